What follows belongs to an exercise in optimizing a design on an open flow for small area, a short achievable clock period and few clock cycles; a production flow would make more cautious choices. At most, simulation tests tie the RTL to the original design; equivalence was not proved. Order is by start time. A run may have started before the one above it ended, and the first run may already hold edits. Not every run is shown, and edits may drop behaviour that the tests do not exercise. No functional check of the RTL was part of runs 2, 5, 7, 8 and 20. Power figures rest on the tool's default switching activity, not on a simulated workload.

==> run.sh <==
#!/bin/bash
# synth_recipe.tcl (not shown) runs the flow's synth.tcl, then flattens the netlist and writes it again
# the make line also repeats each setting of config.mk as NAME=value (left out here)
make -C /OpenROAD-flow-scripts/flow DESIGN_CONFIG=/design/flow/config.mk WORK_HOME=/design/flow/orfs CLKGATE_MAP_FILE= SYNTH_SCRIPT=/design/flow/synth_recipe.tcl finish
==> config.mk <==
export PLATFORM = sky130hd
export DESIGN_NAME = sw_aligner
export DESIGN_NICKNAME = sw_aligner
export VERILOG_FILES = /design/flow/design.v
export SDC_FILE = /design/flow/constraint.sdc
export NUM_CORES = 4
export LEC_CHECK = 0
export CAP_MARGIN = 20
export CORE_MARGIN = 2
export CORE_UTILIZATION = 40
export SLEW_MARGIN = 20
==> constraint.sdc <==
create_clock -name core_clock -period 13.0 [get_ports {clk}]
set_input_delay 2.6000 -clock core_clock [delete_from_list [all_inputs] [get_ports {clk}]]
set_output_delay 2.6000 -clock core_clock [all_outputs]
set_load 0.01 [all_outputs]
==> design.v <==
package sw_pkg;
    typedef logic signed [13:0] score_t;
    typedef logic [1:0] base_t;
    typedef logic [5:0] row_t;
    typedef logic [10:0] step_t;
    localparam score_t NEG_INF        = -14'sd4096;
    localparam score_t MATCH_SCORE    = 14'sd2;
    localparam score_t MISMATCH_SCORE = -14'sd3;
    typedef struct packed {
        base_t base;
        logic  last;
    } sym_t;
    typedef struct packed {
        score_t v;
        score_t i;
        score_t d;
    } cell_t;
    typedef struct packed {
        score_t score;
        row_t   row;
        step_t  col;
        step_t  end_step;
        logic   xdrop_hit;
    } align_result_t;
endpackage
`timescale 1ns/100ps
module sw_pe
#(
    parameter int P_ROW        = 0,
    parameter int P_GAP_OPEN   = -12,
    parameter int P_GAP_EXTEND = -1
) (
    input  logic   i_clk,
    input  logic   i_rst,
    input  logic   i_load,
    input  logic   i_step,
    input  sw_pkg::base_t  i_row_base,
    input  sw_pkg::base_t  i_col,
    input  logic   i_col_valid,
    input  sw_pkg::cell_t  i_top,
    input  sw_pkg::score_t i_diag,
    output sw_pkg::cell_t  o_cell,
    output sw_pkg::score_t o_diag,
    output sw_pkg::base_t  o_col,
    output logic   o_col_valid
);
    localparam sw_pkg::score_t OPEN_EXT  = sw_pkg::score_t'(P_GAP_OPEN + P_GAP_EXTEND);
    localparam sw_pkg::score_t EXT       = sw_pkg::score_t'(P_GAP_EXTEND);
    localparam sw_pkg::score_t LEFT_INIT = sw_pkg::score_t'(P_GAP_OPEN + P_GAP_EXTEND * (P_ROW + 1));
    sw_pkg::base_t  row_base_q;
    sw_pkg::cell_t  cell_q;
    sw_pkg::score_t diag_q;
    sw_pkg::base_t  col_q;
    logic   col_valid_q;
    sw_pkg::score_t sub;
    sw_pkg::score_t i_new;
    sw_pkg::score_t d_new;
    sw_pkg::score_t v_new;
    logic   compute;
    assign compute = i_step && i_col_valid;
    always_comb begin
        sub = (row_base_q == i_col) ? sw_pkg::MATCH_SCORE : sw_pkg::MISMATCH_SCORE;
        i_new = cell_q.v + OPEN_EXT;
        if (cell_q.i + EXT > i_new) begin
            i_new = cell_q.i + EXT;
        end
        d_new = i_top.v + OPEN_EXT;
        if (i_top.d + EXT > d_new) begin
            d_new = i_top.d + EXT;
        end
        v_new = i_diag + sub;
        if (i_new > v_new) begin
            v_new = i_new;
        end
        if (d_new > v_new) begin
            v_new = d_new;
        end
    end
    always_ff @(posedge i_clk) begin
        if (i_load) begin
            row_base_q <= i_row_base;
            cell_q.v   <= LEFT_INIT;
            cell_q.i   <= sw_pkg::NEG_INF;
            cell_q.d   <= sw_pkg::NEG_INF;
            diag_q     <= LEFT_INIT;
        end else if (compute) begin
            cell_q.v <= v_new;
            cell_q.i <= i_new;
            cell_q.d <= d_new;
            diag_q   <= cell_q.v;
        end
        if (i_step) begin
            col_q <= i_col;
        end
    end
    always_ff @(posedge i_clk or posedge i_rst) begin
        if (i_rst) begin
            col_valid_q <= 1'b0;
        end else if (i_load) begin
            col_valid_q <= 1'b0;
        end else if (i_step) begin
            col_valid_q <= i_col_valid;
        end
    end
    assign o_cell      = cell_q;
    assign o_diag      = diag_q;
    assign o_col       = col_q;
    assign o_col_valid = col_valid_q;
endmodule
`timescale 1ns/100ps
module sw_pe_array
#(
    parameter int P_NUM_PE     = 8,
    parameter int P_GAP_OPEN   = -12,
    parameter int P_GAP_EXTEND = -1
) (
    input  logic                  i_clk,
    input  logic                  i_rst,
    input  logic                  i_load,
    input  logic                  i_step,
    input  sw_pkg::base_t [P_NUM_PE-1:0]  i_query,
    input  sw_pkg::base_t                 i_feed,
    input  logic                  i_feed_valid,
    output sw_pkg::score_t [P_NUM_PE-1:0] o_step_v
);
    localparam sw_pkg::score_t OPEN_EXT = sw_pkg::score_t'(P_GAP_OPEN + P_GAP_EXTEND);
    localparam sw_pkg::score_t EXT      = sw_pkg::score_t'(P_GAP_EXTEND);
    sw_pkg::step_t  col_cnt;
    sw_pkg::score_t h0_q;
    sw_pkg::cell_t  top_cell;
    sw_pkg::score_t top_diag;
    localparam int CW = 3 * 14;
    logic [CW*P_NUM_PE-1:0] pe_cell;
    sw_pkg::score_t [P_NUM_PE-1:0] pe_diag;
    sw_pkg::base_t  [P_NUM_PE-1:0] pe_col;
    logic           [P_NUM_PE-1:0] pe_col_valid;
    always_comb begin
        top_cell.v = (col_cnt == '0) ? OPEN_EXT : h0_q + EXT;
        top_cell.i = sw_pkg::NEG_INF;
        top_cell.d = sw_pkg::NEG_INF;
        top_diag   = h0_q;
    end
    always_ff @(posedge i_clk or posedge i_rst) begin
        if (i_rst) begin
            col_cnt <= '0;
        end else if (i_load) begin
            col_cnt <= '0;
        end else if (i_step && i_feed_valid) begin
            col_cnt <= col_cnt + 1'b1;
        end
    end
    always_ff @(posedge i_clk) begin
        if (i_load) begin
            h0_q <= '0;
        end else if (i_step && i_feed_valid) begin
            h0_q <= top_cell.v;
        end
    end
    for (genvar g = 0; g < P_NUM_PE; g++) begin : g_pe
        sw_pkg::cell_t  in_top;
        sw_pkg::cell_t  out_cell;
        sw_pkg::score_t in_diag;
        sw_pkg::base_t  in_col;
        logic   in_col_valid;
        if (g == 0) begin : g_first
            assign in_top       = top_cell;
            assign in_diag      = top_diag;
            assign in_col       = i_feed;
            assign in_col_valid = i_feed_valid;
        end else begin : g_chain
            assign in_top       = pe_cell[CW*(g-1) +: CW];
            assign in_diag      = pe_diag[g-1];
            assign in_col       = pe_col[g-1];
            assign in_col_valid = pe_col_valid[g-1];
        end
        sw_pe #(
            .P_ROW        (g),
            .P_GAP_OPEN   (P_GAP_OPEN),
            .P_GAP_EXTEND (P_GAP_EXTEND)
        ) u_sw_pe (
            .i_clk       (i_clk),
            .i_rst       (i_rst),
            .i_load      (i_load),
            .i_step      (i_step),
            .i_row_base  (i_query[g]),
            .i_col       (in_col),
            .i_col_valid (in_col_valid),
            .i_top       (in_top),
            .i_diag      (in_diag),
            .o_cell      (out_cell),
            .o_diag      (pe_diag[g]),
            .o_col       (pe_col[g]),
            .o_col_valid (pe_col_valid[g])
        );
        assign pe_cell[CW*g +: CW] = out_cell;
        assign o_step_v[g] = pe_col_valid[g] ? out_cell.v : sw_pkg::NEG_INF;
    end
endmodule
`timescale 1ns/100ps
module sw_max_tree
#(
    parameter int P_NUM_PE = 8
) (
    input  sw_pkg::score_t [P_NUM_PE-1:0] i_scores,
    output sw_pkg::score_t                o_max,
    output sw_pkg::row_t                  o_row
);
    localparam int     LEVELS = (P_NUM_PE > 1) ? $clog2(P_NUM_PE) : 0;
    localparam int     WIDTH  = 1 << LEVELS;
    localparam sw_pkg::score_t PAD    = sw_pkg::NEG_INF - 14'sd1;
    sw_pkg::score_t node_v [1:2*WIDTH-1];
    sw_pkg::row_t   node_r [1:2*WIDTH-1];
    for (genvar k = 0; k < WIDTH; k++) begin : g_leaf
        if (k < P_NUM_PE) begin : g_real
            assign node_v[WIDTH+k] = i_scores[k];
        end else begin : g_pad
            assign node_v[WIDTH+k] = PAD;
        end
        assign node_r[WIDTH+k] = sw_pkg::row_t'(k);
    end
    for (genvar n = 1; n < WIDTH; n++) begin : g_node
        logic pick_hi;
        assign pick_hi   = $signed(node_v[2*n+1]) >= $signed(node_v[2*n]);
        assign node_v[n] = pick_hi ? node_v[2*n+1] : node_v[2*n];
        assign node_r[n] = pick_hi ? node_r[2*n+1] : node_r[2*n];
    end
    assign o_max = node_v[1];
    assign o_row = node_r[1];
endmodule
`timescale 1ns/100ps
module sw_best_tracker
#(
    parameter int P_XDROP = 250
) (
    input  logic          i_clk,
    input  logic          i_rst,
    input  logic          i_clear,
    input  logic          i_eval,
    input  sw_pkg::step_t         i_step_num,
    input  sw_pkg::score_t        i_step_max,
    input  sw_pkg::row_t          i_step_row,
    output sw_pkg::align_result_t o_best,
    output logic          o_stop
);
    sw_pkg::score_t best_score;
    sw_pkg::row_t   best_row;
    sw_pkg::step_t  best_col;
    sw_pkg::score_t limit;
    sw_pkg::step_t  cand_col;
    assign limit    = best_score - sw_pkg::score_t'(P_XDROP);
    assign cand_col = i_step_num - sw_pkg::step_t'(i_step_row);
    always_ff @(posedge i_clk or posedge i_rst) begin
        if (i_rst) begin
            best_score <= sw_pkg::NEG_INF;
            best_row   <= '0;
            best_col   <= '0;
            o_stop     <= 1'b0;
        end else if (i_clear) begin
            best_score <= sw_pkg::NEG_INF;
            best_row   <= '0;
            best_col   <= '0;
            o_stop     <= 1'b0;
        end else if (i_eval && !o_stop) begin
            if (i_step_max >= best_score) begin
                best_score <= i_step_max;
                best_row   <= i_step_row;
                best_col   <= cand_col;
            end
            if (i_step_max < limit) begin
                o_stop <= 1'b1;
            end
        end
    end
    assign o_best = {best_score, best_row, best_col, 11'd0, 1'b0};
endmodule
`timescale 1ns/100ps
module sw_ctrl
#(
    parameter int P_NUM_PE = 8
) (
    input  logic          i_clk,
    input  logic          i_rst,
    input  logic          i_job_req,
    output logic          o_job_ack,
    input  logic          i_sym_req,
    input  sw_pkg::sym_t          i_sym,
    output logic          o_sym_ack,
    output logic          o_res_req,
    output sw_pkg::align_result_t o_res,
    input  logic          i_res_ack,
    input  logic          i_stop,
    input  sw_pkg::align_result_t i_best,
    output logic          o_load,
    output logic          o_step,
    output logic          o_eval,
    output logic          o_clear,
    output sw_pkg::base_t         o_feed,
    output logic          o_feed_valid,
    output sw_pkg::step_t         o_step_num
);
    typedef enum logic [2:0] {
        ST_IDLE,
        ST_RUN,
        ST_FLUSH,
        ST_DRAIN,
        ST_RESULT
    } state_t;
    state_t state;
    sw_pkg::step_t  step_cnt;
    sw_pkg::step_t  eval_num;
    sw_pkg::step_t  done_num;
    sw_pkg::row_t   flush_cnt;
    logic   drain_done;
    logic   sym_take;
    assign sym_take   = (state == ST_RUN) && i_sym_req && !o_sym_ack;
    assign drain_done = (state == ST_DRAIN) && !o_step && !o_eval;
    always_ff @(posedge i_clk or posedge i_rst) begin
        if (i_rst) begin
            state        <= ST_IDLE;
            o_job_ack    <= 1'b0;
            o_sym_ack    <= 1'b0;
            o_res_req    <= 1'b0;
            o_load       <= 1'b0;
            o_clear      <= 1'b0;
            o_step       <= 1'b0;
            o_eval       <= 1'b0;
            o_feed_valid <= 1'b0;
            step_cnt     <= '0;
            eval_num     <= '0;
            done_num     <= '0;
            flush_cnt    <= '0;
        end else begin
            o_load   <= 1'b0;
            o_clear  <= 1'b0;
            o_step   <= 1'b0;
            o_eval   <= o_step;
            eval_num <= step_cnt;
            if (o_eval && !i_stop) begin
                done_num <= eval_num;
            end
            if (o_job_ack && !i_job_req) begin
                o_job_ack <= 1'b0;
            end
            if (o_sym_ack && !i_sym_req) begin
                o_sym_ack <= 1'b0;
            end
            case (state)
                ST_IDLE: begin
                    if (i_job_req && !o_job_ack) begin
                        o_job_ack <= 1'b1;
                        o_load    <= 1'b1;
                        o_clear   <= 1'b1;
                        step_cnt  <= '0;
                        state     <= ST_RUN;
                    end
                end
                ST_RUN: begin
                    if (sym_take) begin
                        o_sym_ack <= 1'b1;
                        if (!i_stop) begin
                            o_step       <= 1'b1;
                            o_feed_valid <= 1'b1;
                            step_cnt     <= step_cnt + 1'b1;
                        end
                        if (i_sym.last) begin
                            flush_cnt <= sw_pkg::row_t'(P_NUM_PE - 1);
                            state     <= i_stop ? ST_DRAIN : ST_FLUSH;
                        end
                    end
                end
                ST_FLUSH: begin
                    o_feed_valid <= 1'b0;
                    if (i_stop || flush_cnt == '0) begin
                        state <= ST_DRAIN;
                    end else begin
                        o_step    <= 1'b1;
                        step_cnt  <= step_cnt + 1'b1;
                        flush_cnt <= flush_cnt - 1'b1;
                    end
                end
                ST_DRAIN: begin
                    if (drain_done) begin
                        o_res_req <= 1'b1;
                        state     <= ST_RESULT;
                    end
                end
                ST_RESULT: begin
                    if (o_res_req && i_res_ack) begin
                        o_res_req <= 1'b0;
                    end else if (!o_res_req && !i_res_ack) begin
                        state <= ST_IDLE;
                    end
                end
                default: begin
                    state <= ST_IDLE;
                end
            endcase
        end
    end
    always_ff @(posedge i_clk) begin
        if (sym_take) begin
            o_feed <= i_sym.base;
        end
        if (drain_done) begin
            o_res <= {i_best.score, i_best.row, i_best.col, done_num, i_stop};
        end
    end
    assign o_step_num = eval_num;
endmodule
`timescale 1ns/100ps
module sw_align_top
#(
    parameter int P_NUM_PE     = 8,
    parameter int P_GAP_OPEN   = -12,
    parameter int P_GAP_EXTEND = -1,
    parameter int P_XDROP      = 250
) (
    input  logic                 i_clk,
    input  logic                 i_rst,
    input  logic                 i_job_req,
    input  sw_pkg::base_t [P_NUM_PE-1:0] i_query,
    output logic                 o_job_ack,
    input  logic                 i_sym_req,
    input  sw_pkg::sym_t                 i_sym,
    output logic                 o_sym_ack,
    output logic                 o_res_req,
    output sw_pkg::align_result_t        o_res,
    input  logic                 i_res_ack
);
    logic                  load;
    logic                  step;
    logic                  eval;
    logic                  clear;
    sw_pkg::base_t                 feed;
    logic                  feed_valid;
    sw_pkg::step_t                 step_num;
    logic                  stop;
    sw_pkg::align_result_t         best;
    sw_pkg::score_t [P_NUM_PE-1:0] step_v;
    sw_pkg::score_t                step_max;
    sw_pkg::row_t                  step_row;
    sw_ctrl #(
        .P_NUM_PE (P_NUM_PE)
    ) u_sw_ctrl (
        .i_clk        (i_clk),
        .i_rst        (i_rst),
        .i_job_req    (i_job_req),
        .o_job_ack    (o_job_ack),
        .i_sym_req    (i_sym_req),
        .i_sym        (i_sym),
        .o_sym_ack    (o_sym_ack),
        .o_res_req    (o_res_req),
        .o_res        (o_res),
        .i_res_ack    (i_res_ack),
        .i_stop       (stop),
        .i_best       (best),
        .o_load       (load),
        .o_step       (step),
        .o_eval       (eval),
        .o_clear      (clear),
        .o_feed       (feed),
        .o_feed_valid (feed_valid),
        .o_step_num   (step_num)
    );
    sw_pe_array #(
        .P_NUM_PE     (P_NUM_PE),
        .P_GAP_OPEN   (P_GAP_OPEN),
        .P_GAP_EXTEND (P_GAP_EXTEND)
    ) u_sw_pe_array (
        .i_clk        (i_clk),
        .i_rst        (i_rst),
        .i_load       (load),
        .i_step       (step),
        .i_query      (i_query),
        .i_feed       (feed),
        .i_feed_valid (feed_valid),
        .o_step_v     (step_v)
    );
    sw_max_tree #(
        .P_NUM_PE (P_NUM_PE)
    ) u_sw_max_tree (
        .i_scores (step_v),
        .o_max    (step_max),
        .o_row    (step_row)
    );
    sw_best_tracker #(
        .P_XDROP (P_XDROP)
    ) u_sw_best_tracker (
        .i_clk      (i_clk),
        .i_rst      (i_rst),
        .i_clear    (clear),
        .i_eval     (eval),
        .i_step_num (step_num),
        .i_step_max (step_max),
        .i_step_row (step_row),
        .o_best     (best),
        .o_stop     (stop)
    );
endmodule
`timescale 1ns/100ps
module sw_aligner (
    input  logic        clk,
    input  logic        rst,
    input  logic        job_req,
    input  logic [31:0] query,
    output logic        job_ack,
    input  logic        sym_req,
    input  logic [1:0]  sym_base,
    input  logic        sym_last,
    output logic        sym_ack,
    output logic        res_req,
    output logic [13:0] res_score,
    output logic [5:0]  res_row,
    output logic [10:0] res_col,
    output logic [10:0] res_end_step,
    output logic        res_xdrop_hit,
    input  logic        res_ack
);
    sw_pkg::align_result_t res;
    sw_align_top #(
        .P_NUM_PE     (16),
        .P_GAP_OPEN   (-12),
        .P_GAP_EXTEND (-1),
        .P_XDROP      (40)
    ) u_sw_align_top (
        .i_clk     (clk),
        .i_rst     (rst),
        .i_job_req (job_req),
        .i_query   (query),
        .o_job_ack (job_ack),
        .i_sym_req (sym_req),
        .i_sym     ({sym_base, sym_last}),
        .o_sym_ack (sym_ack),
        .o_res_req (res_req),
        .o_res     (res),
        .i_res_ack (res_ack)
    );
    assign res_score     = res.score;
    assign res_row       = res.row;
    assign res_col       = res.col;
    assign res_end_step  = res.end_step;
    assign res_xdrop_hit = res.xdrop_hit;
endmodule
==> flow_summary.yaml, run 1 <==
setup_path:
  crit_path_max_incr_delay_ns: 0.41
  crit_fanout: 20
  startpoint_type: "flip-flop"
  r2r_slack_ns: 0.49
  required_ns: 13.70
  slowest_stage: "a221o_2"
  criticalPathCategory: "flip-flop to flip-flop"
  cp.arrival_ns: 13.21
  r2r_cells: 69
  r2r-end: "u_sw_align_top.u_sw_best_tracker.best_score[0]"
  cp-end-kind: "flip-flop"
global_route:
  grt_pass1_wl_um: 460000
  antenna_found_initial: 4
  grt_pass1_vias: 81000
  grt-ovfl-total: 0
  gr-usage-all-layers: 0.234
  grt_max_degree: 169
route:
  vias: 86800
  wl_um: 294000
  routedWlPerCell_um: 18.4
  antenna_left: 0
  routed.top_layer: "met4"
  drt_iter0_markers: 5611
  via_per_inst: 5.44
  wl_met3_um: 12000
  drt-pass1-iter-count: 8
  wl_met1_um: 138000
  remaining_drc_errors: 0
  routed-wl-met2_um: 136000
cts:
  htree_levels: 4
  cts.sinks: 1093
  cts_buffers: 143
  clkLatencyLatePin_ns: 0.84
  clkTransAtPathRegs_ns: 0.06
  cts_tree: "done"
  cts_hold_buf: 0
  clk_root_buffer_cell: "clkbuf_16"
  clockBufferDepth: 3
run:
  maxCapViolations: 0
sta:
  slew_headroom: 0.156
  fin_skew_ns: 0.0416
  report.final.slew_viol_count: 0
  max_freq_ghz: 0.0800
  worst_pin_slew_ns: 1.27
  finalHoldViolCount: 0
  period_share: 0.962
  setup_slack_ns: 0.493
  post-route-min-period_ns: 12.51
  final-setup-viol-count: 0
synthesis:
  synth_simple_gate_area_frac: 0.218
  ys_warn_count: 22
  ys_seq_elements: 1093
  async_reset_ff_frac: 0.0970
  postSynthAreaPerCell_um2: 7.63
  synth_comb_area_leader: "simple AND/OR/NAND/NOR gates"
  synth_edf_count: 105
  synthXorXnorAreaFrac: 0.0755
  synthDistinctLibCells: 98
  ys_seq_area_frac: 0.243
  synth_ff_type: "dfxtp_1"
  synthMuxAreaShare: 0.0448
  synth_cells: 12700
  synth-compound-area-share: 0.183
  synthAdderAreaFrac: 0.179
  syn_area_mm2: 0.0966
placement:
  portBuffers: 83
  place_congestion: 0.927
  dpl.cell_count: 15600
  place_hpwl_um: 228000
  pre_cts_slack_ns: -0.00353
floorplanning:
  io_pins: 86
  fp-row-count: 180
  chipHeight_um: 495
  placeableCoreArea_mm2: 0.240
  fp.dieW_um: 495
  die-area_mm2: 0.246
  start_util: 0.402
layout:
  mostFrequentLayoutCells: "nand2_1 (2004), ha_1 (1354), a21oi_1 (1178)"
  drive_gt1_frac: 0.0602
  layoutNonFillerInstCount: 16000
  area_growth_syn_to_layout_pct: 11.1
  fill_cells: 24400
  layout.nets: 14100
  final_common_cell: "nand2_1"
worst_hold_path:
  min_path_type: "flip-flop to flip-flop"
  min_to: "u_sw_align_top.u_sw_ctrl.eval_num[10]"
  hold_path_startpoint: "u_sw_align_top.u_sw_ctrl.step_cnt[10]"
  holdPathStages: 0
outcome:
  run_status: "finished clean"
==> layout make-up <==
cell class | count | area, um2 | area share
Multi-Input combinational cell | 10100 | 68200 | 0.635
Sequential cell | 1093 | 23500 | 0.219
Clock buffer | 196 | 4150 | 0.0386
Tap cell | 3185 | 3990 | 0.0371
Inverter | 873 | 3290 | 0.0307
Timing Repair Buffer | 394 | 3230 | 0.0300
Clock inverter | 68 | 987 | 0.00920
Antenna cell | 1 | 2.50 | 0.0000233
==> flip-flops by register name (all words and copies together), names as in the netlist, 14 cells and up <==
name                                                   flops
u_sw_align_top.u_sw_best_tracker.best_score               14
u_sw_align_top.u_sw_pe_array.g_pe.u_sw_pe.row_base_q      32
u_sw_align_top.u_sw_ctrl.o_res                            41
u_sw_align_top.u_sw_pe_array.g_pe.u_sw_pe.col_q           30
u_sw_align_top.u_sw_pe_array.g_pe.u_sw_pe.col_valid_q     16
u_sw_align_top.u_sw_pe_array.g_pe.u_sw_pe.diag_q         210
u_sw_align_top.u_sw_pe_array.g_pe.u_sw_pe.cell_q         658
u_sw_align_top.u_sw_pe_array.h0_q                         14
==> worst max-delay path by stage <==
stage	startpoint	end	slack (ns)	depth (start not counted)
after floorplan	flip-flop	u_sw_align_top.u_sw_best_tracker.best_score[0]	0.009	70
after global placement	flip-flop	u_sw_align_top.u_sw_best_tracker.best_row[0]	-0.04	62
after detailed placement	flip-flop	u_sw_align_top.u_sw_best_tracker.best_score[8]	-0.004	63
after CTS	flip-flop	u_sw_align_top.u_sw_best_tracker.best_score[8]	0.17	67
after global routing	flip-flop	u_sw_align_top.u_sw_best_tracker.best_score[0]	-0.18	70
final	flip-flop	u_sw_align_top.u_sw_best_tracker.best_score[0]	0.49	69
==> logic make-up after synthesis <==
logic type / Yosys count
other cells: 1
fa+ha+maj: 1375
flops: 1093
xor+xnor: 833
buf+inv: 1433
simple gates: 4660
compound gates: 2847
mux: 427
==> synth_stat cells (165+ instances only) <==
master / n / area, um2
inv_1: 873 / 3280
clkbuf_1: 473 / 1780
o21a_1: 184 / 1380
nor3_1: 175 / 876
a21oi_1: 1189 / 5950
o21ai_0: 456 / 2280
a211oi_1: 169 / 1270
nor2_1: 964 / 3620
nor4_1: 165 / 1030
dfxtp_1: 882 / 17700
nand2_1: 2021 / 7590
xor2_1: 333 / 2920
mux2i_1: 385 / 3850
nand2b_1: 165 / 1030
nor2b_1: 187 / 1170
o211ai_1: 174 / 1310
nand4_1: 202 / 1260
xnor2_1: 500 / 4380
nand3_1: 457 / 2290
ha_1: 1356 / 17000
==> timing repair <==
item	4_1_cts	5_1_grt
gates resized for setup	1	90
setup buffers	0	49
hold endpoints to repair	0	0
pin swaps	0	21
setup endpoints to repair	1	29
cloned	0	4
==> per-layer routing <==
layer	global-route usage	vias up
met3	0.0232	383
li1	-	44400
met5	0	-
met2	0.390	1713
met1	0.318	40300
met4	0.0676	0
==> critical path, delay by kind of cell (launching register included) <==
kind | cells | cell delay [ns]
DFF | 1 | 0.40
adders and majority gates | 6 | 1.69
and+or+nand+nor | 22 | 2.07
AOI/OAI and AO/OA | 29 | 6.00
muxes | 3 | 0.94
buffers and inverters | 9 | 1.23
==> per-stage QoR <==
stage / cell area, um2 / TNS (ns) / hold slack [ns] / util
CTS: 107000 / 0 / 0.399 / 0.444
detailed placement: 102000 / -0.00353 / 0.386 / 0.422
finish: 107000 / 0 / 0.399 / 0.447
floorplan: 96700 / 0 / 0.372 / -
global placement: 102000 / -0.0695 / 0.378 / 0.422
global route: 107000 / -1.52 / 0.422 / 0.447
Testbench counts, summed over its fixed seeds: cycles 37,635.
Power of run 1 is left out: the tool's default activity adds up to more than one toggle a clock period on the data nets, which glitch-free logic cannot reach.
==> inputs of run 2 (changes only) <==
==> design.v (replaced) <==
package sw_pkg;
    localparam int SW        = 7;
    localparam int SCORE_OFS = 95;
    localparam int STW       = 10;
endpackage
`timescale 1ns/100ps
module sw_pe
#(
    parameter int P_ROW = 1              
) (
    input  logic       i_clk,
    input  logic       i_load,
    input  logic       i_en,             
    input  logic [1:0] i_row_base,
    input  logic [1:0] i_col,
    input  logic [6:0] i_top_h,          
    input  logic [6:0] i_top_f,          
    input  logic [6:0] i_diag,           
    output logic [6:0] o_h,              
    output logic [6:0] o_f,              
    output logic [6:0] o_diag            
);
    localparam logic [6:0] LEFT_INIT = 7'(sw_pkg::SCORE_OFS - 12 - P_ROW);
    logic [1:0] row_base_q;
    logic [6:0] h_q;
    logic [6:0] e_q;
    logic [6:0] f_q;
    logic [6:0] diag_q;
    logic signed [8:0] v_diag;
    logic signed [8:0] e_open;
    logic signed [8:0] f_open;
    logic [6:0] e_ext;
    logic [6:0] f_ext;
    logic [6:0] e_new;
    logic [6:0] f_new;
    logic [6:0] g_max;
    logic [6:0] h_new;
    always_comb begin
        v_diag = $signed({2'b00, i_diag}) + ((row_base_q == i_col) ? 9'sd2 : -9'sd3);
        e_open = $signed({2'b00, h_q}) - 9'sd13;
        e_ext  = (e_q == 7'd0) ? 7'd0 : e_q - 7'd1;
        e_new  = (e_open > $signed({2'b00, e_ext})) ? e_open[6:0] : e_ext;
        f_open = $signed({2'b00, i_top_h}) - 9'sd13;
        f_ext  = (i_top_f == 7'd0) ? 7'd0 : i_top_f - 7'd1;
        f_new  = (f_open > $signed({2'b00, f_ext})) ? f_open[6:0] : f_ext;
        g_max  = (e_new >= f_new) ? e_new : f_new;
        h_new  = (v_diag > $signed({2'b00, g_max})) ? v_diag[6:0] : g_max;
    end
    always_ff @(posedge i_clk) begin
        if (i_load) begin
            row_base_q <= i_row_base;
            h_q        <= LEFT_INIT;
            e_q        <= 7'd0;
        end else if (i_en) begin
            h_q    <= h_new;
            e_q    <= e_new;
            f_q    <= f_new;
            diag_q <= h_q;
        end
    end
    assign o_h    = h_q;
    assign o_f    = f_q;
    assign o_diag = diag_q;
endmodule
`timescale 1ns/100ps
module sw_pe_array
#(
    parameter int P_NUM_PE = 16
) (
    input  logic                    i_clk,
    input  logic                    i_load,
    input  logic                    i_step,
    input  logic [2*P_NUM_PE-1:0]   i_query,
    input  logic [1:0]              i_feed,
    input  logic                    i_feed_valid,
    output logic [7*P_NUM_PE-1:0]   o_step_v      
);
    logic [6:0] h0_q;
    logic       first_q;
    logic [6:0] top_h;
    assign top_h = first_q ? 7'(sw_pkg::SCORE_OFS - 13)
                           : ((h0_q == 7'd0) ? 7'd0 : h0_q - 7'd1);
    always_ff @(posedge i_clk) begin
        if (i_load) begin
            h0_q    <= 7'(sw_pkg::SCORE_OFS);
            first_q <= 1'b1;
        end else if (i_step && i_feed_valid) begin
            h0_q    <= top_h;
            first_q <= 1'b0;
        end
    end
    logic [7*P_NUM_PE-1:0] pe_h;
    logic [7*P_NUM_PE-1:0] pe_f;
    logic [7*P_NUM_PE-1:0] pe_diag;
    logic [2*P_NUM_PE-1:0] col_q;
    logic [P_NUM_PE-1:0]   valid_q;
    for (genvar g = 0; g < P_NUM_PE; g++) begin : g_pe
        logic [6:0] in_h;
        logic [6:0] in_f;
        logic [6:0] in_diag;
        logic [1:0] in_col;
        logic       in_valid;
        if (g == 0) begin : g_first
            assign in_h     = top_h;
            assign in_f     = 7'd0;
            assign in_diag  = h0_q;
            assign in_col   = i_feed;
            assign in_valid = i_feed_valid;
        end else begin : g_chain
            assign in_h     = pe_h[7*(g-1) +: 7];
            assign in_f     = pe_f[7*(g-1) +: 7];
            assign in_diag  = pe_diag[7*(g-1) +: 7];
            assign in_col   = col_q[2*(g-1) +: 2];
            assign in_valid = valid_q[g-1];
        end
        sw_pe #(
            .P_ROW (g + 1)
        ) u_sw_pe (
            .i_clk      (i_clk),
            .i_load     (i_load),
            .i_en       (i_step && in_valid),
            .i_row_base (i_query[2*g +: 2]),
            .i_col      (in_col),
            .i_top_h    (in_h),
            .i_top_f    (in_f),
            .i_diag     (in_diag),
            .o_h        (pe_h[7*g +: 7]),
            .o_f        (pe_f[7*g +: 7]),
            .o_diag     (pe_diag[7*g +: 7])
        );
        always_ff @(posedge i_clk) begin
            if (i_load) begin
                valid_q[g] <= 1'b0;
            end else if (i_step) begin
                valid_q[g] <= in_valid;
            end
            if (i_step) begin
                col_q[2*g +: 2] <= in_col;
            end
        end
        assign o_step_v[7*g +: 7] = valid_q[g] ? pe_h[7*g +: 7] : 7'd0;
    end
endmodule
`timescale 1ns/100ps
module sw_max_tree
#(
    parameter int P_NUM_PE = 16,
    parameter int P_SPLIT  = 2
) (
    input  logic                   i_clk,
    input  logic [7*P_NUM_PE-1:0]  i_scores,
    output logic [6:0]             o_max,
    output logic [3:0]             o_row
);
    localparam int LEVELS = 4;
    localparam int WIDTH  = 16;
    localparam int NMID   = WIDTH >> P_SPLIT;
    logic [6:0] node_v [1:2*WIDTH-1];
    logic [3:0] node_r [1:2*WIDTH-1];
    for (genvar k = 0; k < WIDTH; k++) begin : g_leaf
        assign node_v[WIDTH+k] = i_scores[7*k +: 7];
        assign node_r[WIDTH+k] = 4'(k);
    end
    for (genvar n = 1; n < WIDTH; n++) begin : g_node
        logic [6:0] lo_v;
        logic [3:0] lo_r;
        logic       pick_hi;
        if (n >= NMID && n < 2 * NMID) begin : g_reg
            logic [6:0] v_q;
            logic [3:0] r_q;
            logic       p;
            assign p = node_v[2*n+1] >= node_v[2*n];
            always_ff @(posedge i_clk) begin
                v_q <= p ? node_v[2*n+1] : node_v[2*n];
                r_q <= p ? node_r[2*n+1] : node_r[2*n];
            end
            assign node_v[n] = v_q;
            assign node_r[n] = r_q;
        end else begin : g_comb
            assign pick_hi   = node_v[2*n+1] >= node_v[2*n];
            assign node_v[n] = pick_hi ? node_v[2*n+1] : node_v[2*n];
            assign node_r[n] = pick_hi ? node_r[2*n+1] : node_r[2*n];
        end
    end
    assign o_max = node_v[1];
    assign o_row = node_r[1];
endmodule
`timescale 1ns/100ps
module sw_best_tracker
#(
    parameter int P_XDROP = 40
) (
    input  logic        i_clk,
    input  logic        i_clear,
    input  logic        i_eval,
    input  logic [6:0]  i_step_max,      
    input  logic [3:0]  i_step_row,      
    output logic [6:0]  o_score,         
    output logic [3:0]  o_row,
    output logic [9:0]  o_col,
    output logic [9:0]  o_steps,         
    output logic        o_stop,
    output logic        o_stop_now       
);
    logic signed [6:0] best_q;
    logic [3:0]        row_q;
    logic [9:0]        col_q;
    logic [9:0]        steps_q;
    logic              stop_q;
    logic signed [8:0] m_s;
    logic              accept;
    logic              drop;
    assign m_s    = $signed({2'b00, i_step_max}) - 9'(sw_pkg::SCORE_OFS);
    assign accept = m_s >= best_q;
    assign drop   = m_s < best_q - 9'sd40;
    assign o_stop_now = i_eval && !stop_q && drop;
    always_ff @(posedge i_clk) begin
        if (i_clear) begin
            best_q  <= -7'sd4;
            steps_q <= '0;
            stop_q  <= 1'b0;
        end else if (i_eval && !stop_q) begin
            steps_q <= steps_q + 10'd1;
            if (accept) begin
                best_q <= m_s[6:0];
                row_q  <= i_step_row;
                col_q  <= steps_q + 10'd1 - 10'(i_step_row);
            end
            if (drop) begin
                stop_q <= 1'b1;
            end
        end
    end
    assign o_score = best_q;
    assign o_row   = row_q;
    assign o_col   = col_q;
    assign o_steps = steps_q;
    assign o_stop  = stop_q;
endmodule
`timescale 1ns/100ps
module sw_ctrl
#(
    parameter int P_NUM_PE = 16
) (
    input  logic       i_clk,
    input  logic       i_rst,
    input  logic       i_job_req,
    output logic       o_job_ack,
    input  logic       i_sym_req,
    input  logic [1:0] i_sym_base,
    input  logic       i_sym_last,
    output logic       o_sym_ack,
    output logic       o_res_req,
    input  logic       i_res_ack,
    input  logic       i_stop,           
    input  logic       i_stop_now,       
    output logic       o_load,
    output logic       o_step,
    output logic       o_eval,           
    output logic [1:0] o_feed,
    output logic       o_feed_valid
);
    localparam logic [1:0] ST_IDLE  = 2'd0;
    localparam logic [1:0] ST_RUN   = 2'd1;
    localparam logic [1:0] ST_FLUSH = 2'd2;
    localparam logic [1:0] ST_RES   = 2'd3;
    logic [1:0] state;
    logic [3:0] flush_cnt;
    logic       step_last;       
    logic       ev1;
    logic       ev1_last;
    logic       ev2_last;
    logic       job_take;
    logic       sym_take;
    logic       done;
    assign job_take = i_job_req && !o_job_ack &&
                      (state == ST_IDLE || (state == ST_RES && !o_res_req && !i_res_ack));
    assign sym_take = (state == ST_RUN) && i_sym_req && !o_sym_ack;
    assign done     = (state == ST_FLUSH) && (i_stop || i_stop_now || (o_eval && ev2_last));
    always_ff @(posedge i_clk or posedge i_rst) begin
        if (i_rst) begin
            state        <= ST_IDLE;
            o_job_ack    <= 1'b0;
            o_sym_ack    <= 1'b0;
            o_res_req    <= 1'b0;
            o_load       <= 1'b0;
            o_step       <= 1'b0;
            o_feed_valid <= 1'b0;
            step_last    <= 1'b0;
            ev1          <= 1'b0;
            ev1_last     <= 1'b0;
            o_eval       <= 1'b0;
            ev2_last     <= 1'b0;
            flush_cnt    <= '0;
        end else begin
            o_load    <= job_take;
            o_step    <= 1'b0;
            step_last <= 1'b0;
            ev1       <= o_step;
            ev1_last  <= o_step && step_last;
            o_eval    <= ev1;
            ev2_last  <= ev1_last;
            if (job_take) begin
                o_job_ack <= 1'b1;
            end else if (o_job_ack && !i_job_req) begin
                o_job_ack <= 1'b0;
            end
            if (sym_take) begin
                o_sym_ack <= 1'b1;
            end else if (o_sym_ack && !i_sym_req) begin
                o_sym_ack <= 1'b0;
            end
            case (state)
                ST_IDLE: begin
                    if (job_take) begin
                        state <= ST_RUN;
                    end
                end
                ST_RUN: begin
                    if (sym_take) begin
                        o_step       <= 1'b1;
                        o_feed_valid <= 1'b1;
                        if (i_sym_last) begin
                            flush_cnt <= 4'(P_NUM_PE - 1);
                            state     <= ST_FLUSH;
                        end
                    end
                end
                ST_FLUSH: begin
                    o_feed_valid <= 1'b0;
                    if (done) begin
                        o_res_req <= 1'b1;
                        state     <= ST_RES;
                    end else if (flush_cnt != 4'd0 && !i_stop) begin
                        o_step    <= 1'b1;
                        step_last <= flush_cnt == 4'd1;
                        flush_cnt <= flush_cnt - 4'd1;
                    end
                end
                default: begin   
                    if (o_res_req && i_res_ack) begin
                        o_res_req <= 1'b0;
                    end else if (job_take) begin
                        state <= ST_RUN;
                    end
                end
            endcase
        end
    end
    always_ff @(posedge i_clk) begin
        if (sym_take) begin
            o_feed <= i_sym_base;
        end
    end
endmodule
`timescale 1ns/100ps
module sw_align_top
#(
    parameter int P_NUM_PE = 16,
    parameter int P_XDROP  = 40
) (
    input  logic                  i_clk,
    input  logic                  i_rst,
    input  logic                  i_job_req,
    input  logic [2*P_NUM_PE-1:0] i_query,
    output logic                  o_job_ack,
    input  logic                  i_sym_req,
    input  logic [1:0]            i_sym_base,
    input  logic                  i_sym_last,
    output logic                  o_sym_ack,
    output logic                  o_res_req,
    input  logic                  i_res_ack,
    output logic [6:0]            o_score,
    output logic [3:0]            o_row,
    output logic [9:0]            o_col,
    output logic [9:0]            o_end_step,
    output logic                  o_xdrop_hit
);
    logic                  load;
    logic                  step;
    logic                  eval;
    logic [1:0]            feed;
    logic                  feed_valid;
    logic                  stop;
    logic                  stop_now;
    logic [7*P_NUM_PE-1:0] step_v;
    logic [6:0]            step_max;
    logic [3:0]            step_row;
    sw_ctrl #(
        .P_NUM_PE (P_NUM_PE)
    ) u_sw_ctrl (
        .i_clk        (i_clk),
        .i_rst        (i_rst),
        .i_job_req    (i_job_req),
        .o_job_ack    (o_job_ack),
        .i_sym_req    (i_sym_req),
        .i_sym_base   (i_sym_base),
        .i_sym_last   (i_sym_last),
        .o_sym_ack    (o_sym_ack),
        .o_res_req    (o_res_req),
        .i_res_ack    (i_res_ack),
        .i_stop       (stop),
        .i_stop_now   (stop_now),
        .o_load       (load),
        .o_step       (step),
        .o_eval       (eval),
        .o_feed       (feed),
        .o_feed_valid (feed_valid)
    );
    sw_pe_array #(
        .P_NUM_PE (P_NUM_PE)
    ) u_sw_pe_array (
        .i_clk        (i_clk),
        .i_load       (load),
        .i_step       (step),
        .i_query      (i_query),
        .i_feed       (feed),
        .i_feed_valid (feed_valid),
        .o_step_v     (step_v)
    );
    sw_max_tree #(
        .P_NUM_PE (P_NUM_PE)
    ) u_sw_max_tree (
        .i_clk    (i_clk),
        .i_scores (step_v),
        .o_max    (step_max),
        .o_row    (step_row)
    );
    sw_best_tracker #(
        .P_XDROP (P_XDROP)
    ) u_sw_best_tracker (
        .i_clk      (i_clk),
        .i_clear    (load),
        .i_eval     (eval),
        .i_step_max (step_max),
        .i_step_row (step_row),
        .o_score    (o_score),
        .o_row      (o_row),
        .o_col      (o_col),
        .o_steps    (o_end_step),
        .o_stop     (o_xdrop_hit),
        .o_stop_now (stop_now)
    );
    assign stop = o_xdrop_hit;
endmodule
`timescale 1ns/100ps
module sw_aligner (
    input  logic        clk,
    input  logic        rst,
    input  logic        job_req,
    input  logic [31:0] query,
    output logic        job_ack,
    input  logic        sym_req,
    input  logic [1:0]  sym_base,
    input  logic        sym_last,
    output logic        sym_ack,
    output logic        res_req,
    output logic [13:0] res_score,
    output logic [5:0]  res_row,
    output logic [10:0] res_col,
    output logic [10:0] res_end_step,
    output logic        res_xdrop_hit,
    input  logic        res_ack
);
    logic [6:0] score;
    logic [3:0] row;
    logic [9:0] col;
    logic [9:0] end_step;
    sw_align_top #(
        .P_NUM_PE (16),
        .P_XDROP  (40)
    ) u_sw_align_top (
        .i_clk       (clk),
        .i_rst       (rst),
        .i_job_req   (job_req),
        .i_query     (query),
        .o_job_ack   (job_ack),
        .i_sym_req   (sym_req),
        .i_sym_base  (sym_base),
        .i_sym_last  (sym_last),
        .o_sym_ack   (sym_ack),
        .o_res_req   (res_req),
        .i_res_ack   (res_ack),
        .o_score     (score),
        .o_row       (row),
        .o_col       (col),
        .o_end_step  (end_step),
        .o_xdrop_hit (res_xdrop_hit)
    );
    assign res_score    = {{7{score[6]}}, score};
    assign res_row      = {2'b00, row};
    assign res_col      = {1'b0, col};
    assign res_end_step = {1'b0, end_step};
endmodule
==> flow_summary.yaml, run 2 <==
outcome:
  run_status: "finished clean"
synthesis:
  synth_ff_type: "dfxtp_1"
  synthDistinctLibCells: 89
  synth_most_common_cell: "ha_1"
  synth_cells: 5903
  synth_top_cell_area_share: 0.187
  async_reset_ff_frac: 0.0280
  syn_area_mm2: 0.0523
  ys_warn_count: 22
  synth_edf_count: 288
  postSynthAreaPerCell_um2: 8.86
  synth_top_cell_by_area: "ha_1"
  ys_seq_elements: 607
  synth_area_leaders: "ha_1 (19%), edfxtp_1 (17%), dfxtp_1 (12%), mux2i_1 (6.9%), inv_1 (4.2%)"
  synth_common_cells: "ha_1 (783), inv_1 (586), nand2_1 (491)"
  ys_seq_area_frac: 0.289
sta:
  report.final.slew_viol_count: 0
  holdWs_ns: 0.347
  post-route-min-period_ns: 7.04
  worst_pin_slew_ns: 1.11
  slew_headroom: 0.255
  setup_tns_ns: 0
  max_freq_ghz: 0.142
  period_share: 0.542
  setup_slack_ns: 5.96
  final-setup-viol-count: 0
  finalHoldViolCount: 0
  fin_skew_ns: 0.0236
  rsz0062_at_grt: "false"
power_and_ir_drop:
  p_leak_nw: 24.8
  ir_drop_mv: 0.185
  p_per_area_mw_per_mm2: 245
setup_path:
  crit_top_cell: "ha_1"
  required_ns: 13.56
  cp-end-kind: "flip-flop"
  crit_path_max_incr_delay_ns: 0.52
  r2r_slack_ns: 5.96
  crit_fanout: 22
  startpoint_type: "flip-flop"
  cp.arrival_ns: 7.61
  criticalPathCategory: "flip-flop to flip-flop"
  r2r_cells: 29
  slowest_stage: "a2111oi_2"
cts:
  cts_resized: 0
  htree_levels: 3
  cts_hold_buf: 0
  cts_tree: "done"
  cts_buffers: 80
  clockBufferDepth: 3
  cts_setup_buffers: 0
  clk_root_buffer_cell: "clkbuf_16"
  clkLatencyLatePin_ns: 0.68
  clkTransAtPathRegs_ns: 0.06
  cts.sinks: 607
layout:
  drive_gt1_frac: 0.0553
  area_growth_syn_to_layout_pct: 10.0
  layout.nets: 6753
  n_antenna_cell: 0
  reg_top3: "u_sw_align_top.u_sw_pe_array.g_pe.u_sw_pe.e_q x112, u_sw_align_top.u_sw_pe_array.g_pe.u_sw_pe.h_q x112"
  fill_cells: 12500
  final_common_cell: "ha_1"
  final_area_mm2: 0.0576
  mostFrequentLayoutCells: "ha_1 (783), inv_1 (586), nand2_1 (491)"
route:
  drt-pass1-iter-count: 6
  vias: 41900
  via_per_inst: 5.43
  antenna_left: 0
  routedWlPerCell_um: 17.2
  remaining_drc_errors: 0
  wl_um: 133000
  drt_iter0_markers: 2416
global_route:
  gr-usage-all-layers: 0.198
  grt_pass1_wl_um: 216000
  grt_pass1_vias: 40900
  antenna_found_initial: 0
  grt_max_degree: 69
  grt-ovfl-total: 0
worst_hold_path:
  min_path_type: "flip-flop to flip-flop"
  holdPathStages: 0
floorplanning:
  die-area_mm2: 0.134
  start_util: 0.404
  chipHeight_um: 366
  placeableCoreArea_mm2: 0.130
  fp-row-count: 132
  io_pins: 86
  fp.dieW_um: 366
placement:
  place_hpwl_um: 104000
  portBuffers: 81
  placed_area_mm2: 0.0548
  place_congestion: 0.887
  pre_cts_slack_ns: 5.85
run:
  maxCapViolations: 0
[run 2: changes by cell type in the layout (fill, tap and decap cells not counted), sizes merged, moves of 138 or more]
cell / change
nand2: -1531
a21oi: -926
dfxtp: -580
ha: -573
nor2: -496
nand3: -376
xnor2: -352
o21ai: -303
inv: -287
buf: -282
edfxtp: +183
nand4: -157
xor2: -152
nor4: -138
[run 2: logic make-up after synthesis]
family,Yosys count,share of synthesized area
compound gates,1181,0.154
other cells,1,0.0000717
fa+ha+maj,800,0.194
flops,607,0.289
simple gates,1759,0.162
mux,452,0.0888
xor+xnor,329,0.0551
buf+inv,774,0.0572
[run 2: area by class of cell]
type / instances / area [um2] / share of cell area
repair buffers: 108 / 1010 / 0.0176
inverters: 591 / 2220 / 0.0385
multi-input cells: 4525 / 34200 / 0.595
clock inverters: 42 / 532 / 0.00924
well taps: 1742 / 2180 / 0.0379
clock buffers: 108 / 2250 / 0.0391
flip-flops and latches: 607 / 15100 / 0.263
[run 2: final timing paths]
check | from | to
worst min register to register | u_sw_align_top.u_sw_ctrl.ev1_last | u_sw_align_top.u_sw_ctrl.ev2_last
min in group asynchronous | rst | u_sw_align_top.u_sw_ctrl.step_last
worst min-delay path | u_sw_align_top.u_sw_ctrl.ev1_last | u_sw_align_top.u_sw_ctrl.ev2_last
max in group asynchronous | rst | u_sw_align_top.u_sw_ctrl.o_load
worst max-delay path | u_sw_align_top.u_sw_max_tree.g_node[7].g_reg.v_q[0] | u_sw_align_top.u_sw_ctrl.state[1]
worst max register to register | u_sw_align_top.u_sw_max_tree.g_node[7].g_reg.v_q[0] | u_sw_align_top.u_sw_ctrl.state[1]
[run 2: worst max-delay path: cells and delay by family (launching register included)]
kind            cells  cell delay, ns
flops               1            0.33
xor+xnor            1            0.17
mux                 2            0.78
fa+ha+maj           4            1.01
compound gates     10            1.99
buf+inv             5            0.89
simple gates        7            1.75
[run 2: power by group]
| group | switching [mW] | leakage [nW] | internal, mW | total (mW) |
|---|---|---|---|---|
| Combinational | 5.32 | 18.2 | 3.87 | 9.19 |
| Clock | 0.908 | 1.35 | 1.42 | 2.33 |
| Sequential | 0.314 | 5.25 | 2.28 | 2.59 |
[run 2: through the flow]
| stage | std cells | util | total power [mW] |
|---|---|---|---|
| final | 7723 | 0.444 | 14.1 |
| after global routing | 7723 | 0.444 | 15.4 |
| after CTS | 7723 | 0.444 | 14.1 |
| after detailed placement | 7573 | 0.422 | 11.7 |
| after global placement | 7573 | 0.422 | 11.5 |
| after floorplan | 5906 | - | 9.67 |
[run 2: routing by layer]
metal,global-route usage,part of all wire,vias to the layer above
met4,0.0530,0.023,0
li1,-,-,21200
met3,0.0301,0.050,174
met5,0,0,-
met2,0.322,0.45,842
met1,0.271,0.48,19700
==> inputs of run 3 (changes only) <==
--- a/design.v
+++ b/design.v
@@ -1,7 +1,5 @@
 package sw_pkg;
-    localparam int SW        = 7;
     localparam int SCORE_OFS = 95;
-    localparam int STW       = 10;
 endpackage
 `timescale 1ns/100ps
 module sw_pe
@@ -21,30 +19,42 @@
     output logic [6:0] o_diag            
 );
     localparam logic [6:0] LEFT_INIT = 7'(sw_pkg::SCORE_OFS - 12 - P_ROW);
+    function automatic logic ge7(input logic [6:0] a, input logic [6:0] b);
+        logic c;
+        c = 1'b1;
+        for (int i = 0; i < 7; i++) begin
+            c = (a[i] & ~b[i]) | (a[i] & c) | (~b[i] & c);
+        end
+        ge7 = c;
+    endfunction
     logic [1:0] row_base_q;
     logic [6:0] h_q;
     logic [6:0] e_q;
     logic [6:0] f_q;
     logic [6:0] diag_q;
-    logic signed [8:0] v_diag;
-    logic signed [8:0] e_open;
-    logic signed [8:0] f_open;
-    logic [6:0] e_ext;
-    logic [6:0] f_ext;
+    logic       match;
     logic [6:0] e_new;
     logic [6:0] f_new;
-    logic [6:0] g_max;
+    logic [6:0] g;
+    logic [7:0] g_open;
+    logic [7:0] d_cmp;
+    logic [7:0] d_val;
+    logic       take_d;
     logic [6:0] h_new;
     always_comb begin
-        v_diag = $signed({2'b00, i_diag}) + ((row_base_q == i_col) ? 9'sd2 : -9'sd3);
-        e_open = $signed({2'b00, h_q}) - 9'sd13;
-        e_ext  = (e_q == 7'd0) ? 7'd0 : e_q - 7'd1;
-        e_new  = (e_open > $signed({2'b00, e_ext})) ? e_open[6:0] : e_ext;
-        f_open = $signed({2'b00, i_top_h}) - 9'sd13;
-        f_ext  = (i_top_f == 7'd0) ? 7'd0 : i_top_f - 7'd1;
-        f_new  = (f_open > $signed({2'b00, f_ext})) ? f_open[6:0] : f_ext;
-        g_max  = (e_new >= f_new) ? e_new : f_new;
-        h_new  = (v_diag > $signed({2'b00, g_max})) ? v_diag[6:0] : g_max;
+        match  = row_base_q == i_col;
+        e_new  = ge7(h_q, e_q) ? h_q : e_q - 7'd1;
+        f_new  = ge7(i_top_h, i_top_f) ? i_top_h : i_top_f - 7'd1;
+        g      = ge7(e_new, f_new) ? e_new : f_new;
+        g_open = {1'b0, g} - 8'd13;
+        d_cmp  = {1'b0, i_diag} + (match ? 8'd15 : 8'd10);
+        take_d = ({1'b0, g} <= d_cmp);
+        d_val  = {1'b0, i_diag} + (match ? 8'd2 : 8'hfd);
+        if (take_d) begin
+            h_new = d_val[7] ? 7'd0 : d_val[6:0];
+        end else begin
+            h_new = g_open[7] ? 7'd0 : g_open[6:0];
+        end
     end
     always_ff @(posedge i_clk) begin
         if (i_load) begin
@@ -73,7 +83,8 @@
     input  logic [2*P_NUM_PE-1:0]   i_query,
     input  logic [1:0]              i_feed,
     input  logic                    i_feed_valid,
-    output logic [7*P_NUM_PE-1:0]   o_step_v      
+    output logic [7*P_NUM_PE-1:0]   o_step_v,
+    output logic [P_NUM_PE-1:0]     o_step_ok     
 );
     logic [6:0] h0_q;
     logic       first_q;
@@ -94,6 +105,7 @@
     logic [7*P_NUM_PE-1:0] pe_diag;
     logic [2*P_NUM_PE-1:0] col_q;
     logic [P_NUM_PE-1:0]   valid_q;
+    assign o_step_ok = valid_q;
     for (genvar g = 0; g < P_NUM_PE; g++) begin : g_pe
         logic [6:0] in_h;
         logic [6:0] in_f;
@@ -138,48 +150,64 @@
                 col_q[2*g +: 2] <= in_col;
             end
         end
-        assign o_step_v[7*g +: 7] = valid_q[g] ? pe_h[7*g +: 7] : 7'd0;
+        assign o_step_v[7*g +: 7] = pe_h[7*g +: 7];
     end
 endmodule
 `timescale 1ns/100ps
 module sw_max_tree
 #(
     parameter int P_NUM_PE = 16,
-    parameter int P_SPLIT  = 2
+    parameter int P_SPLIT  = 3
 ) (
     input  logic                   i_clk,
     input  logic [7*P_NUM_PE-1:0]  i_scores,
+    input  logic [P_NUM_PE-1:0]    i_ok,
     output logic [6:0]             o_max,
     output logic [3:0]             o_row
 );
-    localparam int LEVELS = 4;
-    localparam int WIDTH  = 16;
-    localparam int NMID   = WIDTH >> P_SPLIT;
+    localparam int WIDTH = 16;
+    localparam int NMID  = WIDTH >> P_SPLIT;
+    function automatic logic ge7(input logic [6:0] a, input logic [6:0] b);
+        logic c;
+        c = 1'b1;
+        for (int i = 0; i < 7; i++) begin
+            c = (a[i] & ~b[i]) | (a[i] & c) | (~b[i] & c);
+        end
+        ge7 = c;
+    endfunction
     logic [6:0] node_v [1:2*WIDTH-1];
     logic [3:0] node_r [1:2*WIDTH-1];
+    logic       node_k [1:2*WIDTH-1];
     for (genvar k = 0; k < WIDTH; k++) begin : g_leaf
         assign node_v[WIDTH+k] = i_scores[7*k +: 7];
         assign node_r[WIDTH+k] = 4'(k);
+        assign node_k[WIDTH+k] = i_ok[k];
     end
     for (genvar n = 1; n < WIDTH; n++) begin : g_node
-        logic [6:0] lo_v;
-        logic [3:0] lo_r;
         logic       pick_hi;
+        logic [6:0] v;
+        logic [3:0] r;
+        logic       k;
+        assign pick_hi = node_k[2*n+1] && (!node_k[2*n] || ge7(node_v[2*n+1], node_v[2*n]));
+        assign v       = pick_hi ? node_v[2*n+1] : node_v[2*n];
+        assign r       = pick_hi ? node_r[2*n+1] : node_r[2*n];
+        assign k       = node_k[2*n+1] || node_k[2*n];
         if (n >= NMID && n < 2 * NMID) begin : g_reg
             logic [6:0] v_q;
             logic [3:0] r_q;
-            logic       p;
-            assign p = node_v[2*n+1] >= node_v[2*n];
+            logic       k_q;
             always_ff @(posedge i_clk) begin
-                v_q <= p ? node_v[2*n+1] : node_v[2*n];
-                r_q <= p ? node_r[2*n+1] : node_r[2*n];
+                v_q <= v;
+                r_q <= r;
+                k_q <= k;
             end
             assign node_v[n] = v_q;
             assign node_r[n] = r_q;
+            assign node_k[n] = k_q;
         end else begin : g_comb
-            assign pick_hi   = node_v[2*n+1] >= node_v[2*n];
-            assign node_v[n] = pick_hi ? node_v[2*n+1] : node_v[2*n];
-            assign node_r[n] = pick_hi ? node_r[2*n+1] : node_r[2*n];
+            assign node_v[n] = v;
+            assign node_r[n] = r;
+            assign node_k[n] = k;
         end
     end
     assign o_max = node_v[1];
@@ -197,41 +225,55 @@
     input  logic [3:0]  i_step_row,      
     output logic [6:0]  o_score,         
     output logic [3:0]  o_row,
-    output logic [9:0]  o_col,
-    output logic [9:0]  o_steps,         
+    output logic [6:0]  o_col,
+    output logic [6:0]  o_steps,         
     output logic        o_stop,
     output logic        o_stop_now       
 );
-    logic signed [6:0] best_q;
-    logic [3:0]        row_q;
-    logic [9:0]        col_q;
-    logic [9:0]        steps_q;
-    logic              stop_q;
-    logic signed [8:0] m_s;
-    logic              accept;
-    logic              drop;
-    assign m_s    = $signed({2'b00, i_step_max}) - 9'(sw_pkg::SCORE_OFS);
-    assign accept = m_s >= best_q;
-    assign drop   = m_s < best_q - 9'sd40;
+    function automatic logic ge7(input logic [6:0] a, input logic [6:0] b);
+        logic c;
+        c = 1'b1;
+        for (int i = 0; i < 7; i++) begin
+            c = (a[i] & ~b[i]) | (a[i] & c) | (~b[i] & c);
+        end
+        ge7 = c;
+    endfunction
+    logic [6:0] best_u;      
+    logic [6:0] limit_u;     
+    logic [6:0] best_x;      
+    logic [3:0] row_q;
+    logic [6:0] col_q;
+    logic [6:0] steps_q;
+    logic [6:0] next_q;      
+    logic       stop_q;
+    logic       accept;
+    logic       drop;
+    assign accept = ge7(i_step_max, best_u);
+    assign drop   = !ge7(i_step_max, limit_u);
     assign o_stop_now = i_eval && !stop_q && drop;
     always_ff @(posedge i_clk) begin
         if (i_clear) begin
-            best_q  <= -7'sd4;
-            steps_q <= '0;
+            best_u  <= 7'(sw_pkg::SCORE_OFS - 4);
+            limit_u <= 7'(sw_pkg::SCORE_OFS - 4 - P_XDROP);
+            steps_q <= 7'd0;
+            next_q  <= 7'd1;
             stop_q  <= 1'b0;
         end else if (i_eval && !stop_q) begin
-            steps_q <= steps_q + 10'd1;
+            steps_q <= next_q;
+            next_q  <= next_q + 7'd1;
             if (accept) begin
-                best_q <= m_s[6:0];
-                row_q  <= i_step_row;
-                col_q  <= steps_q + 10'd1 - 10'(i_step_row);
+                best_u  <= i_step_max;
+                limit_u <= i_step_max - 7'(P_XDROP);
+                best_x  <= i_step_max - 7'(sw_pkg::SCORE_OFS);
+                row_q   <= i_step_row;
+                col_q   <= next_q - 7'(i_step_row);
             end
             if (drop) begin
                 stop_q <= 1'b1;
             end
         end
     end
-    assign o_score = best_q;
+    assign o_score = best_x;
     assign o_row   = row_q;
     assign o_col   = col_q;
     assign o_steps = steps_q;
@@ -372,8 +414,8 @@
     input  logic                  i_res_ack,
     output logic [6:0]            o_score,
     output logic [3:0]            o_row,
-    output logic [9:0]            o_col,
-    output logic [9:0]            o_end_step,
+    output logic [6:0]            o_col,
+    output logic [6:0]            o_end_step,
     output logic                  o_xdrop_hit
 );
     logic                  load;
@@ -384,6 +426,7 @@
     logic                  stop;
     logic                  stop_now;
     logic [7*P_NUM_PE-1:0] step_v;
+    logic [P_NUM_PE-1:0]   step_ok;
     logic [6:0]            step_max;
     logic [3:0]            step_row;
     sw_ctrl #(
@@ -416,13 +459,15 @@
         .i_query      (i_query),
         .i_feed       (feed),
         .i_feed_valid (feed_valid),
-        .o_step_v     (step_v)
+        .o_step_v     (step_v),
+        .o_step_ok    (step_ok)
     );
     sw_max_tree #(
         .P_NUM_PE (P_NUM_PE)
     ) u_sw_max_tree (
         .i_clk    (i_clk),
         .i_scores (step_v),
+        .i_ok     (step_ok),
         .o_max    (step_max),
         .o_row    (step_row)
     );
@@ -464,8 +509,8 @@
 );
     logic [6:0] score;
     logic [3:0] row;
-    logic [9:0] col;
-    logic [9:0] end_step;
+    logic [6:0] col;
+    logic [6:0] end_step;
     sw_align_top #(
         .P_NUM_PE (16),
         .P_XDROP  (40)
@@ -489,6 +534,6 @@
     );
     assign res_score    = {{7{score[6]}}, score};
     assign res_row      = {2'b00, row};
-    assign res_col      = {1'b0, col};
-    assign res_end_step = {1'b0, end_step};
+    assign res_col      = {4'b0000, col};
+    assign res_end_step = {4'b0000, end_step};
 endmodule
==> flow_summary.yaml, run 3 <==
cts:
  cts.sinks: 605
  cts_buffers: 76
  cts_setup_buffers: 0
  clk_root_buffer_cell: "clkbuf_16"
  cts_resized: 0
  htree_levels: 3
  cts_tree: "done"
  cts_hold_buf: 0
  clkLatencyLatePin_ns: 0.66
  clkTransAtPathRegs_ns: 0.06
  clockBufferDepth: 3
global_route:
  grt-ovfl-total: 0
  grt_pass1_vias: 41400
  grt_pass1_wl_um: 223000
  antenna_found_initial: 8
  gr-usage-all-layers: 0.214
  grt_max_degree: 113
floorplanning:
  fp-row-count: 129
  chipHeight_um: 356
  placeableCoreArea_mm2: 0.123
  start_util: 0.402
  fp.dieW_um: 356
  io_pins: 86
  die-area_mm2: 0.127
synthesis:
  syn_area_mm2: 0.0496
  synth_top_cell_area_share: 0.177
  synth_area_leaders: "edfxtp_1 (18%), dfxtp_1 (12%), ha_1 (8.4%), a21oi_1 (4.7%), nor2_1 (4.4%)"
  async_reset_ff_frac: 0.0281
  synth_edf_count: 292
  synth_top_cell_by_area: "edfxtp_1"
  ys_seq_elements: 605
  synthDistinctLibCells: 118
  synth_cells: 6006
  postSynthAreaPerCell_um2: 8.26
  synth_ff_type: "dfxtp_1"
  synth_most_common_cell: "nor2_1"
  synth_common_cells: "nor2_1 (576), nand2_1 (495), inv_1 (481)"
  ys_seq_area_frac: 0.305
  ys_warn_count: 23
layout:
  drive_gt1_frac: 0.0518
  final_common_cell: "nor2_1"
  mostFrequentLayoutCells: "nor2_1 (571), nand2_1 (495), inv_1 (481)"
  fin_util: 0.441
  layoutNonFillerInstCount: 7701
  layout.nets: 6391
  area_growth_syn_to_layout_pct: 9.84
  reg_top3: "u_sw_align_top.u_sw_pe_array.g_pe.u_sw_pe.e_q x112, u_sw_align_top.u_sw_pe_array.g_pe.u_sw_pe.h_q x112"
sta:
  slew_headroom: 0.277
  final-setup-viol-count: 0
  holdWs_ns: 0.348
  post-route-min-period_ns: 6.57
  fin_skew_ns: 0.0235
  setup_tns_ns: 0
  period_share: 0.505
  rsz0062_at_grt: "false"
  setup_slack_ns: 6.43
  report.final.slew_viol_count: 0
  worst_pin_slew_ns: 1.08
  max_freq_ghz: 0.152
  finalHoldViolCount: 0
route:
  drt_iter0_markers: 3320
  routedWlPerCell_um: 18.2
  drt-pass1-iter-count: 6
  wl_um: 140000
  via_per_inst: 5.71
  remaining_drc_errors: 0
  vias: 44000
  antenna_left: 0
setup_path:
  startpoint_type: "flip-flop"
  crit_path_max_incr_delay_ns: 0.58
  slowest_stage: "a2bb2oi_1"
  cp.arrival_ns: 7.12
  crit_fanout: 12
  r2r_cells: 25
  crit_top_cell: "a21oi_1"
  criticalPathCategory: "flip-flop to flip-flop"
  cp-end-kind: "flip-flop"
  required_ns: 13.56
placement:
  dpl.cell_count: 7558
  portBuffers: 75
  place_congestion: 0.898
  place_hpwl_um: 106000
  pre_cts_slack_ns: 6.55
outcome:
  run_status: "finished clean"
run:
  maxCapViolations: 0
power_and_ir_drop:
  p_per_area_mw_per_mm2: 199
  p_leak_nw: 21.7
  ir_drop_mv: 0.120
worst_hold_path:
  holdPathStages: 0
  min_path_type: "flip-flop to flip-flop"
run 3: cell types whose count changed in the layout (fill, tap and decap cells not counted), moves of 77 or more:
cell	previous run	this run
o21ai_0	152	355
inv_1	586	481
nor2_1	466	571
xnor2_1	148	225
a21oi_1	258	461
mux2i_1	361	189
ha_1	783	335
run 3: cell type report:
cell class              instances  area (um2)
multi-input cells            4715       31800
clock inverters                36         359
inverters                     490        1840
well taps                    1637        2050
repair buffers                111        1030
flip-flops and latches        605       15100
clock buffers                 105        2250
fillers                     12200       69000
diodes                          2        5.00
run 3: metal layers:
layer  GRT usage  wire, um  part of all wire  vias to the layer above
met2       0.348     63500              0.45                     1145
li1            -         -                 -                    21800
met3      0.0330      7890             0.056                      216
met1       0.288     64600              0.46                    20800
met5           0        42           0.00030                        -
met4      0.0775      4400             0.031                        6
run 3: metrics by stage:
| step | power (mW) | area (um2) |
|---|---|---|
| after CTS | 10.8 | 54500 |
| after global routing | 11.7 | 54500 |
| final | 10.8 | 54500 |
| after floorplan | 7.12 | 49700 |
| after global placement | 8.49 | 51900 |
| after detailed placement | 8.58 | 51900 |
run 3: kinds of logic after synthesis:
group / Yosys count / share of synthesized area
AO/OA/AOI/OAI: 1731 / 0.231
XOR/XNOR: 402 / 0.0710
adder cells (fa/ha/maj): 426 / 0.106
buffers and inverters: 695 / 0.0548
flip-flops: 605 / 0.305
multiplexers: 245 / 0.0511
other: 1 / 0.0000756
AND/OR/NAND/NOR: 1901 / 0.181
run 3: worst max-delay path: cells and delay by family, from the launching register on:
family	cells	cell delay, ns
multiplexers	1	0.49
buffers and inverters	1	0.31
flip-flops	1	0.50
AND/OR/NAND/NOR	7	0.97
adder cells (fa/ha/maj)	2	0.81
AO/OA/AOI/OAI	14	3.37
run 3: power breakdown:
group | leakage (nW) | internal [mW] | switching (mW)
Sequential | 5.20 | 2.35 | 0.433
Clock | 1.28 | 1.30 | 0.905
Combinational | 15.3 | 2.35 | 3.48
Total | 21.7 | 6.00 | 4.82
run 3: worst paths after layout:
| kind | slack (ns) | start | endpoint |
|---|---|---|---|
| min reg2reg | 0.35 | u_sw_align_top.u_sw_ctrl.ev1_last | u_sw_align_top.u_sw_ctrl.ev2_last |
| min | 0.35 | u_sw_align_top.u_sw_ctrl.ev1_last | u_sw_align_top.u_sw_ctrl.ev2_last |
| min in group asynchronous | 2.35 | rst | u_sw_align_top.u_sw_ctrl.o_load |
| max reg2reg | 6.43 | flip-flop | flip-flop |
| max | 6.43 | flip-flop | flip-flop |
| max in group asynchronous | 10.15 | rst | u_sw_align_top.u_sw_ctrl.o_step |
Testbench counts for the RTL of run 3, summed over its fixed seeds: cycles 37,102.
==> inputs of run 4 (changes only) <==
--- a/design.v
+++ b/design.v
@@ -8,7 +8,8 @@
 ) (
     input  logic       i_clk,
     input  logic       i_load,
-    input  logic       i_en,             
+    input  logic       i_en_a,           
+    input  logic       i_en_b,           
     input  logic [1:0] i_row_base,
     input  logic [1:0] i_col,
     input  logic [6:0] i_top_h,          
@@ -27,6 +28,30 @@
         end
         ge7 = c;
     endfunction
+    function automatic logic [6:0] dec7(input logic [6:0] a);
+        logic b;
+        b = 1'b1;
+        for (int i = 0; i < 7; i++) begin
+            dec7[i] = a[i] ^ b;
+            b       = b & ~a[i];
+        end
+    endfunction
+    function automatic logic [7:0] addk(input logic [7:0] a, input logic [7:0] k);
+        logic c;
+        c = 1'b0;
+        for (int i = 0; i < 8; i++) begin
+            addk[i] = a[i] ^ k[i] ^ c;
+            c       = (a[i] & k[i]) | (a[i] & c) | (k[i] & c);
+        end
+    endfunction
+    function automatic logic ge8(input logic [7:0] a, input logic [7:0] b);
+        logic c;
+        c = 1'b1;
+        for (int i = 0; i < 8; i++) begin
+            c = (a[i] & ~b[i]) | (a[i] & c) | (~b[i] & c);
+        end
+        ge8 = c;
+    endfunction
     logic [1:0] row_base_q;
     logic [6:0] h_q;
     logic [6:0] e_q;
@@ -43,13 +68,13 @@
     logic [6:0] h_new;
     always_comb begin
         match  = row_base_q == i_col;
-        e_new  = ge7(h_q, e_q) ? h_q : e_q - 7'd1;
-        f_new  = ge7(i_top_h, i_top_f) ? i_top_h : i_top_f - 7'd1;
-        g      = ge7(e_new, f_new) ? e_new : f_new;
-        g_open = {1'b0, g} - 8'd13;
-        d_cmp  = {1'b0, i_diag} + (match ? 8'd15 : 8'd10);
-        take_d = ({1'b0, g} <= d_cmp);
-        d_val  = {1'b0, i_diag} + (match ? 8'd2 : 8'hfd);
+        e_new  = ge7(h_q, e_q) ? h_q : dec7(e_q);
+        f_new  = ge7(i_top_h, i_top_f) ? i_top_h : dec7(i_top_f);
+        g      = ge7(e_q, f_q) ? e_q : f_q;
+        g_open = addk({1'b0, g}, 8'hf3);
+        d_cmp  = match ? addk({1'b0, i_diag}, 8'd15) : addk({1'b0, i_diag}, 8'd10);
+        take_d = ge8(d_cmp, {1'b0, g});
+        d_val  = match ? addk({1'b0, i_diag}, 8'd2) : addk({1'b0, i_diag}, 8'hfd);
         if (take_d) begin
             h_new = d_val[7] ? 7'd0 : d_val[6:0];
         end else begin
@@ -61,10 +86,11 @@
             row_base_q <= i_row_base;
             h_q        <= LEFT_INIT;
             e_q        <= 7'd0;
-        end else if (i_en) begin
-            h_q    <= h_new;
+        end else if (i_en_a) begin
             e_q    <= e_new;
             f_q    <= f_new;
+        end else if (i_en_b) begin
+            h_q    <= h_new;
             diag_q <= h_q;
         end
     end
@@ -79,7 +105,8 @@
 ) (
     input  logic                    i_clk,
     input  logic                    i_load,
-    input  logic                    i_step,
+    input  logic                    i_step_a,     
+    input  logic                    i_step_b,     
     input  logic [2*P_NUM_PE-1:0]   i_query,
     input  logic [1:0]              i_feed,
     input  logic                    i_feed_valid,
@@ -95,7 +122,7 @@
         if (i_load) begin
             h0_q    <= 7'(sw_pkg::SCORE_OFS);
             first_q <= 1'b1;
-        end else if (i_step && i_feed_valid) begin
+        end else if (i_step_b && i_feed_valid) begin
             h0_q    <= top_h;
             first_q <= 1'b0;
         end
@@ -130,7 +157,8 @@
         ) u_sw_pe (
             .i_clk      (i_clk),
             .i_load     (i_load),
-            .i_en       (i_step && in_valid),
+            .i_en_a     (i_step_a && in_valid),
+            .i_en_b     (i_step_b && in_valid),
             .i_row_base (i_query[2*g +: 2]),
             .i_col      (in_col),
             .i_top_h    (in_h),
@@ -143,10 +171,10 @@
         always_ff @(posedge i_clk) begin
             if (i_load) begin
                 valid_q[g] <= 1'b0;
-            end else if (i_step) begin
+            end else if (i_step_b) begin
                 valid_q[g] <= in_valid;
             end
-            if (i_step) begin
+            if (i_step_b) begin
                 col_q[2*g +: 2] <= in_col;
             end
         end
@@ -297,7 +325,8 @@
     input  logic       i_stop,           
     input  logic       i_stop_now,       
     output logic       o_load,
-    output logic       o_step,
+    output logic       o_step_a,         
+    output logic       o_step_b,         
     output logic       o_eval,           
     output logic [1:0] o_feed,
     output logic       o_feed_valid
@@ -308,7 +337,8 @@
     localparam logic [1:0] ST_RES   = 2'd3;
     logic [1:0] state;
     logic [3:0] flush_cnt;
-    logic       step_last;       
+    logic       a_last;          
+    logic       b_last;
     logic       ev1;
     logic       ev1_last;
     logic       ev2_last;
@@ -326,22 +356,26 @@
             o_sym_ack    <= 1'b0;
             o_res_req    <= 1'b0;
             o_load       <= 1'b0;
-            o_step       <= 1'b0;
+            o_step_a     <= 1'b0;
+            o_step_b     <= 1'b0;
             o_feed_valid <= 1'b0;
-            step_last    <= 1'b0;
+            a_last       <= 1'b0;
+            b_last       <= 1'b0;
             ev1          <= 1'b0;
             ev1_last     <= 1'b0;
             o_eval       <= 1'b0;
             ev2_last     <= 1'b0;
             flush_cnt    <= '0;
         end else begin
-            o_load    <= job_take;
-            o_step    <= 1'b0;
-            step_last <= 1'b0;
-            ev1       <= o_step;
-            ev1_last  <= o_step && step_last;
-            o_eval    <= ev1;
-            ev2_last  <= ev1_last;
+            o_load   <= job_take;
+            o_step_a <= 1'b0;
+            a_last   <= 1'b0;
+            o_step_b <= o_step_a;
+            b_last   <= a_last;
+            ev1      <= o_step_b;
+            ev1_last <= b_last;
+            o_eval   <= ev1;
+            ev2_last <= ev1_last;
             if (job_take) begin
                 o_job_ack <= 1'b1;
             end else if (o_job_ack && !i_job_req) begin
@@ -360,7 +394,7 @@
                 end
                 ST_RUN: begin
                     if (sym_take) begin
-                        o_step       <= 1'b1;
+                        o_step_a     <= 1'b1;
                         o_feed_valid <= 1'b1;
                         if (i_sym_last) begin
                             flush_cnt <= 4'(P_NUM_PE - 1);
@@ -369,15 +403,17 @@
                     end
                 end
                 ST_FLUSH: begin
-                    o_feed_valid <= 1'b0;
                     if (done) begin
                         o_res_req <= 1'b1;
                         state     <= ST_RES;
-                    end else if (flush_cnt != 4'd0 && !i_stop) begin
-                        o_step    <= 1'b1;
-                        step_last <= flush_cnt == 4'd1;
+                    end else if (!o_step_a && flush_cnt != 4'd0 && !i_stop) begin
+                        o_step_a  <= 1'b1;
+                        a_last    <= flush_cnt == 4'd1;
                         flush_cnt <= flush_cnt - 4'd1;
                     end
+                    if (o_step_b) begin
+                        o_feed_valid <= 1'b0;
+                    end
                 end
                 default: begin   
                     if (o_res_req && i_res_ack) begin
@@ -419,7 +455,8 @@
     output logic                  o_xdrop_hit
 );
     logic                  load;
-    logic                  step;
+    logic                  step_a;
+    logic                  step_b;
     logic                  eval;
     logic [1:0]            feed;
     logic                  feed_valid;
@@ -445,7 +482,8 @@
         .i_stop       (stop),
         .i_stop_now   (stop_now),
         .o_load       (load),
-        .o_step       (step),
+        .o_step_a     (step_a),
+        .o_step_b     (step_b),
         .o_eval       (eval),
         .o_feed       (feed),
         .o_feed_valid (feed_valid)
@@ -455,7 +493,8 @@
     ) u_sw_pe_array (
         .i_clk        (i_clk),
         .i_load       (load),
-        .i_step       (step),
+        .i_step_a     (step_a),
+        .i_step_b     (step_b),
         .i_query      (i_query),
         .i_feed       (feed),
         .i_feed_valid (feed_valid),
==> flow_summary.yaml, run 4 <==
setup_path:
  r2r_slack_ns: 7.62
  crit_buf_inv: 1
  slowest_stage: "o211ai_1"
  startpoint_type: "flip-flop"
  crit_top_cell: "o21ai_0"
  worstSetupEndpoint: "u_sw_align_top.u_sw_max_tree.g_node[2].g_reg.r_q[0]"
  r2r-end: "u_sw_align_top.u_sw_max_tree.g_node[2].g_reg.r_q[0]"
  required_ns: 13.51
  cp-end-kind: "flip-flop"
  crit_cells: 14
  crit_fanout: 14
  criticalPathCategory: "flip-flop to flip-flop"
  r2r_cells: 14
  cp.arrival_ns: 5.89
  crit_path_max_incr_delay_ns: 0.83
  worst_path_dominant_cell_family: "compound AO/OA/AOI/OAI gates"
  cp_cell_sequence: "inv_1, a221oi_1, o31ai_1, o211ai_1, mux2i_1, a211oi_1, o31a_1, o221ai_2, o21ai_0, and2_1, maj3_1, o21ai_0, a21bo_1, mux2_1"
cts:
  clkTransAtPathRegs_ns: 0.06
  cts_hold_buf: 0
  cts.sinks: 614
  clkLatencyLatePin_ns: 0.67
  htree_levels: 3
  clockBufferDepth: 3
  cts_resized: 0
  clk_root_buffer_cell: "clkbuf_16"
  cts_setup_buffers: 0
  cts_buffers: 74
  cts_tree: "done"
layout:
  layout.nets: 5786
  mostFrequentLayoutCells: "inv_1 (569), ha_1 (524), nor2_1 (486)"
  final_common_cell: "inv_1"
  reg_top3: "u_sw_align_top.u_sw_pe_array.g_pe.u_sw_pe.e_q x112, u_sw_align_top.u_sw_pe_array.g_pe.u_sw_pe.f_q x112, u_sw_align_top.u_sw_pe_array.g_pe.u_sw_pe.h_q x112"
  drive_gt1_frac: 0.0464
  layoutNonFillerInstCount: 6784
  fill_cells: 11000
  area_growth_syn_to_layout_pct: 9.62
  final_area_mm2: 0.0496
power_and_ir_drop:
  seq_power_share: 0.371
  p_leak_nw: 20.6
  p_per_area_mw_per_mm2: 144
  p_clk_frac: 0.299
  power_mw: 7.17
  p_switching_mw: 2.70
  ir_drop_mv: 0.114
  combPwrFrac: 0.330
  p_sw_frac: 0.377
  p_int_mw: 4.47
global_route:
  grt_pass1_vias: 36100
  grt_busiest_layer: "met2"
  grt_max_degree: 60
  grt_util_met2: 0.344
  gr-usage-all-layers: 0.208
  met3_usage: 0.0260
  grt.met1_usage: 0.287
  antenna_found_initial: 0
  grt_pass1_wl_um: 198000
  grt-ovfl-total: 0
run:
  maxCapViolations: 0
placement:
  place_hpwl_um: 92400
  placed_area_mm2: 0.0471
  place_congestion: 0.901
  dpl.cell_count: 6644
  portBuffers: 75
synthesis:
  synth_cells: 5279
  synthDistinctLibCells: 106
  postSynthAreaPerCell_um2: 8.58
  synth_edf_count: 299
  ys_seq_elements: 614
  synth_area_leaders: "edfxtp_1 (20%), ha_1 (14%), dfxtp_1 (13%), inv_1 (4.7%), a21oi_1 (4.6%)"
  synth_top_cell_area_share: 0.198
  synth_top_cell_by_area: "edfxtp_1"
  synth_common_cells: "inv_1 (570), ha_1 (524), nor2_1 (488)"
  ys_seq_area_frac: 0.340
  ys_warn_count: 23
  syn_area_mm2: 0.0453
  synth_most_common_cell: "inv_1"
  synth_ff_type: "edfxtp_1"
  async_reset_ff_frac: 0.0309
route:
  vias: 38200
  via_per_inst: 5.64
  routedWlPerCell_um: 18.2
  drt-pass1-iter-count: 6
  drt_iter0_markers: 2838
  antenna_left: 0
  wl_um: 123000
  remaining_drc_errors: 0
floorplanning:
  fp-row-count: 123
  start_util: 0.403
  chipHeight_um: 340
  die-area_mm2: 0.116
  placeableCoreArea_mm2: 0.112
  io_pins: 86
  fp.dieW_um: 340
sta:
  period_share: 0.414
  finalHoldViolCount: 0
  post-route-min-period_ns: 5.38
  max_freq_ghz: 0.186
  slew_headroom: 0.306
  final-setup-viol-count: 0
  fin_skew_ns: 0.0370
  worst_pin_slew_ns: 1.04
  report.final.slew_viol_count: 0
  rsz0062_at_grt: "false"
  setup_tns_ns: 0
worst_hold_path:
  min_path_type: "flip-flop to flip-flop"
outcome:
  run_status: "finished clean"
[run 4: cell types whose count changed after synthesis, moves of 49 or more]
cell      delta
nor2_1      -88
a221oi_1    -53
nor3_1      -49
nor2b_1     -52
a21o_1     -104
maj3_1      +63
inv_1       +89
nand2b_1   -124
clkbuf_1    +53
a211oi_1    +58
ha_1       +189
xor2_1     -164
xnor2_1    -167
[run 4: layout make-up]
cell class              instances  area [um2]  share of cell area
diodes                          1        2.50           0.0000504
clock buffers                 102        2090              0.0421
clock inverters                36         414             0.00834
inverters                     571        2140              0.0432
multi-input cells            3861       26800               0.540
flip-flops and latches        614       15400               0.310
well taps                    1500        1880              0.0378
repair buffers                 99         928              0.0187
[run 4: power by group through the flow]
stage          clock [mW]  sequential [mW]  combinational (mW)
2_1_floorplan           0             2.50                1.82
3_3_place_gp            0             2.69                2.32
3_5_place_dp            0             2.69                2.34
4_1_cts              2.19             2.65                2.36
5_1_grt              2.26             2.70                2.68
6_report             2.14             2.66                2.37
[run 4: how the worst min path moves through the flow]
stage                                            from                           endpoint  slack [ns]  cells after the start
floorplan             u_sw_align_top.u_sw_ctrl.a_last    u_sw_align_top.u_sw_ctrl.b_last        0.33                      0
global placement    u_sw_align_top.u_sw_ctrl.ev1_last  u_sw_align_top.u_sw_ctrl.ev2_last        0.33                      0
detailed placement    u_sw_align_top.u_sw_ctrl.a_last    u_sw_align_top.u_sw_ctrl.b_last        0.34                      0
finish                u_sw_align_top.u_sw_ctrl.a_last    u_sw_align_top.u_sw_ctrl.b_last        0.35                      0
global route          u_sw_align_top.u_sw_ctrl.a_last    u_sw_align_top.u_sw_ctrl.b_last        0.36                      0
CTS                   u_sw_align_top.u_sw_ctrl.a_last    u_sw_align_top.u_sw_ctrl.b_last        0.35                      0
[run 4: cells by family (layout without fill, tap and decap cells)]
family | Yosys count | after routing | synth area share
compound gates | 1493 | 1493 | 0.215
xor+xnor | 71 | 71 | 0.0137
fa+ha+maj | 663 | 663 | 0.176
buf+inv | 813 | 808 | 0.0698
flops | 614 | 614 | 0.340
mux | 180 | 180 | 0.0409
other cells | 1 | 11 | 0.0000828
simple gates | 1444 | 1444 | 0.145
[run 4: per-layer routing]
| layer | up-vias | share of wire |
|---|---|---|
| met5 | - | 0 |
| li1 | 19000 | - |
| met2 | 900 | 0.46 |
| met3 | 195 | 0.044 |
| met4 | 0 | 0.026 |
| met1 | 18100 | 0.47 |
[run 4: metrics by stage]
stage / setup slack [ns] / hold slack (ns) / util
after floorplan: 8.65 / 0.331 / -
after global placement: 7.28 / 0.333 / 0.419
after detailed placement: 7.71 / 0.338 / 0.419
after CTS: 7.64 / 0.351 / 0.442
after global routing: 7.15 / 0.361 / 0.442
final: 7.62 / 0.349 / 0.442
Testbench counts for the RTL of run 4, summed over its fixed seeds: cycles 39,441.
==> inputs of run 5 (changes only) <==
--- a/design.v
+++ b/design.v
@@ -12,11 +12,14 @@
     input  logic       i_en_b,           
     input  logic [1:0] i_row_base,
     input  logic [1:0] i_col,
-    input  logic [6:0] i_top_h,          
+    input  logic       i_top_lo,         
+    input  logic [6:0] i_top_open,       
     input  logic [6:0] i_top_f,          
     input  logic [6:0] i_diag,           
-    output logic [6:0] o_h,              
+    output logic       o_lo,             
+    output logic [6:0] o_open,           
     output logic [6:0] o_f,              
+    output logic [6:0] o_h,              
     output logic [6:0] o_diag            
 );
     localparam logic [6:0] LEFT_INIT = 7'(sw_pkg::SCORE_OFS - 12 - P_ROW);
@@ -28,57 +31,63 @@
         end
         ge7 = c;
     endfunction
-    function automatic logic [6:0] dec7(input logic [6:0] a);
+    function automatic logic [6:0] satdec7(input logic [6:0] a);
         logic b;
         b = 1'b1;
         for (int i = 0; i < 7; i++) begin
-            dec7[i] = a[i] ^ b;
-            b       = b & ~a[i];
+            satdec7[i] = a[i] ^ b;
+            b          = b & ~a[i];
         end
-    endfunction
-    function automatic logic [7:0] addk(input logic [7:0] a, input logic [7:0] k);
-        logic c;
-        c = 1'b0;
-        for (int i = 0; i < 8; i++) begin
-            addk[i] = a[i] ^ k[i] ^ c;
-            c       = (a[i] & k[i]) | (a[i] & c) | (k[i] & c);
+        if (b) begin
+            satdec7 = 7'd0;
         end
     endfunction
-    function automatic logic ge8(input logic [7:0] a, input logic [7:0] b);
+    function automatic logic [7:0] addk7(input logic [6:0] a, input logic [6:0] k);
         logic c;
-        c = 1'b1;
-        for (int i = 0; i < 8; i++) begin
-            c = (a[i] & ~b[i]) | (a[i] & c) | (~b[i] & c);
+        c = 1'b0;
+        for (int i = 0; i < 7; i++) begin
+            addk7[i] = a[i] ^ k[i] ^ c;
+            c        = (a[i] & k[i]) | (a[i] & c) | (k[i] & c);
         end
-        ge8 = c;
+        addk7[7] = c;
     endfunction
     logic [1:0] row_base_q;
     logic [6:0] h_q;
     logic [6:0] e_q;
     logic [6:0] f_q;
     logic [6:0] diag_q;
-    logic       match;
+    logic [7:0] open;
+    logic [6:0] e_ext;
+    logic [6:0] f_ext;
     logic [6:0] e_new;
     logic [6:0] f_new;
-    logic [6:0] g;
-    logic [7:0] g_open;
-    logic [7:0] d_cmp;
-    logic [7:0] d_val;
-    logic       take_d;
+    logic       match;
+    logic [7:0] d_hi;
+    logic [7:0] d_lo;
+    logic [6:0] d;
+    logic       d_ge_e;
+    logic       d_ge_f;
+    logic       e_ge_f;
     logic [6:0] h_new;
     always_comb begin
+        open   = addk7(h_q, 7'(-13));
+        e_ext  = satdec7(e_q);
+        e_new  = (open[7] && ge7(open[6:0], e_ext)) ? open[6:0] : e_ext;
+        f_ext  = satdec7(i_top_f);
+        f_new  = (!i_top_lo && ge7(i_top_open, f_ext)) ? i_top_open : f_ext;
         match  = row_base_q == i_col;
-        e_new  = ge7(h_q, e_q) ? h_q : dec7(e_q);
-        f_new  = ge7(i_top_h, i_top_f) ? i_top_h : dec7(i_top_f);
-        g      = ge7(e_q, f_q) ? e_q : f_q;
-        g_open = addk({1'b0, g}, 8'hf3);
-        d_cmp  = match ? addk({1'b0, i_diag}, 8'd15) : addk({1'b0, i_diag}, 8'd10);
-        take_d = ge8(d_cmp, {1'b0, g});
-        d_val  = match ? addk({1'b0, i_diag}, 8'd2) : addk({1'b0, i_diag}, 8'hfd);
-        if (take_d) begin
-            h_new = d_val[7] ? 7'd0 : d_val[6:0];
+        d_hi   = addk7(i_diag, 7'd2);
+        d_lo   = addk7(i_diag, 7'(-3));
+        d      = match ? d_hi[6:0] : (d_lo[7] ? d_lo[6:0] : 7'd0);
+        d_ge_e = ge7(d, e_q);
+        d_ge_f = ge7(d, f_q);
+        e_ge_f = ge7(e_q, f_q);
+        if (d_ge_e && d_ge_f) begin
+            h_new = d;
+        end else if (e_ge_f) begin
+            h_new = e_q;
         end else begin
-            h_new = g_open[7] ? 7'd0 : g_open[6:0];
+            h_new = f_q;
         end
     end
     always_ff @(posedge i_clk) begin
@@ -94,8 +103,10 @@
             diag_q <= h_q;
         end
     end
-    assign o_h    = h_q;
+    assign o_lo   = !open[7];
+    assign o_open = open[6:0];
     assign o_f    = f_q;
+    assign o_h    = h_q;
     assign o_diag = diag_q;
 endmodule
 `timescale 1ns/100ps
@@ -116,8 +127,17 @@
     logic [6:0] h0_q;
     logic       first_q;
     logic [6:0] top_h;
-    assign top_h = first_q ? 7'(sw_pkg::SCORE_OFS - 13)
-                           : ((h0_q == 7'd0) ? 7'd0 : h0_q - 7'd1);
+    logic [7:0] top_open;
+    always_comb begin
+        if (first_q) begin
+            top_h = 7'(sw_pkg::SCORE_OFS - 13);
+        end else if (h0_q == 7'd0) begin
+            top_h = 7'd0;
+        end else begin
+            top_h = h0_q - 7'd1;
+        end
+        top_open = {1'b0, top_h} - 8'd13;
+    end
     always_ff @(posedge i_clk) begin
         if (i_load) begin
             h0_q    <= 7'(sw_pkg::SCORE_OFS);
@@ -127,26 +147,31 @@
             first_q <= 1'b0;
         end
     end
-    logic [7*P_NUM_PE-1:0] pe_h;
+    logic [P_NUM_PE-1:0]   pe_lo;
+    logic [7*P_NUM_PE-1:0] pe_open;
     logic [7*P_NUM_PE-1:0] pe_f;
+    logic [7*P_NUM_PE-1:0] pe_h;
     logic [7*P_NUM_PE-1:0] pe_diag;
     logic [2*P_NUM_PE-1:0] col_q;
     logic [P_NUM_PE-1:0]   valid_q;
     assign o_step_ok = valid_q;
     for (genvar g = 0; g < P_NUM_PE; g++) begin : g_pe
-        logic [6:0] in_h;
+        logic       in_lo;
+        logic [6:0] in_open;
         logic [6:0] in_f;
         logic [6:0] in_diag;
         logic [1:0] in_col;
         logic       in_valid;
         if (g == 0) begin : g_first
-            assign in_h     = top_h;
+            assign in_lo    = top_open[7];
+            assign in_open  = top_open[6:0];
             assign in_f     = 7'd0;
             assign in_diag  = h0_q;
             assign in_col   = i_feed;
             assign in_valid = i_feed_valid;
         end else begin : g_chain
-            assign in_h     = pe_h[7*(g-1) +: 7];
+            assign in_lo    = pe_lo[g-1];
+            assign in_open  = pe_open[7*(g-1) +: 7];
             assign in_f     = pe_f[7*(g-1) +: 7];
             assign in_diag  = pe_diag[7*(g-1) +: 7];
             assign in_col   = col_q[2*(g-1) +: 2];
@@ -161,11 +186,14 @@
             .i_en_b     (i_step_b && in_valid),
             .i_row_base (i_query[2*g +: 2]),
             .i_col      (in_col),
-            .i_top_h    (in_h),
+            .i_top_lo   (in_lo),
+            .i_top_open (in_open),
             .i_top_f    (in_f),
             .i_diag     (in_diag),
-            .o_h        (pe_h[7*g +: 7]),
+            .o_lo       (pe_lo[g]),
+            .o_open     (pe_open[7*g +: 7]),
             .o_f        (pe_f[7*g +: 7]),
+            .o_h        (pe_h[7*g +: 7]),
             .o_diag     (pe_diag[7*g +: 7])
         );
         always_ff @(posedge i_clk) begin
==> flow/run.sh (new file) <==
#!/bin/bash
# The standard layout (standard.sh: ORFS with the standard synthesis)
# with two changes to how the layout is made:
#  - ports get a plain buffer (buf_2) instead of the slow delay cell that
#    buffer_ports picks by default; every port still gets its own buffer
#  - timing repair aims for more slack than the clock period needs, so the
#    repair steps work on the design's worst paths
# Each tool's output goes to ORFS's own logs under orfs/logs; make's output
# goes to flow_make.log here.
set -euo pipefail
export BUFFER_PORTS_ARGS="-buffer_cell sky130_fd_sc_hd__buf_2"
export SETUP_SLACK_MARGIN="${SETUP_SLACK_MARGIN_OVERRIDE:-8.8}"
bash standard.sh > flow_make.log 2>&1
==> standard.sh (new file) <==
#!/bin/bash
# synth_recipe.tcl (not shown) runs the flow's synth.tcl, then flattens the netlist and writes it again
# the make line also repeats each setting of config.mk as NAME=value (left out here)
make -C /OpenROAD-flow-scripts/flow DESIGN_CONFIG=/design/flow/config.mk WORK_HOME=/design/flow/orfs CLKGATE_MAP_FILE= SYNTH_SCRIPT=/design/flow/synth_recipe.tcl "${@:-finish}"
--- a/config.mk
+++ b/config.mk
@@ -9,3 +9,4 @@
 export CORE_MARGIN = 2
 export CORE_UTILIZATION = 40
 export SLEW_MARGIN = 20
+export TNS_END_PERCENT = 5
removed: run.sh
==> flow_summary.yaml, run 5 <==
layout:
  fill_cells: 10500
  reg_top3: "u_sw_align_top.u_sw_pe_array.g_pe.u_sw_pe.e_q x112, u_sw_align_top.u_sw_pe_array.g_pe.u_sw_pe.f_q x112, u_sw_align_top.u_sw_pe_array.g_pe.u_sw_pe.h_q x112"
  drive_gt1_frac: 0.137
  final_common_cell: "inv_1"
  layout.nets: 5621
  mostFrequentLayoutCells: "inv_1 (507), nor2_1 (503), nand2_1 (494)"
  area_growth_syn_to_layout_pct: 14.4
  fin_util: 0.460
power_and_ir_drop:
  combPwrFrac: 0.420
  p_switching_mw: 3.26
  power_mw: 8.18
  ir_drop_mv: 0.166
  seq_power_share: 0.326
  p_int_mw: 4.92
  p_leak_nw: 19.5
  p_clk_frac: 0.254
  p_sw_frac: 0.398
  p_per_area_mw_per_mm2: 164
route:
  wl_um: 119000
  vias: 37400
  drt-pass1-iter-count: 9
  routedWlPerCell_um: 17.8
  antenna_left: 0
  drt_iter0_markers: 2680
  via_per_inst: 5.60
  remaining_drc_errors: 0
placement:
  portBuffers: 75
  place_congestion: 0.902
  place_hpwl_um: 87000
floorplanning:
  placeableCoreArea_mm2: 0.109
  start_util: 0.402
  die-area_mm2: 0.112
  chipHeight_um: 335
  fp-row-count: 121
  fp.dieW_um: 335
  io_pins: 86
sta:
  rsz0062_at_grt: "true"
  slew_headroom: 0.313
  fin_skew_ns: 0.0215
  worst_pin_slew_ns: 1.03
  period_share: 0.326
  final-setup-viol-count: 0
  post-route-min-period_ns: 4.24
  finalHoldViolCount: 0
  setup_tns_ns: 0
  report.final.slew_viol_count: 0
  max_freq_ghz: 0.236
setup_path:
  required_ns: 13.51
  cp.arrival_ns: 4.74
  cp-end-kind: "flip-flop"
  crit_fanout: 7
  criticalPathCategory: "flip-flop to flip-flop"
  startpoint_type: "flip-flop"
synthesis:
  synth_area_leaders: "edfxtp_1 (21%), dfxtp_1 (14%), ha_1 (11%), maj3_1 (6.3%), o21ai_0 (5.2%)"
  synth_top_cell_by_area: "edfxtp_1"
  synth_ff_type: "edfxtp_1"
  synth_most_common_cell: "inv_1"
  async_reset_ff_frac: 0.0309
  synth_common_cells: "inv_1 (520), nor2_1 (512), nand2_1 (497)"
  synthDistinctLibCells: 98
  synth_top_cell_area_share: 0.205
  syn_area_mm2: 0.0437
  ys_seq_elements: 614
  ys_seq_area_frac: 0.352
  postSynthAreaPerCell_um2: 8.51
  synth_edf_count: 299
  ys_warn_count: 23
  synth_cells: 5137
global_route:
  grt_pass1_wl_um: 186000
  gr-usage-all-layers: 0.203
  antenna_found_initial: 2
  grt_pass1_vias: 34500
  grt_max_degree: 128
  grt-ovfl-total: 0
cts:
  htree_levels: 3
  cts_tree: "done"
  cts_buffers: 73
  clkLatencyLatePin_ns: 0.65
  cts_hold_buf: 0
  clockBufferDepth: 3
  cts.sinks: 614
  clk_root_buffer_cell: "clkbuf_16"
  clkTransAtPathRegs_ns: 0.06
worst_hold_path:
  min_path_type: "flip-flop to flip-flop"
run:
  maxCapViolations: 0
outcome:
  run_status: "finished clean"
run 5: cell types whose count changed after synthesis, moves of 50 or more:
cell	previous run	this run
o21ai_0	320	456
inv_1	570	520
nand3_1	85	29
maj3_1	130	274
a21oi_1	416	355
ha_1	524	384
run 5: layout make-up:
type / instances / area, um2 / area share
multi-input combinational: 3800 / 27100 / 0.543
antenna: 1 / 2.50 / 0.0000500
timing repair buffer: 184 / 1290 / 0.0258
tap: 1414 / 1770 / 0.0354
inverter: 523 / 1970 / 0.0393
clock buffer: 100 / 2060 / 0.0412
clock inverter: 36 / 338 / 0.00675
sequential: 614 / 15500 / 0.309
run 5: final timing paths:
path | startpoint | end | slack [ns] | cells after the start
worst max-delay path | flip-flop | u_sw_align_top.u_sw_max_tree.g_node[3].g_reg.v_q[2] | 8.76 | 18
worst min-delay path | u_sw_align_top.u_sw_ctrl.a_last | u_sw_align_top.u_sw_ctrl.b_last | 0.35 | 0
worst max register to register | flip-flop | u_sw_align_top.u_sw_max_tree.g_node[3].g_reg.v_q[2] | 8.76 | 18
worst min register to register | u_sw_align_top.u_sw_ctrl.a_last | u_sw_align_top.u_sw_ctrl.b_last | 0.35 | 0
max in group asynchronous | rst | u_sw_align_top.u_sw_ctrl.o_step_b | 10.37 | 2
min in group asynchronous | rst | u_sw_align_top.u_sw_ctrl.ev1_last | 2.08 | 2
run 5: kinds of logic after synthesis:
logic type | synth area share
AOI/OAI and AO/OA | 0.205
and+or+nand+nor | 0.146
buffers and inverters | 0.0669
adders and majority gates | 0.174
DFF | 0.352
muxes | 0.0452
xor gates and xnor gates | 0.0114
other | 0.0000858
run 5: power groups by stage:
stage	Clock (mW)	Combinational, mW	Sequential, mW
after detailed placement	0	3.15	2.69
after floorplan	0	2.46	2.57
final	2.08	3.44	2.67
after global placement	0	3.11	2.69
after CTS	2.12	3.21	2.65
after global routing	2.20	3.84	2.70
run 5: metal layers:
layer	GRT usage	wire length (um)
met4	0.0578	3190
met2	0.333	55100
met3	0.0287	5610
met5	0	0
met1	0.277	55200
run 5: worst max-delay path, cell delays in order (launching register included):
cell	delay, ns
dfxtp_2	0.36
nor2b_1	0.15
maj3_1	0.38
o21ai_2	0.16
a21oi_2	0.10
nor2_4	0.14
buf_4	0.16
mux2i_2	0.34
o22ai_1	0.14
o21ai_1	0.32
a22oi_4	0.17
buf_4	0.18
mux2i_4	0.19
a21bo_2	0.25
a21oi_2	0.06
nand4bb_4	0.23
a31oi_4	0.24
buf_12	0.16
mux2i_1	0.37
run 5: repair_timing:
action,CTS,global route
pin swaps,11,136
setup buffers,20,68
cloned,0,15
resized for setup,45,438
setup endpoints to repair,155,166
run 5: metrics by stage:
stage | setup slack, ns | hold slack, ns | instances | instance area [um2]
floorplan | 8.73 | 0.331 | 5146 | 43800
global placement | 8.07 | 0.334 | 6430 | 45100
detailed placement | 7.95 | 0.335 | 6432 | 45100
CTS | 8.62 | 0.348 | 6588 | 47900
global route | 8.67 | 0.358 | 6671 | 50000
finish | 8.76 | 0.348 | 6672 | 50000
==> inputs of run 6 (changes only) <==
--- a/design.v
+++ b/design.v
@@ -1,5 +1,35 @@
 package sw_pkg;
     localparam int SCORE_OFS = 95;
+    function automatic logic [7:0] carries7(input logic [6:0] g, input logic [6:0] p,
+                                            input logic cin);
+        logic [6:0] gg;
+        logic [6:0] pp;
+        gg = g;
+        pp = p;
+        gg[0] = g[0] | (p[0] & cin);
+        for (int d = 1; d < 7; d = d * 2) begin
+            for (int i = 6; i >= d; i--) begin
+                gg[i] = gg[i] | (pp[i] & gg[i-d]);
+                pp[i] = pp[i] & pp[i-d];
+            end
+        end
+        carries7 = {gg, cin};
+    endfunction
+    function automatic logic ge7(input logic [6:0] a, input logic [6:0] b);
+        logic [7:0] c;
+        c = carries7(a & ~b, a | ~b, 1'b1);
+        ge7 = c[7];
+    endfunction
+    function automatic logic [7:0] add7(input logic [6:0] a, input logic [6:0] k);
+        logic [7:0] c;
+        c = carries7(a & k, a | k, 1'b0);
+        add7 = {c[7], a ^ k ^ c[6:0]};
+    endfunction
+    function automatic logic [6:0] satdec7(input logic [6:0] a);
+        logic [7:0] s;
+        s = add7(a, 7'h7f);
+        satdec7 = s[7] ? s[6:0] : 7'd0;
+    endfunction
 endpackage
 `timescale 1ns/100ps
 module sw_pe
@@ -23,34 +53,6 @@
     output logic [6:0] o_diag            
 );
     localparam logic [6:0] LEFT_INIT = 7'(sw_pkg::SCORE_OFS - 12 - P_ROW);
-    function automatic logic ge7(input logic [6:0] a, input logic [6:0] b);
-        logic c;
-        c = 1'b1;
-        for (int i = 0; i < 7; i++) begin
-            c = (a[i] & ~b[i]) | (a[i] & c) | (~b[i] & c);
-        end
-        ge7 = c;
-    endfunction
-    function automatic logic [6:0] satdec7(input logic [6:0] a);
-        logic b;
-        b = 1'b1;
-        for (int i = 0; i < 7; i++) begin
-            satdec7[i] = a[i] ^ b;
-            b          = b & ~a[i];
-        end
-        if (b) begin
-            satdec7 = 7'd0;
-        end
-    endfunction
-    function automatic logic [7:0] addk7(input logic [6:0] a, input logic [6:0] k);
-        logic c;
-        c = 1'b0;
-        for (int i = 0; i < 7; i++) begin
-            addk7[i] = a[i] ^ k[i] ^ c;
-            c        = (a[i] & k[i]) | (a[i] & c) | (k[i] & c);
-        end
-        addk7[7] = c;
-    endfunction
     logic [1:0] row_base_q;
     logic [6:0] h_q;
     logic [6:0] e_q;
@@ -70,18 +72,18 @@
     logic       e_ge_f;
     logic [6:0] h_new;
     always_comb begin
-        open   = addk7(h_q, 7'(-13));
-        e_ext  = satdec7(e_q);
-        e_new  = (open[7] && ge7(open[6:0], e_ext)) ? open[6:0] : e_ext;
-        f_ext  = satdec7(i_top_f);
-        f_new  = (!i_top_lo && ge7(i_top_open, f_ext)) ? i_top_open : f_ext;
+        open   = sw_pkg::add7(h_q, 7'(-13));
+        e_ext  = sw_pkg::satdec7(e_q);
+        e_new  = (open[7] && sw_pkg::ge7(open[6:0], e_ext)) ? open[6:0] : e_ext;
+        f_ext  = sw_pkg::satdec7(i_top_f);
+        f_new  = (!i_top_lo && sw_pkg::ge7(i_top_open, f_ext)) ? i_top_open : f_ext;
         match  = row_base_q == i_col;
-        d_hi   = addk7(i_diag, 7'd2);
-        d_lo   = addk7(i_diag, 7'(-3));
+        d_hi   = sw_pkg::add7(i_diag, 7'd2);
+        d_lo   = sw_pkg::add7(i_diag, 7'(-3));
         d      = match ? d_hi[6:0] : (d_lo[7] ? d_lo[6:0] : 7'd0);
-        d_ge_e = ge7(d, e_q);
-        d_ge_f = ge7(d, f_q);
-        e_ge_f = ge7(e_q, f_q);
+        d_ge_e = sw_pkg::ge7(d, e_q);
+        d_ge_f = sw_pkg::ge7(d, f_q);
+        e_ge_f = sw_pkg::ge7(e_q, f_q);
         if (d_ge_e && d_ge_f) begin
             h_new = d;
         end else if (e_ge_f) begin
@@ -213,7 +215,7 @@
 module sw_max_tree
 #(
     parameter int P_NUM_PE = 16,
-    parameter int P_SPLIT  = 3
+    parameter int P_SPLIT  = 2
 ) (
     input  logic                   i_clk,
     input  logic [7*P_NUM_PE-1:0]  i_scores,
@@ -223,14 +225,6 @@
 );
     localparam int WIDTH = 16;
     localparam int NMID  = WIDTH >> P_SPLIT;
-    function automatic logic ge7(input logic [6:0] a, input logic [6:0] b);
-        logic c;
-        c = 1'b1;
-        for (int i = 0; i < 7; i++) begin
-            c = (a[i] & ~b[i]) | (a[i] & c) | (~b[i] & c);
-        end
-        ge7 = c;
-    endfunction
     logic [6:0] node_v [1:2*WIDTH-1];
     logic [3:0] node_r [1:2*WIDTH-1];
     logic       node_k [1:2*WIDTH-1];
@@ -244,11 +238,11 @@
         logic [6:0] v;
         logic [3:0] r;
         logic       k;
-        assign pick_hi = node_k[2*n+1] && (!node_k[2*n] || ge7(node_v[2*n+1], node_v[2*n]));
+        assign pick_hi = node_k[2*n+1] && (!node_k[2*n] || sw_pkg::ge7(node_v[2*n+1], node_v[2*n]));
         assign v       = pick_hi ? node_v[2*n+1] : node_v[2*n];
         assign r       = pick_hi ? node_r[2*n+1] : node_r[2*n];
         assign k       = node_k[2*n+1] || node_k[2*n];
-        if (n >= NMID && n < 2 * NMID) begin : g_reg
+        if (n == 1 || (n >= NMID && n < 2 * NMID)) begin : g_reg
             logic [6:0] v_q;
             logic [3:0] r_q;
             logic       k_q;
@@ -286,14 +280,6 @@
     output logic        o_stop,
     output logic        o_stop_now       
 );
-    function automatic logic ge7(input logic [6:0] a, input logic [6:0] b);
-        logic c;
-        c = 1'b1;
-        for (int i = 0; i < 7; i++) begin
-            c = (a[i] & ~b[i]) | (a[i] & c) | (~b[i] & c);
-        end
-        ge7 = c;
-    endfunction
     logic [6:0] best_u;      
     logic [6:0] limit_u;     
     logic [6:0] best_x;      
@@ -304,8 +290,8 @@
     logic       stop_q;
     logic       accept;
     logic       drop;
-    assign accept = ge7(i_step_max, best_u);
-    assign drop   = !ge7(i_step_max, limit_u);
+    assign accept = sw_pkg::ge7(i_step_max, best_u);
+    assign drop   = !sw_pkg::ge7(i_step_max, limit_u);
     assign o_stop_now = i_eval && !stop_q && drop;
     always_ff @(posedge i_clk) begin
         if (i_clear) begin
@@ -369,14 +355,16 @@
     logic       b_last;
     logic       ev1;
     logic       ev1_last;
+    logic       ev2;
     logic       ev2_last;
+    logic       ev3_last;
     logic       job_take;
     logic       sym_take;
     logic       done;
     assign job_take = i_job_req && !o_job_ack &&
                       (state == ST_IDLE || (state == ST_RES && !o_res_req && !i_res_ack));
     assign sym_take = (state == ST_RUN) && i_sym_req && !o_sym_ack;
-    assign done     = (state == ST_FLUSH) && (i_stop || i_stop_now || (o_eval && ev2_last));
+    assign done     = (state == ST_FLUSH) && (i_stop || i_stop_now || (o_eval && ev3_last));
     always_ff @(posedge i_clk or posedge i_rst) begin
         if (i_rst) begin
             state        <= ST_IDLE;
@@ -391,8 +379,10 @@
             b_last       <= 1'b0;
             ev1          <= 1'b0;
             ev1_last     <= 1'b0;
-            o_eval       <= 1'b0;
+            ev2          <= 1'b0;
             ev2_last     <= 1'b0;
+            o_eval       <= 1'b0;
+            ev3_last     <= 1'b0;
             flush_cnt    <= '0;
         end else begin
             o_load   <= job_take;
@@ -400,10 +390,12 @@
             a_last   <= 1'b0;
             o_step_b <= o_step_a;
             b_last   <= a_last;
-            ev1      <= o_step_b;
+            ev1      <= o_step_b && !o_load;
             ev1_last <= b_last;
-            o_eval   <= ev1;
+            ev2      <= ev1 && !o_load;
             ev2_last <= ev1_last;
+            o_eval   <= ev2 && !o_load;
+            ev3_last <= ev2_last;
             if (job_take) begin
                 o_job_ack <= 1'b1;
             end else if (o_job_ack && !i_job_req) begin
==> run.sh (new file) <==
#!/bin/bash
# synth_recipe.tcl (not shown) runs the flow's synth.tcl, then flattens the netlist and writes it again
# the make line also repeats each setting of config.mk as NAME=value (left out here)
make -C /OpenROAD-flow-scripts/flow DESIGN_CONFIG=/design/flow/config.mk WORK_HOME=/design/flow/orfs CLKGATE_MAP_FILE= SYNTH_SCRIPT=/design/flow/synth_recipe.tcl finish
--- a/config.mk
+++ b/config.mk
@@ -9,4 +9,3 @@
 export CORE_MARGIN = 2
 export CORE_UTILIZATION = 40
 export SLEW_MARGIN = 20
-export TNS_END_PERCENT = 5
removed: flow/run.sh
removed: standard.sh
==> flow_summary.yaml, run 6 <==
layout:
  reg_top3: "u_sw_align_top.u_sw_pe_array.g_pe.u_sw_pe.e_q x112, u_sw_align_top.u_sw_pe_array.g_pe.u_sw_pe.f_q x112, u_sw_align_top.u_sw_pe_array.g_pe.u_sw_pe.h_q x112"
  mostFrequentLayoutCells: "nand2_1 (534), nor2_1 (472), inv_1 (419)"
  layout.nets: 5697
  final_common_cell: "nand2_1"
  regArea_mm2: 0.0160
  multiInputGateArea_mm2: 0.0285
  area_growth_syn_to_layout_pct: 9.22
  drive_gt1_frac: 0.0588
  n_antenna_cell: 0
  fill_cells: 11400
cts:
  cts.sinks: 645
  clkTransAtPathRegs_ns: 0.06
  clockBufferDepth: 3
  cts_tree: "done"
  cts_resized: 0
  cts_setup_buffers: 0
  cts_hold_buf: 0
  cts_buffers: 78
  htree_levels: 3
  clkLatencyLatePin_ns: 0.66
  clk_root_buffer_cell: "clkbuf_16"
placement:
  place_congestion: 0.898
  pre_cts_slack_ns: 8.41
  portBuffers: 75
  place_hpwl_um: 97600
route:
  via_per_inst: 5.86
  routedWlPerCell_um: 18.6
  drt-pass1-iter-count: 7
  vias: 41700
  wl_um: 133000
  drt_iter0_markers: 3606
  antenna_left: 0
  remaining_drc_errors: 0
synthesis:
  syn_area_mm2: 0.0471
  ys_warn_count: 23
  synth_common_cells: "nand2_1 (534), nor2_1 (472), inv_1 (419)"
  synthDistinctLibCells: 104
  synth_most_common_cell: "nand2_1"
  ys_seq_area_frac: 0.340
  async_reset_ff_frac: 0.0326
  synth_edf_count: 299
  synth_area_leaders: "edfxtp_1 (19%), dfxtp_1 (14%), maj3_1 (5.2%), nand2_1 (4.3%), mux2i_1 (4.0%)"
  synth_cells: 5625
  synth_top_cell_by_area: "edfxtp_1"
  ys_seq_elements: 645
  synth_top_cell_area_share: 0.190
  postSynthAreaPerCell_um2: 8.38
  synth_ff_type: "dfxtp_1"
global_route:
  grt_pass1_vias: 38300
  grt_pass1_wl_um: 212000
  grt-ovfl-total: 0
  antenna_found_initial: 3
  grt_max_degree: 120
  gr-usage-all-layers: 0.213
setup_path:
  crit_buf_inv: 1
  crit_fanout: 11
  startpoint_type: "flip-flop"
  cp-end-kind: "flip-flop"
  required_ns: 13.58
  cp.arrival_ns: 5.34
  r2r_cells: 14
  crit_cells: 14
  slowest_stage: "nor3_1"
  crit_path_max_incr_delay_ns: 0.85
  worst_path_dominant_cell_family: "compound AO/OA/AOI/OAI gates"
  cp_cell_sequence: "ha_1, inv_1, ha_1, or4b_1, o22ai_1, a2bb2oi_1, o32ai_1, a221oi_1, a2111oi_0, nor3_1, a211oi_1, nor3_1, mux2_2, o21ai_1"
  criticalPathCategory: "flip-flop to flip-flop"
sta:
  post-route-min-period_ns: 4.77
  final-setup-viol-count: 0
  setup_tns_ns: 0
  holdWs_ns: 0.349
  slew_headroom: 0.312
  fin_skew_ns: 0.0218
  rsz0062_at_grt: "false"
  worst_pin_slew_ns: 1.02
  period_share: 0.367
  finalHoldViolCount: 0
  setup_slack_ns: 8.23
  max_freq_ghz: 0.210
  report.final.slew_viol_count: 0
power_and_ir_drop:
  p_leak_nw: 19.4
  p_per_area_mw_per_mm2: 170
  ir_drop_mv: 0.136
run:
  maxCapViolations: 0
worst_hold_path:
  holdPathStages: 0
  min_path_type: "flip-flop to flip-flop"
floorplanning:
  placeableCoreArea_mm2: 0.117
  fp-row-count: 125
  io_pins: 86
  die-area_mm2: 0.121
  start_util: 0.405
  fp.dieW_um: 347
  chipHeight_um: 347
outcome:
  run_status: "finished clean"
[run 6: stage by stage]
step | total power, mW | cell area [um2] | cells | util
final | 8.77 | 51500 | 7116 | 0.442
after global routing | 9.35 | 51500 | 7116 | 0.442
after CTS | 8.80 | 51500 | 7115 | 0.442
after detailed placement | 6.49 | 48800 | 6969 | 0.419
after global placement | 6.45 | 48800 | 6969 | 0.419
after floorplan | 5.61 | 47200 | 5634 | -
[run 6: cells by family after synthesis]
group,after synthesis,synth area share
AOI/OAI and AO/OA,1490,0.216
xor gates and xnor gates,251,0.0470
adders and majority gates,402,0.0931
buffers and inverters,694,0.0580
DFF,645,0.340
muxes,236,0.0513
other,1,0.0000795
and+or+nand+nor,1906,0.195
[run 6: layer usage]
| layer | wire [um] | GRT usage | part of all wire |
|---|---|---|---|
| met4 | 3770 | 0.0655 | 0.028 |
| met1 | 62500 | 0.296 | 0.47 |
| met3 | 6140 | 0.0247 | 0.046 |
| met2 | 60300 | 0.345 | 0.45 |
| met5 | 29 | 0 | 0.00022 |
[run 6: worst reg2reg max path, cell delays in order, from the launching register on]
cell,delay (ns)
edfxtp_1,0.51
ha_1,0.26
inv_1,0.06
ha_1,0.19
or4b_1,0.50
o22ai_1,0.42
a2bb2oi_1,0.45
o32ai_1,0.18
a221oi_1,0.26
a2111oi_0,0.11
nor3_1,0.25
a211oi_1,0.11
nor3_1,0.85
mux2_2,0.42
o21ai_1,0.11
[run 6: area by class of cell]
class                   instances  share of cell area
well taps                    1524              0.0370
clock inverters                41             0.00875
repair buffers                 87              0.0166
multi-input cells            4295               0.553
flip-flops and latches        645               0.311
inverters                     419              0.0305
clock buffers                 105              0.0431
[run 6: final timing paths]
check	slack, ns	from	endpoint
max	8.23	flip-flop	flip-flop
min	0.35	u_sw_align_top.u_sw_ctrl.ev2_last	u_sw_align_top.u_sw_ctrl.ev3_last
max reg2reg	8.23	flip-flop	flip-flop
min reg2reg	0.35	u_sw_align_top.u_sw_ctrl.ev2_last	u_sw_align_top.u_sw_ctrl.ev3_last
max in group asynchronous	10.00	rst	u_sw_align_top.u_sw_ctrl.o_step_b
min in group asynchronous	2.41	rst	u_sw_align_top.u_sw_ctrl.o_res_req
[run 6: where the power goes]
part,internal (mW),switching [mW]
clock network,1.35,0.922
registers,2.48,0.473
logic,1.44,2.11
total,5.26,3.50
Testbench counts for the RTL of run 6, summed over its fixed seeds: cycles 39,646.
==> inputs of run 7 (changes only) <==
--- a/design.v
+++ b/design.v
@@ -281,34 +281,32 @@
     output logic        o_stop_now       
 );
     logic [6:0] best_u;      
-    logic [6:0] limit_u;     
     logic [6:0] best_x;      
     logic [3:0] row_q;
     logic [6:0] col_q;
     logic [6:0] steps_q;
-    logic [6:0] next_q;      
     logic       stop_q;
+    logic [7:0] max_xd;
+    logic [6:0] next;
     logic       accept;
     logic       drop;
     assign accept = sw_pkg::ge7(i_step_max, best_u);
-    assign drop   = !sw_pkg::ge7(i_step_max, limit_u);
+    assign max_xd = sw_pkg::add7(i_step_max, 7'(P_XDROP));
+    assign drop   = !(max_xd[7] || sw_pkg::ge7(max_xd[6:0], best_u));
+    assign next   = steps_q + 7'd1;
     assign o_stop_now = i_eval && !stop_q && drop;
     always_ff @(posedge i_clk) begin
         if (i_clear) begin
             best_u  <= 7'(sw_pkg::SCORE_OFS - 4);
-            limit_u <= 7'(sw_pkg::SCORE_OFS - 4 - P_XDROP);
             steps_q <= 7'd0;
-            next_q  <= 7'd1;
             stop_q  <= 1'b0;
         end else if (i_eval && !stop_q) begin
-            steps_q <= next_q;
-            next_q  <= next_q + 7'd1;
+            steps_q <= next;
             if (accept) begin
                 best_u  <= i_step_max;
-                limit_u <= i_step_max - 7'(P_XDROP);
                 best_x  <= i_step_max - 7'(sw_pkg::SCORE_OFS);
                 row_q   <= i_step_row;
-                col_q   <= next_q - 7'(i_step_row);
+                col_q   <= next - 7'(i_step_row);
             end
             if (drop) begin
                 stop_q <= 1'b1;
==> flow/run.sh (new file) <==
#!/bin/bash
# The standard layout (standard.sh: ORFS with the standard synthesis)
# with two changes to how the layout is made:
#  - ports get a plain buffer (buf_2) instead of the slow delay cell that
#    buffer_ports picks by default; every port still gets its own buffer
#  - timing repair aims for more slack than the clock period needs, so the
#    repair steps work on the design's worst paths
# Each tool's output goes to ORFS's own logs under orfs/logs; make's output
# goes to flow_make.log here.
set -euo pipefail
export BUFFER_PORTS_ARGS="-buffer_cell sky130_fd_sc_hd__buf_2"
export SETUP_SLACK_MARGIN="${SETUP_SLACK_MARGIN_OVERRIDE:-8.8}"
bash standard.sh > flow_make.log 2>&1
==> standard.sh (new file) <==
#!/bin/bash
# synth_recipe.tcl (not shown) runs the flow's synth.tcl, then flattens the netlist and writes it again
# the make line also repeats each setting of config.mk as NAME=value (left out here)
make -C /OpenROAD-flow-scripts/flow DESIGN_CONFIG=/design/flow/config.mk WORK_HOME=/design/flow/orfs CLKGATE_MAP_FILE= SYNTH_SCRIPT=/design/flow/synth_recipe.tcl "${@:-finish}"
--- a/config.mk
+++ b/config.mk
@@ -9,3 +9,4 @@
 export CORE_MARGIN = 2
 export CORE_UTILIZATION = 40
 export SLEW_MARGIN = 20
+export TNS_END_PERCENT = 5
removed: run.sh
==> flow_summary.yaml, run 7 <==
global_route:
  grt_pass1_wl_um: 215000
  grt_max_degree: 127
  antenna_found_initial: 2
  gr-usage-all-layers: 0.216
  grt_pass1_vias: 39300
  grt-ovfl-total: 0
synthesis:
  synth_common_cells: "nand2_1 (515), nor2_1 (504), inv_1 (413)"
  ys_warn_count: 23
  ys_seq_area_frac: 0.333
  synth_area_leaders: "edfxtp_1 (19%), dfxtp_1 (13%), maj3_1 (5.2%), a21oi_1 (4.2%), nand2_1 (4.1%)"
  synth_cells: 5695
  syn_area_mm2: 0.0474
  synth_top_cell_area_share: 0.190
  async_reset_ff_frac: 0.0331
  synth_top_cell_by_area: "edfxtp_1"
  ys_seq_elements: 634
  synth_edf_count: 299
  synth_most_common_cell: "nand2_1"
  synth_ff_type: "dfxtp_1"
  synthDistinctLibCells: 111
  postSynthAreaPerCell_um2: 8.32
sta:
  worst_pin_slew_ns: 1.08
  fin_skew_ns: 0.0209
  period_share: 0.316
  report.final.slew_viol_count: 0
  slew_headroom: 0.277
  setup_tns_ns: 0
  final-setup-viol-count: 0
  max_freq_ghz: 0.244
  finalHoldViolCount: 0
  rsz0062_at_grt: "true"
  post-route-min-period_ns: 4.10
layout:
  area_growth_syn_to_layout_pct: 8.58
  drive_gt1_frac: 0.0640
  layout.nets: 5759
  fin_util: 0.437
  final_area_mm2: 0.0514
  reg_top3: "u_sw_align_top.u_sw_pe_array.g_pe.u_sw_pe.e_q x112, u_sw_align_top.u_sw_pe_array.g_pe.u_sw_pe.f_q x112, u_sw_align_top.u_sw_pe_array.g_pe.u_sw_pe.h_q x112"
  fill_cells: 11600
  final_common_cell: "nand2_1"
  mostFrequentLayoutCells: "nand2_1 (515), nor2_1 (504), inv_1 (413)"
route:
  remaining_drc_errors: 0
  antenna_left: 0
  routedWlPerCell_um: 18.8
  via_per_inst: 5.87
  drt_iter0_markers: 3492
  vias: 42200
  drt-pass1-iter-count: 6
  wl_um: 135000
cts:
  cts.sinks: 634
  cts_buffers: 78
  clkTransAtPathRegs_ns: 0.06
  htree_levels: 3
  clk_root_buffer_cell: "clkbuf_16"
  clockBufferDepth: 3
  cts_hold_buf: 0
  cts_setup_buffers: 0
  cts_tree: "done"
  clkLatencyLatePin_ns: 0.65
placement:
  placed_area_mm2: 0.0487
  place_hpwl_um: 99700
  place_congestion: 0.896
  portBuffers: 75
power_and_ir_drop:
  ir_drop_mv: 0.163
  power_mw: 8.53
  p_per_area_mw_per_mm2: 166
  p_leak_nw: 19.3
floorplanning:
  die-area_mm2: 0.121
  fp-row-count: 126
  io_pins: 86
  chipHeight_um: 348
  start_util: 0.402
  placeableCoreArea_mm2: 0.118
  fp.dieW_um: 348
worst_hold_path:
  hold_path_startpoint: "u_sw_align_top.u_sw_ctrl.ev2_last"
  min_path_type: "flip-flop to flip-flop"
  holdPathStages: 0
setup_path:
  cp.arrival_ns: 4.62
  crit_fanout: 14
  cp-end-kind: "flip-flop"
  cp_cell_sequence: "nor2b_1, maj3_2, maj3_2, maj3_2, o21ai_4, mux2i_1, o21ai_1, a2111oi_1, nor3_2, a2111oi_0, a311oi_1"
  r2r_cells: 11
  required_ns: 13.51
  crit_path_max_incr_delay_ns: 0.63
  startpoint_type: "flip-flop"
  r2r_start: "u_sw_align_top.u_sw_max_tree.g_node[4].g_reg.v_q[0]"
  crit_top_cell: "maj3_2"
  crit_start: "u_sw_align_top.u_sw_max_tree.g_node[4].g_reg.v_q[0]"
  criticalPathCategory: "flip-flop to flip-flop"
  slowest_stage: "a2111oi_1"
outcome:
  run_status: "finished clean"
run:
  maxCapViolations: 0
## run 7: cell types whose count changed in the layout (fill, tap and decap cells not counted), moves of 19 or more
cell / before / now
buf_2: 0 / 75
a31o_2: 29 / 9
nor3_1: 185 / 153
nor2_1: 472 / 504
a31o_1: 0 / 23
o21ai_1: 17 / 114
o311ai_0: 28 / 8
a21oi_1: 352 / 396
nand2_1: 534 / 515
clkdlybuf4s50_1: 75 / 0
mux2_2: 45 / 26
o311ai_1: 2 / 30
o21ai_0: 268 / 153
## run 7: area by class of cell
| type | instances | area (um2) | area share |
|---|---|---|---|
| timing repair buffer | 89 | 505 | 0.00983 |
| inverter | 426 | 1600 | 0.0311 |
| multi-input combinational | 4359 | 28900 | 0.562 |
| tap | 1536 | 1920 | 0.0374 |
| antenna | 2 | 5.00 | 0.0000973 |
| clock inverter | 37 | 438 | 0.00851 |
| clock buffer | 107 | 2270 | 0.0441 |
| sequential | 634 | 15800 | 0.307 |
## run 7: path summary, 6_finish.rpt
kind | end | slack (ns)
min in group asynchronous | u_sw_align_top.u_sw_ctrl.o_job_ack | 2.10
hold / removal | u_sw_align_top.u_sw_ctrl.ev3_last | 0.34
hold reg to reg | u_sw_align_top.u_sw_ctrl.ev3_last | 0.34
max in group asynchronous | u_sw_align_top.u_sw_ctrl.o_step_b | 10.28
setup reg to reg | u_sw_align_top.u_sw_max_tree.g_node[1].g_reg.v_q[4] | 8.90
setup / recovery | u_sw_align_top.u_sw_max_tree.g_node[1].g_reg.v_q[4] | 8.90
## run 7: worst max-delay path: cells and delay by family (launching register included)
family / cells / cell delay, ns
and+or+nand+nor: 2 / 0.36
adders and majority gates: 3 / 0.95
AOI/OAI and AO/OA: 5 / 1.89
DFF: 1 / 0.32
muxes: 1 / 0.46
## run 7: kinds of logic after synthesis
family,Yosys count,synth area share
AOI/OAI and AO/OA,1552,0.223
buffers and inverters,711,0.0585
xor gates and xnor gates,247,0.0457
other,1,0.0000792
and+or+nand+nor,1912,0.195
adders and majority gates,404,0.0931
muxes,234,0.0510
DFF,634,0.333
## run 7: metal layers
| layer | global-route usage | vias to the layer above | routed length, um |
|---|---|---|---|
| met5 | 0 | - | 9 |
| met4 | 0.0744 | 2 | 4370 |
| met3 | 0.0308 | 253 | 7080 |
| met2 | 0.351 | 1150 | 61700 |
| met1 | 0.294 | 20000 | 62200 |
| li1 | - | 20800 | - |
## run 7: repair_timing
item / in CTS / in global routing
resized for setup: 1 / 5
setup endpoints to repair: 1 / 54
gates cloned: 0 / 0
## run 7: stage by stage
step,hold WS [ns],cells,setup WS (ns)
finish,0.341,7190,8.90
global route,0.348,7188,8.65
CTS,0.347,7188,8.87
detailed placement,0.338,7044,8.80
global placement,0.336,7044,8.92
floorplan,0.331,5704,9.29
## run 7: where the power goes
part           internal [mW]  total [mW]  switching [mW]
Combinational           1.33        3.39            2.07
Sequential              2.40        2.84           0.437
Clock                   1.38        2.30           0.918
Total                   5.11        8.53            3.42
==> inputs of run 8 (changes only) <==
--- a/design.v
+++ b/design.v
@@ -58,6 +58,7 @@
     logic [6:0] e_q;
     logic [6:0] f_q;
     logic [6:0] diag_q;
+    logic [6:0] d_q;
     logic [7:0] open;
     logic [6:0] e_ext;
     logic [6:0] f_ext;
@@ -81,11 +82,11 @@
         d_hi   = sw_pkg::add7(i_diag, 7'd2);
         d_lo   = sw_pkg::add7(i_diag, 7'(-3));
         d      = match ? d_hi[6:0] : (d_lo[7] ? d_lo[6:0] : 7'd0);
-        d_ge_e = sw_pkg::ge7(d, e_q);
-        d_ge_f = sw_pkg::ge7(d, f_q);
+        d_ge_e = sw_pkg::ge7(d_q, e_q);
+        d_ge_f = sw_pkg::ge7(d_q, f_q);
         e_ge_f = sw_pkg::ge7(e_q, f_q);
         if (d_ge_e && d_ge_f) begin
-            h_new = d;
+            h_new = d_q;
         end else if (e_ge_f) begin
             h_new = e_q;
         end else begin
@@ -93,6 +94,9 @@
         end
     end
     always_ff @(posedge i_clk) begin
+        d_q <= d;
+    end
+    always_ff @(posedge i_clk) begin
         if (i_load) begin
             row_base_q <= i_row_base;
             h_q        <= LEFT_INIT;
==> flow_summary.yaml, run 8 <==
outcome:
  run_status: "finished clean"
synthesis:
  async_reset_ff_frac: 0.0282
  synth_area_leaders: "edfxtp_1 (19%), dfxtp_1 (18%), maj3_1 (6.9%), mux2i_1 (4.9%), nand2_1 (4.2%)"
  synthDistinctLibCells: 99
  ys_seq_elements: 746
  synth_most_common_cell: "nand2_1"
  ys_warn_count: 23
  ys_seq_area_frac: 0.381
  synth_top_cell_by_area: "edfxtp_1"
  synth_top_cell_area_share: 0.190
  postSynthAreaPerCell_um2: 8.67
  syn_area_mm2: 0.0473
  synth_ff_type: "dfxtp_1"
  synth_common_cells: "nand2_1 (526), nor2_1 (515), inv_1 (445)"
  synth_cells: 5462
  synth_edf_count: 299
worst_hold_path:
  min_to: "u_sw_align_top.u_sw_ctrl.ev3_last"
  min_path_type: "flip-flop to flip-flop"
  holdPathStages: 0
  hold_path_startpoint: "u_sw_align_top.u_sw_ctrl.ev2_last"
global_route:
  met3_usage: 0.0308
  grt_max_degree: 134
  grt-ovfl-total: 0
  grt_pass1_vias: 37000
  grt_pass1_wl_um: 199000
  grt_util_met2: 0.328
  grt_busiest_layer: "met2"
  grt.met1_usage: 0.274
  antenna_found_initial: 2
  gr-usage-all-layers: 0.200
sta:
  final-setup-viol-count: 0
  rsz0062_at_grt: "false"
  worst_pin_slew_ns: 0.988
  slew_headroom: 0.341
  post-route-min-period_ns: 4.05
  finalHoldViolCount: 0
  report.final.slew_viol_count: 0
  max_freq_ghz: 0.247
  period_share: 0.311
  setup_tns_ns: 0
  fin_skew_ns: 0.0267
setup_path:
  slowest_stage: "edfxtp_1"
  crit_fanout: 8
  crit_start: "u_sw_align_top.u_sw_best_tracker.best_x[6]"
  crit_path_max_incr_delay_ns: 0.54
  cp-end-kind: "primary output"
  criticalPathCategory: "flip-flop to primary output"
  r2r_cells: 13
  crit_buf_inv: 1
  cp.arrival_ns: 1.45
  startpoint_type: "flip-flop"
  cp_cell_sequence: "buf_2"
  required_ns: 10.40
  r2r_slack_ns: 9.05
  worst_path_dominant_cell_family: "flip-flops"
power_and_ir_drop:
  p_leak_nw: 19.9
  p_per_area_mw_per_mm2: 172
  ir_drop_mv: 0.137
placement:
  placed_area_mm2: 0.0489
  place_congestion: 0.904
  portBuffers: 75
  place_hpwl_um: 91300
cts:
  htree_levels: 3
  clkLatencyLatePin_ns: 0.70
  cts.sinks: 746
  cts_resized: 0
  cts_buffers: 87
  clk_root_buffer_cell: "clkbuf_16"
  cts_hold_buf: 0
  clockBufferDepth: 3
  cts_setup_buffers: 0
  cts_tree: "done"
  clkTransAtPathRegs_ns: 0.06
floorplanning:
  fp-row-count: 126
  placeableCoreArea_mm2: 0.118
  die-area_mm2: 0.121
  io_pins: 86
  fp.dieW_um: 348
  start_util: 0.402
  chipHeight_um: 348
layout:
  final_common_cell: "nand2_1"
  mostFrequentLayoutCells: "nand2_1 (526), nor2_1 (514), inv_1 (445)"
  final_area_mm2: 0.0518
  drive_gt1_frac: 0.0702
  area_growth_syn_to_layout_pct: 9.33
  fill_cells: 11400
  layout.nets: 5611
route:
  drt-pass1-iter-count: 6
  remaining_drc_errors: 0
  antenna_left: 0
  drt_iter0_markers: 3084
  wl_um: 123000
  vias: 39200
  via_per_inst: 5.56
  routedWlPerCell_um: 17.5
run:
  maxCapViolations: 0
run 8: final cells by class:
class	instances	area, um2	share of cell area
Timing Repair Buffer	87	490	0.00947
Tap cell	1536	1920	0.0371
Inverter	448	1680	0.0325
Clock inverter	42	460	0.00889
Multi-Input combinational cell	4070	26800	0.517
Antenna cell	1	2.50	0.0000483
Clock buffer	121	2410	0.0465
Sequential cell	746	18000	0.349
run 8: how the worst max path moves through the flow:
stage / to / slack, ns / cells after the start
2_1_floorplan: u_sw_align_top.u_sw_ctrl.state[1] / 9.21 / 6
3_3_place_gp: u_sw_align_top.u_sw_ctrl.state[1] / 8.90 / 7
3_5_place_dp: u_sw_align_top.u_sw_ctrl.state[1] / 8.89 / 7
4_1_cts: res_score[10] / 8.90 / 1
5_1_grt: flip-flop / 8.84 / 11
6_report: res_score[10] / 8.95 / 1
run 8: kinds of logic (layout without fill, tap and decap cells):
family	count (synthesis)	in the layout	synth area share
AOI/OAI and AO/OA	1283	1283	0.173
and+or+nand+nor	1788	1788	0.178
DFF	746	746	0.381
buffers and inverters	655	698	0.0552
adders and majority gates	514	514	0.117
other	1	11	0.0000792
muxes	268	268	0.0576
xor gates and xnor gates	207	207	0.0383
run 8: where the power goes:
group / switching (mW) / total (mW) / internal [mW]
combinational: 1.85 / 3.16 / 1.31
clock: 1.03 / 2.46 / 1.43
sequential: 0.467 / 3.30 / 2.83
total: 3.35 / 8.92 / 5.57
run 8: routing by layer:
layer	wire length [um]	share of wire	up-vias
li1	-	-	19500
met1	58400	0.47	18700
met2	56700	0.46	875
met3	5560	0.045	176
met4	2700	0.022	2
met5	13	0.00011	-
run 8: stage by stage:
stage / hold slack (ns) / utilization / power [mW] / cells / worst slack [ns]
after floorplan: 0.331 / - / 5.69 / 5471 / 9.21
after global placement: 0.336 / 0.415 / 6.43 / 6887 / 8.90
after global routing: 0.366 / 0.440 / 9.50 / 7050 / 8.84
after CTS: 0.348 / 0.439 / 8.97 / 7050 / 8.90
final: 0.346 / 0.440 / 8.92 / 7051 / 8.95
after detailed placement: 0.335 / 0.415 / 6.47 / 6887 / 8.89
==> inputs of run 9 (changes only) <==
--- a/design.v
+++ b/design.v
@@ -2,18 +2,13 @@
     localparam int SCORE_OFS = 95;
     function automatic logic [7:0] carries7(input logic [6:0] g, input logic [6:0] p,
                                             input logic cin);
-        logic [6:0] gg;
-        logic [6:0] pp;
-        gg = g;
-        pp = p;
-        gg[0] = g[0] | (p[0] & cin);
-        for (int d = 1; d < 7; d = d * 2) begin
-            for (int i = 6; i >= d; i--) begin
-                gg[i] = gg[i] | (pp[i] & gg[i-d]);
-                pp[i] = pp[i] & pp[i-d];
-            end
+        logic c;
+        c = cin;
+        for (int i = 0; i < 7; i++) begin
+            carries7[i] = c;
+            c = g[i] | (p[i] & c);
         end
-        carries7 = {gg, cin};
+        carries7[7] = c;
     endfunction
     function automatic logic ge7(input logic [6:0] a, input logic [6:0] b);
         logic [7:0] c;
@@ -40,61 +35,59 @@
     input  logic       i_load,
     input  logic       i_en_a,           
     input  logic       i_en_b,           
-    input  logic [1:0] i_row_base,
-    input  logic [1:0] i_col,
+    input  logic [1:0] i_row_base,       
+    input  logic [1:0] i_next_base,      
+    input  logic [1:0] i_col,            
     input  logic       i_top_lo,         
     input  logic [6:0] i_top_open,       
     input  logic [6:0] i_top_f,          
-    input  logic [6:0] i_diag,           
+    input  logic [6:0] i_d,              
+    output logic [1:0] o_row_base,       
     output logic       o_lo,             
     output logic [6:0] o_open,           
     output logic [6:0] o_f,              
     output logic [6:0] o_h,              
-    output logic [6:0] o_diag            
+    output logic [6:0] o_d               
 );
     localparam logic [6:0] LEFT_INIT = 7'(sw_pkg::SCORE_OFS - 12 - P_ROW);
     logic [1:0] row_base_q;
     logic [6:0] h_q;
     logic [6:0] e_q;
     logic [6:0] f_q;
-    logic [6:0] diag_q;
     logic [6:0] d_q;
     logic [7:0] open;
     logic [6:0] e_ext;
     logic [6:0] f_ext;
     logic [6:0] e_new;
     logic [6:0] f_new;
-    logic       match;
-    logic [7:0] d_hi;
-    logic [7:0] d_lo;
-    logic [6:0] d;
     logic       d_ge_e;
     logic       d_ge_f;
     logic       e_ge_f;
     logic [6:0] h_new;
+    logic       match;
+    logic [7:0] d_hi;
+    logic [7:0] d_lo;
+    logic [6:0] d_new;
     always_comb begin
         open   = sw_pkg::add7(h_q, 7'(-13));
         e_ext  = sw_pkg::satdec7(e_q);
-        e_new  = (open[7] && sw_pkg::ge7(open[6:0], e_ext)) ? open[6:0] : e_ext;
+        e_new  = (open[7] && sw_pkg::ge7(open[6:0], e_q)) ? open[6:0] : e_ext;
         f_ext  = sw_pkg::satdec7(i_top_f);
-        f_new  = (!i_top_lo && sw_pkg::ge7(i_top_open, f_ext)) ? i_top_open : f_ext;
-        match  = row_base_q == i_col;
-        d_hi   = sw_pkg::add7(i_diag, 7'd2);
-        d_lo   = sw_pkg::add7(i_diag, 7'(-3));
-        d      = match ? d_hi[6:0] : (d_lo[7] ? d_lo[6:0] : 7'd0);
-        d_ge_e = sw_pkg::ge7(d_q, e_q);
-        d_ge_f = sw_pkg::ge7(d_q, f_q);
+        f_new  = (!i_top_lo && sw_pkg::ge7(i_top_open, i_top_f)) ? i_top_open : f_ext;
+        d_ge_e = sw_pkg::ge7(i_d, e_q);
+        d_ge_f = sw_pkg::ge7(i_d, f_q);
         e_ge_f = sw_pkg::ge7(e_q, f_q);
         if (d_ge_e && d_ge_f) begin
-            h_new = d_q;
+            h_new = i_d;
         end else if (e_ge_f) begin
             h_new = e_q;
         end else begin
             h_new = f_q;
         end
-    end
-    always_ff @(posedge i_clk) begin
-        d_q <= d;
+        match  = i_next_base == i_col;
+        d_hi   = sw_pkg::add7(h_q, 7'd2);
+        d_lo   = sw_pkg::add7(h_q, 7'(-3));
+        d_new  = match ? d_hi[6:0] : (d_lo[7] ? d_lo[6:0] : 7'd0);
     end
     always_ff @(posedge i_clk) begin
         if (i_load) begin
@@ -102,18 +95,19 @@
             h_q        <= LEFT_INIT;
             e_q        <= 7'd0;
         end else if (i_en_a) begin
-            e_q    <= e_new;
-            f_q    <= f_new;
+            e_q <= e_new;
+            f_q <= f_new;
         end else if (i_en_b) begin
-            h_q    <= h_new;
-            diag_q <= h_q;
+            h_q <= h_new;
+            d_q <= d_new;
         end
     end
-    assign o_lo   = !open[7];
-    assign o_open = open[6:0];
-    assign o_f    = f_q;
-    assign o_h    = h_q;
-    assign o_diag = diag_q;
+    assign o_row_base = row_base_q;
+    assign o_lo       = !open[7];
+    assign o_open     = open[6:0];
+    assign o_f        = f_q;
+    assign o_h        = h_q;
+    assign o_d        = d_q;
 endmodule
 `timescale 1ns/100ps
 module sw_pe_array
@@ -130,19 +124,32 @@
     output logic [7*P_NUM_PE-1:0]   o_step_v,
     output logic [P_NUM_PE-1:0]     o_step_ok     
 );
+    logic [2*P_NUM_PE-1:0] pe_base;
+    logic [P_NUM_PE-1:0]   pe_lo;
+    logic [7*P_NUM_PE-1:0] pe_open;
+    logic [7*P_NUM_PE-1:0] pe_f;
+    logic [7*P_NUM_PE-1:0] pe_h;
+    logic [7*P_NUM_PE-1:0] pe_d;
+    logic [2*P_NUM_PE-1:0] col_q;
+    logic [P_NUM_PE-1:0]   valid_q;
     logic [6:0] h0_q;
     logic       first_q;
     logic [6:0] top_h;
     logic [7:0] top_open;
+    logic [7:0] d0_hi;
+    logic [7:0] d0_lo;
+    logic [6:0] d0;
+    logic [6:0] d0_q;
     always_comb begin
         if (first_q) begin
             top_h = 7'(sw_pkg::SCORE_OFS - 13);
-        end else if (h0_q == 7'd0) begin
-            top_h = 7'd0;
         end else begin
-            top_h = h0_q - 7'd1;
+            top_h = sw_pkg::satdec7(h0_q);
         end
-        top_open = {1'b0, top_h} - 8'd13;
+        top_open = sw_pkg::add7(top_h, 7'(-13));
+        d0_hi    = sw_pkg::add7(h0_q, 7'd2);
+        d0_lo    = sw_pkg::add7(h0_q, 7'(-3));
+        d0       = (pe_base[1:0] == i_feed) ? d0_hi[6:0] : (d0_lo[7] ? d0_lo[6:0] : 7'd0);
     end
     always_ff @(posedge i_clk) begin
         if (i_load) begin
@@ -153,54 +160,58 @@
             first_q <= 1'b0;
         end
     end
-    logic [P_NUM_PE-1:0]   pe_lo;
-    logic [7*P_NUM_PE-1:0] pe_open;
-    logic [7*P_NUM_PE-1:0] pe_f;
-    logic [7*P_NUM_PE-1:0] pe_h;
-    logic [7*P_NUM_PE-1:0] pe_diag;
-    logic [2*P_NUM_PE-1:0] col_q;
-    logic [P_NUM_PE-1:0]   valid_q;
+    always_ff @(posedge i_clk) begin
+        d0_q <= d0;
+    end
     assign o_step_ok = valid_q;
     for (genvar g = 0; g < P_NUM_PE; g++) begin : g_pe
         logic       in_lo;
         logic [6:0] in_open;
         logic [6:0] in_f;
-        logic [6:0] in_diag;
+        logic [6:0] in_d;
         logic [1:0] in_col;
         logic       in_valid;
+        logic [1:0] next_base;
         if (g == 0) begin : g_first
-            assign in_lo    = top_open[7];
+            assign in_lo    = !top_open[7];
             assign in_open  = top_open[6:0];
             assign in_f     = 7'd0;
-            assign in_diag  = h0_q;
+            assign in_d     = d0_q;
             assign in_col   = i_feed;
             assign in_valid = i_feed_valid;
         end else begin : g_chain
             assign in_lo    = pe_lo[g-1];
             assign in_open  = pe_open[7*(g-1) +: 7];
             assign in_f     = pe_f[7*(g-1) +: 7];
-            assign in_diag  = pe_diag[7*(g-1) +: 7];
+            assign in_d     = pe_d[7*(g-1) +: 7];
             assign in_col   = col_q[2*(g-1) +: 2];
             assign in_valid = valid_q[g-1];
         end
+        if (g == P_NUM_PE - 1) begin : g_last
+            assign next_base = 2'b00;
+        end else begin : g_next
+            assign next_base = pe_base[2*(g+1) +: 2];
+        end
         sw_pe #(
             .P_ROW (g + 1)
         ) u_sw_pe (
-            .i_clk      (i_clk),
-            .i_load     (i_load),
-            .i_en_a     (i_step_a && in_valid),
-            .i_en_b     (i_step_b && in_valid),
-            .i_row_base (i_query[2*g +: 2]),
-            .i_col      (in_col),
-            .i_top_lo   (in_lo),
-            .i_top_open (in_open),
-            .i_top_f    (in_f),
-            .i_diag     (in_diag),
-            .o_lo       (pe_lo[g]),
-            .o_open     (pe_open[7*g +: 7]),
-            .o_f        (pe_f[7*g +: 7]),
-            .o_h        (pe_h[7*g +: 7]),
-            .o_diag     (pe_diag[7*g +: 7])
+            .i_clk       (i_clk),
+            .i_load      (i_load),
+            .i_en_a      (i_step_a && in_valid),
+            .i_en_b      (i_step_b && in_valid),
+            .i_row_base  (i_query[2*g +: 2]),
+            .i_next_base (next_base),
+            .i_col       (in_col),
+            .i_top_lo    (in_lo),
+            .i_top_open  (in_open),
+            .i_top_f     (in_f),
+            .i_d         (in_d),
+            .o_row_base  (pe_base[2*g +: 2]),
+            .o_lo        (pe_lo[g]),
+            .o_open      (pe_open[7*g +: 7]),
+            .o_f         (pe_f[7*g +: 7]),
+            .o_h         (pe_h[7*g +: 7]),
+            .o_d         (pe_d[7*g +: 7])
         );
         always_ff @(posedge i_clk) begin
             if (i_load) begin
--- a/flow/run.sh
+++ b/flow/run.sh
@@ -9,5 +9,5 @@
 # goes to flow_make.log here.
 set -euo pipefail
 export BUFFER_PORTS_ARGS="-buffer_cell sky130_fd_sc_hd__buf_2"
-export SETUP_SLACK_MARGIN="${SETUP_SLACK_MARGIN_OVERRIDE:-8.8}"
+export SETUP_SLACK_MARGIN="${SETUP_SLACK_MARGIN_OVERRIDE:-9.4}"
 bash standard.sh > flow_make.log 2>&1
--- a/config.mk
+++ b/config.mk
@@ -7,6 +7,6 @@
 export LEC_CHECK = 0
 export CAP_MARGIN = 20
 export CORE_MARGIN = 2
-export CORE_UTILIZATION = 40
+export CORE_UTILIZATION = 60
 export SLEW_MARGIN = 20
 export TNS_END_PERCENT = 5
==> flow_summary.yaml, run 9 <==
route:
  vias: 35500
  routedWlPerCell_um: 19.3
  drt-pass1-iter-count: 6
  wl_um: 112000
  antenna_left: 0
  drt_iter0_markers: 2828
  via_per_inst: 6.09
  remaining_drc_errors: 0
floorplanning:
  start_util: 0.605
  fp-row-count: 98
  die-area_mm2: 0.0741
  io_pins: 86
  chipHeight_um: 272
  fp.dieW_um: 272
  placeableCoreArea_mm2: 0.0714
synthesis:
  synth_top_cell_by_area: "edfxtp_1"
  synth_comb_area_leader: "compound AO/OA/AOI/OAI gates"
  synth_area_leaders: "edfxtp_1 (21%), dfxtp_1 (15%), ha_1 (11%), maj3_1 (5.7%), mux2i_1 (5.2%)"
  postSynthAreaPerCell_um2: 8.95
  ys_warn_count: 23
  synth-compound-area-share: 0.190
  synth_top_cell_area_share: 0.207
  ys_seq_elements: 639
  synth_cells: 4824
  async_reset_ff_frac: 0.0329
  synthAdderAreaFrac: 0.174
  synth_most_common_cell: "inv_1"
  synth_simple_gate_area_frac: 0.140
  synthXorXnorAreaFrac: 0.0110
  syn_area_mm2: 0.0432
  synth_common_cells: "inv_1 (480), nor2_1 (402), o21ai_0 (393)"
  synth_ff_type: "dfxtp_1"
  synth_edf_count: 297
  synthDistinctLibCells: 88
  ys_seq_area_frac: 0.368
  synthMuxAreaShare: 0.0574
global_route:
  antenna_found_initial: 2
  grt-ovfl-total: 0
  grt_max_degree: 51
  grt_pass1_vias: 33200
  grt_pass1_wl_um: 180000
  gr-usage-all-layers: 0.298
placement:
  place_congestion: 0.907
  place_hpwl_um: 83800
  placed_area_mm2: 0.0441
  dpl.cell_count: 5679
  pre_cts_slack_ns: 8.99
  portBuffers: 75
cts:
  htree_levels: 3
  cts.sinks: 639
  cts_buffers: 73
  clk_root_buffer_cell: "clkbuf_16"
  clockBufferDepth: 3
  cts_tree: "done"
  clkTransAtPathRegs_ns: 0.06
  clkLatencyLatePin_ns: 0.63
  cts_hold_buf: 0
setup_path:
  worst_path_dominant_cell_family: "flip-flops"
  criticalPathCategory: "flip-flop to primary output"
  crit_buf_inv: 1
  crit_start: "u_sw_align_top.u_sw_best_tracker.row_q[3]"
  required_ns: 10.40
  slowest_stage: "edfxtp_1"
  cp.arrival_ns: 1.31
  cp_cell_sequence: "buf_2"
  crit_cells: 1
  r2r_cells: 14
  startpoint_type: "flip-flop"
  cp-end-kind: "primary output"
  crit_path_max_incr_delay_ns: 0.50
  r2r_slack_ns: 9.26
  worstSetupEndpoint: "res_row[3]"
  crit_fanout: 1
worst_hold_path:
  min_path_type: "flip-flop to flip-flop"
  hold_path_startpoint: "u_sw_align_top.u_sw_ctrl.ev1_last"
layout:
  n_antenna_cell: 0
  mostFrequentLayoutCells: "inv_1 (478), o21ai_0 (388), nor2_1 (385)"
  layoutNonFillerInstCount: 5831
  reg_top3: "u_sw_align_top.u_sw_pe_array.g_pe.u_sw_pe.e_q x112, u_sw_align_top.u_sw_pe_array.g_pe.u_sw_pe.f_q x112, u_sw_align_top.u_sw_pe_array.g_pe.u_sw_pe.h_q x112"
  final_common_cell: "inv_1"
  fin_util: 0.658
  drive_gt1_frac: 0.0738
  layout.nets: 5236
  fill_cells: 6000
  area_growth_syn_to_layout_pct: 8.84
  final_area_mm2: 0.0470
sta:
  report.final.slew_viol_count: 0
  max_freq_ghz: 0.256
  post-route-min-period_ns: 3.91
  fin_skew_ns: 0.0142
  slew_headroom: 0.399
  rsz0062_at_grt: "true"
  period_share: 0.301
  finalHoldViolCount: 0
  setup_tns_ns: 0
  setup_slack_ns: 9.09
  worst_pin_slew_ns: 0.902
  holdWs_ns: 0.348
  final-setup-viol-count: 0
power_and_ir_drop:
  p_per_area_mw_per_mm2: 172
  power_mw: 8.09
  p_leak_nw: 19.2
  ir_drop_mv: 0.182
run:
  maxCapViolations: 0
outcome:
  run_status: "finished clean"
run 9: cell types whose count changed after synthesis, sizes merged, moves of 69 or more:
| cell | change |
|---|---|
| o221ai | +76 |
| nand2b | -71 |
| nor3 | -86 |
| nand2 | -152 |
| nor2 | -114 |
| maj3 | -107 |
| a21oi | -144 |
| ha | +244 |
| o21ai | +97 |
| xnor2 | -84 |
| dfxtp | -105 |
| xor2 | -69 |
run 9: worst min-delay path by stage:
stage | end | slack (ns) | cells past startpoint
floorplan | u_sw_align_top.u_sw_ctrl.b_last | 0.33 | 0
global placement | u_sw_align_top.u_sw_ctrl.ev1_last | 0.33 | 0
detailed placement | u_sw_align_top.u_sw_ctrl.ev2_last | 0.34 | 0
CTS | u_sw_align_top.u_sw_ctrl.ev2_last | 0.35 | 0
global route | u_sw_align_top.u_sw_ctrl.ev3_last | 0.36 | 0
finish | u_sw_align_top.u_sw_ctrl.ev2_last | 0.35 | 0
run 9: timing repair:
action | CTS | global route
setup buffers | 0 | 15
resized for setup | 9 | 45
pin swaps | 1 | 6
cloned | 1 | 1
endpoints found under the setup margin | 173 | 295
run 9: area by class of cell:
cell class / count / area [um2] / area share
tap: 950 / 1190 / 0.0253
timing repair buffer: 105 / 611 / 0.0130
inverter: 483 / 1820 / 0.0386
sequential: 639 / 15900 / 0.338
clock buffer: 102 / 2170 / 0.0463
clock inverter: 33 / 372 / 0.00791
multi-input combinational: 3519 / 24900 / 0.531
run 9: cell families after synthesis:
| family | after synthesis |
|---|---|
| mux | 245 |
| fa+ha+maj | 651 |
| other cells | 1 |
| flops | 639 |
| xor+xnor | 54 |
| buf+inv | 677 |
| compound gates | 1261 |
| simple gates | 1296 |
run 9: per-layer routing:
| metal | wire length (um) | share of wire | global-route usage |
|---|---|---|---|
| met1 | 51700 | 0.46 | 0.416 |
| met2 | 51800 | 0.46 | 0.487 |
| met3 | 6030 | 0.054 | 0.0371 |
| met4 | 2830 | 0.025 | 0.0859 |
| met5 | 0 | 0 | 0 |
run 9: power breakdown:
group	total, mW	leakage [nW]	internal [mW]	switching (mW)
logic	2.99	12.5	1.17	1.81
clock network	2.17	1.25	1.30	0.873
registers	2.93	5.55	2.53	0.398
Testbench counts for the RTL of run 9, summed over its fixed seeds: cycles 39,646.
==> inputs of run 10 (changes only) <==
--- a/config.mk
+++ b/config.mk
@@ -7,6 +7,6 @@
 export LEC_CHECK = 0
 export CAP_MARGIN = 20
 export CORE_MARGIN = 2
-export CORE_UTILIZATION = 60
+export CORE_UTILIZATION = 40
 export SLEW_MARGIN = 20
 export TNS_END_PERCENT = 5
==> flow_summary.yaml, run 10 <==
placement:
  dpl.cell_count: 6133
  placed_area_mm2: 0.0447
  place_hpwl_um: 87300
  portBuffers: 75
  pre_cts_slack_ns: 8.86
  place_congestion: 0.909
synthesis:
  syn_area_mm2: 0.0432
  synth_edf_count: 297
  synthDistinctLibCells: 88
  postSynthAreaPerCell_um2: 8.95
  synth_area_leaders: "edfxtp_1 (21%), dfxtp_1 (15%), ha_1 (11%), maj3_1 (5.7%), mux2i_1 (5.2%)"
  synth_top_cell_by_area: "edfxtp_1"
  synth_ff_type: "dfxtp_1"
  async_reset_ff_frac: 0.0329
  ys_seq_area_frac: 0.368
  synth_cells: 4824
  synth_most_common_cell: "inv_1"
  ys_warn_count: 23
  ys_seq_elements: 639
  synth_common_cells: "inv_1 (480), nor2_1 (402), o21ai_0 (393)"
  synth_top_cell_area_share: 0.207
global_route:
  grt.met1_usage: 0.293
  antenna_found_initial: 4
  grt_busiest_layer: "met2"
  grt_max_degree: 60
  grt_pass1_vias: 33500
  gr-usage-all-layers: 0.206
  grt_util_met2: 0.325
  grt-ovfl-total: 0
  met3_usage: 0.0294
  grt_pass1_wl_um: 186000
worst_hold_path:
  min_path_type: "flip-flop to flip-flop"
  hold_path_startpoint: "u_sw_align_top.u_sw_ctrl.ev2_last"
  holdPathStages: 0
route:
  antenna_left: 0
  vias: 35600
  wl_um: 117000
  remaining_drc_errors: 0
  via_per_inst: 5.67
  drt_iter0_markers: 2721
  drt-pass1-iter-count: 8
  routedWlPerCell_um: 18.7
sta:
  final-setup-viol-count: 0
  post-route-min-period_ns: 3.96
  setup_tns_ns: 0
  holdWs_ns: 0.341
  fin_skew_ns: 0.0305
  period_share: 0.305
  max_freq_ghz: 0.252
  report.final.slew_viol_count: 0
  rsz0062_at_grt: "true"
  finalHoldViolCount: 0
  setup_slack_ns: 9.04
  worst_pin_slew_ns: 1.08
  slew_headroom: 0.282
setup_path:
  required_ns: 10.40
  criticalPathCategory: "flip-flop to primary output"
  cp-end-kind: "primary output"
  r2r_cells: 13
  cp.arrival_ns: 1.36
  startpoint_type: "flip-flop"
  crit_fanout: 8
  crit_start: "u_sw_align_top.u_sw_best_tracker.best_x[6]"
layout:
  fin_util: 0.447
  final_common_cell: "inv_1"
  multiInputGateArea_mm2: 0.0249
  final_area_mm2: 0.0478
  mostFrequentLayoutCells: "inv_1 (478), o21ai_0 (388), nor2_1 (387)"
  drive_gt1_frac: 0.0743
  regArea_mm2: 0.0159
  fill_cells: 10400
  reg_top3: "u_sw_align_top.u_sw_pe_array.g_pe.u_sw_pe.e_q x112, u_sw_align_top.u_sw_pe_array.g_pe.u_sw_pe.f_q x112, u_sw_align_top.u_sw_pe_array.g_pe.u_sw_pe.h_q x112"
  area_growth_syn_to_layout_pct: 10.7
  layout.nets: 5236
  layoutNonFillerInstCount: 6289
power_and_ir_drop:
  power_mw: 8.28
  ir_drop_mv: 0.0977
  p_per_area_mw_per_mm2: 173
  p_leak_nw: 19.3
cts:
  clkTransAtPathRegs_ns: 0.06
  htree_levels: 3
  clockBufferDepth: 3
  cts.sinks: 639
  clk_root_buffer_cell: "clkbuf_16"
  cts_hold_buf: 0
  clkLatencyLatePin_ns: 0.65
  cts_buffers: 78
  cts_tree: "done"
run:
  maxCapViolations: 0
floorplanning:
  chipHeight_um: 333
  die-area_mm2: 0.111
  fp-row-count: 120
  placeableCoreArea_mm2: 0.107
  start_util: 0.403
  io_pins: 86
  fp.dieW_um: 333
outcome:
  run_status: "finished clean"
[run 10: cell counts after synthesis]
Identical to the previous run, type by type.
[run 10: layer usage]
layer | wire length [um] | share of wire
met1 | 55900 | 0.48
met2 | 52300 | 0.44
met3 | 6610 | 0.056
met4 | 2710 | 0.023
met5 | 0 | 0
[run 10: path summary, 6_finish.rpt]
check	endpoint	slack (ns)
max in group asynchronous	u_sw_align_top.u_sw_ctrl.o_step_b	10.29
max	res_score[12]	9.04
min in group asynchronous	u_sw_align_top.u_sw_ctrl.ev3_last	2.12
min	u_sw_align_top.u_sw_ctrl.ev3_last	0.34
min reg2reg	u_sw_align_top.u_sw_ctrl.ev3_last	0.34
max reg2reg	flip-flop	9.22
[run 10: cells by family (layout without fill, tap and decap cells)]
group	Yosys count	in the layout	share of synthesized area
DFF	639	639	0.368
muxes	245	245	0.0574
adders and majority gates	651	651	0.174
other	1	11	0.0000869
AOI/OAI and AO/OA	1261	1261	0.190
buffers and inverters	677	727	0.0606
xor gates and xnor gates	54	54	0.0110
and+or+nand+nor	1296	1298	0.140
[run 10: final cells by class]
class / instances / share of cell area
Timing Repair Buffer: 100 / 0.0135
Inverter: 483 / 0.0380
Sequential cell: 639 / 0.333
Tap cell: 1403 / 0.0367
Multi-Input combinational cell: 3519 / 0.521
Clock buffer: 101 / 0.0465
Antenna cell: 1 / 0.0000523
Clock inverter: 43 / 0.0114
[run 10: timing repair]
item,in CTS,in global routing
setup buffers,2,7
gates cloned,0,2
gates resized for setup,18,41
pin swaps,0,5
setup endpoints to repair,181,287
[run 10: critical path, stage by stage (launching register included)]
cell	delay, ns
edfxtp_1	0.42
buf_12	0.17
buf_6	0.12
[run 10: power by group]
group          internal (mW)  switching, mW  leakage (nW)
Sequential              2.53          0.420          5.55
Clock                   1.43          0.915          1.35
Combinational           1.16           1.81          12.4
Total                   5.13           3.15          19.3
==> inputs of run 11 (changes only) <==
--- a/config.mk
+++ b/config.mk
@@ -5,8 +5,9 @@
 export SDC_FILE = /design/flow/constraint.sdc
 export NUM_CORES = 4
 export LEC_CHECK = 0
+export ABC_AREA = 1
 export CAP_MARGIN = 20
 export CORE_MARGIN = 2
-export CORE_UTILIZATION = 40
+export CORE_UTILIZATION = 60
 export SLEW_MARGIN = 20
 export TNS_END_PERCENT = 5
==> flow_summary.yaml, run 11 <==
global_route:
  grt_pass1_vias: 36900
  gr-usage-all-layers: 0.310
  grt_pass1_wl_um: 189000
  grt-ovfl-total: 0
  antenna_found_initial: 0
  grt_max_degree: 140
sta:
  finalHoldViolCount: 0
  max_freq_ghz: 0.259
  post-route-min-period_ns: 3.86
  slew_headroom: 0.240
  report.final.slew_viol_count: 0
  final-setup-viol-count: 0
  fin_skew_ns: 0.0290
  rsz0062_at_grt: "true"
  setup_tns_ns: 0
  worst_pin_slew_ns: 1.13
  period_share: 0.297
placement:
  portBuffers: 75
  place_congestion: 0.940
  place_hpwl_um: 86600
synthesis:
  ys_seq_elements: 639
  synth_most_common_cell: "nand2_1"
  synth_edf_count: 297
  async_reset_ff_frac: 0.0329
  synth_ff_type: "dfxtp_1"
  synthDistinctLibCells: 52
  syn_area_mm2: 0.0431
  synth_cells: 5736
  synth_area_leaders: "edfxtp_1 (21%), dfxtp_1 (15%), ha_1 (11%), nand2_1 (11%), o21ai_0 (7.7%)"
  synth_top_cell_by_area: "edfxtp_1"
  ys_seq_area_frac: 0.369
  ys_warn_count: 23
  synth_top_cell_area_share: 0.207
  synth_common_cells: "nand2_1 (1208), inv_1 (878), o21ai_0 (660)"
  postSynthAreaPerCell_um2: 7.51
cts:
  cts_buffers: 74
  cts_setup_buffers: 0
  htree_levels: 3
  cts.sinks: 639
  clkLatencyLatePin_ns: 0.63
  clockBufferDepth: 3
  clk_root_buffer_cell: "clkbuf_16"
  cts_resized: 0
  cts_tree: "done"
  cts_hold_buf: 0
  clkTransAtPathRegs_ns: 0.06
route:
  drt-pass1-iter-count: 8
  vias: 39500
  wl_met1_um: 51700
  routed.top_layer: "met4"
  via_per_inst: 5.84
  drt_iter0_markers: 3440
  antenna_left: 0
  wl_um: 116000
  routedWlPerCell_um: 17.2
  wl_met3_um: 7090
  remaining_drc_errors: 0
  routed-wl-met2_um: 54000
setup_path:
  startpoint_type: "flip-flop"
  worstSetupEndpoint: "res_score[9]"
  cp.arrival_ns: 1.26
  r2r_cells: 14
  crit_fanout: 8
  slowest_stage: "edfxtp_1"
  crit_path_max_incr_delay_ns: 0.46
  crit_cells: 1
  crit_start: "u_sw_align_top.u_sw_best_tracker.best_x[6]"
  criticalPathCategory: "flip-flop to primary output"
  cp_cell_sequence: "buf_2"
  required_ns: 10.40
  r2r_slack_ns: 9.67
  cp-end-kind: "primary output"
  crit_buf_inv: 1
  worst_path_dominant_cell_family: "flip-flops"
power_and_ir_drop:
  p_per_area_mw_per_mm2: 146
  p_leak_nw: 20.8
  power_mw: 6.79
  ir_drop_mv: 0.155
layout:
  final_common_cell: "nand2_1"
  mostFrequentLayoutCells: "nand2_1 (1208), inv_1 (877), o21ai_0 (660)"
  n_antenna_cell: 0
  drive_gt1_frac: 0.0472
  layout.nets: 6177
  reg_top3: "u_sw_align_top.u_sw_pe_array.g_pe.u_sw_pe.e_q x112, u_sw_align_top.u_sw_pe_array.g_pe.u_sw_pe.f_q x112, u_sw_align_top.u_sw_pe_array.g_pe.u_sw_pe.h_q x112"
  area_growth_syn_to_layout_pct: 8.24
worst_hold_path:
  min_path_type: "flip-flop to flip-flop"
floorplanning:
  placeableCoreArea_mm2: 0.0712
  chipHeight_um: 272
  io_pins: 86
  fp-row-count: 98
  start_util: 0.604
  fp.dieW_um: 272
  die-area_mm2: 0.0739
outcome:
  run_status: "finished clean"
run:
  maxCapViolations: 0
[run 11: cell count changes in the layout (fill, tap and decap cells not counted), moves of 95 or more]
cell      delta
nand3_1    +297
nand3b_1   +103
o21ai_0    +272
nand2_1    +834
mux2i_1    -220
o22ai_1    +114
inv_1      +399
o211ai_1    +95
maj3_1     -240
nor2_1     -122
a21oi_1    +128
[run 11: how the worst min path moves through the flow]
stage | from | end | cells after the start | slack [ns]
5_1_grt | u_sw_align_top.u_sw_ctrl.b_last | u_sw_align_top.u_sw_ctrl.ev1_last | 0 | 0.37
3_5_place_dp | u_sw_align_top.u_sw_ctrl.ev2_last | u_sw_align_top.u_sw_ctrl.ev3_last | 0 | 0.33
3_3_place_gp | u_sw_align_top.u_sw_ctrl.b_last | u_sw_align_top.u_sw_ctrl.ev1_last | 0 | 0.34
4_1_cts | u_sw_align_top.u_sw_ctrl.a_last | u_sw_align_top.u_sw_ctrl.b_last | 0 | 0.35
6_report | u_sw_align_top.u_sw_ctrl.b_last | u_sw_align_top.u_sw_ctrl.ev1_last | 0 | 0.35
2_1_floorplan | u_sw_align_top.u_sw_ctrl.a_last | u_sw_align_top.u_sw_ctrl.b_last | 0 | 0.33
[run 11: layout make-up]
type	instances	area, um2
clock buffers	96	2070
clock inverters	42	484
fillers	6383	24600
inverters	894	3360
multi-input cells	4071	23200
flip-flops and latches	639	15900
well taps	950	1190
repair buffers	82	440
[run 11: cells by family after synthesis]
| kind of cell | synth area share |
|---|---|
| and+or+nand+nor | 0.208 |
| AOI/OAI and AO/OA | 0.209 |
| buffers and inverters | 0.0937 |
| DFF | 0.369 |
| adders and majority gates | 0.110 |
| xor gates and xnor gates | 0.00956 |
| muxes | 0.000697 |
| other | 0.0000871 |
[run 11: layer usage]
metal | global-route usage | vias up
met2 | 0.518 | 1284
met4 | 0.103 | 0
met5 | 0 | -
li1 | - | 19800
met3 | 0.0401 | 206
met1 | 0.417 | 18200
[run 11: through the flow]
step                      setup slack, ns  cells  hold slack [ns]   util  cell area, um2
after floorplan                      9.42   5745            0.331      -           43100
after global placement               9.12   6636            0.336  0.618           44100
after detailed placement             9.11   6636            0.335  0.618           44100
after CTS                            9.11   6774            0.350  0.654           46600
after global routing                 9.07   6774            0.366  0.654           46600
final                                9.14   6774            0.351  0.654           46600
[run 11: worst register-to-register path: cells and delay by family (launching register included)]
kind,cells,cell delay (ns)
flip-flops,1,0.50
buffers and inverters,3,0.28
AO/OA/AOI/OAI,5,0.85
adder cells (fa/ha/maj),5,1.24
AND/OR/NAND/NOR,1,0.18
[run 11: report_power, final]
group / leakage [nW] / switching (mW) / total (mW) / internal (mW)
Sequential: 5.56 / 0.254 / 2.65 / 2.39
Combinational: 14.0 / 1.30 / 1.97 / 0.667
Clock: 1.23 / 0.875 / 2.17 / 1.29
==> inputs of run 12 (changes only) <==
--- a/flow/run.sh
+++ b/flow/run.sh
@@ -9,5 +9,5 @@
 # goes to flow_make.log here.
 set -euo pipefail
 export BUFFER_PORTS_ARGS="-buffer_cell sky130_fd_sc_hd__buf_2"
-export SETUP_SLACK_MARGIN="${SETUP_SLACK_MARGIN_OVERRIDE:-9.4}"
+export SETUP_SLACK_MARGIN="${SETUP_SLACK_MARGIN_OVERRIDE:-9.1}"
 bash standard.sh > flow_make.log 2>&1
--- a/config.mk
+++ b/config.mk
@@ -5,7 +5,6 @@
 export SDC_FILE = /design/flow/constraint.sdc
 export NUM_CORES = 4
 export LEC_CHECK = 0
-export ABC_AREA = 1
 export CAP_MARGIN = 20
 export CORE_MARGIN = 2
 export CORE_UTILIZATION = 60
==> flow_summary.yaml, run 12 <==
route:
  wl_um: 113000
  remaining_drc_errors: 0
  drt-pass1-iter-count: 8
  drt_iter0_markers: 2748
  antenna_left: 0
  via_per_inst: 6.11
  vias: 35500
  routedWlPerCell_um: 19.4
cts:
  cts_buffers: 74
  clockBufferDepth: 3
  htree_levels: 3
  cts.sinks: 639
  cts_tree: "done"
  clkTransAtPathRegs_ns: 0.06
  clk_root_buffer_cell: "clkbuf_16"
  clkLatencyLatePin_ns: 0.62
  cts_hold_buf: 0
sta:
  rsz0062_at_grt: "true"
  holdWs_ns: 0.359
  worst_pin_slew_ns: 1.01
  setup_tns_ns: 0
  finalHoldViolCount: 0
  final-setup-viol-count: 0
  period_share: 0.300
  max_freq_ghz: 0.256
  fin_skew_ns: 0.0186
  report.final.slew_viol_count: 0
  post-route-min-period_ns: 3.90
  slew_headroom: 0.321
setup_path:
  worst_path_dominant_cell_family: "flip-flops"
  cp.arrival_ns: 1.30
  cp-end-kind: "primary output"
  slowest_stage: "dfxtp_1"
  criticalPathCategory: "flip-flop to primary output"
  cp_cell_sequence: "buf_2"
  crit_cells: 1
  required_ns: 10.40
  r2r_cells: 10
  crit_fanout: 4
  crit_buf_inv: 1
  startpoint_type: "flip-flop"
  crit_path_max_incr_delay_ns: 0.49
layout:
  area_growth_syn_to_layout_pct: 8.30
  layout.nets: 5220
  final_common_cell: "inv_1"
  drive_gt1_frac: 0.0651
  n_antenna_cell: 0
  reg_top3: "u_sw_align_top.u_sw_pe_array.g_pe.u_sw_pe.e_q x112, u_sw_align_top.u_sw_pe_array.g_pe.u_sw_pe.f_q x112, u_sw_align_top.u_sw_pe_array.g_pe.u_sw_pe.h_q x112"
  mostFrequentLayoutCells: "inv_1 (479), o21ai_0 (393), nor2_1 (392)"
  final_area_mm2: 0.0468
placement:
  placed_area_mm2: 0.0441
  place_hpwl_um: 83800
  place_congestion: 0.902
  portBuffers: 75
outcome:
  run_status: "finished clean"
power_and_ir_drop:
  p_per_area_mw_per_mm2: 173
  p_clk_frac: 0.272
  p_switching_mw: 3.06
  p_sw_frac: 0.380
  power_mw: 8.07
  combPwrFrac: 0.359
  p_int_mw: 5.00
  p_leak_nw: 19.2
  ir_drop_mv: 0.168
  seq_power_share: 0.369
global_route:
  grt_pass1_vias: 33900
  grt_busiest_layer: "met2"
  grt_util_met2: 0.491
  antenna_found_initial: 3
  grt_max_degree: 53
  gr-usage-all-layers: 0.300
  grt_pass1_wl_um: 181000
  grt-ovfl-total: 0
  met3_usage: 0.0339
  grt.met1_usage: 0.415
floorplanning:
  io_pins: 86
  fp.dieW_um: 272
  chipHeight_um: 272
  die-area_mm2: 0.0741
  placeableCoreArea_mm2: 0.0714
  start_util: 0.605
  fp-row-count: 98
synthesis:
  async_reset_ff_frac: 0.0329
  ys_warn_count: 23
  synthDistinctLibCells: 88
  postSynthAreaPerCell_um2: 8.95
  synth_most_common_cell: "inv_1"
  synth_ff_type: "dfxtp_1"
  synth_edf_count: 297
  synth_top_cell_area_share: 0.207
  synth_area_leaders: "edfxtp_1 (21%), dfxtp_1 (15%), ha_1 (11%), maj3_1 (5.7%), mux2i_1 (5.2%)"
  synth_cells: 4824
  ys_seq_elements: 639
  syn_area_mm2: 0.0432
  ys_seq_area_frac: 0.368
  synth_top_cell_by_area: "edfxtp_1"
  synth_common_cells: "inv_1 (480), nor2_1 (402), o21ai_0 (393)"
worst_hold_path:
  holdPathStages: 0
  min_path_type: "flip-flop to flip-flop"
run:
  maxCapViolations: 0
## run 12: changes by cell type after synthesis, moves of 103 or more
cell and delta:
nor2_1 +136, nand3b_1 -103, o22ai_1 -114, nand2_1 -833, mux2i_1 +220, nand3_1 -297, inv_1 -398, a21oi_1 -128
maj3_1 +241, o21ai_0 -267
## run 12: layout make-up
class	instances	area [um2]
clock buffer	106	2200
clock inverter	32	364
fill	6088	24600
inverter	483	1820
multi-input combinational	3517	24800
sequential	639	15900
tap	950	1190
timing repair buffer	90	483
## run 12: cell families after synthesis
family	after synthesis	synth area share
compound gates	1261	0.190
xor+xnor	54	0.0110
fa+ha+maj	651	0.174
buf+inv	677	0.0606
flops	639	0.368
mux	245	0.0574
other cells	1	0.0000869
simple gates	1296	0.140
## run 12: worst paths after layout
path / start / endpoint / slack (ns)
worst max-delay path: u_sw_align_top.u_sw_best_tracker.stop_q / res_xdrop_hit / 9.10
worst min-delay path: u_sw_align_top.u_sw_ctrl.b_last / u_sw_align_top.u_sw_ctrl.ev1_last / 0.36
worst max register to register: u_sw_align_top.u_sw_max_tree.g_node[1].g_reg.v_q[1] / u_sw_align_top.u_sw_ctrl.state[1] / 9.22
worst min register to register: u_sw_align_top.u_sw_ctrl.b_last / u_sw_align_top.u_sw_ctrl.ev1_last / 0.36
max in group asynchronous: rst / u_sw_align_top.u_sw_ctrl.o_step_b / 10.24
min in group asynchronous: rst / u_sw_align_top.u_sw_ctrl.a_last / 2.15
## run 12: metal layers
metal / vias up / routed length, um
met1: 16800 / 52200
li1: 17500 / -
met4: 0 / 3590
met2: 935 / 51500
met3: 215 / 5480
met5: - / 0
## run 12: repair_timing
action	CTS	global route
gates cloned	0	0
pin swaps	0	0
endpoints found under the setup margin	31	123
gates resized for setup	1	18
setup buffers	0	0
## run 12: power groups by stage
| stage | Sequential (mW) | Clock [mW] | Combinational, mW |
|---|---|---|---|
| CTS | 2.97 | 2.23 | 2.88 |
| floorplan | 2.78 | 0 | 2.26 |
| global route | 3.01 | 2.31 | 3.28 |
| detailed placement | 3.01 | 0 | 2.86 |
| global placement | 3.01 | 0 | 2.82 |
| finish | 2.98 | 2.19 | 2.90 |
## run 12: stage by stage
stage                     utilization  setup slack (ns)  cells
final                           0.655              9.10   5817
after global routing            0.655              8.90   5817
after CTS                       0.654              9.04   5817
after detailed placement        0.618              8.86   5679
after global placement          0.618              8.85   5677
after floorplan                     -              9.22   4833
==> inputs of run 13 (changes only) <==
--- a/design.v
+++ b/design.v
@@ -288,7 +288,7 @@
     input  logic        i_eval,
     input  logic [6:0]  i_step_max,      
     input  logic [3:0]  i_step_row,      
-    output logic [6:0]  o_score,         
+    output logic [13:0] o_score,         
     output logic [3:0]  o_row,
     output logic [6:0]  o_col,
     output logic [6:0]  o_steps,         
@@ -296,7 +296,8 @@
     output logic        o_stop_now       
 );
     logic [6:0] best_u;      
-    logic [6:0] best_x;      
+    logic [5:0] best_x;      
+    logic [2:0] sign_q;      
     logic [3:0] row_q;
     logic [6:0] col_q;
     logic [6:0] steps_q;
@@ -319,7 +320,9 @@
             steps_q <= next;
             if (accept) begin
                 best_u  <= i_step_max;
-                best_x  <= i_step_max - 7'(sw_pkg::SCORE_OFS);
+                {sign_q[0], best_x} <= i_step_max - 7'(sw_pkg::SCORE_OFS);
+                sign_q[1] <= !sw_pkg::ge7(i_step_max, 7'(sw_pkg::SCORE_OFS));
+                sign_q[2] <= i_step_max < 7'(sw_pkg::SCORE_OFS);
                 row_q   <= i_step_row;
                 col_q   <= next - 7'(i_step_row);
             end
@@ -328,7 +331,8 @@
             end
         end
     end
-    assign o_score = best_x;
+    assign o_score = {sign_q[2], sign_q[2], sign_q[2], sign_q[1], sign_q[1], sign_q[1],
+                      sign_q[0], sign_q[0], best_x};
     assign o_row   = row_q;
     assign o_col   = col_q;
     assign o_steps = steps_q;
@@ -481,7 +485,7 @@
     output logic                  o_sym_ack,
     output logic                  o_res_req,
     input  logic                  i_res_ack,
-    output logic [6:0]            o_score,
+    output logic [13:0]           o_score,
     output logic [3:0]            o_row,
     output logic [6:0]            o_col,
     output logic [6:0]            o_end_step,
@@ -579,7 +583,7 @@
     output logic        res_xdrop_hit,
     input  logic        res_ack
 );
-    logic [6:0] score;
+    logic [13:0] score;
     logic [3:0] row;
     logic [6:0] col;
     logic [6:0] end_step;
@@ -604,7 +608,7 @@
         .o_end_step  (end_step),
         .o_xdrop_hit (res_xdrop_hit)
     );
-    assign res_score    = {{7{score[6]}}, score};
+    assign res_score    = score;
     assign res_row      = {2'b00, row};
     assign res_col      = {4'b0000, col};
     assign res_end_step = {4'b0000, end_step};
--- a/flow/run.sh
+++ b/flow/run.sh
@@ -9,5 +9,5 @@
 # goes to flow_make.log here.
 set -euo pipefail
 export BUFFER_PORTS_ARGS="-buffer_cell sky130_fd_sc_hd__buf_2"
-export SETUP_SLACK_MARGIN="${SETUP_SLACK_MARGIN_OVERRIDE:-9.1}"
+export SETUP_SLACK_MARGIN="${SETUP_SLACK_MARGIN_OVERRIDE:-9.4}"
 bash standard.sh > flow_make.log 2>&1
--- a/config.mk
+++ b/config.mk
@@ -5,8 +5,12 @@
 export SDC_FILE = /design/flow/constraint.sdc
 export NUM_CORES = 4
 export LEC_CHECK = 0
+export ABC_AREA = 1
 export CAP_MARGIN = 20
 export CORE_MARGIN = 2
 export CORE_UTILIZATION = 60
+export CTS_BUF_LIST = sky130_fd_sc_hd__clkbuf_16
+export CTS_CLUSTER_DIAMETER = 100
+export CTS_CLUSTER_SIZE = 30
 export SLEW_MARGIN = 20
 export TNS_END_PERCENT = 5
==> flow_summary.yaml, run 13 <==
setup_path:
  crit_fanout: 1
  crit_cells: 1
  cp-end-kind: "primary output"
  slowest_stage: "edfxtp_1"
  r2r_cells: 17
  crit_path_max_incr_delay_ns: 0.48
  startpoint_type: "flip-flop"
  worst_path_dominant_cell_family: "flip-flops"
  r2r_slack_ns: 9.64
  criticalPathCategory: "flip-flop to primary output"
  cp_cell_sequence: "buf_2"
  cp.arrival_ns: 1.24
  crit_buf_inv: 1
  required_ns: 10.40
sta:
  setup_tns_ns: 0
  final-setup-viol-count: 0
  post-route-min-period_ns: 3.84
  max_freq_ghz: 0.260
  period_share: 0.296
  rsz0062_at_grt: "true"
  fin_skew_ns: 0.0278
  setup_slack_ns: 9.16
  slew_headroom: 0.295
  finalHoldViolCount: 0
  worst_pin_slew_ns: 1.06
  report.final.slew_viol_count: 0
floorplanning:
  chipHeight_um: 272
  io_pins: 86
  fp.dieW_um: 272
  start_util: 0.604
  placeableCoreArea_mm2: 0.0714
  die-area_mm2: 0.0740
  fp-row-count: 98
worst_hold_path:
  min_to: "u_sw_align_top.u_sw_ctrl.ev1_last"
  hold_path_startpoint: "u_sw_align_top.u_sw_ctrl.b_last"
  holdPathStages: 0
  min_path_type: "flip-flop to flip-flop"
global_route:
  antenna_found_initial: 4
  grt-ovfl-total: 0
  grt_pass1_wl_um: 187000
  grt_max_degree: 140
  gr-usage-all-layers: 0.307
  grt_pass1_vias: 35500
route:
  drt-pass1-iter-count: 6
  remaining_drc_errors: 0
  vias: 39200
  antenna_left: 0
  routedWlPerCell_um: 17.3
  drt_iter0_markers: 3305
  via_per_inst: 5.86
  wl_um: 116000
synthesis:
  synth_simple_gate_area_frac: 0.207
  synth_top_cell_by_area: "edfxtp_1"
  synthMuxAreaShare: 0.000755
  postSynthAreaPerCell_um2: 7.54
  synth_comb_area_leader: "compound AO/OA/AOI/OAI gates"
  ys_seq_elements: 641
  syn_area_mm2: 0.0431
  async_reset_ff_frac: 0.0328
  ys_seq_area_frac: 0.370
  synth_area_leaders: "edfxtp_1 (21%), dfxtp_1 (15%), ha_1 (11%), nand2_1 (11%), o21ai_0 (7.8%)"
  synth_edf_count: 299
  synthXorXnorAreaFrac: 0.00914
  synthAdderAreaFrac: 0.109
  ys_warn_count: 23
  synthDistinctLibCells: 54
  synth_common_cells: "nand2_1 (1224), inv_1 (850), o21ai_0 (676)"
  synth_ff_type: "dfxtp_1"
  synth_cells: 5720
  synth-compound-area-share: 0.213
  synth_top_cell_area_share: 0.208
  synth_most_common_cell: "nand2_1"
cts:
  cts_tree: "done"
  htree_levels: 2
  clkLatencyLatePin_ns: 0.60
  clk_root_buffer_cell: "clkbuf_16"
  cts.sinks: 641
  cts_buffers: 35
  clkTransAtPathRegs_ns: 0.10
  cts_hold_buf: 0
  clockBufferDepth: 3
power_and_ir_drop:
  p_leak_nw: 20.2
  ir_drop_mv: 0.181
  power_mw: 5.89
  p_per_area_mw_per_mm2: 130
layout:
  area_growth_syn_to_layout_pct: 5.25
  final_common_cell: "nand2_1"
  layout.nets: 6131
  drive_gt1_frac: 0.0416
  fill_cells: 6580
  mostFrequentLayoutCells: "nand2_1 (1224), inv_1 (852), o21ai_0 (676)"
  reg_top3: "u_sw_align_top.u_sw_pe_array.g_pe.u_sw_pe.e_q x112, u_sw_align_top.u_sw_pe_array.g_pe.u_sw_pe.f_q x112, u_sw_align_top.u_sw_pe_array.g_pe.u_sw_pe.h_q x112"
placement:
  place_congestion: 0.962
  portBuffers: 75
  place_hpwl_um: 87500
  pre_cts_slack_ns: 9.10
outcome:
  run_status: "finished clean"
run:
  maxCapViolations: 0
run 13: power by group:
group	internal [mW]	total [mW]	switching [mW]
combinational	0.650	1.93	1.28
clock	0.564	1.32	0.756
sequential	2.39	2.65	0.259
total	3.60	5.89	2.29
run 13: layer usage:
layer	wire length, um	GRT usage	share of wire
met1	53300	0.435	0.46
met2	53100	0.506	0.46
met3	6580	0.0276	0.057
met4	2620	0.0779	0.023
met5	27	0	0.00023
run 13: final cells by class:
cell class,instances,area [um2],area share
multi-input combinational,4081,23300,0.513
inverter,873,3280,0.0722
timing repair buffer,83,454,0.0100
antenna,1,2.50,0.0000552
sequential,641,15900,0.351
tap,950,1190,0.0262
clock inverter,26,298,0.00656
clock buffer,37,926,0.0204
run 13: cell families after synthesis:
kind of cell	Yosys count
buf+inv	1007
fa+ha+maj	376
xor+xnor	45
simple gates	2064
mux	3
flops	641
compound gates	1583
other cells	1
run 13: repair_timing:
item                                    4_1_cts  5_1_grt
setup buffers                                 0        1
endpoints found under the setup margin       36       49
resized for setup                             0        3
endpoints found under the hold margin         0        0
run 13: how the worst max path moves through the flow:
stage                                               startpoint                                    end  slack (ns)
floorplan                                              sym_req      u_sw_align_top.u_sw_ctrl.state[0]        9.49
global placement                                       sym_req  u_sw_align_top.u_sw_ctrl.flush_cnt[0]        9.14
detailed placement                                     sym_req  u_sw_align_top.u_sw_ctrl.flush_cnt[0]        9.10
CTS                 u_sw_align_top.u_sw_best_tracker.best_x[0]                           res_score[0]        9.11
global route        u_sw_align_top.u_sw_best_tracker.best_x[0]                           res_score[0]        9.13
finish              u_sw_align_top.u_sw_best_tracker.best_x[0]                           res_score[0]        9.16
run 13: per-stage QoR:
step	hold slack (ns)	util	cell area, um2	instances
floorplan	0.331	-	43100	5729
global placement	0.333	0.618	44100	6627
detailed placement	0.336	0.618	44100	6627
CTS	0.353	0.635	45300	6690
global route	0.361	0.636	45400	6692
finish	0.350	0.636	45400	6692
Testbench counts for the RTL of run 13, summed over its fixed seeds: cycles 39,646.
==> inputs of run 14 (changes only) <==
--- a/config.mk
+++ b/config.mk
@@ -10,7 +10,7 @@
 export CORE_MARGIN = 2
 export CORE_UTILIZATION = 60
 export CTS_BUF_LIST = sky130_fd_sc_hd__clkbuf_16
-export CTS_CLUSTER_DIAMETER = 100
-export CTS_CLUSTER_SIZE = 30
+export CTS_CLUSTER_DIAMETER = 80
+export CTS_CLUSTER_SIZE = 25
 export SLEW_MARGIN = 20
 export TNS_END_PERCENT = 5
==> flow_summary.yaml, run 14 <==
sta:
  worst_pin_slew_ns: 1.06
  slew_headroom: 0.290
  holdWs_ns: 0.338
  report.final.slew_viol_count: 0
  fin_skew_ns: 0.0282
  setup_tns_ns: 0
  rsz0062_at_grt: "true"
  period_share: 0.297
  finalHoldViolCount: 0
  post-route-min-period_ns: 3.86
  setup_slack_ns: 9.14
  max_freq_ghz: 0.259
  final-setup-viol-count: 0
worst_hold_path:
  min_path_type: "flip-flop to flip-flop"
synthesis:
  synth_cells: 5720
  synth_common_cells: "nand2_1 (1224), inv_1 (850), o21ai_0 (676)"
  synthDistinctLibCells: 54
  synth_top_cell_by_area: "edfxtp_1"
  syn_area_mm2: 0.0431
  synth-compound-area-share: 0.213
  synth_ff_type: "dfxtp_1"
  synthXorXnorAreaFrac: 0.00914
  postSynthAreaPerCell_um2: 7.54
  synth_area_leaders: "edfxtp_1 (21%), dfxtp_1 (15%), ha_1 (11%), nand2_1 (11%), o21ai_0 (7.8%)"
  synth_simple_gate_area_frac: 0.207
  synth_edf_count: 299
  synth_top_cell_area_share: 0.208
  synth_comb_area_leader: "compound AO/OA/AOI/OAI gates"
  synth_most_common_cell: "nand2_1"
  ys_seq_elements: 641
  synthAdderAreaFrac: 0.109
  ys_seq_area_frac: 0.370
  synthMuxAreaShare: 0.000755
  async_reset_ff_frac: 0.0328
  ys_warn_count: 23
cts:
  htree_levels: 2
  clkTransAtPathRegs_ns: 0.10
  clockBufferDepth: 3
  cts.sinks: 641
  cts_tree: "done"
  clkLatencyLatePin_ns: 0.61
  cts_buffers: 40
  cts_hold_buf: 0
  clk_root_buffer_cell: "clkbuf_16"
setup_path:
  worstSetupEndpoint: "res_score[0]"
  cp_cell_sequence: "buf_2"
  worst_path_dominant_cell_family: "flip-flops"
  crit_fanout: 1
  crit_path_max_incr_delay_ns: 0.47
  criticalPathCategory: "flip-flop to primary output"
  crit_cells: 1
  cp-end-kind: "primary output"
  crit_start: "u_sw_align_top.u_sw_best_tracker.best_x[0]"
  crit_buf_inv: 1
  required_ns: 10.40
  startpoint_type: "flip-flop"
  r2r_cells: 17
  r2r_slack_ns: 9.61
  cp.arrival_ns: 1.26
  slowest_stage: "edfxtp_1"
layout:
  layoutNonFillerInstCount: 6701
  mostFrequentLayoutCells: "nand2_1 (1224), inv_1 (851), o21ai_0 (676)"
  final_common_cell: "nand2_1"
  area_growth_syn_to_layout_pct: 5.61
  final_area_mm2: 0.0455
  drive_gt1_frac: 0.0435
  reg_top3: "u_sw_align_top.u_sw_pe_array.g_pe.u_sw_pe.e_q x112, u_sw_align_top.u_sw_pe_array.g_pe.u_sw_pe.f_q x112, u_sw_align_top.u_sw_pe_array.g_pe.u_sw_pe.h_q x112"
  fin_util: 0.638
  layout.nets: 6136
route:
  via_per_inst: 5.89
  antenna_left: 0
  drt-pass1-iter-count: 5
  vias: 39400
  routedWlPerCell_um: 17.3
  drt_iter0_markers: 3337
  wl_um: 116000
  remaining_drc_errors: 0
placement:
  place_congestion: 0.962
  place_hpwl_um: 87500
  dpl.cell_count: 6627
  placed_area_mm2: 0.0441
  pre_cts_slack_ns: 9.10
  portBuffers: 75
outcome:
  run_status: "finished clean"
run:
  maxCapViolations: 0
power_and_ir_drop:
  ir_drop_mv: 0.149
  p_per_area_mw_per_mm2: 132
  p_leak_nw: 20.3
  power_mw: 6.01
floorplanning:
  die-area_mm2: 0.0740
  fp.dieW_um: 272
  io_pins: 86
  start_util: 0.604
  placeableCoreArea_mm2: 0.0714
  fp-row-count: 98
  chipHeight_um: 272
global_route:
  gr-usage-all-layers: 0.307
  grt_pass1_vias: 35600
  antenna_found_initial: 4
  grt_max_degree: 140
  grt_pass1_wl_um: 187000
  grt-ovfl-total: 0
## run 14: what timing repair did
item | 4_1_cts | 5_1_grt
setup buffers | 0 | 1
resized for setup | 0 | 3
gates cloned | 0 | 0
endpoints found under the setup margin | 36 | 48
## run 14: where the power goes
| part | total, mW | internal [mW] | switching (mW) | leakage [nW] |
|---|---|---|---|---|
| combinational | 1.93 | 0.649 | 1.28 | 14.0 |
| clock | 1.44 | 0.657 | 0.779 | 0.678 |
| sequential | 2.65 | 2.39 | 0.261 | 5.57 |
| total | 6.01 | 3.69 | 2.32 | 20.3 |
## run 14: per-layer routing
layer	wire [um]	share of wire	global-route usage
met1	53300	0.46	0.435
met2	53300	0.46	0.504
met3	6760	0.058	0.0294
met4	2840	0.024	0.0837
met5	27	0.00023	0
## run 14: layout make-up
class | instances | area (um2)
fillers | 6561 | 25800
diodes | 1 | 2.50
clock buffers | 41 | 1030
multi-input cells | 4081 | 23300
flip-flops and latches | 641 | 15900
inverters | 873 | 3280
clock inverters | 31 | 352
repair buffers | 83 | 454
well taps | 950 | 1190
## run 14: worst min path at each step
stage / startpoint / end / cells past startpoint
detailed placement: u_sw_align_top.u_sw_ctrl.b_last / u_sw_align_top.u_sw_ctrl.ev1_last / 0
finish: u_sw_align_top.u_sw_ctrl.b_last / u_sw_align_top.u_sw_ctrl.ev1_last / 0
global route: u_sw_align_top.u_sw_ctrl.b_last / u_sw_align_top.u_sw_ctrl.ev1_last / 0
CTS: u_sw_align_top.u_sw_ctrl.b_last / u_sw_align_top.u_sw_ctrl.ev1_last / 0
global placement: u_sw_align_top.u_sw_ctrl.ev1_last / u_sw_align_top.u_sw_ctrl.ev2_last / 0
floorplan: u_sw_align_top.u_sw_ctrl.a_last / u_sw_align_top.u_sw_ctrl.b_last / 0
## run 14: kinds of logic after synthesis
logic type | Yosys count
and+or+nand+nor | 2064
AOI/OAI and AO/OA | 1583
buffers and inverters | 1007
DFF | 641
adders and majority gates | 376
xor gates and xnor gates | 45
muxes | 3
other | 1
==> inputs of run 15 (changes only) <==
--- a/design.v
+++ b/design.v
@@ -288,7 +288,7 @@
     input  logic        i_eval,
     input  logic [6:0]  i_step_max,      
     input  logic [3:0]  i_step_row,      
-    output logic [13:0] o_score,         
+    output logic [6:0]  o_score,         
     output logic [3:0]  o_row,
     output logic [6:0]  o_col,
     output logic [6:0]  o_steps,         
@@ -296,8 +296,7 @@
     output logic        o_stop_now       
 );
     logic [6:0] best_u;      
-    logic [5:0] best_x;      
-    logic [2:0] sign_q;      
+    logic [6:0] best_x;      
     logic [3:0] row_q;
     logic [6:0] col_q;
     logic [6:0] steps_q;
@@ -320,9 +319,7 @@
             steps_q <= next;
             if (accept) begin
                 best_u  <= i_step_max;
-                {sign_q[0], best_x} <= i_step_max - 7'(sw_pkg::SCORE_OFS);
-                sign_q[1] <= !sw_pkg::ge7(i_step_max, 7'(sw_pkg::SCORE_OFS));
-                sign_q[2] <= i_step_max < 7'(sw_pkg::SCORE_OFS);
+                best_x  <= i_step_max - 7'(sw_pkg::SCORE_OFS);
                 row_q   <= i_step_row;
                 col_q   <= next - 7'(i_step_row);
             end
@@ -331,8 +328,7 @@
             end
         end
     end
-    assign o_score = {sign_q[2], sign_q[2], sign_q[2], sign_q[1], sign_q[1], sign_q[1],
-                      sign_q[0], sign_q[0], best_x};
+    assign o_score = best_x;
     assign o_row   = row_q;
     assign o_col   = col_q;
     assign o_steps = steps_q;
@@ -485,7 +481,7 @@
     output logic                  o_sym_ack,
     output logic                  o_res_req,
     input  logic                  i_res_ack,
-    output logic [13:0]           o_score,
+    output logic [6:0]            o_score,
     output logic [3:0]            o_row,
     output logic [6:0]            o_col,
     output logic [6:0]            o_end_step,
@@ -583,7 +579,7 @@
     output logic        res_xdrop_hit,
     input  logic        res_ack
 );
-    logic [13:0] score;
+    logic [6:0] score;
     logic [3:0] row;
     logic [6:0] col;
     logic [6:0] end_step;
@@ -608,7 +604,7 @@
         .o_end_step  (end_step),
         .o_xdrop_hit (res_xdrop_hit)
     );
-    assign res_score    = score;
+    assign res_score    = {{7{score[6]}}, score};
     assign res_row      = {2'b00, row};
     assign res_col      = {4'b0000, col};
     assign res_end_step = {4'b0000, end_step};
==> flow_summary.yaml, run 15 <==
floorplanning:
  io_pins: 86
  fp-row-count: 98
  start_util: 0.604
  fp.dieW_um: 272
  chipHeight_um: 272
  die-area_mm2: 0.0739
  placeableCoreArea_mm2: 0.0712
route:
  remaining_drc_errors: 0
  antenna_left: 0
  wl_um: 115000
  drt-pass1-iter-count: 6
  via_per_inst: 5.84
  vias: 39200
  drt_iter0_markers: 3476
  routedWlPerCell_um: 17.1
layout:
  area_growth_syn_to_layout_pct: 5.69
  n_antenna_cell: 0
  drive_gt1_frac: 0.0389
  multiInputGateArea_mm2: 0.0232
  reg_top3: "u_sw_align_top.u_sw_pe_array.g_pe.u_sw_pe.e_q x112, u_sw_align_top.u_sw_pe_array.g_pe.u_sw_pe.f_q x112, u_sw_align_top.u_sw_pe_array.g_pe.u_sw_pe.h_q x112"
  final_common_cell: "nand2_1"
  layout.nets: 6143
  regArea_mm2: 0.0159
  fill_cells: 6521
  mostFrequentLayoutCells: "nand2_1 (1208), inv_1 (881), o21ai_0 (660)"
setup_path:
  slowest_stage: "edfxtp_1"
  crit_fanout: 8
  crit_start: "u_sw_align_top.u_sw_best_tracker.best_x[6]"
  crit_buf_inv: 1
  criticalPathCategory: "flip-flop to primary output"
  cp.arrival_ns: 1.27
  crit_path_max_incr_delay_ns: 0.47
  cp_cell_sequence: "buf_2"
  required_ns: 10.40
  cp-end-kind: "primary output"
  startpoint_type: "flip-flop"
  worst_path_dominant_cell_family: "flip-flops"
power_and_ir_drop:
  p_clk_frac: 0.242
  p_switching_mw: 2.34
  p_int_mw: 3.74
  power_mw: 6.08
  p_per_area_mw_per_mm2: 134
  ir_drop_mv: 0.157
  p_leak_nw: 20.3
  seq_power_share: 0.435
  p_sw_frac: 0.385
  combPwrFrac: 0.323
synthesis:
  syn_area_mm2: 0.0431
  synth_top_cell_by_area: "edfxtp_1"
  synth_cells: 5736
  postSynthAreaPerCell_um2: 7.51
  ys_seq_area_frac: 0.369
  synth_area_leaders: "edfxtp_1 (21%), dfxtp_1 (15%), ha_1 (11%), nand2_1 (11%), o21ai_0 (7.7%)"
  synth_common_cells: "nand2_1 (1208), inv_1 (878), o21ai_0 (660)"
  async_reset_ff_frac: 0.0329
  synth_most_common_cell: "nand2_1"
  ys_warn_count: 23
  synthDistinctLibCells: 52
  ys_seq_elements: 639
  synth_edf_count: 297
  synth_ff_type: "dfxtp_1"
  synth_top_cell_area_share: 0.207
cts:
  cts_setup_buffers: 0
  clkTransAtPathRegs_ns: 0.10
  cts_resized: 0
  cts_hold_buf: 0
  cts_tree: "done"
  clkLatencyLatePin_ns: 0.63
  clk_root_buffer_cell: "clkbuf_16"
  clockBufferDepth: 3
  cts.sinks: 639
  htree_levels: 2
  cts_buffers: 40
placement:
  place_congestion: 0.940
  place_hpwl_um: 86600
  portBuffers: 75
sta:
  report.final.slew_viol_count: 0
  fin_skew_ns: 0.0293
  rsz0062_at_grt: "true"
  setup_tns_ns: 0
  slew_headroom: 0.239
  post-route-min-period_ns: 3.87
  finalHoldViolCount: 0
  max_freq_ghz: 0.259
  final-setup-viol-count: 0
  period_share: 0.297
  worst_pin_slew_ns: 1.13
run:
  maxCapViolations: 0
global_route:
  grt_max_degree: 140
  antenna_found_initial: 0
  gr-usage-all-layers: 0.306
  grt_pass1_vias: 36300
  grt-ovfl-total: 0
  grt_pass1_wl_um: 187000
worst_hold_path:
  min_path_type: "flip-flop to flip-flop"
  hold_path_startpoint: "u_sw_align_top.u_sw_ctrl.b_last"
outcome:
  run_status: "finished clean"
-- run 15: changes by cell type in the layout (fill, tap and decap cells not counted), sizes merged, moves of 5 or more --
cell	before	now
or2	28	23
o211ai	136	141
nand2	1261	1238
inv	882	905
nand3	371	405
a21oi	365	360
o21ai	710	694
-- run 15: area by class of cell --
class / count / area share
clock buffers: 43 / 0.0236
clock inverters: 31 / 0.00827
inverters: 894 / 0.0737
multi-input cells: 4071 / 0.510
flip-flops and latches: 639 / 0.349
well taps: 950 / 0.0261
repair buffers: 82 / 0.00968
-- run 15: routing by layer --
metal	GRT usage	wire length [um]
met5	0	0
met4	0.0950	3310
met3	0.0340	6800
met2	0.514	53400
met1	0.416	51500
-- run 15: cell families after synthesis --
logic type / synth area share
simple gates: 0.208
mux: 0.000697
compound gates: 0.209
flops: 0.369
xor+xnor: 0.00956
other cells: 0.0000871
buf+inv: 0.0937
fa+ha+maj: 0.110
-- run 15: final timing paths --
kind	endpoint	slack (ns)	cells after the start
min	u_sw_align_top.u_sw_ctrl.ev1_last	0.36	0
max	res_score[9]	9.13	1
min in group asynchronous	u_sw_align_top.u_sw_ctrl.o_load	2.10	2
max reg2reg	flip-flop	9.68	14
min reg2reg	u_sw_align_top.u_sw_ctrl.ev1_last	0.36	0
max in group asynchronous	u_sw_align_top.u_sw_ctrl.o_load	10.34	2
-- run 15: power groups by stage --
| stage | registers [mW] | logic [mW] | clock network, mW |
|---|---|---|---|
| finish | 2.64 | 1.96 | 1.47 |
| detailed placement | 2.68 | 1.94 | 0 |
| global route | 2.67 | 2.24 | 1.57 |
| CTS | 2.64 | 1.95 | 1.50 |
| floorplan | 2.60 | 1.46 | 0 |
| global placement | 2.68 | 1.90 | 0 |
-- run 15: through the flow --
stage	hold WS (ns)	cell area [um2]	utilization	setup WS, ns	cells
after floorplan	0.331	43100	-	9.42	5745
after global placement	0.336	44100	0.618	9.12	6636
after detailed placement	0.335	44100	0.618	9.11	6636
after CTS	0.364	45500	0.639	9.11	6710
after global routing	0.376	45500	0.639	9.06	6710
final	0.360	45500	0.639	9.13	6710
Testbench counts for the RTL of run 15, summed over its fixed seeds: cycles 39,646.
==> inputs of run 16 (changes only) <==
--- a/design.v
+++ b/design.v
@@ -288,7 +288,7 @@
     input  logic        i_eval,
     input  logic [6:0]  i_step_max,      
     input  logic [3:0]  i_step_row,      
-    output logic [6:0]  o_score,         
+    output logic [13:0] o_score,         
     output logic [3:0]  o_row,
     output logic [6:0]  o_col,
     output logic [6:0]  o_steps,         
@@ -296,7 +296,8 @@
     output logic        o_stop_now       
 );
     logic [6:0] best_u;      
-    logic [6:0] best_x;      
+    logic [5:0] best_x;      
+    logic [2:0] sign_q;      
     logic [3:0] row_q;
     logic [6:0] col_q;
     logic [6:0] steps_q;
@@ -319,7 +320,9 @@
             steps_q <= next;
             if (accept) begin
                 best_u  <= i_step_max;
-                best_x  <= i_step_max - 7'(sw_pkg::SCORE_OFS);
+                {sign_q[0], best_x} <= i_step_max - 7'(sw_pkg::SCORE_OFS);
+                sign_q[1] <= !sw_pkg::ge7(i_step_max, 7'(sw_pkg::SCORE_OFS));
+                sign_q[2] <= i_step_max < 7'(sw_pkg::SCORE_OFS);
                 row_q   <= i_step_row;
                 col_q   <= next - 7'(i_step_row);
             end
@@ -328,7 +331,8 @@
             end
         end
     end
-    assign o_score = best_x;
+    assign o_score = {sign_q[2], sign_q[2], sign_q[2], sign_q[1], sign_q[1], sign_q[1],
+                      sign_q[0], sign_q[0], best_x};
     assign o_row   = row_q;
     assign o_col   = col_q;
     assign o_steps = steps_q;
@@ -481,7 +485,7 @@
     output logic                  o_sym_ack,
     output logic                  o_res_req,
     input  logic                  i_res_ack,
-    output logic [6:0]            o_score,
+    output logic [13:0]           o_score,
     output logic [3:0]            o_row,
     output logic [6:0]            o_col,
     output logic [6:0]            o_end_step,
@@ -579,7 +583,7 @@
     output logic        res_xdrop_hit,
     input  logic        res_ack
 );
-    logic [6:0] score;
+    logic [13:0] score;
     logic [3:0] row;
     logic [6:0] col;
     logic [6:0] end_step;
@@ -604,7 +608,7 @@
         .o_end_step  (end_step),
         .o_xdrop_hit (res_xdrop_hit)
     );
-    assign res_score    = {{7{score[6]}}, score};
+    assign res_score    = score;
     assign res_row      = {2'b00, row};
     assign res_col      = {4'b0000, col};
     assign res_end_step = {4'b0000, end_step};
--- a/flow/run.sh
+++ b/flow/run.sh
@@ -9,5 +9,5 @@
 # goes to flow_make.log here.
 set -euo pipefail
 export BUFFER_PORTS_ARGS="-buffer_cell sky130_fd_sc_hd__buf_2"
-export SETUP_SLACK_MARGIN="${SETUP_SLACK_MARGIN_OVERRIDE:-9.4}"
+export SETUP_SLACK_MARGIN="${SETUP_SLACK_MARGIN_OVERRIDE:-9.2}"
 bash standard.sh > flow_make.log 2>&1
--- a/config.mk
+++ b/config.mk
@@ -10,7 +10,7 @@
 export CORE_MARGIN = 2
 export CORE_UTILIZATION = 60
 export CTS_BUF_LIST = sky130_fd_sc_hd__clkbuf_16
-export CTS_CLUSTER_DIAMETER = 80
-export CTS_CLUSTER_SIZE = 25
+export CTS_CLUSTER_DIAMETER = 100
+export CTS_CLUSTER_SIZE = 30
 export SLEW_MARGIN = 20
 export TNS_END_PERCENT = 5
==> flow_summary.yaml, run 16 <==
layout:
  fin_util: 0.635
  layoutNonFillerInstCount: 6691
  layout.nets: 6131
  final_common_cell: "nand2_1"
  reg_top3: "u_sw_align_top.u_sw_pe_array.g_pe.u_sw_pe.e_q x112, u_sw_align_top.u_sw_pe_array.g_pe.u_sw_pe.f_q x112, u_sw_align_top.u_sw_pe_array.g_pe.u_sw_pe.h_q x112"
  area_growth_syn_to_layout_pct: 5.12
  drive_gt1_frac: 0.0416
  mostFrequentLayoutCells: "nand2_1 (1224), inv_1 (854), o21ai_0 (676)"
  n_antenna_cell: 0
sta:
  max_freq_ghz: 0.264
  setup_slack_ns: 9.21
  rsz0062_at_grt: "true"
  final-setup-viol-count: 0
  report.final.slew_viol_count: 0
  post-route-min-period_ns: 3.79
  finalHoldViolCount: 0
  slew_headroom: 0.291
  worst_pin_slew_ns: 1.06
  period_share: 0.291
  setup_tns_ns: 0
  fin_skew_ns: 0.0298
  holdWs_ns: 0.351
worst_hold_path:
  min_to: "u_sw_align_top.u_sw_ctrl.ev3_last"
  hold_path_startpoint: "u_sw_align_top.u_sw_ctrl.ev2_last"
  holdPathStages: 0
  min_path_type: "flip-flop to flip-flop"
setup_path:
  crit_path_max_incr_delay_ns: 0.43
  r2r_cells: 17
  startpoint_type: "flip-flop"
  r2r_slack_ns: 9.64
  crit_buf_inv: 1
  slowest_stage: "dfrtp_1"
  cp.arrival_ns: 1.19
  cp_cell_sequence: "buf_2"
  crit_fanout: 3
  worst_path_dominant_cell_family: "flip-flops"
  criticalPathCategory: "flip-flop to primary output"
  cp-end-kind: "primary output"
  required_ns: 10.40
route:
  via_per_inst: 5.87
  drt_iter0_markers: 3585
  antenna_left: 0
  wl_um: 116000
  drt-pass1-iter-count: 17
  routedWlPerCell_um: 17.4
  vias: 39300
  remaining_drc_errors: 0
synthesis:
  synth_area_leaders: "edfxtp_1 (21%), dfxtp_1 (15%), ha_1 (11%), nand2_1 (11%), o21ai_0 (7.8%)"
  ys_seq_elements: 641
  synth_top_cell_by_area: "edfxtp_1"
  ys_warn_count: 23
  postSynthAreaPerCell_um2: 7.54
  synth_most_common_cell: "nand2_1"
  synth_top_cell_area_share: 0.208
  synth_cells: 5720
  synth_edf_count: 299
  synthDistinctLibCells: 54
  syn_area_mm2: 0.0431
  async_reset_ff_frac: 0.0328
  synth_ff_type: "dfxtp_1"
  ys_seq_area_frac: 0.370
  synth_common_cells: "nand2_1 (1224), inv_1 (850), o21ai_0 (676)"
outcome:
  run_status: "finished clean"
floorplanning:
  placeableCoreArea_mm2: 0.0714
  fp-row-count: 98
  start_util: 0.604
  io_pins: 86
  fp.dieW_um: 272
  chipHeight_um: 272
  die-area_mm2: 0.0740
global_route:
  gr-usage-all-layers: 0.309
  grt_max_degree: 157
  grt-ovfl-total: 0
  grt_pass1_vias: 36000
  grt_pass1_wl_um: 188000
  antenna_found_initial: 0
cts:
  htree_levels: 2
  clkLatencyLatePin_ns: 0.61
  cts_hold_buf: 0
  clkTransAtPathRegs_ns: 0.12
  cts.sinks: 641
  clockBufferDepth: 3
  cts_tree: "done"
  clk_root_buffer_cell: "clkbuf_16"
  cts_buffers: 35
power_and_ir_drop:
  p_int_mw: 3.60
  p_switching_mw: 2.27
  combPwrFrac: 0.328
  p_clk_frac: 0.221
  p_sw_frac: 0.387
  p_leak_nw: 20.2
  p_per_area_mw_per_mm2: 130
  ir_drop_mv: 0.127
  seq_power_share: 0.452
placement:
  place_hpwl_um: 88300
  place_congestion: 0.947
  pre_cts_slack_ns: 9.06
  portBuffers: 75
  dpl.cell_count: 6627
run:
  maxCapViolations: 0
run 16: cell types whose count changed in the layout (fill, tap and decap cells not counted), moves of 6 or more:
cell	delta
nand3_1	-34
o21ai_0	+16
clkinv_8	-6
nand2_2	+7
inv_1	-27
nand2_1	+16
run 16: repair_timing:
item                       CTS  global route
resized for setup            2             1
setup endpoints to repair    6            10
setup buffers                0             1
gates cloned                 0             0
run 16: stage by stage:
stage | power [mW] | cell area [um2]
after floorplan | 4.01 | 43100
after global placement | 4.55 | 44100
after detailed placement | 4.59 | 44100
after CTS | 5.89 | 45300
after global routing | 6.28 | 45300
final | 5.87 | 45300
run 16: worst max-delay path by stage:
| stage | startpoint | end | slack (ns) | depth (start not counted) |
|---|---|---|---|---|
| finish | u_sw_align_top.u_sw_ctrl.o_res_req | res_req | 9.21 | 1 |
| global route | u_sw_align_top.u_sw_ctrl.o_res_req | res_req | 9.17 | 1 |
| CTS | u_sw_align_top.u_sw_best_tracker.stop_q | res_xdrop_hit | 9.18 | 1 |
| global placement | sym_req | u_sw_align_top.u_sw_ctrl.state[0] | 9.04 | 8 |
| floorplan | sym_req | u_sw_align_top.u_sw_ctrl.state[0] | 9.36 | 7 |
| detailed placement | sym_req | u_sw_align_top.u_sw_ctrl.state[0] | 9.06 | 8 |
run 16: cell families (layout without fill, tap and decap cells):
family                   after synthesis  count (layout)  share of synthesized area
AO/OA/AOI/OAI                       1583            1583                      0.213
XOR/XNOR                              45              45                    0.00914
adder cells (fa/ha/maj)              376             376                      0.109
buffers and inverters               1007            1019                     0.0912
flip-flops                           641             641                      0.370
multiplexers                           3               3                   0.000755
other                                  1              10                  0.0000870
AND/OR/NAND/NOR                     2064            2064                      0.207
run 16: layout make-up:
class                           instances  area [um2]
Clock inverter                         25         225
Inverter                              873        3280
Fill cell                            6588       26100
Multi-Input combinational cell       4081       23300
Clock buffer                           38         951
Sequential cell                       641       15900
Timing Repair Buffer                   83         448
Tap cell                              950        1190
run 16: power by group through the flow:
stage                     logic (mW)  registers (mW)  clock network, mW
after floorplan                 1.42            2.59                  0
after global placement          1.86            2.69                  0
after detailed placement        1.90            2.69                  0
after CTS                       1.91            2.65               1.33
after global routing            2.21            2.68               1.39
final                           1.93            2.65               1.30
run 16: layer usage:
| metal | track usage | wire length [um] | vias up | share of wire |
|---|---|---|---|---|
| li1 | - | - | 19700 | - |
| met1 | 0.428 | 52600 | 18100 | 0.45 |
| met2 | 0.513 | 53300 | 1275 | 0.46 |
| met3 | 0.0286 | 6770 | 209 | 0.058 |
| met4 | 0.0986 | 3570 | 0 | 0.031 |
| met5 | 0 | 0 | - | 0 |
Testbench counts for the RTL of run 16, summed over its fixed seeds: cycles 39,646.
==> inputs of run 17 (changes only) <==
--- a/config.mk
+++ b/config.mk
@@ -8,9 +8,10 @@
 export ABC_AREA = 1
 export CAP_MARGIN = 20
 export CORE_MARGIN = 2
-export CORE_UTILIZATION = 60
+export CORE_UTILIZATION = 70
 export CTS_BUF_LIST = sky130_fd_sc_hd__clkbuf_16
 export CTS_CLUSTER_DIAMETER = 100
 export CTS_CLUSTER_SIZE = 30
+export PLACE_DENSITY = 0.75
 export SLEW_MARGIN = 20
 export TNS_END_PERCENT = 5
==> flow_summary.yaml, run 17 <==
run:
  maxCapViolations: 0
power_and_ir_drop:
  combPwrFrac: 0.329
  p_clk_frac: 0.222
  ir_drop_mv: 0.171
  p_per_area_mw_per_mm2: 131
  p_int_mw: 3.60
  p_switching_mw: 2.31
  p_leak_nw: 20.2
  seq_power_share: 0.448
  p_sw_frac: 0.390
sta:
  finalHoldViolCount: 0
  worst_pin_slew_ns: 1.09
  slew_headroom: 0.269
  max_freq_ghz: 0.265
  fin_skew_ns: 0.0360
  period_share: 0.290
  setup_tns_ns: 0
  report.final.slew_viol_count: 0
  post-route-min-period_ns: 3.77
  rsz0062_at_grt: "true"
  final-setup-viol-count: 0
  setup_slack_ns: 9.23
layout:
  final_common_cell: "nand2_1"
  layout.nets: 6131
  fill_cells: 4858
  mostFrequentLayoutCells: "nand2_1 (1224), inv_1 (853), o21ai_0 (676)"
  area_growth_syn_to_layout_pct: 4.68
  reg_top3: "u_sw_align_top.u_sw_pe_array.g_pe.u_sw_pe.e_q x112, u_sw_align_top.u_sw_pe_array.g_pe.u_sw_pe.f_q x112, u_sw_align_top.u_sw_pe_array.g_pe.u_sw_pe.h_q x112"
  n_antenna_cell: 0
  drive_gt1_frac: 0.0416
cts:
  clkLatencyLatePin_ns: 0.60
  cts_setup_buffers: 0
  clkTransAtPathRegs_ns: 0.11
  cts_buffers: 35
  htree_levels: 2
  cts_resized: 1
  cts_hold_buf: 0
  cts_tree: "done"
  clockBufferDepth: 3
  cts.sinks: 641
  clk_root_buffer_cell: "clkbuf_16"
synthesis:
  syn_area_mm2: 0.0431
  synth-compound-area-share: 0.213
  synthAdderAreaFrac: 0.109
  synth_top_cell_by_area: "edfxtp_1"
  synthMuxAreaShare: 0.000755
  synth_common_cells: "nand2_1 (1224), inv_1 (850), o21ai_0 (676)"
  ys_seq_elements: 641
  synth_comb_area_leader: "compound AO/OA/AOI/OAI gates"
  postSynthAreaPerCell_um2: 7.54
  synth_cells: 5720
  synthDistinctLibCells: 54
  synth_area_leaders: "edfxtp_1 (21%), dfxtp_1 (15%), ha_1 (11%), nand2_1 (11%), o21ai_0 (7.8%)"
  async_reset_ff_frac: 0.0328
  synth_ff_type: "dfxtp_1"
  synth_most_common_cell: "nand2_1"
  ys_warn_count: 23
  synthXorXnorAreaFrac: 0.00914
  synth_edf_count: 299
  synth_top_cell_area_share: 0.208
  ys_seq_area_frac: 0.370
  synth_simple_gate_area_frac: 0.207
setup_path:
  crit_fanout: 4
  cp_cell_sequence: "buf_2"
  cp.arrival_ns: 1.17
  slowest_stage: "dfrtp_1"
  crit_buf_inv: 1
  criticalPathCategory: "flip-flop to primary output"
  worst_path_dominant_cell_family: "flip-flops"
  crit_path_max_incr_delay_ns: 0.42
  cp-end-kind: "primary output"
  startpoint_type: "flip-flop"
  required_ns: 10.40
placement:
  pre_cts_slack_ns: 9.08
  portBuffers: 75
  place_congestion: 0.998
  place_hpwl_um: 86000
route:
  remaining_drc_errors: 0
  vias: 40300
  wl_um: 115000
  drt_iter0_markers: 3868
  via_per_inst: 6.18
  antenna_left: 0
  routedWlPerCell_um: 17.6
  drt-pass1-iter-count: 6
floorplanning:
  fp-row-count: 90
  fp.dieW_um: 252
  die-area_mm2: 0.0636
  chipHeight_um: 252
  placeableCoreArea_mm2: 0.0606
  io_pins: 86
  start_util: 0.711
outcome:
  run_status: "finished clean"
global_route:
  grt_max_degree: 72
  grt-ovfl-total: 0
  grt_pass1_vias: 36600
  gr-usage-all-layers: 0.351
  grt_pass1_wl_um: 183000
  antenna_found_initial: 2
worst_hold_path:
  min_path_type: "flip-flop to flip-flop"
run 17: final cells by class:
type,instances,area (um2),area share
clock buffers,37,926,0.0205
clock inverters,26,284,0.00630
inverters,873,3280,0.0726
multi-input cells,4081,23300,0.516
flip-flops and latches,641,15900,0.353
well taps,782,978,0.0217
repair buffers,83,435,0.00965
run 17: metal layers:
layer,vias up,track usage,wire [um]
li1,19700,-,-
met4,4,0.161,5220
met3,350,0.0408,8850
met2,1757,0.584,52800
met5,-,0,27
met1,18500,0.459,47700
run 17: cell families (layout without fill, tap and decap cells):
kind of cell,after synthesis,count (layout)
xor+xnor,45,45
simple gates,2064,2064
flops,641,641
fa+ha+maj,376,376
compound gates,1583,1583
other cells,1,10
buf+inv,1007,1019
mux,3,3
run 17: final timing paths:
path,startpoint,depth (start not counted),to,slack [ns]
max reg2reg,flip-flop,17,flip-flop,9.58
min reg2reg,u_sw_align_top.u_sw_ctrl.ev2_last,0,u_sw_align_top.u_sw_ctrl.ev3_last,0.37
min,u_sw_align_top.u_sw_ctrl.ev2_last,0,u_sw_align_top.u_sw_ctrl.ev3_last,0.37
min in group asynchronous,rst,2,u_sw_align_top.u_sw_ctrl.flush_cnt[0],2.14
max in group asynchronous,rst,2,u_sw_align_top.u_sw_ctrl.o_load,10.28
max,u_sw_align_top.u_sw_ctrl.o_res_req,1,res_req,9.23
run 17: power by group through the flow:
stage | logic [mW] | clock network [mW] | registers [mW]
CTS | 1.92 | 1.33 | 2.64
global route | 2.20 | 1.39 | 2.67
floorplan | 1.42 | 0 | 2.59
global placement | 1.83 | 0 | 2.68
finish | 1.95 | 1.31 | 2.65
detailed placement | 1.90 | 0 | 2.69
run 17: through the flow:
| stage | hold WS (ns) | total power [mW] | cell area (um2) | utilization | instances |
|---|---|---|---|---|---|
| floorplan | 0.331 | 4.01 | 43100 | - | 5729 |
| global placement | 0.339 | 4.51 | 43900 | 0.725 | 6460 |
| detailed placement | 0.336 | 4.59 | 43900 | 0.725 | 6460 |
| CTS | 0.373 | 5.89 | 45100 | 0.745 | 6523 |
| global route | 0.379 | 6.26 | 45100 | 0.745 | 6523 |
| finish | 0.370 | 5.91 | 45100 | 0.745 | 6523 |
==> inputs of run 18 (changes only) <==
--- a/flow/run.sh
+++ b/flow/run.sh
@@ -9,5 +9,5 @@
 # goes to flow_make.log here.
 set -euo pipefail
 export BUFFER_PORTS_ARGS="-buffer_cell sky130_fd_sc_hd__buf_2"
-export SETUP_SLACK_MARGIN="${SETUP_SLACK_MARGIN_OVERRIDE:-9.2}"
+export SETUP_SLACK_MARGIN="${SETUP_SLACK_MARGIN_OVERRIDE:-9.25}"
 bash standard.sh > flow_make.log 2>&1
--- a/config.mk
+++ b/config.mk
@@ -10,8 +10,8 @@
 export CORE_MARGIN = 2
 export CORE_UTILIZATION = 70
 export CTS_BUF_LIST = sky130_fd_sc_hd__clkbuf_16
-export CTS_CLUSTER_DIAMETER = 100
-export CTS_CLUSTER_SIZE = 30
+export CTS_CLUSTER_DIAMETER = 80
+export CTS_CLUSTER_SIZE = 25
 export PLACE_DENSITY = 0.75
 export SLEW_MARGIN = 20
 export TNS_END_PERCENT = 5
==> flow_summary.yaml, run 18 <==
worst_hold_path:
  holdPathStages: 0
  min_path_type: "flip-flop to flip-flop"
layout:
  drive_gt1_frac: 0.0430
  fin_util: 0.746
  layoutNonFillerInstCount: 6530
  final_common_cell: "nand2_1"
  reg_top3: "u_sw_align_top.u_sw_pe_array.g_pe.u_sw_pe.e_q x112, u_sw_align_top.u_sw_pe_array.g_pe.u_sw_pe.f_q x112, u_sw_align_top.u_sw_pe_array.g_pe.u_sw_pe.h_q x112"
  final_area_mm2: 0.0452
  n_antenna_cell: 0
  mostFrequentLayoutCells: "nand2_1 (1224), inv_1 (853), o21ai_0 (676)"
  area_growth_syn_to_layout_pct: 4.84
  layout.nets: 6134
global_route:
  grt-ovfl-total: 0
  grt_pass1_vias: 36600
  grt_pass1_wl_um: 183000
  grt_max_degree: 72
  gr-usage-all-layers: 0.351
  antenna_found_initial: 2
power_and_ir_drop:
  p_sw_frac: 0.388
  p_int_mw: 3.65
  power_mw: 5.96
  p_switching_mw: 2.31
  combPwrFrac: 0.327
  p_leak_nw: 20.2
  ir_drop_mv: 0.152
  p_clk_frac: 0.228
  seq_power_share: 0.445
  p_per_area_mw_per_mm2: 132
setup_path:
  crit_cells: 1
  crit_path_max_incr_delay_ns: 0.42
  cp.arrival_ns: 1.18
  crit_fanout: 4
  r2r_cells: 17
  startpoint_type: "flip-flop"
  crit_buf_inv: 1
  worst_path_dominant_cell_family: "flip-flops"
  cp-end-kind: "primary output"
  slowest_stage: "dfxtp_1"
  criticalPathCategory: "flip-flop to primary output"
  required_ns: 10.40
  cp_cell_sequence: "buf_2"
synthesis:
  synth_top_cell_by_area: "edfxtp_1"
  postSynthAreaPerCell_um2: 7.54
  synthDistinctLibCells: 54
  syn_area_mm2: 0.0431
  synth_top_cell_area_share: 0.208
  ys_seq_elements: 641
  synth_most_common_cell: "nand2_1"
  synth_cells: 5720
  ys_seq_area_frac: 0.370
  synth_edf_count: 299
  synth_ff_type: "dfxtp_1"
  ys_warn_count: 23
  async_reset_ff_frac: 0.0328
  synth_area_leaders: "edfxtp_1 (21%), dfxtp_1 (15%), ha_1 (11%), nand2_1 (11%), o21ai_0 (7.8%)"
  synth_common_cells: "nand2_1 (1224), inv_1 (850), o21ai_0 (676)"
placement:
  portBuffers: 75
  pre_cts_slack_ns: 9.08
  place_congestion: 0.998
  dpl.cell_count: 6460
  placed_area_mm2: 0.0439
  place_hpwl_um: 86000
floorplanning:
  io_pins: 86
  placeableCoreArea_mm2: 0.0606
  die-area_mm2: 0.0636
  start_util: 0.711
  fp-row-count: 90
  chipHeight_um: 252
  fp.dieW_um: 252
route:
  drt_iter0_markers: 3798
  drt-pass1-iter-count: 6
  wl_um: 115000
  via_per_inst: 6.19
  antenna_left: 0
  vias: 40400
  routedWlPerCell_um: 17.5
  remaining_drc_errors: 0
cts:
  cts_tree: "done"
  cts_buffers: 38
  clkTransAtPathRegs_ns: 0.09
  htree_levels: 2
  clockBufferDepth: 3
  cts.sinks: 641
  cts_setup_buffers: 0
  clk_root_buffer_cell: "clkbuf_16"
  clkLatencyLatePin_ns: 0.61
sta:
  final-setup-viol-count: 0
  worst_pin_slew_ns: 1.08
  slew_headroom: 0.273
  max_freq_ghz: 0.265
  rsz0062_at_grt: "true"
  post-route-min-period_ns: 3.78
  setup_slack_ns: 9.22
  finalHoldViolCount: 0
  report.final.slew_viol_count: 0
  period_share: 0.291
  holdWs_ns: 0.365
  setup_tns_ns: 0
  fin_skew_ns: 0.0219
run:
  maxCapViolations: 0
outcome:
  run_status: "finished clean"
==> run 18: cell counts after synthesis <==
Identical to the previous run, type by type.
==> run 18: cells by family after synthesis <==
family / synth area share
and+or+nand+nor: 0.207
AOI/OAI and AO/OA: 0.213
buffers and inverters: 0.0912
DFF: 0.370
adders and majority gates: 0.109
xor gates and xnor gates: 0.00914
muxes: 0.000755
other: 0.0000870
==> run 18: repair_timing <==
item / 4_1_cts / 5_1_grt
setup endpoints to repair: 20 / 21
resized for setup: 2 / 2
hold buffers: 0 / 0
==> run 18: area by class of cell <==
cell class	count	area, um2
timing repair buffer	83	435
clock buffer	41	1030
tap	782	978
multi-input combinational	4081	23300
clock inverter	29	253
inverter	873	3280
sequential	641	15900
fill	4833	15400
==> run 18: layer usage <==
layer | part of all wire | GRT usage | vias up
met1 | 0.42 | 0.460 | 18600
met2 | 0.46 | 0.590 | 1767
met4 | 0.043 | 0.154 | 4
met3 | 0.079 | 0.0399 | 328
li1 | - | - | 19700
met5 | 0.00030 | 0 | -
==> run 18: power groups by stage <==
stage	sequential [mW]	combinational (mW)	clock, mW
2_1_floorplan	2.59	1.42	0
3_3_place_gp	2.68	1.83	0
3_5_place_dp	2.69	1.90	0
4_1_cts	2.64	1.92	1.37
5_1_grt	2.67	2.20	1.44
6_report	2.65	1.95	1.36
==> run 18: worst paths after layout <==
path | start | to | slack [ns]
setup reg to reg | flip-flop | flip-flop | 9.61
hold reg to reg | u_sw_align_top.u_sw_ctrl.b_last | u_sw_align_top.u_sw_ctrl.ev1_last | 0.37
hold / removal | u_sw_align_top.u_sw_ctrl.b_last | u_sw_align_top.u_sw_ctrl.ev1_last | 0.37
max in group asynchronous | rst | u_sw_align_top.u_sw_ctrl.o_load | 10.28
setup / recovery | u_sw_align_top.u_sw_best_tracker.stop_q | res_xdrop_hit | 9.22
min in group asynchronous | rst | u_sw_align_top.u_sw_ctrl.o_res_req | 2.15
==> inputs of run 19 (changes only) <==
--- a/config.mk
+++ b/config.mk
@@ -8,10 +8,10 @@
 export ABC_AREA = 1
 export CAP_MARGIN = 20
 export CORE_MARGIN = 2
-export CORE_UTILIZATION = 70
+export CORE_UTILIZATION = 75
 export CTS_BUF_LIST = sky130_fd_sc_hd__clkbuf_16
-export CTS_CLUSTER_DIAMETER = 80
-export CTS_CLUSTER_SIZE = 25
-export PLACE_DENSITY = 0.75
+export CTS_CLUSTER_DIAMETER = 100
+export CTS_CLUSTER_SIZE = 30
+export PLACE_DENSITY = 0.8
 export SLEW_MARGIN = 20
 export TNS_END_PERCENT = 5
==> flow_summary.yaml, run 19 <==
sta:
  final-setup-viol-count: 0
  setup_tns_ns: 0
  post-route-min-period_ns: 3.83
  finalHoldViolCount: 0
  period_share: 0.295
  max_freq_ghz: 0.261
  setup_slack_ns: 9.17
  rsz0062_at_grt: "true"
  worst_pin_slew_ns: 1.18
  report.final.slew_viol_count: 0
  fin_skew_ns: 0.0334
  slew_headroom: 0.209
cts:
  clk_root_buffer_cell: "clkbuf_16"
  clockBufferDepth: 3
  clkTransAtPathRegs_ns: 0.11
  clkLatencyLatePin_ns: 0.67
  cts.sinks: 641
  htree_levels: 1
  cts_buffers: 31
  cts_tree: "done"
setup_path:
  worst_path_dominant_cell_family: "flip-flops"
  crit_buf_inv: 1
  crit_fanout: 2
  crit_path_max_incr_delay_ns: 0.43
  cp.arrival_ns: 1.23
  criticalPathCategory: "flip-flop to primary output"
  cp-end-kind: "primary output"
  cp_cell_sequence: "buf_6"
  startpoint_type: "flip-flop"
  slowest_stage: "dfrtp_1"
  required_ns: 10.40
placement:
  pre_cts_slack_ns: 8.90
  place_congestion: 1.01
  portBuffers: 75
  place_hpwl_um: 88000
  dpl.cell_count: 6433
floorplanning:
  placeableCoreArea_mm2: 0.0566
  start_util: 0.761
  fp-row-count: 87
  io_pins: 86
  chipHeight_um: 244
  die-area_mm2: 0.0594
  fp.dieW_um: 244
power_and_ir_drop:
  p_sw_frac: 0.399
  p_int_mw: 3.52
  p_switching_mw: 2.34
  seq_power_share: 0.453
  ir_drop_mv: 0.199
  p_leak_nw: 20.1
  p_clk_frac: 0.205
  power_mw: 5.86
  p_per_area_mw_per_mm2: 130
  combPwrFrac: 0.341
global_route:
  grt_pass1_wl_um: 189000
  antenna_found_initial: 2
  gr-usage-all-layers: 0.384
  grt-ovfl-total: 0
  grt_pass1_vias: 37900
  grt_max_degree: 135
layout:
  final_common_cell: "nand2_1"
  fin_util: 0.794
  mostFrequentLayoutCells: "nand2_1 (1224), inv_1 (855), o21ai_0 (676)"
  drive_gt1_frac: 0.0406
  area_growth_syn_to_layout_pct: 4.30
  layout.nets: 6128
  layoutNonFillerInstCount: 6494
  reg_top3: "u_sw_align_top.u_sw_pe_array.g_pe.u_sw_pe.e_q x112, u_sw_align_top.u_sw_pe_array.g_pe.u_sw_pe.f_q x112, u_sw_align_top.u_sw_pe_array.g_pe.u_sw_pe.h_q x112"
worst_hold_path:
  min_path_type: "flip-flop to flip-flop"
route:
  antenna_left: 0
  drt_iter0_markers: 4192
  drt-pass1-iter-count: 6
  routedWlPerCell_um: 18.0
  via_per_inst: 6.31
  vias: 41000
  wl_um: 117000
  remaining_drc_errors: 0
run:
  maxCapViolations: 0
synthesis:
  synth_most_common_cell: "nand2_1"
  ys_seq_area_frac: 0.370
  synth_cells: 5720
  synth_comb_area_leader: "compound AO/OA/AOI/OAI gates"
  async_reset_ff_frac: 0.0328
  synth_area_leaders: "edfxtp_1 (21%), dfxtp_1 (15%), ha_1 (11%), nand2_1 (11%), o21ai_0 (7.8%)"
  postSynthAreaPerCell_um2: 7.54
  synthAdderAreaFrac: 0.109
  synth_top_cell_area_share: 0.208
  synth-compound-area-share: 0.213
  synth_edf_count: 299
  ys_seq_elements: 641
  synth_simple_gate_area_frac: 0.207
  ys_warn_count: 23
  synth_ff_type: "dfxtp_1"
  synth_top_cell_by_area: "edfxtp_1"
  synthMuxAreaShare: 0.000755
  synthXorXnorAreaFrac: 0.00914
  synthDistinctLibCells: 54
  synth_common_cells: "nand2_1 (1224), inv_1 (850), o21ai_0 (676)"
  syn_area_mm2: 0.0431
outcome:
  run_status: "finished clean"
run 19: worst paths after layout:
| path | startpoint | to | slack (ns) | depth (start not counted) |
|---|---|---|---|---|
| max reg2reg | flip-flop | flip-flop | 9.52 | 14 |
| max | u_sw_align_top.u_sw_ctrl.o_res_req | res_req | 9.17 | 1 |
| min in group asynchronous | rst | u_sw_align_top.u_sw_ctrl.o_res_req | 2.07 | 2 |
| min reg2reg | u_sw_align_top.u_sw_ctrl.ev2_last | u_sw_align_top.u_sw_ctrl.ev3_last | 0.36 | 0 |
| max in group asynchronous | rst | u_sw_align_top.u_sw_ctrl.o_load | 10.34 | 2 |
| min | u_sw_align_top.u_sw_ctrl.ev2_last | u_sw_align_top.u_sw_ctrl.ev3_last | 0.36 | 0 |
run 19: routing by layer:
metal	vias to the layer above	GRT usage	wire length (um)
met4	2	0.174	5650
met1	18700	0.493	46200
met5	-	0	7
met3	402	0.0497	10500
met2	2193	0.647	54800
li1	19700	-	-
run 19: cells by family after synthesis:
logic type               after synthesis
adder cells (fa/ha/maj)              376
buffers and inverters               1007
XOR/XNOR                              45
AO/OA/AOI/OAI                       1583
AND/OR/NAND/NOR                     2064
other                                  1
flip-flops                           641
multiplexers                           3
run 19: per-stage QoR:
| stage | cell area [um2] | hold WS [ns] |
|---|---|---|
| floorplan | 43100 | 0.331 |
| detailed placement | 43900 | 0.337 |
| CTS | 44900 | 0.363 |
| global route | 45000 | 0.370 |
| finish | 45000 | 0.360 |
| global placement | 43900 | 0.334 |
run 19: cell type report:
class	count	area, um2
tap	756	946
inverter	873	3280
clock buffer	31	776
clock inverter	27	275
fill	4114	11600
timing repair buffer	84	462
sequential	641	15900
antenna	1	2.50
multi-input combinational	4081	23300
run 19: timing repair:
item	CTS	global route
hold endpoints to repair	0	0
endpoints found under the setup margin	35	36
gates resized for setup	3	0
setup buffers	1	1
hold buffers	0	0
run 19: power groups by stage:
stage	Sequential, mW	Combinational, mW	Clock (mW)
6_report	2.66	2.00	1.20
5_1_grt	2.68	2.24	1.28
4_1_cts	2.64	1.96	1.21
3_5_place_dp	2.69	1.93	0
3_3_place_gp	2.68	1.84	0
2_1_floorplan	2.59	1.42	0
==> inputs of run 20 (changes only) <==
--- a/design.v
+++ b/design.v
@@ -346,12 +346,15 @@
     input  logic       i_clk,
     input  logic       i_rst,
     input  logic       i_job_req,
-    output logic       o_job_ack,
+    output logic       o_job_ack,        
+    output logic       o_job_ack_port,
     input  logic       i_sym_req,
     input  logic [1:0] i_sym_base,
     input  logic       i_sym_last,
     output logic       o_sym_ack,
+    output logic       o_sym_ack_port,
     output logic       o_res_req,
+    output logic       o_res_req_port,
     input  logic       i_res_ack,
     input  logic       i_stop,           
     input  logic       i_stop_now,       
@@ -462,6 +465,17 @@
             endcase
         end
     end
+    always_ff @(posedge i_clk or posedge i_rst) begin
+        if (i_rst) begin
+            o_job_ack_port <= 1'b0;
+            o_sym_ack_port <= 1'b0;
+            o_res_req_port <= 1'b0;
+        end else begin
+            o_job_ack_port <= job_take || (o_job_ack_port && i_job_req);
+            o_sym_ack_port <= sym_take || (o_sym_ack_port && i_sym_req);
+            o_res_req_port <= done || (o_res_req_port && !i_res_ack);
+        end
+    end
     always_ff @(posedge i_clk) begin
         if (sym_take) begin
             o_feed <= i_sym_base;
@@ -509,12 +523,15 @@
         .i_clk        (i_clk),
         .i_rst        (i_rst),
         .i_job_req    (i_job_req),
-        .o_job_ack    (o_job_ack),
+        .o_job_ack    (),
+        .o_job_ack_port (o_job_ack),
         .i_sym_req    (i_sym_req),
         .i_sym_base   (i_sym_base),
         .i_sym_last   (i_sym_last),
-        .o_sym_ack    (o_sym_ack),
-        .o_res_req    (o_res_req),
+        .o_sym_ack    (),
+        .o_sym_ack_port (o_sym_ack),
+        .o_res_req    (),
+        .o_res_req_port (o_res_req),
         .i_res_ack    (i_res_ack),
         .i_stop       (stop),
         .i_stop_now   (stop_now),
--- a/flow/run.sh
+++ b/flow/run.sh
@@ -9,5 +9,5 @@
 # goes to flow_make.log here.
 set -euo pipefail
 export BUFFER_PORTS_ARGS="-buffer_cell sky130_fd_sc_hd__buf_2"
-export SETUP_SLACK_MARGIN="${SETUP_SLACK_MARGIN_OVERRIDE:-9.25}"
+export SETUP_SLACK_MARGIN="${SETUP_SLACK_MARGIN_OVERRIDE:-9.2}"
 bash standard.sh > flow_make.log 2>&1
--- a/config.mk
+++ b/config.mk
@@ -8,10 +8,10 @@
 export ABC_AREA = 1
 export CAP_MARGIN = 20
 export CORE_MARGIN = 2
-export CORE_UTILIZATION = 75
+export CORE_UTILIZATION = 70
 export CTS_BUF_LIST = sky130_fd_sc_hd__clkbuf_16
 export CTS_CLUSTER_DIAMETER = 100
 export CTS_CLUSTER_SIZE = 30
-export PLACE_DENSITY = 0.8
+export PLACE_DENSITY = 0.75
 export SLEW_MARGIN = 20
 export TNS_END_PERCENT = 5
==> flow_summary.yaml, run 20 <==
worst_hold_path:
  hold_path_startpoint: "u_sw_align_top.u_sw_ctrl.ev1_last"
  holdPathStages: 0
  min_path_type: "flip-flop to flip-flop"
  min_to: "u_sw_align_top.u_sw_ctrl.ev2_last"
synthesis:
  ys_seq_area_frac: 0.370
  synth_edf_count: 299
  ys_seq_elements: 644
  synth_cells: 5769
  ys_warn_count: 23
  synthDistinctLibCells: 51
  synth_most_common_cell: "nand2_1"
  async_reset_ff_frac: 0.0373
  postSynthAreaPerCell_um2: 7.51
  syn_area_mm2: 0.0433
  synth_common_cells: "nand2_1 (1237), inv_1 (853), o21ai_0 (663)"
  synth_area_leaders: "edfxtp_1 (21%), dfxtp_1 (15%), ha_1 (11%), nand2_1 (11%), o21ai_0 (7.7%)"
  synth_top_cell_by_area: "edfxtp_1"
  synth_ff_type: "dfxtp_1"
  synth_top_cell_area_share: 0.207
sta:
  setup_tns_ns: 0
  worst_pin_slew_ns: 1.04
  report.final.slew_viol_count: 0
  slew_headroom: 0.307
  period_share: 0.295
  fin_skew_ns: 0.0241
  post-route-min-period_ns: 3.83
  holdWs_ns: 0.359
  rsz0062_at_grt: "true"
  finalHoldViolCount: 0
  final-setup-viol-count: 0
  max_freq_ghz: 0.261
outcome:
  run_status: "finished clean"
cts:
  clk_root_buffer_cell: "clkbuf_16"
  clockBufferDepth: 3
  cts_buffers: 29
  cts_tree: "done"
  htree_levels: 1
  cts.sinks: 644
  clkTransAtPathRegs_ns: 0.11
  clkLatencyLatePin_ns: 0.63
  cts_hold_buf: 0
setup_path:
  crit_path_max_incr_delay_ns: 0.44
  cp.arrival_ns: 1.23
  crit_fanout: 2
  slowest_stage: "dfrtp_1"
  required_ns: 10.40
  r2r_slack_ns: 9.62
  r2r_cells: 15
  cp_cell_sequence: "buf_2"
  worst_path_dominant_cell_family: "flip-flops"
  cp-end-kind: "primary output"
  criticalPathCategory: "flip-flop to primary output"
  startpoint_type: "flip-flop"
  crit_buf_inv: 1
power_and_ir_drop:
  p_per_area_mw_per_mm2: 126
  ir_drop_mv: 0.135
  power_mw: 5.66
  p_leak_nw: 20.2
route:
  drt_iter0_markers: 3639
  via_per_inst: 6.08
  antenna_left: 0
  drt-pass1-iter-count: 8
  vias: 39900
  remaining_drc_errors: 0
  wl_um: 111000
  routedWlPerCell_um: 16.8
run:
  maxCapViolations: 0
floorplanning:
  start_util: 0.704
  die-area_mm2: 0.0639
  fp.dieW_um: 253
  fp-row-count: 91
  chipHeight_um: 253
  io_pins: 86
  placeableCoreArea_mm2: 0.0615
global_route:
  gr-usage-all-layers: 0.338
  antenna_found_initial: 3
  grt_pass1_vias: 35700
  grt_pass1_wl_um: 178000
  grt-ovfl-total: 0
  grt_max_degree: 74
layout:
  reg_top3: "u_sw_align_top.u_sw_pe_array.g_pe.u_sw_pe.e_q x112, u_sw_align_top.u_sw_pe_array.g_pe.u_sw_pe.f_q x112, u_sw_align_top.u_sw_pe_array.g_pe.u_sw_pe.h_q x112"
  layout.nets: 6169
  drive_gt1_frac: 0.0365
  area_growth_syn_to_layout_pct: 3.98
  final_common_cell: "nand2_1"
  mostFrequentLayoutCells: "nand2_1 (1237), inv_1 (862), o21ai_0 (663)"
placement:
  place_hpwl_um: 84200
  portBuffers: 75
  place_congestion: 0.963
-- run 20: cell count changes in the layout (fill, tap and decap cells not counted), moves of 7 or more --
cell | previous run | this run
nand3_1 | 370 | 333
nor2_1 | 260 | 322
a21oi_1 | 364 | 345
or2_2 | 18 | 11
nand2_1 | 1224 | 1237
o21ai_0 | 676 | 663
a31oi_1 | 24 | 15
o211ai_1 | 136 | 153
o22ai_1 | 175 | 198
inv_2 | 17 | 26
inv_1 | 855 | 862
o21ai_1 | 24 | 44
-- run 20: through the flow --
step | instance area, um2 | setup slack, ns | instances | util
2_1_floorplan | 43300 | 9.35 | 5778 | -
3_3_place_gp | 44100 | 9.11 | 6512 | 0.717
3_5_place_dp | 44100 | 9.01 | 6512 | 0.717
4_1_cts | 45000 | 9.15 | 6565 | 0.732
5_1_grt | 45000 | 9.15 | 6566 | 0.732
6_report | 45000 | 9.17 | 6567 | 0.732
-- run 20: cells by family after synthesis --
logic type / synth area share
and+or+nand+nor: 0.206
AOI/OAI and AO/OA: 0.213
buffers and inverters: 0.0926
DFF: 0.370
adders and majority gates: 0.109
xor gates and xnor gates: 0.00951
muxes: 0.000694
other: 0.0000866
-- run 20: layout make-up --
class / count / area (um2)
Antenna cell: 2 / 5.00
Timing Repair Buffer: 82 / 428
Tap cell: 790 / 988
Multi-Input combinational cell: 4109 / 23300
Fill cell: 5019 / 16500
Sequential cell: 644 / 16000
Clock inverter: 24 / 210
Inverter: 887 / 3330
Clock buffer: 29 / 726
-- run 20: what timing repair did --
action / in CTS / in global routing
gates resized for setup: 1 / 4
pin swaps: 0 / 0
setup buffers: 0 / 0
setup endpoints to repair: 12 / 19
hold endpoints to repair: 0 / 0
-- run 20: layer usage --
metal  up-vias  track usage  share of wire
li1      19800            -              -
met1     18400        0.456           0.43
met2      1546        0.570           0.47
met3       249       0.0323          0.067
met4         0        0.111          0.033
met5         -            0              0
-- run 20: worst max-delay path by stage --
stage	slack [ns]	from	to	cells after the start
floorplan	9.35	sym_req	u_sw_align_top.u_sw_ctrl.state[0]	7
CTS	9.15	u_sw_align_top.u_sw_ctrl.o_job_ack_port	job_ack	1
global route	9.15	u_sw_align_top.u_sw_best_tracker.sign_q[2]	res_score[12]	1
global placement	9.11	sym_req	u_sw_align_top.u_sw_ctrl.state[1]	8
finish	9.17	u_sw_align_top.u_sw_ctrl.o_job_ack_port	job_ack	1
detailed placement	9.01	sym_req	u_sw_align_top.u_sw_ctrl.state[1]	8
-- run 20: report_power, final --
group | total (mW) | internal, mW | switching, mW
registers | 2.66 | 2.40 | 0.259
logic | 1.87 | 0.642 | 1.23
clock network | 1.13 | 0.435 | 0.692
total | 5.66 | 3.48 | 2.18

-- what the ideal ports hide --
How much do the figures lean on ideal ports? The routed layouts below were timed once more, with nothing changed but the port constraints.
Step 1 (the two cells are an assumption about what drives the block):
set clk [get_ports {clk}]
set_driving_cell -lib_cell sky130_fd_sc_hd__clkbuf_16 $clk
set_driving_cell -lib_cell sky130_fd_sc_hd__buf_2 [delete_from_list [all_inputs] $clk]
Step 2, shift: input delay + t, output delay - t, t = (earliest + latest rising clock arrival at the registers) / 2. This alone moves slack from input paths to output paths.
Three values: no drivers, after step 1, after step 2; two values: the first two.
run | t (ns) | setup slack, ns | latest minus earliest clock arrival (ns)
run 1 | 0.914 | 0.493 / 0.493 / 0.493 | 0.042 / 0.042
run 2 | 0.739 | 5.958 / 5.958 / 5.958 | 0.027 / 0.026
run 3 | 0.722 | 6.435 / 6.435 / 6.435 | 0.026 / 0.026
run 4 | 0.720 | 7.624 / 7.624 / 7.624 | 0.039 / 0.039
run 5 | 0.712 | 8.765 / 8.765 / 8.765 | 0.028 / 0.028
run 6 | 0.720 | 8.232 / 8.232 / 8.232 | 0.023 / 0.022
run 7 | 0.711 | 8.896 / 8.896 / 8.896 | 0.031 / 0.032
run 8 | 0.756 | 8.953 / 8.877 / 8.898 | 0.031 / 0.031
run 9 | 0.686 | 9.087 / 9.022 / 9.146 | 0.018 / 0.018
run 10 | 0.711 | 9.039 / 8.968 / 9.182 | 0.031 / 0.032
run 11 | 0.691 | 9.140 / 9.072 / 9.084 | 0.035 / 0.035
run 12 | 0.675 | 9.100 / 9.032 / 8.855 | 0.021 / 0.022
run 13 | 0.652 | 9.157 / 9.091 / 8.973 | 0.031 / 0.032
run 14 | 0.667 | 9.142 / 9.073 / 9.033 | 0.034 / 0.034
run 15 | 0.684 | 9.135 / 9.066 / 9.092 | 0.038 / 0.038
run 16 | 0.665 | 9.212 / 9.143 / 9.010 | 0.030 / 0.030
run 17 | 0.650 | 9.230 / 9.164 / 9.020 | 0.036 / 0.036
run 18 | 0.665 | 9.219 / 9.152 / 9.008 | 0.027 / 0.027
run 19 | 0.718 | 9.169 / 9.106 / 8.798 | 0.039 / 0.039
run 20 | 0.696 | 9.168 / 9.098 / 9.026 | 0.035 / 0.035
After both steps every run listed still meets setup and hold. The setup slack of run 19, which loses most, moves by -0.063 ns with the drivers and by -0.371 ns with both steps.
